This is an optimization exercise on Yosys and OpenROAD, whose aim is small area, a short achievable clock period and few clock cycles, not a production implementation.
At most, simulation tests tie the RTL to the original design; equivalence was not proved.
Runs are listed by start time; runs that overlapped did not see each other's results, and the first one shown may already differ from the original design.
Some runs may be left out. An edit can pass the tests and still lose a function that they never use.
Function not checked in runs 2, 3, 5 to 9 and 13: the RTL went through the layout flow alone.
No activity file was given, so power comes from the tool's default toggle rates.

==> flow/design.v <==
package neuron_pkg;
    localparam logic [1:0] ACT_LINEAR = 2'd0;
    localparam logic [1:0] ACT_RELU   = 2'd1;
    localparam logic [1:0] ACT_STEP   = 2'd2;
    localparam logic [1:0] ST_IDLE  = 2'd0;
    localparam logic [1:0] ST_ACCUM = 2'd1;
    localparam logic [1:0] ST_DRAIN = 2'd2;
    localparam logic [1:0] ST_OUT   = 2'd3;
    function automatic logic signed [63:0] act_sat(
        input logic signed [63:0] acc,
        input logic [7:0]         shift,
        input logic [1:0]         mode,
        input int unsigned        dw
    );
        logic signed [63:0] r;
        logic signed [63:0] max_v;
        logic signed [63:0] min_v;
        r = acc >>> shift;
        if (mode == ACT_RELU && r < 64'sd0) begin
            r = 64'sd0;
        end else if (mode == ACT_STEP) begin
            r = (r > 64'sd0) ? 64'sd1 : 64'sd0;
        end
        max_v = (64'sd1 <<< (dw - 1)) - 64'sd1;
        min_v = -max_v - 64'sd1;
        if (r > max_v) begin
            r = max_v;
        end else if (r < min_v) begin
            r = min_v;
        end
        act_sat = r;
    endfunction
endpackage
module neuron_lane #(
    parameter int DW   = 8,
    parameter int WW   = 8,
    parameter int ACCW = 24,
    parameter int SHW  = 4
) (
    input  logic                   clk,
    input  logic                   rst,
    input  logic                   load,
    input  logic signed [ACCW-1:0] bias,
    input  logic                   beat,
    input  logic signed [DW-1:0]   in_data,
    input  logic signed [WW-1:0]   weight,
    input  logic                   capture,
    input  logic [SHW-1:0]         shift,
    input  logic [1:0]             act_mode,
    output logic [DW-1:0]          out_data
);
    logic signed [DW+WW-1:0] prod_reg;
    logic                    prod_valid_reg;
    logic signed [ACCW-1:0]  acc_reg;
    logic [DW-1:0]           out_reg;
    always_ff @(posedge clk) begin
        if (rst) begin
            prod_reg       <= '0;
            prod_valid_reg <= 1'b0;
            acc_reg        <= '0;
            out_reg        <= '0;
        end else begin
            prod_valid_reg <= beat;
            if (beat) begin
                prod_reg <= in_data * weight;
            end
            if (load) begin
                acc_reg <= bias;
            end else if (prod_valid_reg) begin
                acc_reg <= acc_reg + ACCW'(prod_reg);
            end
            if (capture) begin
                out_reg <= DW'(neuron_pkg::act_sat(64'(acc_reg), 8'(shift), act_mode, DW));
            end
        end
    end
    assign out_data = out_reg;
endmodule
module neuron_pe #(
    parameter int DW    = 8,
    parameter int WW    = 8,
    parameter int LANES = 8,
    parameter int ACCW  = 24,
    parameter int NW    = 16,
    parameter int SHW   = 4
) (
    input  logic                    clk,
    input  logic                    rst,
    input  logic                    start,
    input  logic [NW-1:0]           n_len,
    input  logic [SHW-1:0]          shift,
    input  logic [1:0]              act_mode,
    input  logic [LANES*ACCW-1:0]   bias,
    input  logic                    in_valid,
    output logic                    in_ready,
    input  logic [DW-1:0]           in_data,
    input  logic [LANES*WW-1:0]     weight,
    output logic                    out_valid,
    input  logic                    out_ready,
    output logic [LANES*DW-1:0]     out_data,
    output logic                    busy
);
    logic [1:0]     state_reg;
    logic [1:0]     state_next;
    logic [NW-1:0]  cnt_reg;
    logic [NW-1:0]  len_reg;
    logic [SHW-1:0] shift_reg;
    logic [1:0]     mode_reg;
    logic           drain_reg;
    logic accept_start;
    logic beat;
    logic last_beat;
    logic capture;
    assign accept_start = (state_reg == neuron_pkg::ST_IDLE) && start;
    assign beat         = (state_reg == neuron_pkg::ST_ACCUM) && in_valid;
    assign last_beat    = beat && (({1'b0, cnt_reg} + (NW+1)'(1)) == {1'b0, len_reg});
    assign capture      = (state_reg == neuron_pkg::ST_DRAIN) && drain_reg;
    assign in_ready  = (state_reg == neuron_pkg::ST_ACCUM);
    assign out_valid = (state_reg == neuron_pkg::ST_OUT);
    assign busy      = (state_reg != neuron_pkg::ST_IDLE);
    always_comb begin
        state_next = state_reg;
        case (state_reg)
            neuron_pkg::ST_IDLE:  if (start)     state_next = (n_len == '0) ? neuron_pkg::ST_DRAIN : neuron_pkg::ST_ACCUM;
            neuron_pkg::ST_ACCUM: if (last_beat) state_next = neuron_pkg::ST_DRAIN;
            neuron_pkg::ST_DRAIN: if (drain_reg) state_next = neuron_pkg::ST_OUT;
            neuron_pkg::ST_OUT:   if (out_ready) state_next = neuron_pkg::ST_IDLE;
            default:                 state_next = neuron_pkg::ST_IDLE;
        endcase
    end
    always_ff @(posedge clk) begin
        if (rst) begin
            state_reg <= neuron_pkg::ST_IDLE;
            cnt_reg   <= '0;
            len_reg   <= '0;
            shift_reg <= '0;
            mode_reg  <= '0;
            drain_reg <= 1'b0;
        end else begin
            state_reg <= state_next;
            if (accept_start) begin
                len_reg   <= n_len;
                shift_reg <= shift;
                mode_reg  <= act_mode;
                cnt_reg   <= '0;
                drain_reg <= 1'b0;
            end else begin
                if (beat) begin
                    cnt_reg <= cnt_reg + NW'(1);
                end
                if (state_reg == neuron_pkg::ST_DRAIN) begin
                    drain_reg <= ~drain_reg;
                end
            end
        end
    end
    generate
        for (genvar gi = 0; gi < LANES; gi++) begin : g_lane
            neuron_lane #(
                .DW   (DW),
                .WW   (WW),
                .ACCW (ACCW),
                .SHW  (SHW)
            ) u_lane (
                .clk      (clk),
                .rst      (rst),
                .load     (accept_start),
                .bias     (bias[gi*ACCW +: ACCW]),
                .beat     (beat),
                .in_data  (in_data),
                .weight   (weight[gi*WW +: WW]),
                .capture  (capture),
                .shift    (shift_reg),
                .act_mode (mode_reg),
                .out_data (out_data[gi*DW +: DW])
            );
        end
    endgenerate
endmodule
==> flow/run.sh <==
#!/bin/bash
# synth_recipe.tcl (not shown) runs the flow's synth.tcl, then flattens the netlist and writes it again
# the make line also repeats each setting of config.mk as NAME=value (left out here)
make -C /OpenROAD-flow-scripts/flow DESIGN_CONFIG=/design/flow/config.mk WORK_HOME=/design/flow/orfs CLKGATE_MAP_FILE= SYNTH_SCRIPT=/design/flow/synth_recipe.tcl finish
==> flow/config.mk <==
export PLATFORM = sky130hd
export DESIGN_NAME = neuron_pe
export DESIGN_NICKNAME = neuron_pe
export VERILOG_FILES = /design/flow/design.v
export SDC_FILE = /design/flow/constraint.sdc
export NUM_CORES = 4
export LEC_CHECK = 0
export CAP_MARGIN = 20
export CORE_MARGIN = 2
export CORE_UTILIZATION = 40
export SLEW_MARGIN = 20
==> flow/constraint.sdc <==
create_clock -name core_clock -period 6.0 [get_ports {clk}]
set_input_delay 1.2000 -clock core_clock [delete_from_list [all_inputs] [get_ports {clk}]]
set_output_delay 1.2000 -clock core_clock [all_outputs]
set_load 0.01 [all_outputs]
==> results of run 1 <==
-- worst max path at each step --
stage / slack, ps / to / from
2_1_floorplan: 80 / g_lane[1].u_lane.prod_reg[15]$_SDFFE_PP0P_ / in_data[1]
3_3_place_gp: -210 / g_lane[1].u_lane.prod_reg[15]$_SDFFE_PP0P_ / weight[12]
3_5_place_dp: -270 / g_lane[1].u_lane.prod_reg[15]$_SDFFE_PP0P_ / weight[12]
4_1_cts: 390 / g_lane[1].u_lane.prod_reg[15]$_SDFFE_PP0P_ / weight[12]
5_1_grt: 5 / g_lane[4].u_lane.prod_reg[14]$_SDFFE_PP0P_ / weight[34]
6_report: 360 / g_lane[2].u_lane.prod_reg[14]$_SDFFE_PP0P_ / weight[19]
-- metal layers --
metal | track usage, % | wire length [um] | vias up
met4 | 4.80 | 3420 | 16
met2 | 36.0 | 72900 | 1525
met1 | 39.3 | 90500 | 23700
met5 | 0 | 98 | -
met3 | 5.19 | 14500 | 179
li1 | - | - | 23500
-- placed cells by master (no fill, tap or decap), drive strengths merged, types with 14 or more instances in the layout --
cell / netlist / routed
nand2: 777 / 777
inv: 755 / 756
a21oi: 571 / 571
fa: 448 / 448
nor2: 444 / 444
dfxtp: 426 / 426
ha: 422 / 422
o21ai: 393 / 393
clkdlybuf4s50: 0 / 344
and2: 333 / 333
buf: 113 / 286
xnor2: 185 / 185
mux2i: 178 / 178
a211oi: 170 / 170
mux4: 121 / 121
nand3: 107 / 107
nor3: 89 / 89
a21o: 80 / 80
nor2b: 78 / 78
clkbuf: 251 / 74
xor2: 70 / 70
nand2b: 63 / 63
o211ai: 43 / 43
or3: 39 / 39
a31oi: 39 / 39
mux2: 36 / 36
nand4: 34 / 34
a21boi: 30 / 30
and3: 29 / 29
o21a: 25 / 25
o21bai: 25 / 25
nor4b: 20 / 20
or4: 19 / 19
nor4: 19 / 19
o31a: 19 / 19
or2: 15 / 15
o31ai: 15 / 15
clkinv: 1 / 15
nor3b: 14 / 14
-- metrics by stage --
step / area [um2] / TNS [ps] / setup WS [ps]
after global placement: 60900 / -1710 / -210
after global routing: 62700 / 0 / 5.03
after detailed placement: 60900 / -3420 / -267
after CTS: 62700 / 0 / 394
after floorplan: 54700 / 0 / 84.6
final: 62700 / 0 / 362
-- cell usage after synthesis (all sizes together), types with 34 or more instances --
library cell / number / share of area [%]
a211oi: 170 / 2.4
a21o: 80 / 1.1
a21oi: 571 / 5.2
a31oi: 39 / 0.46
and2: 333 / 3.8
buf: 113 / 1.6
clkbuf: 251 / 2.0
dfxtp: 426 / 16
fa: 448 / 16
ha: 422 / 9.6
inv: 755 / 5.2
mux2: 36 / 0.74
mux2i: 178 / 3.3
mux4: 121 / 5.3
nand2: 777 / 5.3
nand2b: 63 / 0.73
nand3: 107 / 0.99
nand4: 34 / 0.39
nor2: 444 / 3.1
nor2b: 78 / 0.89
nor3: 89 / 0.84
o211ai: 43 / 0.59
o21ai: 393 / 3.6
or3: 39 / 0.45
xnor2: 185 / 3.0
xor2: 70 / 1.1
-- critical path: cells and delay by family --
kind	cells	cell delay (ps)
AO/OA/AOI/OAI	7	1160
adder cells (fa/ha/maj)	5	2250
buffers and inverters	2	660
AND/OR/NAND/NOR	4	940
-- logic make-up (layout without fill, tap and decap cells) --
kind of cell	Yosys count	in the layout	share of synthesized area [%]
simple gates	2113	2113	18.6
compound gates	1563	1563	17.6
buf+inv	1123	1487	8.85
fa+ha+maj	870	870	26.0
flops	426	426	15.6
mux	335	335	9.26
xor+xnor	255	255	4.08
other cells	0	6	0
-- final cells by class --
type	instances	area, um2
antenna	6	15.0
timing repair buffer	634	5900
clock inverter	23	293
clock buffer	74	1520
fill	13400	72900
tap	1781	2230
multi-input combinational	5136	41400
sequential	426	8550
inverter	756	2850
-- power groups by stage --
| stage | registers [mW] | logic, mW | clock network, mW |
|---|---|---|---|
| CTS | 4.62 | 14.5 | 3.48 |
| global placement | 4.65 | 14.2 | 0 |
| finish | 4.65 | 14.6 | 3.41 |
| floorplan | 3.99 | 10.7 | 0 |
| detailed placement | 4.68 | 14.4 | 0 |
| global route | 4.74 | 16.3 | 3.58 |
==> reports/results.tsv, run 1 <==
metric	value	unit
Synth-to-Final Area Change	14.6	%
Synth Cell Area	54700	um2
drt first pass iters	5	
Setup Crit Path Kind	in -> reg	
f_max	0.177	GHz
I/O Pins	358	
Reg clk slew, reported paths	60	ps
Top FF cell, synth	dfxtp_1	
worst r2r dst	g_lane[5].u_lane.out_reg[7]$_SDFFE_PP0P_	
startpoint types	input pin	
Post-Route Utilization	46.2	%
clk sink count	426	
reg2reg start	shift_reg[1]$_SDFFE_PP0P_	
R2R cell count	10	
wire length per cell	20.5	um
Seq pwr share	20.6	%
Synth warnings	2	
Largest stage delay, worst path	610	ps
final WL	182000	um
P_int	11.8	mW
Final Cycle Share	94.0	%
post-CTS resize count	0	
Final Hold Vio Count	0	
Max-Cap Viols	0	
crit-path cells	clkdlybuf4s50_1 -> and2_1 -> fa_1 -> fa_1 -> ha_1 -> inv_1 -> fa_1 -> fa_1 -> nor2b_1 -> o21ai_0 -> a21boi_0 -> o21ai_0 -> a21boi_0 -> o21ai_0 -> a21oi_1 -> o21ai_0 -> or4_1 -> nand3_1	
worst-margin pin slew	1080	ps
r2r setup slk	1950	ps
Initial Util	40.3	%
Core Box Area	136000	um2
IO Port Bufs	357	
via count	49000	
syn_nets	7846	
Rows	135	
VDD IR-drop max	0.000225	V
CP Data Arrival Time	6220	ps
DRC	0	
slowest stage cell, crit path	clkdlybuf4s50_1	
kind of end point of the critical path	flip-flop	
Iter 0 DRT Violations	4101	
Post-Syn Instances	6685	
final setup vio count	0	
worst hold path startpoint	g_lane[3].u_lane.out_reg[7]$_SDFFE_PP0P_	
All-Layer GR Usage	25.4	%
Bufs on Longest Clock Path	3	
post-layout min period	5640	ps
Post-synth ARST share	0	%
Fin Clk Skew	29.5	ps
hold_buf cts	0	
GP Congestion	0.934	
mean post-synth cell area	8.19	um2
Leak	27.3	nW
Largest register FFs	192	
Net Sw Power	10.8	mW
setup bufs post-CTS	0	
crit-path max FO	8	
Pins Over Slew Limit	0	
#FFs+latches synth	426	
hold-critical path depth	2	
Overflow after GRT	0	
CTS tree	built	
DRT antenna net count	0	
CP required	6580	ps
Skew-Pair Late Insertion Delay	650	ps
Worst Hold Endpoint	g_lane[3].u_lane.out_reg[7]$_SDFFE_PP0P_	
post-synthesis sequential area ratio	15.6	%
Worst Hold Class	reg -> reg	
Comb pwr share	64.4	%
Num CTS Buffers	52	
clock root cell	clkbuf_16	
first-pass GRT wire length	281000	um
die area	140000	um2
Slew HR	27.5	%
Final Power	22.6	mW
clock share of power	15.1	%
number of global-route vias before repair	46800	
Post-synth EDFFs	0	
share of layout cells above drive strength 1	8.07	%
hpwl dp	144000	um
fin cells	8836	
Pwr Density	361	nW/um2
Layout Nets	8167	
Die X	374	um
initial antenna violation count	21	
Via density	5.54	
unrepaired setup endpoints after global routing	no	
Placed Cells	8733	
Sw Share	47.6	%
Die Ht	374	um
Synth cell types	106	
outcome	no timing/DRC/antenna violations	
Max H-tree Level	2	
hold slack	457	ps
largest net degree at the start of global routing	175	
Testbench counts, summed over its fixed seeds: cycles 10,187.
==> inputs of run 2 (changes only) <==
==> flow/design.v (replaced) <==
package neuron_pkg;
    localparam logic [1:0] ACT_LINEAR = 2'd0;
    localparam logic [1:0] ACT_RELU   = 2'd1;
    localparam logic [1:0] ACT_STEP   = 2'd2;
endpackage
module neuron_lane (
    input  logic        clk,
    input  logic        free,       
    input  logic        job,        
    input  logic        cap,        
    input  logic [23:0] bias,
    input  logic [3:0]  neg,        
    input  logic [3:0]  one,
    input  logic [3:0]  two,
    input  logic [7:0]  weight,
    input  logic [3:0]  shift,
    input  logic [15:0] m,          
    input  logic [1:0]  act_mode,
    output logic [7:0]  out_data
);
    logic [23:0] s_reg, c_reg, s_in, s_nx, c_nx;
    logic [7:0]  w_reg;
    logic [7:0]  out_reg;
    always_ff @(posedge clk) w_reg <= weight;
    assign s_in = cap ? 24'd0 : s_reg;
    logic [9:0] wx;
    assign wx = {{2{w_reg[7]}}, w_reg};
    logic [8:0] t0, t1, t2, t3;
    logic       e0, e1, e2, e3;
    assign t0 = ((one[0] ? wx[8:0] : 9'd0) | (two[0] ? {wx[7:0], 1'b0} : 9'd0)) ^ {9{neg[0]}};
    assign t1 = ((one[1] ? wx[8:0] : 9'd0) | (two[1] ? {wx[7:0], 1'b0} : 9'd0)) ^ {9{neg[1]}};
    assign t2 = ((one[2] ? wx[8:0] : 9'd0) | (two[2] ? {wx[7:0], 1'b0} : 9'd0)) ^ {9{neg[2]}};
    assign t3 = ((one[3] ? wx[8:0] : 9'd0) | (two[3] ? {wx[7:0], 1'b0} : 9'd0)) ^ {9{neg[3]}};
    assign e0 = ((one[0] | two[0]) & w_reg[7]) ^ neg[0];
    assign e1 = ((one[1] | two[1]) & w_reg[7]) ^ neg[1];
    assign e2 = ((one[2] | two[2]) & w_reg[7]) ^ neg[2];
    assign e3 = ((one[3] | two[3]) & w_reg[7]) ^ neg[3];
    logic fs1;
    logic fc2;
    logic fs3;
    logic fc4;
    logic fs5;
    logic fc6;
    logic fs7;
    logic fc8;
    logic fs9;
    logic fc10;
    logic fs11;
    logic fc12;
    logic fs13;
    logic fc14;
    logic fs15;
    logic fc16;
    logic fs17;
    logic fc18;
    logic fs19;
    logic fc20;
    logic fs21;
    logic fc22;
    logic fs23;
    logic fc24;
    logic fs25;
    logic fc26;
    logic fs27;
    logic fc28;
    logic fs29;
    logic fc30;
    logic fs31;
    logic fc32;
    logic fs33;
    logic fc34;
    logic fs35;
    logic fc36;
    logic fs37;
    logic fc38;
    logic fs39;
    logic fc40;
    logic fs41;
    logic fc42;
    logic fs43;
    logic fc44;
    logic fs45;
    logic fc46;
    logic fs47;
    logic fc48;
    logic fs49;
    logic fc50;
    logic fs51;
    logic fc52;
    logic fs53;
    logic fc54;
    logic fs55;
    logic fc56;
    logic fs57;
    logic fc58;
    logic fs59;
    logic fc60;
    logic fs61;
    logic fc62;
    logic fs63;
    logic fc64;
    logic fs65;
    logic fc66;
    logic fs67;
    logic fc68;
    logic fs69;
    logic fc70;
    logic fs71;
    logic fc72;
    logic fs73;
    logic fc74;
    logic fs75;
    logic fc76;
    logic fs77;
    logic fc78;
    logic fs79;
    logic fc80;
    logic fs81;
    logic fc82;
    logic fs83;
    logic fc84;
    logic fs85;
    logic fc86;
    logic fs87;
    logic fc88;
    logic fs89;
    logic fc90;
    logic fs91;
    logic fc92;
    logic fs93;
    logic fc94;
    logic fs95;
    logic fc96;
    logic fs97;
    logic fc98;
    logic fs99;
    logic fc100;
    logic fs101;
    logic fc102;
    logic fs103;
    logic fc104;
    logic fs105;
    logic fc106;
    logic fs107;
    logic fc108;
    logic fs109;
    logic fc110;
    logic fs111;
    logic fc112;
    logic fs113;
    logic fc114;
    logic fs115;
    logic fc116;
    logic fs117;
    logic fc118;
    logic fs119;
    logic fc120;
    logic fs121;
    logic fc122;
    logic fs123;
    logic fc124;
    logic fs125;
    logic fs126;
    assign fs1 = c_reg[0] ^ s_in[0] ^ neg[0];
    assign fc2 = (c_reg[0] & s_in[0]) | (c_reg[0] & neg[0]) | (s_in[0] & neg[0]);
    assign fs3 = c_reg[1] ^ s_in[1] ^ fc2;
    assign fc4 = (c_reg[1] & s_in[1]) | (c_reg[1] & fc2) | (s_in[1] & fc2);
    assign fs5 = c_reg[2] ^ s_in[2] ^ neg[1];
    assign fc6 = (c_reg[2] & s_in[2]) | (c_reg[2] & neg[1]) | (s_in[2] & neg[1]);
    assign fs7 = t0[2] ^ t1[0] ^ fs5;
    assign fc8 = (t0[2] & t1[0]) | (t0[2] & fs5) | (t1[0] & fs5);
    assign fs9 = c_reg[3] ^ s_in[3] ^ fc6;
    assign fc10 = (c_reg[3] & s_in[3]) | (c_reg[3] & fc6) | (s_in[3] & fc6);
    assign fs11 = t0[3] ^ t1[1] ^ fc8;
    assign fc12 = (t0[3] & t1[1]) | (t0[3] & fc8) | (t1[1] & fc8);
    assign fs13 = c_reg[4] ^ s_in[4] ^ neg[2];
    assign fc14 = (c_reg[4] & s_in[4]) | (c_reg[4] & neg[2]) | (s_in[4] & neg[2]);
    assign fs15 = t0[4] ^ t1[2] ^ t2[0];
    assign fc16 = (t0[4] & t1[2]) | (t0[4] & t2[0]) | (t1[2] & t2[0]);
    assign fs17 = fs13 ^ fc10 ^ fs15;
    assign fc18 = (fs13 & fc10) | (fs13 & fs15) | (fc10 & fs15);
    assign fs19 = c_reg[5] ^ s_in[5] ^ fc14;
    assign fc20 = (c_reg[5] & s_in[5]) | (c_reg[5] & fc14) | (s_in[5] & fc14);
    assign fs21 = t0[5] ^ t1[3] ^ t2[1];
    assign fc22 = (t0[5] & t1[3]) | (t0[5] & t2[1]) | (t1[3] & t2[1]);
    assign fs23 = fc16 ^ fs19 ^ fs21;
    assign fc24 = (fc16 & fs19) | (fc16 & fs21) | (fs19 & fs21);
    assign fs25 = c_reg[6] ^ s_in[6] ^ neg[3];
    assign fc26 = (c_reg[6] & s_in[6]) | (c_reg[6] & neg[3]) | (s_in[6] & neg[3]);
    assign fs27 = t0[6] ^ t1[4] ^ t2[2];
    assign fc28 = (t0[6] & t1[4]) | (t0[6] & t2[2]) | (t1[4] & t2[2]);
    assign fs29 = t3[0] ^ fs25 ^ fc20;
    assign fc30 = (t3[0] & fs25) | (t3[0] & fc20) | (fs25 & fc20);
    assign fs31 = fc22 ^ fs27 ^ fs29;
    assign fc32 = (fc22 & fs27) | (fc22 & fs29) | (fs27 & fs29);
    assign fs33 = c_reg[7] ^ s_in[7] ^ fc26;
    assign fc34 = (c_reg[7] & s_in[7]) | (c_reg[7] & fc26) | (s_in[7] & fc26);
    assign fs35 = t0[7] ^ t1[5] ^ t2[3];
    assign fc36 = (t0[7] & t1[5]) | (t0[7] & t2[3]) | (t1[5] & t2[3]);
    assign fs37 = t3[1] ^ fc28 ^ fs33;
    assign fc38 = (t3[1] & fc28) | (t3[1] & fs33) | (fc28 & fs33);
    assign fs39 = fs35 ^ fc30 ^ fs37;
    assign fc40 = (fs35 & fc30) | (fs35 & fs37) | (fc30 & fs37);
    assign fs41 = c_reg[8] ^ s_in[8] ^ t0[8];
    assign fc42 = (c_reg[8] & s_in[8]) | (c_reg[8] & t0[8]) | (s_in[8] & t0[8]);
    assign fs43 = t1[6] ^ t2[4] ^ t3[2];
    assign fc44 = (t1[6] & t2[4]) | (t1[6] & t3[2]) | (t2[4] & t3[2]);
    assign fs45 = fc34 ^ fc36 ^ fs41;
    assign fc46 = (fc34 & fc36) | (fc34 & fs41) | (fc36 & fs41);
    assign fs47 = fs43 ^ fc38 ^ fs45;
    assign fc48 = (fs43 & fc38) | (fs43 & fs45) | (fc38 & fs45);
    assign fs49 = c_reg[9] ^ s_in[9] ^ e0;
    assign fc50 = (c_reg[9] & s_in[9]) | (c_reg[9] & e0) | (s_in[9] & e0);
    assign fs51 = t1[7] ^ t2[5] ^ t3[3];
    assign fc52 = (t1[7] & t2[5]) | (t1[7] & t3[3]) | (t2[5] & t3[3]);
    assign fs53 = fc42 ^ fc44 ^ fs49;
    assign fc54 = (fc42 & fc44) | (fc42 & fs49) | (fc44 & fs49);
    assign fs55 = fs51 ^ fc46 ^ fs53;
    assign fc56 = (fs51 & fc46) | (fs51 & fs53) | (fc46 & fs53);
    assign fs57 = c_reg[10] ^ s_in[10] ^ e0;
    assign fc58 = (c_reg[10] & s_in[10]) | (c_reg[10] & e0) | (s_in[10] & e0);
    assign fs59 = t1[8] ^ t2[6] ^ t3[4];
    assign fc60 = (t1[8] & t2[6]) | (t1[8] & t3[4]) | (t2[6] & t3[4]);
    assign fs61 = fc50 ^ fc52 ^ fs57;
    assign fc62 = (fc50 & fc52) | (fc50 & fs57) | (fc52 & fs57);
    assign fs63 = fs59 ^ fc54 ^ fs61;
    assign fc64 = (fs59 & fc54) | (fs59 & fs61) | (fc54 & fs61);
    assign fs65 = c_reg[11] ^ s_in[11] ^ ~e0;
    assign fc66 = (c_reg[11] & s_in[11]) | (c_reg[11] & ~e0) | (s_in[11] & ~e0);
    assign fs67 = ~e1 ^ t2[7] ^ t3[5];
    assign fc68 = (~e1 & t2[7]) | (~e1 & t3[5]) | (t2[7] & t3[5]);
    assign fs69 = fc58 ^ fc60 ^ fs65;
    assign fc70 = (fc58 & fc60) | (fc58 & fs65) | (fc60 & fs65);
    assign fs71 = fs67 ^ fc62 ^ fs69;
    assign fc72 = (fs67 & fc62) | (fs67 & fs69) | (fc62 & fs69);
    assign fs73 = 1'b1 ^ c_reg[12] ^ s_in[12];
    assign fc74 = (1'b1 & c_reg[12]) | (1'b1 & s_in[12]) | (c_reg[12] & s_in[12]);
    assign fs75 = t2[8] ^ t3[6] ^ fs73;
    assign fc76 = (t2[8] & t3[6]) | (t2[8] & fs73) | (t3[6] & fs73);
    assign fs77 = fc66 ^ fc68 ^ fs75;
    assign fc78 = (fc66 & fc68) | (fc66 & fs75) | (fc68 & fs75);
    assign fs79 = fc70 ^ fs77;
    assign fc80 = fc70 & fs77;
    assign fs81 = c_reg[13] ^ s_in[13] ^ fc74;
    assign fc82 = (c_reg[13] & s_in[13]) | (c_reg[13] & fc74) | (s_in[13] & fc74);
    assign fs83 = ~e2 ^ t3[7] ^ fc76;
    assign fc84 = (~e2 & t3[7]) | (~e2 & fc76) | (t3[7] & fc76);
    assign fs85 = fs81 ^ fs83 ^ fc78;
    assign fc86 = (fs81 & fs83) | (fs81 & fc78) | (fs83 & fc78);
    assign fs87 = 1'b1 ^ c_reg[14] ^ s_in[14];
    assign fc88 = (1'b1 & c_reg[14]) | (1'b1 & s_in[14]) | (c_reg[14] & s_in[14]);
    assign fs89 = t3[8] ^ fs87 ^ fc82;
    assign fc90 = (t3[8] & fs87) | (t3[8] & fc82) | (fs87 & fc82);
    assign fs91 = fs89 ^ fc84;
    assign fc92 = fs89 & fc84;
    assign fs93 = c_reg[15] ^ s_in[15] ^ fc88;
    assign fc94 = (c_reg[15] & s_in[15]) | (c_reg[15] & fc88) | (s_in[15] & fc88);
    assign fs95 = ~e3 ^ fs93 ^ fc90;
    assign fc96 = (~e3 & fs93) | (~e3 & fc90) | (fs93 & fc90);
    assign fs97 = 1'b1 ^ c_reg[16] ^ s_in[16];
    assign fc98 = (1'b1 & c_reg[16]) | (1'b1 & s_in[16]) | (c_reg[16] & s_in[16]);
    assign fs99 = fs97 ^ fc94;
    assign fc100 = fs97 & fc94;
    assign fs101 = 1'b1 ^ c_reg[17] ^ s_in[17];
    assign fc102 = (1'b1 & c_reg[17]) | (1'b1 & s_in[17]) | (c_reg[17] & s_in[17]);
    assign fs103 = fc98 ^ fs101;
    assign fc104 = fc98 & fs101;
    assign fs105 = 1'b1 ^ c_reg[18] ^ s_in[18];
    assign fc106 = (1'b1 & c_reg[18]) | (1'b1 & s_in[18]) | (c_reg[18] & s_in[18]);
    assign fs107 = fc102 ^ fs105;
    assign fc108 = fc102 & fs105;
    assign fs109 = 1'b1 ^ c_reg[19] ^ s_in[19];
    assign fc110 = (1'b1 & c_reg[19]) | (1'b1 & s_in[19]) | (c_reg[19] & s_in[19]);
    assign fs111 = fc106 ^ fs109;
    assign fc112 = fc106 & fs109;
    assign fs113 = 1'b1 ^ c_reg[20] ^ s_in[20];
    assign fc114 = (1'b1 & c_reg[20]) | (1'b1 & s_in[20]) | (c_reg[20] & s_in[20]);
    assign fs115 = fc110 ^ fs113;
    assign fc116 = fc110 & fs113;
    assign fs117 = 1'b1 ^ c_reg[21] ^ s_in[21];
    assign fc118 = (1'b1 & c_reg[21]) | (1'b1 & s_in[21]) | (c_reg[21] & s_in[21]);
    assign fs119 = fc114 ^ fs117;
    assign fc120 = fc114 & fs117;
    assign fs121 = 1'b1 ^ c_reg[22] ^ s_in[22];
    assign fc122 = (1'b1 & c_reg[22]) | (1'b1 & s_in[22]) | (c_reg[22] & s_in[22]);
    assign fs123 = fc118 ^ fs121;
    assign fc124 = fc118 & fs121;
    assign fs125 = 1'b1 ^ c_reg[23] ^ s_in[23];
    assign fs126 = fc122 ^ fs125;
    assign s_nx = {fc124, fc120, fc116, fc112, fc108, fc104, fs103, fs99, fc92, fs91, fc80, fc72, fc64, fc56, fc48, fc40, fc32, fc24, fc18, fc12, fs9, fc4, t0[1], t0[0]};
    assign c_nx = {fs126, fs123, fs119, fs115, fs111, fs107, fc100, fc96, fs95, fc86, fs85, fs79, fs71, fs63, fs55, fs47, fs39, fs31, fs23, fs17, fs11, fs7, fs3, fs1};
    always_ff @(posedge clk) begin
        if (free) begin
            s_reg <= job ? s_reg + c_reg : 24'd0;
            c_reg <= bias;
        end else begin
            s_reg <= s_nx;
            c_reg <= c_nx;
        end
    end
    logic [23:0] r;
    logic [15:0] eqm;
    logic        sgn, fits, pos;
    logic [7:0]  res;
    always_comb begin
        r    = $signed(s_reg) >>> shift;
        sgn  = s_reg[23];
        for (int k = 0; k < 16; k++) eqm[k] = !m[k] || (s_reg[k+7] == sgn);
        fits = &eqm;
        pos  = !sgn && ((|s_reg[22:15]) || (|(s_reg[14:0] & m[14:0])));
        case (act_mode)
            neuron_pkg::ACT_RELU: res = sgn ? 8'h00 : (fits ? r[7:0] : 8'h7f);
            neuron_pkg::ACT_STEP: res = {7'd0, pos};
            default:              res = fits ? r[7:0] : (sgn ? 8'h80 : 8'h7f);
        endcase
    end
    always_ff @(posedge clk) begin
        if (cap) out_reg <= res;
    end
    assign out_data = out_reg;
endmodule
module neuron_pe #(
    parameter int DW    = 8,
    parameter int WW    = 8,
    parameter int LANES = 8,
    parameter int ACCW  = 24,
    parameter int NW    = 16,
    parameter int SHW   = 4
) (
    input  logic                    clk,
    input  logic                    rst,
    input  logic                    start,
    input  logic [NW-1:0]           n_len,
    input  logic [SHW-1:0]          shift,
    input  logic [1:0]              act_mode,
    input  logic [LANES*ACCW-1:0]   bias,
    input  logic                    in_valid,
    output logic                    in_ready,
    input  logic [DW-1:0]           in_data,
    input  logic [LANES*WW-1:0]     weight,
    output logic                    out_valid,
    input  logic                    out_ready,
    output logic [LANES*DW-1:0]     out_data,
    output logic                    busy
);
    logic           job_reg;     
    logic           rdy_reg;     
    logic [NW-1:0]  rem_reg;     
    logic           tok_reg;     
    logic           fin_reg;     
    logic           cap_reg;     
    logic           ov_reg;      
    logic [SHW-1:0] shift_reg, shift_cap;
    logic [1:0]     mode_reg, mode_cap;
    logic [3:0]     neg_reg, one_reg, two_reg;
    logic beat, last_beat, free;
    assign beat      = in_valid && rdy_reg;
    assign last_beat = beat && (rem_reg == NW'(1));
    assign free      = !job_reg || (fin_reg && !ov_reg);
    assign in_ready  = rdy_reg;
    assign out_valid = ov_reg;
    assign busy      = !free;
    always_ff @(posedge clk) begin
        if (rst) begin
            job_reg <= 1'b0;
            rdy_reg <= 1'b0;
            tok_reg <= 1'b0;
            fin_reg <= 1'b0;
            cap_reg <= 1'b0;
            ov_reg  <= 1'b0;
        end else begin
            cap_reg <= free && job_reg;
            if (free) begin
                job_reg <= start;
                rdy_reg <= start && (n_len != '0);
                tok_reg <= start && (n_len == '0);
                fin_reg <= 1'b0;
            end else begin
                if (last_beat) rdy_reg <= 1'b0;
                tok_reg <= last_beat;
                if (tok_reg) fin_reg <= 1'b1;
            end
            if (cap_reg)        ov_reg <= 1'b1;
            else if (out_ready) ov_reg <= 1'b0;
        end
    end
    always_ff @(posedge clk) begin
        if (free) begin
            shift_reg <= shift;
            mode_reg  <= act_mode;
            shift_cap <= shift_reg;
            mode_cap  <= mode_reg;
            rem_reg   <= n_len;
        end else if (beat) begin
            rem_reg   <= rem_reg - NW'(1);
        end
    end
    always_ff @(posedge clk) begin
        for (int i = 0; i < 4; i++) begin
            logic b2, b1, b0;
            b2 = in_data[2*i+1];
            b1 = in_data[2*i];
            b0 = (i == 0) ? 1'b0 : in_data[2*i-1];
            neg_reg[i] <= beat && b2;
            one_reg[i] <= beat && (b1 ^ b0);
            two_reg[i] <= beat && ((b2 && !b1 && !b0) || (!b2 && b1 && b0));
        end
    end
    logic [15:0] shift_mask;
    always_comb begin
        for (int k = 0; k < 16; k++) shift_mask[k] = (k >= int'(shift_cap));
    end
    for (genvar gi = 0; gi < LANES; gi++) begin : g_lane
        neuron_lane u_lane (
            .clk      (clk),
            .free     (free),
            .job      (job_reg),
            .cap      (cap_reg),
            .bias     (bias[gi*ACCW +: ACCW]),
            .neg      (neg_reg),
            .one      (one_reg),
            .two      (two_reg),
            .weight   (weight[gi*WW +: WW]),
            .shift    (shift_cap),
            .m        (shift_mask),
            .act_mode (mode_cap),
            .out_data (out_data[gi*DW +: DW])
        );
    end
endmodule
==> run 2 against run 1 <==
Critical endpoint is now g_lane[3].u_lane.out_reg[1]$_DFFE_PP_. Still clean on timing, DRC and antenna. Synthesized cell count shrank 5.5%. Count of clock-buffer cells in the layout rose by 17. Worst setup slack improved by 1500 ps. Worst hold slack got worse by 29 ps. Cell area down 4.6%. Highest routed layer unchanged. First-iteration DRC count down 0.32%. Non-clock buffer count fell by 203. Power shrank 22%. Area after synthesis shrank 3.3%.
==> reports/results.tsv, run 2 <==
metric	value	unit	change
clock root cell	clkbuf_16		
Top FF cell, synth	dfxtp_1		
Total Neg Setup Slack	0	ps	unchanged
Final Power	17.7	mW	-22%
kind of end point of the critical path	flip-flop		
# fillers	12900		-4.0%
Post-synth EDFFs	92		+92
Setup Crit Path Kind	reg -> reg		
dpl cell area	57300	um2	-5.9%
Post-synth ARST share	0	%	unchanged
Post-Place Setup Slack	2040	ps	+2310 ps
setup bufs post-CTS	0		unchanged
Seq pwr share	30.1	%	+9.5 points
most frequent cells in the layout	960 x nand2_1, 468 x inv_1, 454 x dfxtp_1, 414 x o21ai_0, 384 x xnor2_1		
Via density	5.76		+3.9%
Placed Cells	8062		-7.7%
syn_nets	7299		-7.0%
unrepaired setup endpoints after global routing	no		
number of global-route vias before repair	45900		-2.0%
Synth top area share	17.6	%	+1.2 points
Synth-to-Final Area Change	13.2	%	
Leak	25.8	nW	-5.6%
hpwl dp	141000	um	-2.5%
hold-critical path depth	0		-2
Final Hold Vio Count	0		unchanged
Die Ht	368	um	-1.7%
Pins Over Slew Limit	0		unchanged
slowest stage cell, crit path	nor2_2		
setup ws final	1850	ps	+1490 ps
I/O Pins	358		unchanged
R2R cell count	8		-2
VDD IR-drop max	0.000212	V	-5.7%
Core Box Area	131000	um2	-3.2%
worst hold path startpoint	mode_reg[0]$_DFFE_PN_		
initial antenna violation count	6		-71%
mean post-synth cell area	8.37	um2	+2.3%
Post-Syn Instances	6316		-5.5%
Sw Share	40.9	%	-6.7 points
Fin Clk Skew	33.0	ps	+3.56 ps
final instance area	59900	um2	-4.6%
via count	47200		-3.6%
Synth warnings	2		unchanged
hold slack	427	ps	-29.4 ps
Bufs on Longest Clock Path	3		unchanged
Pwr Density	296	nW/um2	-18%
Max-Cap Viols	0		unchanged
drt first pass iters	8		+3
Worst Hold Class	reg -> reg		
Max H-tree Level	3		+1
commonest non-fill, non-tap cell in the layout	nand2_1		
Synth cell types	95		-10%
r2r setup slk	1850	ps	-100 ps
Slew HR	29.8	%	+2.3 points
Skew-Pair Late Insertion Delay	700	ps	+50 ps
share of layout cells above drive strength 1	5.51	%	-2.6 points
IO Port Bufs	357		unchanged
GP Congestion	0.930		-0.47%
fin cells	8197		-7.2%
Post-Route Utilization	45.6	%	-0.65 points
Num CTS Buffers	75		+44%
CP required	6510	ps	-70 ps
final setup vio count	0		unchanged
CTS tree	built		
DRC	0		unchanged
outcome	no timing/DRC/antenna violations		
Rows	133		-1.5%
Overflow after GRT	0		unchanged
f_max	0.241	GHz	+36%
crit-path max FO	72		+64
register area	12100	um2	+42%
Post-synth top cells	962 x nand2_1, 471 x inv_1, 466 x dfxtp_1		
P_int	10.5	mW	-11%
hold_buf cts	0		unchanged
Iter 0 DRT Violations	4088		-0.32%
wire length per cell	22.9	um	+12%
startpoint types	flip-flop		
clock share of power	26.7	%	+12 points
All-Layer GR Usage	27.3	%	+1.9 points
CP Data Arrival Time	4660	ps	-1560 ps
worst-margin pin slew	1050	ps	-31.6 ps
most frequent cell after synthesis	nand2_1		
ranking of synthesized cells by area	dfxtp_1 18%, fa_1 13%, ha_1 8.4%		
Final Cycle Share	69.2	%	-25 points
post-layout min period	4150	ps	-1490 ps
Largest stage delay, worst path	830	ps	+220 ps
die area	135000	um2	-3.3%
DRT antenna net count	0		unchanged
Reg clk slew, reported paths	60	ps	about the same
Net Sw Power	7.25	mW	-33%
first-pass GRT wire length	285000	um	+1.5%
Initial Util	40.3	%	-0.060 points
post-synthesis sequential area ratio	22.9	%	+7.3 points
Synth Cell Area	52900	um2	-3.3%
largest net degree at the start of global routing	129		-26%
#FFs+latches synth	558		+31%
Die X	368	um	-1.7%
Layout Nets	7367		-9.8%
Multi-input gate area	37000	um2	-10%
final WL	188000	um	+3.6%
Comb pwr share	43.3	%	-21 points
post-CTS resize count	0		unchanged
clk sink count	558		+31%
crit-path cells	buf_4 -> nand2_1 -> nor2_2 -> o211ai_1 -> a2111oi_0 -> o211a_1 -> o21ai_1 -> a21oi_1		
reg2reg start	shift_cap[3]$_DFFE_PN_		
Worst Hold Endpoint	mode_cap[0]$_DFFE_PN_		
worst r2r dst	g_lane[3].u_lane.out_reg[1]$_DFFE_PP_		
cell taking the most area after synthesis	dfxtp_1		
run 2: cell types whose count changed after synthesis, moves of 65 or more:
cell and delta:
a211oi_1 -65, a21oi_1 -236, a22oi_1 +245, and2_1 -313, edfxtp_1 +92, fa_1 -112, ha_1 -66, inv_1 -281
mux2i_1 -68, nand2_1 +185, nand2b_1 +76, nor2_1 -154, xnor2_1 +199
run 2: kinds of logic (layout without fill, tap and decap cells):
logic type	count (synthesis)	count (layout)	share of synthesized area [%]
flip-flops	558	558	22.9
multiplexers	206	206	5.03
AND/OR/NAND/NOR	1800	1800	15.2
other	0	2	0
AO/OA/AOI/OAI	1632	1632	20.1
buffers and inverters	916	1040	7.14
XOR/XNOR	505	505	8.36
adder cells (fa/ha/maj)	699	699	21.3
run 2: routing by layer:
metal  part of all wire, %  wire [um]  track usage, %  vias up
met2                    43      81400            41.2     1898
li1                      -          -               -    22000
met1                    45      85500            39.0    23000
met3                   7.9      14900            4.78      271
met5                 0.010         19               0        -
met4                   3.3       6150            9.38        2
run 2: final cells by class:
class                           instances  area share [%]
Tap cell                             1755            3.67
Sequential cell                       558            20.2
Clock inverter                         42           0.803
Antenna cell                            2         0.00836
Inverter                              476            3.00
Timing Repair Buffer                  431            6.98
Multi-Input combinational cell       4842            61.9
Clock buffer                           91            3.42
run 2: critical path, delay by kind of cell (launching register included):
kind                   cells  cell delay, ps
and+or+nand+nor            2            1530
AOI/OAI and AO/OA          5            1360
buffers and inverters      1             680
DFF                        1             360
run 2: how the worst max path moves through the flow:
stage,start,end,slack [ps],depth (start not counted)
after floorplan,cap_reg$_SDFF_PP0_,g_lane[3].u_lane.c_reg[6]$_DFF_P_,1520,9
after global placement,shift_cap[3]$_DFFE_PN_,g_lane[3].u_lane.out_reg[1]$_DFFE_PP_,2140,8
after detailed placement,one_reg[0]$_DFF_P_,g_lane[0].u_lane.c_reg[8]$_DFF_P_,2040,9
after CTS,one_reg[0]$_DFF_P_,g_lane[7].u_lane.c_reg[8]$_DFF_P_,1980,9
after global routing,shift_cap[3]$_DFFE_PN_,g_lane[1].u_lane.out_reg[1]$_DFFE_PP_,1630,8
final,shift_cap[3]$_DFFE_PN_,g_lane[3].u_lane.out_reg[1]$_DFFE_PP_,1850,8
run 2: power by group through the flow:
stage / Sequential, mW / Clock [mW] / Combinational [mW]
finish: 5.33 / 4.73 / 7.68
CTS: 5.32 / 4.82 / 7.64
global placement: 5.39 / 0 / 7.44
floorplan: 4.88 / 0 / 5.94
global route: 5.39 / 4.95 / 8.78
detailed placement: 5.39 / 0 / 7.55
==> inputs of run 3 (changes only) <==
--- a/flow/config.mk
+++ b/flow/config.mk
@@ -5,7 +5,9 @@
 export SDC_FILE = /design/flow/constraint.sdc
 export NUM_CORES = 4
 export LEC_CHECK = 0
+export ABC_CLOCK_PERIOD_IN_PS = 2500
 export CAP_MARGIN = 20
 export CORE_MARGIN = 2
 export CORE_UTILIZATION = 40
+export SETUP_SLACK_MARGIN = 3.4
 export SLEW_MARGIN = 20
==> run 3 against run 2 <==
Largest power group unchanged. Still clean. Count of clock-buffer cells in the layout grew 11. First-iteration DRC count grew 41%. Combinational power up 22%. Register-to-register slack better by 1200 ps. Power increased by 9.5%. Critical path depth is 1 higher. Sequential power grew 2%. Sequential share of layout area fell by 2.7 points. Synthesized cell count is the same. Worst hold slack better by 5.9 ps.
==> reports/results.tsv, run 3 <==
metric	value	unit	change
outcome	no timing/DRC/antenna violations		
Multi-input gate area	41300	um2	+12%
Top FF cell, synth	dfxtp_1		
P_int	11.3	mW	+7.9%
CP required	6570	ps	+60 ps
commonest non-fill, non-tap cell in the layout	nand2_1		
Num CTS Buffers	74		-1.3%
first-pass GRT wire length	319000	um	+12%
post-layout min period	2970	ps	-1180 ps
DRT antenna net count	0		unchanged
Rows	133		unchanged
kind of end point of the critical path	flip-flop		
Slew HR	21.8	%	-8.0 points
DRC	0		unchanged
worst setup path startpoint	neg_reg[3]$_DFF_P_		
synthesized-area fraction occupied by adder cells	21.3	%	unchanged
post-synthesis compound-gate area fraction	20.1	%	unchanged
Post-synth EDFFs	92		unchanged
Iter 0 DRT Violations	5745		+41%
startpoint types	flip-flop		
Synth Cell Area	52900	um2	unchanged
worst-margin pin slew	1170	ps	+120 ps
Final Cycle Share	49.5	%	-20 points
Final Hold Vio Count	0		unchanged
worst hold path startpoint	mode_reg[0]$_DFFE_PN_		
largest family of logic cells by synthesized area	adder cells		
Skew-Pair Late Insertion Delay	710	ps	about the same
VDD IR-drop max	0.000223	V	+5.2%
Post-synth top cells	962 x nand2_1, 471 x inv_1, 466 x dfxtp_1		
Fin Clk Skew	32.6	ps	-0.436 ps
final setup vio count	0		unchanged
CTS tree	built		
Sw Share	41.7	%	+0.84 points
Post-synth ARST share	0	%	unchanged
clk sink count	558		unchanged
Total Neg Setup Slack	0	ps	unchanged
Setup Crit Path Kind	reg -> reg		
syn_nets	7299		unchanged
IO Port Bufs	357		unchanged
post-synthesis sequential area ratio	22.9	%	unchanged
Die X	368	um	unchanged
Simple-Gate Fraction of Synth Area	15.2	%	unchanged
Max H-tree Level	3		unchanged
Seq pwr share	28.0	%	-2.1 points
Die Ht	368	um	unchanged
f_max	0.337	GHz	+40%
Synth-to-Final Area Change	31.9	%	
Synth cell types	95		unchanged
All-Layer GR Usage	31.2	%	+3.9 points
via count	51600		+9.3%
mean post-synth cell area	8.37	um2	unchanged
fin cells	8558		+4.4%
drt first pass iters	9		+1
wire length per cell	27.0	um	+18%
GP Congestion	0.958		+3.0%
Core Box Area	131000	um2	unchanged
crit-path cells	clkinv_16 -> buf_12 -> fa_2 -> inv_2 -> fa_2 -> fa_2 -> fa_2 -> nand2_1 -> nand2_1		
register area	12300	um2	+1.3%
multiplexer area fraction after synthesis	5.03	%	unchanged
CP Data Arrival Time	3540	ps	-1120 ps
final instance area	69800	um2	+17%
share of layout cells above drive strength 1	23.3	%	+18 points
# fillers	11700		-8.9%
Leak	28.9	nW	+12%
initial antenna violation count	12		+6
reg2reg start	neg_reg[3]$_DFF_P_		
Layout Nets	7723		+4.8%
most frequent cells in the layout	908 x nand2_1, 405 x inv_1, 372 x dfxtp_1, 338 x o21ai_0, 335 x xnor2_1		
Largest stage delay, worst path	580	ps	-250 ps
Net Sw Power	8.10	mW	+12%
Synth warnings	2		unchanged
Post-Syn Instances	6316		unchanged
clock root cell	clkbuf_16		
Max-Cap Viols	0		unchanged
I/O Pins	358		unchanged
slowest stage cell, crit path	fa_2		
Via density	6.03		+4.7%
hold slack	433	ps	+5.91 ps
Placed Cells	8042		-0.25%
Pwr Density	278	nW/um2	-6.1%
post-synthesis xor/xnor area fraction	8.36	%	unchanged
Comb pwr share	48.3	%	+5.0 points
number of global-route vias before repair	49100		+6.9%
die area	135000	um2	unchanged
Initial Util	40.3	%	unchanged
cell taking the most area after synthesis	dfxtp_1		
largest net degree at the start of global routing	158		+22%
final WL	231000	um	+23%
clock share of power	23.8	%	-2.9 points
Overflow after GRT	0		unchanged
unrepaired setup endpoints after global routing	yes		
most frequent cell after synthesis	nand2_1		
#FFs+latches synth	558		unchanged
ranking of synthesized cells by area	dfxtp_1 18%, fa_1 13%, ha_1 8.4%		
CP most frequent cell	fa_2		
Reg clk slew, reported paths	60	ps	about the same
dpl cell area	57900	um2	+1.0%
crit-path max FO	7		-90%
Synth top area share	17.6	%	unchanged
Worst Hold Class	reg -> reg		
hpwl dp	141000	um	about the same
Pins Over Slew Limit	0		unchanged
Bufs on Longest Clock Path	3		unchanged
==> run 3: cell counts after synthesis <==
No cell type changed its count.
==> run 3: layout make-up <==
class,count,area share [%]
Clock inverter,33,0.407
Tap cell,1755,3.15
Clock buffer,102,3.11
Multi-Input combinational cell,4844,59.2
Timing Repair inverter,4,0.0538
Sequential cell,558,17.6
Timing Repair Buffer,782,13.7
Inverter,476,2.71
Antenna cell,4,0.0143
==> run 3: worst max-delay path, delay by kind of cell (launching register included) <==
kind / cells / cell delay [ps]
flops: 1 / 460
simple gates: 2 / 140
fa+ha+maj: 4 / 1810
buf+inv: 3 / 380
==> run 3: kinds of logic after synthesis <==
logic type,Yosys count
mux,206
compound gates,1632
fa+ha+maj,699
simple gates,1800
flops,558
xor+xnor,505
buf+inv,916
==> run 3: worst paths after layout <==
| kind | endpoint | slack (ps) | depth (start not counted) |
|---|---|---|---|
| worst min register to register | mode_cap[0]$_DFFE_PN_ | 430 | 0 |
| worst max register to register | g_lane[5].u_lane.c_reg[7]$_DFF_P_ | 3030 | 9 |
| worst max-delay path | g_lane[5].u_lane.c_reg[7]$_DFF_P_ | 3030 | 9 |
| worst min-delay path | mode_cap[0]$_DFFE_PN_ | 430 | 0 |
==> run 3: power by group through the flow <==
| stage | Combinational (mW) | Clock (mW) | Sequential (mW) |
|---|---|---|---|
| final | 9.38 | 4.62 | 5.43 |
| after global routing | 10.4 | 4.82 | 5.47 |
| after global placement | 7.61 | 0 | 5.40 |
| after detailed placement | 7.73 | 0 | 5.41 |
| after floorplan | 6.07 | 0 | 4.88 |
| after CTS | 8.37 | 4.67 | 5.34 |
==> run 3: layer usage <==
layer / part of all wire (%) / GRT usage [%] / vias to the layer above
li1: - / - / 22800
met1: 40 / 42.6 / 25100
met2: 42 / 47.0 / 3031
met3: 11 / 6.27 / 716
met4: 6.8 / 14.8 / 4
met5: 0.014 / 0 / -
==> run 3: through the flow <==
| stage | power [mW] | worst slack, ps | util [%] |
|---|---|---|---|
| 6_report | 19.4 | 3030 | 53.1 |
| 3_5_place_dp | 13.1 | 2200 | 44.1 |
| 4_1_cts | 18.4 | 3080 | 49.5 |
| 5_1_grt | 20.7 | 2990 | 53.1 |
| 3_3_place_gp | 13.0 | 2390 | 44.1 |
| 2_1_floorplan | 11.0 | 2860 | - |
==> run 3: repair_timing <==
item                       4_1_cts  5_1_grt
hold endpoints to repair         0        0
pin swaps                      125      264
gates resized for setup        704      687
setup endpoints to repair      424      353
cloned                          44       31
setup buffers                  162      140
hold buffers                     0        0
==> inputs of run 4 (changes only) <==
--- a/flow/design.v
+++ b/flow/design.v
@@ -298,12 +298,14 @@
             c_reg <= c_nx;
         end
     end
+    logic signed [23:0] s_sg;
     logic [23:0] r;
     logic [15:0] eqm;
     logic        sgn, fits, pos;
     logic [7:0]  res;
     always_comb begin
-        r    = $signed(s_reg) >>> shift;
+        s_sg = s_reg;
+        r    = s_sg >>> shift;
         sgn  = s_reg[23];
         for (int k = 0; k < 16; k++) eqm[k] = !m[k] || (s_reg[k+7] == sgn);
         fits = &eqm;
==> run 4 against run 3 <==
Still clean on timing, DRC and antenna. Count of clock-buffer cells in the layout stayed put. Sequential power hardly changed. Power stayed put. Final cell count stayed put.
==> reports/results.tsv, run 4 <==
metric	value	unit	change
outcome	no timing/DRC/antenna violations		
drt first pass iters	9		unchanged
DRT antenna net count	0		unchanged
wire length per cell	27.0	um	unchanged
Die X	368	um	unchanged
# fillers	11700		unchanged
dpl cell area	57900	um2	unchanged
cell taking the most area after synthesis	dfxtp_1		
Pwr Density	278	nW/um2	unchanged
hold slack	433	ps	unchanged
via count	51600		unchanged
Num CTS Buffers	74		unchanged
Max-Cap Viols	0		unchanged
Post-synth top cells	962 x nand2_1, 471 x inv_1, 466 x dfxtp_1		
Die Ht	368	um	unchanged
Rows	133		unchanged
post-layout min period	2970	ps	unchanged
Bufs on Longest Clock Path	3		unchanged
Synth cell types	95		unchanged
Initial Util	40.3	%	unchanged
Overflow after GRT	0		unchanged
worst-margin pin slew	1170	ps	unchanged
reg2reg start	neg_reg[3]$_DFF_P_		
Iter 0 DRT Violations	5745		unchanged
GP Congestion	0.958		unchanged
Post-synth EDFFs	92		unchanged
mean post-synth cell area	8.37	um2	unchanged
R2R cell count	9		unchanged
first-pass GRT wire length	319000	um	unchanged
top cell family by delay on the critical path	adder cells		
f_max	0.337	GHz	unchanged
ranking of synthesized cells by area	dfxtp_1 18%, fa_1 13%, ha_1 8.4%		
register area	12300	um2	unchanged
kind of end point of the critical path	flip-flop		
I/O Pins	358		unchanged
share of layout cells above drive strength 1	23.3	%	unchanged
Post-synth ARST share	0	%	unchanged
slowest stage cell, crit path	fa_2		
clk sink count	558		unchanged
All-Layer GR Usage	31.2	%	unchanged
Core Box Area	131000	um2	unchanged
Worst Hold Endpoint	mode_cap[0]$_DFFE_PN_		
#FFs+latches synth	558		unchanged
most frequent cell after synthesis	nand2_1		
post-synthesis sequential area ratio	22.9	%	unchanged
CP Data Arrival Time	3540	ps	about the same
clock root cell	clkbuf_16		
Final Cycle Share	49.5	%	unchanged
Synth-to-Final Area Change	31.9	%	unchanged
Reg clk slew, reported paths	60	ps	about the same
setup ws final	3030	ps	unchanged
Max H-tree Level	3		unchanged
Largest stage delay, worst path	580	ps	about the same
r2r setup slk	3030	ps	about the same
DRC	0		unchanged
Top FF cell, synth	dfxtp_1		
commonest non-fill, non-tap cell in the layout	nand2_1		
most frequent cells in the layout	908 x nand2_1, 405 x inv_1, 372 x dfxtp_1, 338 x o21ai_0, 335 x xnor2_1		
Multi-input gate area	41300	um2	unchanged
Worst Hold Class	reg -> reg		
final WL	231000	um	unchanged
Fin Clk Skew	32.6	ps	unchanged
worst r2r dst	g_lane[5].u_lane.c_reg[7]$_DFF_P_		
Post-Route Utilization	53.1	%	unchanged
Layout Nets	7723		unchanged
final setup vio count	0		unchanged
IO Port Bufs	357		unchanged
startpoint types	flip-flop		
number of global-route vias before repair	49100		unchanged
unrepaired setup endpoints after global routing	yes		
CP required	6570	ps	about the same
Leak	28.9	nW	unchanged
Slew HR	21.8	%	unchanged
Synth Cell Area	52900	um2	unchanged
syn_nets	7299		unchanged
hpwl dp	141000	um	unchanged
Synth warnings	2		unchanged
Critical path buffers and inverters	3		unchanged
Setup Crit Path Kind	reg -> reg		
Via density	6.03		unchanged
Final Hold Vio Count	0		unchanged
CTS tree	built		
die area	135000	um2	unchanged
initial antenna violation count	12		unchanged
Post-Syn Instances	6316		unchanged
final instance area	69800	um2	unchanged
CP most frequent cell	fa_2		
Pins Over Slew Limit	0		unchanged
Post-Place Setup Slack	2200	ps	unchanged
crit-path cells	clkinv_16 -> buf_12 -> fa_2 -> inv_2 -> fa_2 -> fa_2 -> fa_2 -> nand2_1 -> nand2_1		
hold-critical path depth	0		unchanged
worst hold path startpoint	mode_reg[0]$_DFFE_PN_		
largest net degree at the start of global routing	158		unchanged
Total Neg Setup Slack	0	ps	unchanged
VDD IR-drop max	0.000223	V	unchanged
Skew-Pair Late Insertion Delay	710	ps	about the same
crit-path max FO	7		unchanged
Synth top area share	17.6	%	unchanged
-- run 4: cell counts in the layout (fill, tap and decap cells not counted) --
No cell type changed its count.
-- run 4: what timing repair did --
action	in CTS	in global routing
resized for setup	704	687
endpoints found under the setup margin	424	353
pin swaps	125	264
gates cloned	44	31
hold buffers	0	0
setup buffers	162	140
-- run 4: cells by family after synthesis --
group	share of synthesized area (%)
simple gates	15.2
compound gates	20.1
buf+inv	7.14
fa+ha+maj	21.3
flops	22.9
xor+xnor	8.36
mux	5.03
-- run 4: worst max path at each step --
stage                                       from                                    end  slack (ps)  cells after the start
after floorplan               cap_reg$_SDFF_PP0_      g_lane[7].u_lane.c_reg[7]$_DFF_P_        2860                     10
after global placement        neg_reg[3]$_DFF_P_      g_lane[5].u_lane.c_reg[7]$_DFF_P_        2390                      9
after detailed placement  shift_cap[2]$_DFFE_PN_  g_lane[1].u_lane.out_reg[0]$_DFFE_PP_        2200                      8
after CTS                     cap_reg$_SDFF_PP0_      g_lane[0].u_lane.c_reg[7]$_DFF_P_        3080                      9
after global routing          neg_reg[3]$_DFF_P_      g_lane[7].u_lane.c_reg[7]$_DFF_P_        2990                      9
final                         neg_reg[3]$_DFF_P_      g_lane[5].u_lane.c_reg[7]$_DFF_P_        3030                      9
-- run 4: final cells by class --
cell class | count | area share (%)
clock inverter | 33 | 0.407
timing repair buffer | 782 | 13.7
sequential | 558 | 17.6
antenna | 4 | 0.0143
timing repair inverter | 4 | 0.0538
clock buffer | 102 | 3.11
tap | 1755 | 3.15
multi-input combinational | 4844 | 59.2
inverter | 476 | 2.71
-- run 4: through the flow --
step	total power, mW	instances
after global routing	20.7	8555
final	19.4	8558
after CTS	18.4	8383
after detailed placement	13.1	8042
after global placement	13.0	8042
after floorplan	11.0	6316
-- run 4: power breakdown --
part | switching, mW | leakage [nW] | internal, mW
Combinational | 5.13 | 23.0 | 4.25
Clock | 1.95 | 1.20 | 2.66
Sequential | 1.02 | 4.78 | 4.41
Total | 8.10 | 28.9 | 11.3
-- run 4: layer usage --
layer	vias to the layer above	global-route usage, %	part of all wire (%)
li1	22800	-	-
met1	25100	42.6	40
met2	3031	47.0	42
met3	716	6.27	11
met4	4	14.8	6.8
met5	-	0	0.014
Testbench counts for the RTL of run 4, summed over its fixed seeds: cycles 9,187.
==> inputs of run 5 (changes only) <==
--- a/flow/design.v
+++ b/flow/design.v
@@ -9,10 +9,12 @@
     input  logic        job,        
     input  logic        cap,        
     input  logic [23:0] bias,
-    input  logic [3:0]  neg,        
-    input  logic [3:0]  one,
-    input  logic [3:0]  two,
+    input  logic [3:0]  p1,         
+    input  logic [3:0]  p2,         
+    input  logic [3:0]  n1,
+    input  logic [3:0]  n2,
     input  logic [7:0]  weight,
+    input  logic [8:0]  nweight,    
     input  logic [3:0]  shift,
     input  logic [15:0] m,          
     input  logic [1:0]  act_mode,
@@ -20,21 +22,31 @@
 );
     logic [23:0] s_reg, c_reg, s_in, s_nx, c_nx;
     logic [7:0]  w_reg;
+    logic [8:0]  nw_reg;
     logic [7:0]  out_reg;
-    always_ff @(posedge clk) w_reg <= weight;
+    always_ff @(posedge clk) begin
+        w_reg  <= weight;
+        nw_reg <= nweight;
+    end
     assign s_in = cap ? 24'd0 : s_reg;
-    logic [9:0] wx;
+    logic [9:0] wx, nx;
     assign wx = {{2{w_reg[7]}}, w_reg};
+    assign nx = {nw_reg[8], nw_reg};
+    logic [9:0] pp0, pp1, pp2, pp3;
+    assign pp0 = (p1[0] ? wx : 10'd0) | (p2[0] ? {wx[8:0], 1'b0} : 10'd0) | (n1[0] ? nx : 10'd0) | (n2[0] ? {nx[8:0], 1'b0} : 10'd0);
+    assign pp1 = (p1[1] ? wx : 10'd0) | (p2[1] ? {wx[8:0], 1'b0} : 10'd0) | (n1[1] ? nx : 10'd0) | (n2[1] ? {nx[8:0], 1'b0} : 10'd0);
+    assign pp2 = (p1[2] ? wx : 10'd0) | (p2[2] ? {wx[8:0], 1'b0} : 10'd0) | (n1[2] ? nx : 10'd0) | (n2[2] ? {nx[8:0], 1'b0} : 10'd0);
+    assign pp3 = (p1[3] ? wx : 10'd0) | (p2[3] ? {wx[8:0], 1'b0} : 10'd0) | (n1[3] ? nx : 10'd0) | (n2[3] ? {nx[8:0], 1'b0} : 10'd0);
     logic [8:0] t0, t1, t2, t3;
     logic       e0, e1, e2, e3;
-    assign t0 = ((one[0] ? wx[8:0] : 9'd0) | (two[0] ? {wx[7:0], 1'b0} : 9'd0)) ^ {9{neg[0]}};
-    assign t1 = ((one[1] ? wx[8:0] : 9'd0) | (two[1] ? {wx[7:0], 1'b0} : 9'd0)) ^ {9{neg[1]}};
-    assign t2 = ((one[2] ? wx[8:0] : 9'd0) | (two[2] ? {wx[7:0], 1'b0} : 9'd0)) ^ {9{neg[2]}};
-    assign t3 = ((one[3] ? wx[8:0] : 9'd0) | (two[3] ? {wx[7:0], 1'b0} : 9'd0)) ^ {9{neg[3]}};
-    assign e0 = ((one[0] | two[0]) & w_reg[7]) ^ neg[0];
-    assign e1 = ((one[1] | two[1]) & w_reg[7]) ^ neg[1];
-    assign e2 = ((one[2] | two[2]) & w_reg[7]) ^ neg[2];
-    assign e3 = ((one[3] | two[3]) & w_reg[7]) ^ neg[3];
+    assign t0 = pp0[8:0];
+    assign t1 = pp1[8:0];
+    assign t2 = pp2[8:0];
+    assign t3 = pp3[8:0];
+    assign e0 = pp0[9];
+    assign e1 = pp1[9];
+    assign e2 = pp2[9];
+    assign e3 = pp3[9];
     logic fs1;
     logic fc2;
     logic fs3;
@@ -161,44 +173,44 @@
     logic fc124;
     logic fs125;
     logic fs126;
-    assign fs1 = c_reg[0] ^ s_in[0] ^ neg[0];
-    assign fc2 = (c_reg[0] & s_in[0]) | (c_reg[0] & neg[0]) | (s_in[0] & neg[0]);
+    assign fs1 = c_reg[0] ^ s_in[0];
+    assign fc2 = c_reg[0] & s_in[0];
     assign fs3 = c_reg[1] ^ s_in[1] ^ fc2;
     assign fc4 = (c_reg[1] & s_in[1]) | (c_reg[1] & fc2) | (s_in[1] & fc2);
-    assign fs5 = c_reg[2] ^ s_in[2] ^ neg[1];
-    assign fc6 = (c_reg[2] & s_in[2]) | (c_reg[2] & neg[1]) | (s_in[2] & neg[1]);
-    assign fs7 = t0[2] ^ t1[0] ^ fs5;
-    assign fc8 = (t0[2] & t1[0]) | (t0[2] & fs5) | (t1[0] & fs5);
-    assign fs9 = c_reg[3] ^ s_in[3] ^ fc6;
-    assign fc10 = (c_reg[3] & s_in[3]) | (c_reg[3] & fc6) | (s_in[3] & fc6);
-    assign fs11 = t0[3] ^ t1[1] ^ fc8;
-    assign fc12 = (t0[3] & t1[1]) | (t0[3] & fc8) | (t1[1] & fc8);
-    assign fs13 = c_reg[4] ^ s_in[4] ^ neg[2];
-    assign fc14 = (c_reg[4] & s_in[4]) | (c_reg[4] & neg[2]) | (s_in[4] & neg[2]);
-    assign fs15 = t0[4] ^ t1[2] ^ t2[0];
-    assign fc16 = (t0[4] & t1[2]) | (t0[4] & t2[0]) | (t1[2] & t2[0]);
-    assign fs17 = fs13 ^ fc10 ^ fs15;
-    assign fc18 = (fs13 & fc10) | (fs13 & fs15) | (fc10 & fs15);
-    assign fs19 = c_reg[5] ^ s_in[5] ^ fc14;
-    assign fc20 = (c_reg[5] & s_in[5]) | (c_reg[5] & fc14) | (s_in[5] & fc14);
-    assign fs21 = t0[5] ^ t1[3] ^ t2[1];
-    assign fc22 = (t0[5] & t1[3]) | (t0[5] & t2[1]) | (t1[3] & t2[1]);
-    assign fs23 = fc16 ^ fs19 ^ fs21;
-    assign fc24 = (fc16 & fs19) | (fc16 & fs21) | (fs19 & fs21);
-    assign fs25 = c_reg[6] ^ s_in[6] ^ neg[3];
-    assign fc26 = (c_reg[6] & s_in[6]) | (c_reg[6] & neg[3]) | (s_in[6] & neg[3]);
-    assign fs27 = t0[6] ^ t1[4] ^ t2[2];
-    assign fc28 = (t0[6] & t1[4]) | (t0[6] & t2[2]) | (t1[4] & t2[2]);
-    assign fs29 = t3[0] ^ fs25 ^ fc20;
-    assign fc30 = (t3[0] & fs25) | (t3[0] & fc20) | (fs25 & fc20);
-    assign fs31 = fc22 ^ fs27 ^ fs29;
-    assign fc32 = (fc22 & fs27) | (fc22 & fs29) | (fs27 & fs29);
-    assign fs33 = c_reg[7] ^ s_in[7] ^ fc26;
-    assign fc34 = (c_reg[7] & s_in[7]) | (c_reg[7] & fc26) | (s_in[7] & fc26);
-    assign fs35 = t0[7] ^ t1[5] ^ t2[3];
-    assign fc36 = (t0[7] & t1[5]) | (t0[7] & t2[3]) | (t1[5] & t2[3]);
-    assign fs37 = t3[1] ^ fc28 ^ fs33;
-    assign fc38 = (t3[1] & fc28) | (t3[1] & fs33) | (fc28 & fs33);
+    assign fs5 = c_reg[2] ^ s_in[2] ^ fc4;
+    assign fc6 = (c_reg[2] & s_in[2]) | (c_reg[2] & fc4) | (s_in[2] & fc4);
+    assign fs7 = t0[2] ^ t1[0];
+    assign fc8 = t0[2] & t1[0];
+    assign fs9 = c_reg[3] ^ s_in[3] ^ t0[3];
+    assign fc10 = (c_reg[3] & s_in[3]) | (c_reg[3] & t0[3]) | (s_in[3] & t0[3]);
+    assign fs11 = t1[1] ^ fc8 ^ fc6;
+    assign fc12 = (t1[1] & fc8) | (t1[1] & fc6) | (fc8 & fc6);
+    assign fs13 = c_reg[4] ^ s_in[4] ^ t0[4];
+    assign fc14 = (c_reg[4] & s_in[4]) | (c_reg[4] & t0[4]) | (s_in[4] & t0[4]);
+    assign fs15 = t1[2] ^ t2[0] ^ fc10;
+    assign fc16 = (t1[2] & t2[0]) | (t1[2] & fc10) | (t2[0] & fc10);
+    assign fs17 = fs13 ^ fc12;
+    assign fc18 = fs13 & fc12;
+    assign fs19 = c_reg[5] ^ s_in[5] ^ t0[5];
+    assign fc20 = (c_reg[5] & s_in[5]) | (c_reg[5] & t0[5]) | (s_in[5] & t0[5]);
+    assign fs21 = t1[3] ^ t2[1] ^ fc14;
+    assign fc22 = (t1[3] & t2[1]) | (t1[3] & fc14) | (t2[1] & fc14);
+    assign fs23 = fs19 ^ fc16 ^ fs21;
+    assign fc24 = (fs19 & fc16) | (fs19 & fs21) | (fc16 & fs21);
+    assign fs25 = c_reg[6] ^ s_in[6] ^ t0[6];
+    assign fc26 = (c_reg[6] & s_in[6]) | (c_reg[6] & t0[6]) | (s_in[6] & t0[6]);
+    assign fs27 = t1[4] ^ t2[2] ^ t3[0];
+    assign fc28 = (t1[4] & t2[2]) | (t1[4] & t3[0]) | (t2[2] & t3[0]);
+    assign fs29 = fc20 ^ fs25 ^ fs27;
+    assign fc30 = (fc20 & fs25) | (fc20 & fs27) | (fs25 & fs27);
+    assign fs31 = fc22 ^ fs29;
+    assign fc32 = fc22 & fs29;
+    assign fs33 = c_reg[7] ^ s_in[7] ^ t0[7];
+    assign fc34 = (c_reg[7] & s_in[7]) | (c_reg[7] & t0[7]) | (s_in[7] & t0[7]);
+    assign fs35 = t1[5] ^ t2[3] ^ t3[1];
+    assign fc36 = (t1[5] & t2[3]) | (t1[5] & t3[1]) | (t2[3] & t3[1]);
+    assign fs37 = fc26 ^ fc28 ^ fs33;
+    assign fc38 = (fc26 & fc28) | (fc26 & fs33) | (fc28 & fs33);
     assign fs39 = fs35 ^ fc30 ^ fs37;
     assign fc40 = (fs35 & fc30) | (fs35 & fs37) | (fc30 & fs37);
     assign fs41 = c_reg[8] ^ s_in[8] ^ t0[8];
@@ -235,24 +247,24 @@
     assign fc72 = (fs67 & fc62) | (fs67 & fs69) | (fc62 & fs69);
     assign fs73 = 1'b1 ^ c_reg[12] ^ s_in[12];
     assign fc74 = (1'b1 & c_reg[12]) | (1'b1 & s_in[12]) | (c_reg[12] & s_in[12]);
-    assign fs75 = t2[8] ^ t3[6] ^ fs73;
-    assign fc76 = (t2[8] & t3[6]) | (t2[8] & fs73) | (t3[6] & fs73);
+    assign fs75 = fs73 ^ t2[8] ^ t3[6];
+    assign fc76 = (fs73 & t2[8]) | (fs73 & t3[6]) | (t2[8] & t3[6]);
     assign fs77 = fc66 ^ fc68 ^ fs75;
     assign fc78 = (fc66 & fc68) | (fc66 & fs75) | (fc68 & fs75);
     assign fs79 = fc70 ^ fs77;
     assign fc80 = fc70 & fs77;
     assign fs81 = c_reg[13] ^ s_in[13] ^ fc74;
     assign fc82 = (c_reg[13] & s_in[13]) | (c_reg[13] & fc74) | (s_in[13] & fc74);
-    assign fs83 = ~e2 ^ t3[7] ^ fc76;
-    assign fc84 = (~e2 & t3[7]) | (~e2 & fc76) | (t3[7] & fc76);
-    assign fs85 = fs81 ^ fs83 ^ fc78;
-    assign fc86 = (fs81 & fs83) | (fs81 & fc78) | (fs83 & fc78);
+    assign fs83 = ~e2 ^ t3[7] ^ fs81;
+    assign fc84 = (~e2 & t3[7]) | (~e2 & fs81) | (t3[7] & fs81);
+    assign fs85 = fc76 ^ fs83 ^ fc78;
+    assign fc86 = (fc76 & fs83) | (fc76 & fc78) | (fs83 & fc78);
     assign fs87 = 1'b1 ^ c_reg[14] ^ s_in[14];
     assign fc88 = (1'b1 & c_reg[14]) | (1'b1 & s_in[14]) | (c_reg[14] & s_in[14]);
-    assign fs89 = t3[8] ^ fs87 ^ fc82;
-    assign fc90 = (t3[8] & fs87) | (t3[8] & fc82) | (fs87 & fc82);
-    assign fs91 = fs89 ^ fc84;
-    assign fc92 = fs89 & fc84;
+    assign fs89 = fs87 ^ t3[8] ^ fc82;
+    assign fc90 = (fs87 & t3[8]) | (fs87 & fc82) | (t3[8] & fc82);
+    assign fs91 = fc84 ^ fs89;
+    assign fc92 = fc84 & fs89;
     assign fs93 = c_reg[15] ^ s_in[15] ^ fc88;
     assign fc94 = (c_reg[15] & s_in[15]) | (c_reg[15] & fc88) | (s_in[15] & fc88);
     assign fs95 = ~e3 ^ fs93 ^ fc90;
@@ -287,8 +299,8 @@
     assign fc124 = fc118 & fs121;
     assign fs125 = 1'b1 ^ c_reg[23] ^ s_in[23];
     assign fs126 = fc122 ^ fs125;
-    assign s_nx = {fc124, fc120, fc116, fc112, fc108, fc104, fs103, fs99, fc92, fs91, fc80, fc72, fc64, fc56, fc48, fc40, fc32, fc24, fc18, fc12, fs9, fc4, t0[1], t0[0]};
-    assign c_nx = {fs126, fs123, fs119, fs115, fs111, fs107, fc100, fc96, fs95, fc86, fs85, fs79, fs71, fs63, fs55, fs47, fs39, fs31, fs23, fs17, fs11, fs7, fs3, fs1};
+    assign s_nx = {fc124, fc120, fc116, fc112, fc108, fc104, fs103, fs99, fc92, fs91, fc80, fs79, fc64, fc56, fc48, fc40, fc32, fc24, fc18, fs15, fs9, fs7, t0[1], fs1};
+    assign c_nx = {fs126, fs123, fs119, fs115, fs111, fs107, fc100, fc96, fs95, fc86, fs85, fc72, fs71, fs63, fs55, fs47, fs39, fs31, fs23, fs17, fs11, fs5, fs3, t0[0]};
     always_ff @(posedge clk) begin
         if (free) begin
             s_reg <= job ? s_reg + c_reg : 24'd0;
@@ -354,14 +366,25 @@
     logic           ov_reg;      
     logic [SHW-1:0] shift_reg, shift_cap;
     logic [1:0]     mode_reg, mode_cap;
-    logic [3:0]     neg_reg, one_reg, two_reg;
+    logic [3:0]     p1_reg, p2_reg, n1_reg, n2_reg;
+    logic           free_reg;    
     logic beat, last_beat, free;
     assign beat      = in_valid && rdy_reg;
     assign last_beat = beat && (rem_reg == NW'(1));
-    assign free      = !job_reg || (fin_reg && !ov_reg);
+    assign free      = free_reg;
     assign in_ready  = rdy_reg;
     assign out_valid = ov_reg;
     assign busy      = !free;
+    logic job_nx, fin_nx, ov_nx;
+    always_comb begin
+        job_nx = free ? start : job_reg;
+        fin_nx = !free && (fin_reg || tok_reg);
+        ov_nx  = cap_reg || (ov_reg && !out_ready);
+    end
+    always_ff @(posedge clk) begin
+        if (rst) free_reg <= 1'b1;
+        else     free_reg <= !job_nx || (fin_nx && !ov_nx);
+    end
     always_ff @(posedge clk) begin
         if (rst) begin
             job_reg <= 1'b0;
@@ -403,9 +426,10 @@
             b2 = in_data[2*i+1];
             b1 = in_data[2*i];
             b0 = (i == 0) ? 1'b0 : in_data[2*i-1];
-            neg_reg[i] <= beat && b2;
-            one_reg[i] <= beat && (b1 ^ b0);
-            two_reg[i] <= beat && ((b2 && !b1 && !b0) || (!b2 && b1 && b0));
+            p1_reg[i] <= beat && !b2 && (b1 ^ b0);
+            p2_reg[i] <= beat && !b2 && b1 && b0;
+            n1_reg[i] <= beat && b2 && (b1 ^ b0);
+            n2_reg[i] <= beat && b2 && !b1 && !b0;
         end
     end
     logic [15:0] shift_mask;
@@ -419,10 +443,12 @@
             .job      (job_reg),
             .cap      (cap_reg),
             .bias     (bias[gi*ACCW +: ACCW]),
-            .neg      (neg_reg),
-            .one      (one_reg),
-            .two      (two_reg),
+            .p1       (p1_reg),
+            .p2       (p2_reg),
+            .n1       (n1_reg),
+            .n2       (n2_reg),
             .weight   (weight[gi*WW +: WW]),
+            .nweight  (9'd0 - {weight[gi*WW+WW-1], weight[gi*WW +: WW]}),
             .shift    (shift_cap),
             .m        (shift_mask),
             .act_mode (mode_cap),
==> run 5 against run 4 <==
Worst hold slack better by 2.3 ps. Final cell count down 1.5%. Register-to-register slack worse by 60 ps. Via count increased by 4.7%. Critical path type unchanged. Still clean. Maximum frequency is 1.8% lower.
==> reports/results.tsv, run 5 <==
metric	value	unit	change
outcome	no timing/DRC/antenna violations		
# fillers	11700		+0.094%
Core Box Area	136000	um2	+3.3%
Rows	135		+1.5%
Die X	374	um	+1.8%
Comb pwr share	53.1	%	+4.8 points
setup ws final	2970	ps	-55.1 ps
Worst setup endpoint	g_lane[3].u_lane.c_reg[13]$_DFF_P_		
post-synthesis xor/xnor area fraction	4.09	%	-4.3 points
Synth top area share	19.5	%	+1.9 points
Synth Cell Area	54800	um2	+3.6%
ranking of synthesized cells by area	dfxtp_1 20%, fa_1 11%, ha_1 9.0%		
final WL	254000	um	+9.9%
Setup Crit Path Kind	reg -> reg		
Slew HR	32.1	%	+10 points
die area	140000	um2	+3.5%
post-synthesis compound-gate area fraction	23.7	%	+3.6 points
Sw Share	43.8	%	+2.1 points
clk sink count	626		+12%
Via density	6.41		+6.3%
IO Port Bufs	357		unchanged
via count	54000		+4.7%
Pins Over Slew Limit	0		unchanged
number of global-route vias before repair	50500		+3.0%
most frequent cell after synthesis	inv_1		
final setup vio count	0		unchanged
VDD IR-drop max	0.000225	V	+0.98%
largest net degree at the start of global routing	119		-25%
Post-synth top cells	559 x inv_1, 534 x dfxtp_1, 430 x nand2_1		
Iter 0 DRT Violations	8721		+52%
share of layout cells above drive strength 1	29.4	%	+6.1 points
post-synthesis sequential area ratio	24.6	%	+1.7 points
Post-synth EDFFs	92		unchanged
kind of end point of the critical path	flip-flop		
Die Ht	374	um	+1.8%
Net Sw Power	11.7	mW	+44%
Final Hold Vio Count	0		unchanged
r2r setup slk	2970	ps	-60 ps
Total Neg Setup Slack	0	ps	unchanged
startpoint types	flip-flop		
GP Congestion	0.993		+3.6%
cell taking the most area after synthesis	dfxtp_1		
Final Cycle Share	50.4	%	+0.92 points
syn_nets	7062		-3.2%
Synth-to-Final Area Change	33.8	%	
Worst Hold Class	reg -> reg		
DRC	0		unchanged
CP Data Arrival Time	3620	ps	+80 ps
Post-Place Setup Slack	2210	ps	+17.0 ps
hold_buf cts	0		unchanged
Reg clk slew, reported paths	60	ps	about the same
Seq pwr share	26.4	%	-1.6 points
crit-path max FO	5		-2
Initial Util	40.4	%	+0.11 points
P_int	14.9	mW	+32%
Post-Syn Instances	6071		-3.9%
mean post-synth cell area	9.02	um2	+7.8%
Max-Cap Viols	0		unchanged
Layout Nets	7563		-2.1%
worst r2r dst	g_lane[3].u_lane.c_reg[13]$_DFF_P_		
Max H-tree Level	3		unchanged
Skew-Pair Late Insertion Delay	710	ps	about the same
f_max	0.331	GHz	-1.8%
Post-synth ARST share	0	%	unchanged
Num CTS Buffers	81		+9.5%
initial antenna violation count	12		unchanged
Overflow after GRT	0		unchanged
wire length per cell	30.2	um	+12%
synthesized-area fraction occupied by adder cells	20.3	%	-0.93 points
clock root cell	clkbuf_16		
hpwl dp	160000	um	+13%
worst-margin pin slew	1020	ps	-155 ps
drt first pass iters	10		+1
unrepaired setup endpoints after global routing	yes		
R2R cell count	10		+1
Leak	30.8	nW	+6.6%
reg2reg start	cap_reg$_SDFF_PP0_		
Top FF cell, synth	dfxtp_1		
clock share of power	20.5	%	-3.3 points
I/O Pins	358		unchanged
#FFs+latches synth	626		+12%
CTS tree	built		
DRT antenna net count	0		unchanged
Synth cell types	95		unchanged
worst setup path startpoint	cap_reg$_SDFF_PP0_		
Synth warnings	2		unchanged
Fin Clk Skew	43.3	ps	+10.7 ps
commonest non-fill, non-tap cell in the layout	inv_1		
CP required	6600	ps	+30 ps
largest family of logic cells by synthesized area	compound AO/OA/AOI/OAI gates		
most frequent cells in the layout	440 x inv_1, 414 x nand2_1, 411 x dfxtp_1, 303 x ha_1, 290 x clkdlybuf4s50_1		
first-pass GRT wire length	352000	um	+10%
Bufs on Longest Clock Path	3		unchanged
Simple-Gate Fraction of Synth Area	11.9	%	-3.4 points
multiplexer area fraction after synthesis	7.99	%	+3.0 points
All-Layer GR Usage	33.7	%	+2.5 points
post-layout min period	3030	ps	+55.1 ps
Pwr Density	363	nW/um2	+30%
## run 5: cell types whose count changed after synthesis, moves of 37 or more
| cell | previous run | this run |
|---|---|---|
| dfxtp_1 | 466 | 534 |
| o21ai_0 | 414 | 242 |
| nor2b_1 | 98 | 144 |
| a221oi_1 | 26 | 119 |
| a22oi_1 | 246 | 136 |
| xnor2_1 | 384 | 167 |
| inv_1 | 471 | 559 |
| clkbuf_1 | 253 | 290 |
| a22o_1 | 7 | 229 |
| ha_1 | 356 | 396 |
| mux2_2 | 53 | 201 |
| clkbuf_2 | 52 | 0 |
| nand2_1 | 962 | 430 |
| a222oi_1 | 1 | 96 |
## run 5: what timing repair did
item | in CTS | in global routing
endpoints found under the setup margin | 431 | 329
cloned | 49 | 23
gates resized for setup | 947 | 586
pin swaps | 265 | 302
setup buffers | 233 | 127
## run 5: power by group through the flow
stage / combinational (mW) / sequential [mW] / clock (mW)
final: 14.1 / 7.02 / 5.46
after global routing: 15.5 / 7.05 / 5.66
after CTS: 12.5 / 6.85 / 5.53
after detailed placement: 11.2 / 6.92 / 0
after global placement: 11.0 / 6.92 / 0
after floorplan: 8.70 / 5.88 / 0
## run 5: layout make-up
cell class	count	area [um2]	share of cell area, %
Multi-Input combinational cell	4445	42000	57.3
Clock buffer	96	2190	2.98
Inverter	562	2150	2.94
Tap cell	1781	2230	3.04
Clock inverter	54	743	1.01
Antenna cell	7	17.5	0.0239
Timing Repair inverter	2	17.5	0.0239
Timing Repair Buffer	854	10200	13.9
Sequential cell	626	13700	18.7
## run 5: cell families (layout without fill, tap and decap cells)
family / after synthesis / in the layout
multiplexers: 351 / 351
adder cells (fa/ha/maj): 710 / 710
AO/OA/AOI/OAI: 1791 / 1791
AND/OR/NAND/NOR: 1332 / 1337
flip-flops: 626 / 626
XOR/XNOR: 256 / 256
buffers and inverters: 1005 / 1568
other: 0 / 7
## run 5: worst min-delay path by stage
| stage | from | end | slack [ps] | cells after the start |
|---|---|---|---|---|
| 3_3_place_gp | mode_reg[1]$_DFFE_PP_ | mode_cap[1]$_DFFE_PP_ | 420 | 0 |
| 6_report | mode_reg[1]$_DFFE_PP_ | mode_cap[1]$_DFFE_PP_ | 440 | 0 |
| 3_5_place_dp | mode_reg[1]$_DFFE_PP_ | mode_cap[1]$_DFFE_PP_ | 430 | 0 |
| 5_1_grt | mode_reg[1]$_DFFE_PP_ | mode_cap[1]$_DFFE_PP_ | 440 | 0 |
| 4_1_cts | mode_reg[1]$_DFFE_PP_ | mode_cap[1]$_DFFE_PP_ | 430 | 0 |
| 2_1_floorplan | mode_reg[0]$_DFFE_PP_ | mode_cap[0]$_DFFE_PP_ | 400 | 0 |
## run 5: per-layer routing
metal / track usage (%) / vias to the layer above / part of all wire [%]
met4: 16.8 / 8 / 7.0
met5: 0 / - / 0.022
li1: - / 23200 / -
met3: 9.86 / 912 / 14
met2: 46.1 / 3858 / 39
met1: 47.7 / 26100 / 40
## run 5: critical path: stages (launching register included)
cell and delay [ps]:
dfxtp_4 360, buf_12 150, buf_12 140, buf_12 120, nand2b_4 140, ha_4 170
fa_2 550, inv_2 50, fa_2 550, fa_2 430, mux2_2 260
## run 5: per-stage QoR
stage          area, um2  util [%]  power (mW)  hold WS (ps)  instances
6_report           73300      54.0        26.6           436       8427
5_1_grt            73300      54.0        28.2           442       8420
4_1_cts            69200      51.1        24.9           432       8270
3_5_place_dp       59800      44.1        18.1           427       7838
3_3_place_gp       59800      44.1        18.0           424       7837
2_1_floorplan      55500         -        14.6           400       6071
==> inputs of run 6 (changes only) <==
==> flow/design.v (replaced) <==
package neuron_pkg;
    localparam logic [1:0] ACT_LINEAR = 2'd0;
    localparam logic [1:0] ACT_RELU   = 2'd1;
    localparam logic [1:0] ACT_STEP   = 2'd2;
endpackage
module neuron_lane (
    input  logic        clk,
    input  logic        free,       
    input  logic        job,        
    input  logic        cap,        
    input  logic [23:0] bias,
    input  logic [3:0]  neg,        
    input  logic [3:0]  one,
    input  logic [3:0]  two,
    input  logic [7:0]  weight,
    input  logic [3:0]  shift,
    input  logic [15:0] m,          
    input  logic [1:0]  act_mode,
    output logic [7:0]  out_data
);
    logic [23:0] s_reg, c_reg, s_in, s_nx, c_nx;
    logic [7:0]  w_reg;
    logic [7:0]  out_reg;
    always_ff @(posedge clk) w_reg <= weight;
    assign s_in = s_reg;
    logic [9:0] wx;
    assign wx = {{2{w_reg[7]}}, w_reg};
    logic [8:0] t0, t1, t2, t3;
    logic       e0, e1, e2, e3;
    assign t0 = ((one[0] ? wx[8:0] : 9'd0) | (two[0] ? {wx[7:0], 1'b0} : 9'd0)) ^ {9{neg[0]}};
    assign t1 = ((one[1] ? wx[8:0] : 9'd0) | (two[1] ? {wx[7:0], 1'b0} : 9'd0)) ^ {9{neg[1]}};
    assign t2 = ((one[2] ? wx[8:0] : 9'd0) | (two[2] ? {wx[7:0], 1'b0} : 9'd0)) ^ {9{neg[2]}};
    assign t3 = ((one[3] ? wx[8:0] : 9'd0) | (two[3] ? {wx[7:0], 1'b0} : 9'd0)) ^ {9{neg[3]}};
    assign e0 = ((one[0] | two[0]) & w_reg[7]) ^ neg[0];
    assign e1 = ((one[1] | two[1]) & w_reg[7]) ^ neg[1];
    assign e2 = ((one[2] | two[2]) & w_reg[7]) ^ neg[2];
    assign e3 = ((one[3] | two[3]) & w_reg[7]) ^ neg[3];
    logic fs1;
    logic fc2;
    logic fs3;
    logic fc4;
    logic fs5;
    logic fc6;
    logic fs7;
    logic fc8;
    logic fs9;
    logic fc10;
    logic fs11;
    logic fc12;
    logic fs13;
    logic fc14;
    logic fs15;
    logic fc16;
    logic fs17;
    logic fc18;
    logic fs19;
    logic fc20;
    logic fs21;
    logic fc22;
    logic fs23;
    logic fc24;
    logic fs25;
    logic fc26;
    logic fs27;
    logic fc28;
    logic fs29;
    logic fc30;
    logic fs31;
    logic fc32;
    logic fs33;
    logic fc34;
    logic fs35;
    logic fc36;
    logic fs37;
    logic fc38;
    logic fs39;
    logic fc40;
    logic fs41;
    logic fc42;
    logic fs43;
    logic fc44;
    logic fs45;
    logic fc46;
    logic fs47;
    logic fc48;
    logic fs49;
    logic fc50;
    logic fs51;
    logic fc52;
    logic fs53;
    logic fc54;
    logic fs55;
    logic fc56;
    logic fs57;
    logic fc58;
    logic fs59;
    logic fc60;
    logic fs61;
    logic fc62;
    logic fs63;
    logic fc64;
    logic fs65;
    logic fc66;
    logic fs67;
    logic fc68;
    logic fs69;
    logic fc70;
    logic fs71;
    logic fc72;
    logic fs73;
    logic fc74;
    logic fs75;
    logic fc76;
    logic fs77;
    logic fc78;
    logic fs79;
    logic fc80;
    logic fs81;
    logic fc82;
    logic fs83;
    logic fc84;
    logic fs85;
    logic fc86;
    logic fs87;
    logic fc88;
    logic fs89;
    logic fc90;
    logic fs91;
    logic fc92;
    logic fs93;
    logic fc94;
    logic fs95;
    logic fc96;
    logic fs97;
    logic fc98;
    logic fs99;
    logic fc100;
    logic fs101;
    logic fc102;
    logic fs103;
    logic fc104;
    logic fs105;
    logic fc106;
    logic fs107;
    logic fc108;
    logic fs109;
    logic fc110;
    logic fs111;
    logic fc112;
    logic fs113;
    logic fc114;
    logic fs115;
    logic fc116;
    logic fs117;
    logic fc118;
    logic fs119;
    logic fc120;
    logic fs121;
    logic fc122;
    logic fs123;
    logic fc124;
    logic fs125;
    logic fs126;
    assign fs1 = s_in[0] ^ c_reg[0] ^ neg[0];
    assign fc2 = (s_in[0] & c_reg[0]) | (s_in[0] & neg[0]) | (c_reg[0] & neg[0]);
    assign fs3 = s_in[1] ^ c_reg[1] ^ fc2;
    assign fc4 = (s_in[1] & c_reg[1]) | (s_in[1] & fc2) | (c_reg[1] & fc2);
    assign fs5 = s_in[2] ^ c_reg[2] ^ neg[1];
    assign fc6 = (s_in[2] & c_reg[2]) | (s_in[2] & neg[1]) | (c_reg[2] & neg[1]);
    assign fs7 = t0[2] ^ t1[0] ^ fs5;
    assign fc8 = (t0[2] & t1[0]) | (t0[2] & fs5) | (t1[0] & fs5);
    assign fs9 = s_in[3] ^ c_reg[3] ^ fc6;
    assign fc10 = (s_in[3] & c_reg[3]) | (s_in[3] & fc6) | (c_reg[3] & fc6);
    assign fs11 = t0[3] ^ t1[1] ^ fc8;
    assign fc12 = (t0[3] & t1[1]) | (t0[3] & fc8) | (t1[1] & fc8);
    assign fs13 = s_in[4] ^ c_reg[4] ^ neg[2];
    assign fc14 = (s_in[4] & c_reg[4]) | (s_in[4] & neg[2]) | (c_reg[4] & neg[2]);
    assign fs15 = t0[4] ^ t1[2] ^ t2[0];
    assign fc16 = (t0[4] & t1[2]) | (t0[4] & t2[0]) | (t1[2] & t2[0]);
    assign fs17 = fs13 ^ fc10 ^ fs15;
    assign fc18 = (fs13 & fc10) | (fs13 & fs15) | (fc10 & fs15);
    assign fs19 = s_in[5] ^ c_reg[5] ^ fc14;
    assign fc20 = (s_in[5] & c_reg[5]) | (s_in[5] & fc14) | (c_reg[5] & fc14);
    assign fs21 = t0[5] ^ t1[3] ^ t2[1];
    assign fc22 = (t0[5] & t1[3]) | (t0[5] & t2[1]) | (t1[3] & t2[1]);
    assign fs23 = fc16 ^ fs19 ^ fs21;
    assign fc24 = (fc16 & fs19) | (fc16 & fs21) | (fs19 & fs21);
    assign fs25 = s_in[6] ^ c_reg[6] ^ neg[3];
    assign fc26 = (s_in[6] & c_reg[6]) | (s_in[6] & neg[3]) | (c_reg[6] & neg[3]);
    assign fs27 = t0[6] ^ t1[4] ^ t2[2];
    assign fc28 = (t0[6] & t1[4]) | (t0[6] & t2[2]) | (t1[4] & t2[2]);
    assign fs29 = t3[0] ^ fs25 ^ fc20;
    assign fc30 = (t3[0] & fs25) | (t3[0] & fc20) | (fs25 & fc20);
    assign fs31 = fc22 ^ fs27 ^ fs29;
    assign fc32 = (fc22 & fs27) | (fc22 & fs29) | (fs27 & fs29);
    assign fs33 = s_in[7] ^ c_reg[7] ^ fc26;
    assign fc34 = (s_in[7] & c_reg[7]) | (s_in[7] & fc26) | (c_reg[7] & fc26);
    assign fs35 = t0[7] ^ t1[5] ^ t2[3];
    assign fc36 = (t0[7] & t1[5]) | (t0[7] & t2[3]) | (t1[5] & t2[3]);
    assign fs37 = t3[1] ^ fc28 ^ fs33;
    assign fc38 = (t3[1] & fc28) | (t3[1] & fs33) | (fc28 & fs33);
    assign fs39 = fs35 ^ fc30 ^ fs37;
    assign fc40 = (fs35 & fc30) | (fs35 & fs37) | (fc30 & fs37);
    assign fs41 = s_in[8] ^ c_reg[8] ^ t0[8];
    assign fc42 = (s_in[8] & c_reg[8]) | (s_in[8] & t0[8]) | (c_reg[8] & t0[8]);
    assign fs43 = t1[6] ^ t2[4] ^ t3[2];
    assign fc44 = (t1[6] & t2[4]) | (t1[6] & t3[2]) | (t2[4] & t3[2]);
    assign fs45 = fc34 ^ fc36 ^ fs41;
    assign fc46 = (fc34 & fc36) | (fc34 & fs41) | (fc36 & fs41);
    assign fs47 = fs43 ^ fc38 ^ fs45;
    assign fc48 = (fs43 & fc38) | (fs43 & fs45) | (fc38 & fs45);
    assign fs49 = s_in[9] ^ c_reg[9] ^ e0;
    assign fc50 = (s_in[9] & c_reg[9]) | (s_in[9] & e0) | (c_reg[9] & e0);
    assign fs51 = t1[7] ^ t2[5] ^ t3[3];
    assign fc52 = (t1[7] & t2[5]) | (t1[7] & t3[3]) | (t2[5] & t3[3]);
    assign fs53 = fc42 ^ fc44 ^ fs49;
    assign fc54 = (fc42 & fc44) | (fc42 & fs49) | (fc44 & fs49);
    assign fs55 = fs51 ^ fc46 ^ fs53;
    assign fc56 = (fs51 & fc46) | (fs51 & fs53) | (fc46 & fs53);
    assign fs57 = s_in[10] ^ c_reg[10] ^ e0;
    assign fc58 = (s_in[10] & c_reg[10]) | (s_in[10] & e0) | (c_reg[10] & e0);
    assign fs59 = t1[8] ^ t2[6] ^ t3[4];
    assign fc60 = (t1[8] & t2[6]) | (t1[8] & t3[4]) | (t2[6] & t3[4]);
    assign fs61 = fc50 ^ fc52 ^ fs57;
    assign fc62 = (fc50 & fc52) | (fc50 & fs57) | (fc52 & fs57);
    assign fs63 = fs59 ^ fc54 ^ fs61;
    assign fc64 = (fs59 & fc54) | (fs59 & fs61) | (fc54 & fs61);
    assign fs65 = s_in[11] ^ c_reg[11] ^ ~e0;
    assign fc66 = (s_in[11] & c_reg[11]) | (s_in[11] & ~e0) | (c_reg[11] & ~e0);
    assign fs67 = ~e1 ^ t2[7] ^ t3[5];
    assign fc68 = (~e1 & t2[7]) | (~e1 & t3[5]) | (t2[7] & t3[5]);
    assign fs69 = fc58 ^ fc60 ^ fs65;
    assign fc70 = (fc58 & fc60) | (fc58 & fs65) | (fc60 & fs65);
    assign fs71 = fs67 ^ fc62 ^ fs69;
    assign fc72 = (fs67 & fc62) | (fs67 & fs69) | (fc62 & fs69);
    assign fs73 = 1'b1 ^ s_in[12] ^ c_reg[12];
    assign fc74 = (1'b1 & s_in[12]) | (1'b1 & c_reg[12]) | (s_in[12] & c_reg[12]);
    assign fs75 = fs73 ^ t2[8] ^ t3[6];
    assign fc76 = (fs73 & t2[8]) | (fs73 & t3[6]) | (t2[8] & t3[6]);
    assign fs77 = fc66 ^ fc68 ^ fs75;
    assign fc78 = (fc66 & fc68) | (fc66 & fs75) | (fc68 & fs75);
    assign fs79 = fc70 ^ fs77;
    assign fc80 = fc70 & fs77;
    assign fs81 = s_in[13] ^ c_reg[13] ^ fc74;
    assign fc82 = (s_in[13] & c_reg[13]) | (s_in[13] & fc74) | (c_reg[13] & fc74);
    assign fs83 = ~e2 ^ t3[7] ^ fs81;
    assign fc84 = (~e2 & t3[7]) | (~e2 & fs81) | (t3[7] & fs81);
    assign fs85 = fc76 ^ fs83 ^ fc78;
    assign fc86 = (fc76 & fs83) | (fc76 & fc78) | (fs83 & fc78);
    assign fs87 = 1'b1 ^ s_in[14] ^ c_reg[14];
    assign fc88 = (1'b1 & s_in[14]) | (1'b1 & c_reg[14]) | (s_in[14] & c_reg[14]);
    assign fs89 = fs87 ^ fc82 ^ t3[8];
    assign fc90 = (fs87 & fc82) | (fs87 & t3[8]) | (fc82 & t3[8]);
    assign fs91 = fc84 ^ fs89;
    assign fc92 = fc84 & fs89;
    assign fs93 = s_in[15] ^ c_reg[15] ^ fc88;
    assign fc94 = (s_in[15] & c_reg[15]) | (s_in[15] & fc88) | (c_reg[15] & fc88);
    assign fs95 = ~e3 ^ fs93 ^ fc90;
    assign fc96 = (~e3 & fs93) | (~e3 & fc90) | (fs93 & fc90);
    assign fs97 = 1'b1 ^ s_in[16] ^ c_reg[16];
    assign fc98 = (1'b1 & s_in[16]) | (1'b1 & c_reg[16]) | (s_in[16] & c_reg[16]);
    assign fs99 = fs97 ^ fc94;
    assign fc100 = fs97 & fc94;
    assign fs101 = 1'b1 ^ s_in[17] ^ c_reg[17];
    assign fc102 = (1'b1 & s_in[17]) | (1'b1 & c_reg[17]) | (s_in[17] & c_reg[17]);
    assign fs103 = fc98 ^ fs101;
    assign fc104 = fc98 & fs101;
    assign fs105 = 1'b1 ^ s_in[18] ^ c_reg[18];
    assign fc106 = (1'b1 & s_in[18]) | (1'b1 & c_reg[18]) | (s_in[18] & c_reg[18]);
    assign fs107 = fc102 ^ fs105;
    assign fc108 = fc102 & fs105;
    assign fs109 = 1'b1 ^ s_in[19] ^ c_reg[19];
    assign fc110 = (1'b1 & s_in[19]) | (1'b1 & c_reg[19]) | (s_in[19] & c_reg[19]);
    assign fs111 = fc106 ^ fs109;
    assign fc112 = fc106 & fs109;
    assign fs113 = 1'b1 ^ s_in[20] ^ c_reg[20];
    assign fc114 = (1'b1 & s_in[20]) | (1'b1 & c_reg[20]) | (s_in[20] & c_reg[20]);
    assign fs115 = fc110 ^ fs113;
    assign fc116 = fc110 & fs113;
    assign fs117 = 1'b1 ^ s_in[21] ^ c_reg[21];
    assign fc118 = (1'b1 & s_in[21]) | (1'b1 & c_reg[21]) | (s_in[21] & c_reg[21]);
    assign fs119 = fc114 ^ fs117;
    assign fc120 = fc114 & fs117;
    assign fs121 = 1'b1 ^ s_in[22] ^ c_reg[22];
    assign fc122 = (1'b1 & s_in[22]) | (1'b1 & c_reg[22]) | (s_in[22] & c_reg[22]);
    assign fs123 = fc118 ^ fs121;
    assign fc124 = fc118 & fs121;
    assign fs125 = 1'b1 ^ s_in[23] ^ c_reg[23];
    assign fs126 = fc122 ^ fs125;
    assign s_nx = {fc124, fc120, fc116, fc112, fc108, fc104, fs103, fs99, fc92, fs91, fc80, fs79, fc64, fc56, fc48, fc40, fc32, fc24, fc18, fc12, fs9, fc4, t0[1], fs1};
    assign c_nx = {fs126, fs123, fs119, fs115, fs111, fs107, fc100, fc96, fs95, fc86, fs85, fc72, fs71, fs63, fs55, fs47, fs39, fs31, fs23, fs17, fs11, fs7, fs3, t0[0]};
    always_ff @(posedge clk) begin
        if (!free && !cap) begin
            s_reg <= s_nx;
            c_reg <= c_nx;
        end else begin
            s_reg <= (free && job) ? s_reg + c_reg : 24'd0;
            c_reg <= free ? bias : c_reg;
        end
    end
    logic signed [23:0] s_sg;
    logic [23:0] r;
    logic [15:0] eqm;
    logic        sgn, fits, pos;
    logic [7:0]  res;
    always_comb begin
        s_sg = s_reg;
        r    = s_sg >>> shift;
        sgn  = s_reg[23];
        for (int k = 0; k < 16; k++) eqm[k] = !m[k] || (s_reg[k+7] == sgn);
        fits = &eqm;
        pos  = !sgn && ((|s_reg[22:15]) || (|(s_reg[14:0] & m[14:0])));
        case (act_mode)
            neuron_pkg::ACT_RELU: res = sgn ? 8'h00 : (fits ? r[7:0] : 8'h7f);
            neuron_pkg::ACT_STEP: res = {7'd0, pos};
            default:              res = fits ? r[7:0] : (sgn ? 8'h80 : 8'h7f);
        endcase
    end
    always_ff @(posedge clk) begin
        if (cap) out_reg <= res;
    end
    assign out_data = out_reg;
endmodule
module neuron_pe #(
    parameter int DW    = 8,
    parameter int WW    = 8,
    parameter int LANES = 8,
    parameter int ACCW  = 24,
    parameter int NW    = 16,
    parameter int SHW   = 4
) (
    input  logic                    clk,
    input  logic                    rst,
    input  logic                    start,
    input  logic [NW-1:0]           n_len,
    input  logic [SHW-1:0]          shift,
    input  logic [1:0]              act_mode,
    input  logic [LANES*ACCW-1:0]   bias,
    input  logic                    in_valid,
    output logic                    in_ready,
    input  logic [DW-1:0]           in_data,
    input  logic [LANES*WW-1:0]     weight,
    output logic                    out_valid,
    input  logic                    out_ready,
    output logic [LANES*DW-1:0]     out_data,
    output logic                    busy
);
    logic           job_reg;     
    logic           rdy_reg;     
    logic [NW-1:0]  rem_reg;     
    logic           tok_reg;     
    logic           fin_reg;     
    logic           cap_reg;     
    logic           ov_reg;      
    logic [SHW-1:0] shift_reg, shift_cap;
    logic [1:0]     mode_reg, mode_cap;
    logic [3:0]     neg_reg, one_reg, two_reg;
    logic           free_reg;    
    logic beat, last_beat, free;
    assign beat      = in_valid && rdy_reg;
    assign last_beat = beat && (rem_reg == NW'(1));
    assign free      = free_reg;
    assign in_ready  = rdy_reg;
    assign out_valid = ov_reg;
    assign busy      = !free;
    logic job_nx, fin_nx, ov_nx;
    always_comb begin
        job_nx = free ? start : job_reg;
        fin_nx = !free && (fin_reg || tok_reg);
        ov_nx  = cap_reg || (ov_reg && !out_ready);
    end
    always_ff @(posedge clk) begin
        if (rst) free_reg <= 1'b1;
        else     free_reg <= !job_nx || (fin_nx && !ov_nx);
    end
    always_ff @(posedge clk) begin
        if (rst) begin
            job_reg <= 1'b0;
            rdy_reg <= 1'b0;
            tok_reg <= 1'b0;
            fin_reg <= 1'b0;
            cap_reg <= 1'b0;
            ov_reg  <= 1'b0;
        end else begin
            cap_reg <= free && job_reg;
            if (free) begin
                job_reg <= start;
                rdy_reg <= start && (n_len != '0);
                tok_reg <= start && (n_len == '0);
                fin_reg <= 1'b0;
            end else begin
                if (last_beat) rdy_reg <= 1'b0;
                tok_reg <= last_beat;
                if (tok_reg) fin_reg <= 1'b1;
            end
            if (cap_reg)        ov_reg <= 1'b1;
            else if (out_ready) ov_reg <= 1'b0;
        end
    end
    always_ff @(posedge clk) begin
        if (free) begin
            shift_reg <= shift;
            mode_reg  <= act_mode;
            shift_cap <= shift_reg;
            mode_cap  <= mode_reg;
            rem_reg   <= n_len;
        end else if (beat) begin
            rem_reg   <= rem_reg - NW'(1);
        end
    end
    always_ff @(posedge clk) begin
        for (int i = 0; i < 4; i++) begin
            logic b2, b1, b0;
            b2 = in_data[2*i+1];
            b1 = in_data[2*i];
            b0 = (i == 0) ? 1'b0 : in_data[2*i-1];
            neg_reg[i] <= beat && b2;
            one_reg[i] <= beat && (b1 ^ b0);
            two_reg[i] <= beat && ((b2 && !b1 && !b0) || (!b2 && b1 && b0));
        end
    end
    logic [15:0] shift_mask;
    always_comb begin
        for (int k = 0; k < 16; k++) shift_mask[k] = (k >= int'(shift_cap));
    end
    for (genvar gi = 0; gi < LANES; gi++) begin : g_lane
        neuron_lane u_lane (
            .clk      (clk),
            .free     (free),
            .job      (job_reg),
            .cap      (cap_reg),
            .bias     (bias[gi*ACCW +: ACCW]),
            .neg      (neg_reg),
            .one      (one_reg),
            .two      (two_reg),
            .weight   (weight[gi*WW +: WW]),
            .shift    (shift_cap),
            .m        (shift_mask),
            .act_mode (mode_cap),
            .out_data (out_data[gi*DW +: DW])
        );
    end
endmodule
==> run 6 against run 5 <==
Sequential share of layout area up 1.5 points. Final cell count about the same. First-iteration DRC count down 34%. Combinational power down 18%. Utilization down 0.43 points. Die area down 3.6%. Global-route usage down 1.8 points. Worst setup slack better by 9.0 ps. Maximum frequency up 0.30%. Clock skew down 13 ps. Via count down 7.0%. Sequential cell count down 67. Largest power group unchanged. Highest routed layer unchanged.
==> reports/results.tsv, run 6 <==
metric	value	unit	change
#FFs+latches synth	559		-11%
post-synthesis xor/xnor area fraction	8.89	%	+4.8 points
Leak	29.1	nW	-5.5%
worst-margin pin slew	1270	ps	+252 ps
share of layout cells above drive strength 1	25.1	%	-4.3 points
hpwl dp	147000	um	-8.1%
Setup Crit Path Kind	reg -> reg		
Max-Cap Viols	0		unchanged
Fin Clk Skew	30.6	ps	-12.7 ps
Reg clk slew, reported paths	60	ps	about the same
clk sink count	559		-11%
# fillers	11600		-1.5%
hold_buf cts	0		unchanged
first-pass GRT wire length	322000	um	-8.3%
ranking of synthesized cells by area	edfxtp_1 16%, fa_1 13%, dfxtp_1 10%		
DRT antenna net count	0		unchanged
outcome	no timing/DRC/antenna violations		
Initial Util	40.2	%	-0.17 points
Critical path buffers and inverters	2		-2
dpl cell area	58300	um2	-2.5%
Seq pwr share	27.3	%	+0.9 points
All-Layer GR Usage	31.9	%	-1.8 points
f_max	0.331	GHz	+0.30%
Synth-to-Final Area Change	33.3	%	
Skew-Pair Late Insertion Delay	710	ps	about the same
post-synthesis sequential area ratio	26.6	%	+2.0 points
startpoint types	flip-flop		
DRC	0		unchanged
Slew HR	15.3	%	-17 points
Post-synth EDFFs	284		+210%
cell taking the most area after synthesis	edfxtp_1		
clock root cell	clkbuf_16		
GP Congestion	0.979		-1.4%
Final Cycle Share	50.3	%	-0.15 points
I/O Pins	358		unchanged
final WL	229000	um	-9.7%
Top FF cell, synth	edfxtp_1		
largest family of logic cells by synthesized area	adder cells		
GR peak layer	met2		
register area	14300	um2	+3.9%
routing usage on met3	7.09	%	-2.8 points
crit-path max FO	7		+2
final instance area	70400	um2	-4.0%
syn_nets	7056		-0.085%
top cell family by delay on the critical path	adder cells		
P_int	12.6	mW	-16%
Simple-Gate Fraction of Synth Area	12.1	%	+0.25 points
Synth top area share	16.1	%	-3.4 points
Pins Over Slew Limit	0		unchanged
Multi-input gate area	39100	um2	-7.0%
die area	135000	um2	-3.6%
Synth warnings	2		unchanged
Die Ht	367	um	-1.8%
CP required	6450	ps	-150 ps
most frequent cell after synthesis	nand2_1		
Post-Syn Instances	6081		+0.16%
Die X	367	um	-1.8%
Rows	133		-1.5%
Net Sw Power	9.77	mW	-16%
CP most frequent cell	fa_2		
Synth Cell Area	52800	um2	-3.6%
Bufs on Longest Clock Path	3		unchanged
Pwr Density	317	nW/um2	-13%
Post-synth ARST share	0	%	unchanged
initial antenna violation count	9		-3
IO Port Bufs	357		unchanged
kind of end point of the critical path	flip-flop		
CTS tree	built		
Via density	5.96		-7.0%
number of global-route vias before repair	48200		-4.6%
largest net degree at the start of global routing	169		+42%
Total Neg Setup Slack	0	ps	unchanged
Largest stage delay, worst path	580	ps	+30 ps
commonest non-fill, non-tap cell in the layout	nand2_1		
Iter 0 DRT Violations	5768		-34%
grt met2 use	48.9	%	+2.9 points
Core Box Area	131000	um2	-3.2%
Comb pwr share	51.9	%	-1.2 points
Max H-tree Level	3		unchanged
Layout Nets	7584		+0.28%
Synth cell types	88		-7.4%
unrepaired setup endpoints after global routing	yes		
synthesized-area fraction occupied by adder cells	21.2	%	+0.87 points
clock share of power	20.8	%	+0.3 points
Post-Route Utilization	53.6	%	-0.43 points
Post-synth top cells	980 x nand2_1, 660 x inv_1, 450 x o21ai_0		
most frequent cells in the layout	919 x nand2_1, 555 x inv_1, 353 x o21ai_0, 325 x xnor2_1, 290 x clkdlybuf4s50_1		
Final Hold Vio Count	0		unchanged
post-layout min period	3020	ps	-9.05 ps
Sw Share	43.7	%	-0.11 points
multiplexer area fraction after synthesis	4.35	%	-3.6 points
Worst Hold Class	reg -> reg		
mean post-synth cell area	8.68	um2	-3.8%
Num CTS Buffers	74		-8.6%
GR met1 Demand/Resource	41.8	%	-5.9 points
drt first pass iters	9		-1
via count	50300		-7.0%
CP Data Arrival Time	3470	ps	-150 ps
Overflow after GRT	0		unchanged
VDD IR-drop max	0.000204	V	-9.4%
crit-path cells	buf_16 -> buf_12 -> fa_2 -> fa_2 -> fa_2 -> fa_2 -> nand2_1 -> nand2_1		
wire length per cell	27.2	um	-9.8%
slowest stage cell, crit path	fa_2		
final setup vio count	0		unchanged
post-synthesis compound-gate area fraction	18.9	%	-4.8 points
run 6: final timing paths:
check / start / end / slack (ps) / cells past startpoint
hold / removal: mode_reg[0]$_DFFE_PP_ / mode_cap[0]$_DFFE_PP_ / 430 / 0
setup reg to reg: neg_reg[3]$_DFF_P_ / g_lane[4].u_lane.c_reg[7]$_DFFE_PP_ / 2980 / 8
setup / recovery: neg_reg[3]$_DFF_P_ / g_lane[4].u_lane.c_reg[7]$_DFFE_PP_ / 2980 / 8
hold reg to reg: mode_reg[0]$_DFFE_PP_ / mode_cap[0]$_DFFE_PP_ / 430 / 0
run 6: power by group through the flow:
stage / Sequential (mW) / Clock [mW] / Combinational, mW
after floorplan: 5.33 / 0 / 7.14
after global placement: 6.04 / 0 / 9.22
after detailed placement: 6.05 / 0 / 9.31
after CTS: 5.99 / 4.69 / 10.3
after global routing: 6.15 / 4.82 / 12.7
final: 6.11 / 4.64 / 11.6
run 6: area by class of cell:
type	count	area share, %
Antenna cell	5	0.0178
Clock buffer	100	3.02
Clock inverter	37	0.485
Inverter	663	3.67
Multi-Input combinational cell	4460	55.5
Sequential cell	559	20.3
Tap cell	1755	3.12
Timing Repair Buffer	846	13.8
Timing Repair inverter	5	0.146
run 6: stage by stage:
stage / setup slack (ps) / total power, mW / std cells / hold WS, ps
finish: 2980 / 22.3 / 8430 / 427
CTS: 3000 / 21.0 / 8243 / 435
floorplan: 3120 / 12.5 / 6081 / 400
global placement: 2030 / 15.3 / 7857 / 410
global route: 2920 / 23.7 / 8427 / 444
detailed placement: 1970 / 15.4 / 7858 / 408
run 6: cells by family after synthesis:
group           after synthesis
fa+ha+maj                   684
compound gates             1565
flops                       559
buf+inv                    1063
xor+xnor                    536
simple gates               1519
mux                         155
run 6: per-layer routing:
layer | routed length (um) | vias to the layer above | part of all wire (%)
met1 | 89300 | 24500 | 39
met5 | 46 | - | 0.020
met3 | 24000 | 788 | 10
li1 | - | 21900 | -
met2 | 99300 | 3060 | 43
met4 | 16700 | 6 | 7.3
run 6: what timing repair did:
action                     in CTS  in global routing
gates cloned                   38                 16
gates resized for setup       887                636
pin swaps                     210                326
setup buffers                 210                166
setup endpoints to repair     502                332
==> inputs of run 7 (changes only) <==
--- a/flow/design.v
+++ b/flow/design.v
@@ -289,32 +289,51 @@
     assign fs126 = fc122 ^ fs125;
     assign s_nx = {fc124, fc120, fc116, fc112, fc108, fc104, fs103, fs99, fc92, fs91, fc80, fs79, fc64, fc56, fc48, fc40, fc32, fc24, fc18, fc12, fs9, fc4, t0[1], fs1};
     assign c_nx = {fs126, fs123, fs119, fs115, fs111, fs107, fc100, fc96, fs95, fc86, fs85, fc72, fs71, fs63, fs55, fs47, fs39, fs31, fs23, fs17, fs11, fs7, fs3, t0[0]};
+    logic [23:0] sum_sc, pg_g, pg_p;
+    always_comb begin
+        pg_g = s_reg & c_reg;
+        pg_p = s_reg ^ c_reg;
+        for (int l = 1; l < 24; l = l * 2)
+            for (int i = 0; i < 24; i++)
+                if ((i / l) % 2 == 1) begin
+                    pg_g[i] = pg_g[i] | (pg_p[i] & pg_g[(i / l) * l - 1]);
+                    pg_p[i] = pg_p[i] & pg_p[(i / l) * l - 1];
+                end
+        sum_sc[0] = s_reg[0] ^ c_reg[0];
+        for (int i = 1; i < 24; i++) sum_sc[i] = s_reg[i] ^ c_reg[i] ^ pg_g[i-1];
+    end
     always_ff @(posedge clk) begin
         if (!free && !cap) begin
             s_reg <= s_nx;
             c_reg <= c_nx;
         end else begin
-            s_reg <= (free && job) ? s_reg + c_reg : 24'd0;
+            s_reg <= (free && job) ? sum_sc : 24'd0;
             c_reg <= free ? bias : c_reg;
         end
     end
-    logic signed [23:0] s_sg;
-    logic [23:0] r;
+    logic [14:0] a4;
+    logic [10:0] a2;
+    logic [8:0]  a1;
+    logic [7:0]  r;
     logic [15:0] eqm;
-    logic        sgn, fits, pos;
+    logic        sgn, fits, pos, relu, step, zero, use_r;
     logic [7:0]  res;
     always_comb begin
-        s_sg = s_reg;
-        r    = s_sg >>> shift;
-        sgn  = s_reg[23];
+        sgn = s_reg[23];
+        for (int k = 0; k < 15; k++) a4[k] = shift[3] ? ((k + 8 <= 23) ? s_reg[k+8] : sgn) : s_reg[k];
+        for (int k = 0; k < 11; k++) a2[k] = shift[2] ? a4[k+4] : a4[k];
+        for (int k = 0; k < 9; k++)  a1[k] = shift[1] ? a2[k+2] : a2[k];
+        for (int k = 0; k < 8; k++)  r[k]  = shift[0] ? a1[k+1] : a1[k];
         for (int k = 0; k < 16; k++) eqm[k] = !m[k] || (s_reg[k+7] == sgn);
-        fits = &eqm;
-        pos  = !sgn && ((|s_reg[22:15]) || (|(s_reg[14:0] & m[14:0])));
-        case (act_mode)
-            neuron_pkg::ACT_RELU: res = sgn ? 8'h00 : (fits ? r[7:0] : 8'h7f);
-            neuron_pkg::ACT_STEP: res = {7'd0, pos};
-            default:              res = fits ? r[7:0] : (sgn ? 8'h80 : 8'h7f);
-        endcase
+        fits  = &eqm;
+        pos   = !sgn && ((|s_reg[22:15]) || (|(s_reg[14:0] & m[14:0])));
+        relu  = (act_mode == neuron_pkg::ACT_RELU);
+        step  = (act_mode == neuron_pkg::ACT_STEP);
+        use_r = fits && !step && !(relu && sgn);
+        zero  = (relu && sgn) || step;
+        res[7] = use_r ? r[7] : (!zero && sgn);
+        for (int k = 1; k < 7; k++) res[k] = use_r ? r[k] : (!zero && !sgn);
+        res[0] = use_r ? r[0] : (step ? pos : (!zero && !sgn));
     end
     always_ff @(posedge clk) begin
         if (cap) out_reg <= res;
==> run 7 against run 6 <==
Via count down 13%. Global-route usage down 0.34 points. First-iteration DRC count is 14% lower. Largest cell class unchanged.
==> reports/results.tsv, run 7 <==
metric	value	unit	change
Pins Over Slew Limit	0		unchanged
final WL	204000	um	-11%
Leak	27.2	nW	-6.8%
Rows	128		-3.8%
Largest stage delay, worst path	580	ps	about the same
Die Ht	353	um	-3.8%
Multi-input gate area	34500	um2	-12%
GP Congestion	0.984		+0.58%
final setup vio count	0		unchanged
Bufs on Longest Clock Path	3		unchanged
post-layout min period	3110	ps	+95.1 ps
Final Hold Vio Count	0		unchanged
Via density	5.78		-3.1%
Max H-tree Level	3		unchanged
Post-synth ARST share	0	%	unchanged
Overflow after GRT	0		unchanged
Num CTS Buffers	74		unchanged
most frequent cell after synthesis	nand2_1		
outcome	no timing/DRC/antenna violations		
Net Sw Power	8.66	mW	-11%
clk sink count	559		unchanged
Die X	353	um	-3.8%
syn_nets	6341		-10%
Skew-Pair Late Insertion Delay	680	ps	-30 ps
mean post-synth cell area	9.13	um2	+5.2%
setup ws final	2890	ps	-95.1 ps
hold_buf cts	0		unchanged
Sw Share	41.9	%	-1.8 points
DRC	0		unchanged
Worst Hold Class	reg -> reg		
wire length per cell	27.0	um	-0.88%
Final Cycle Share	51.9	%	+1.6 points
drt first pass iters	6		-3
Setup Crit Path Kind	reg -> reg		
unrepaired setup endpoints after global routing	yes		
Slew HR	27.6	%	+12 points
initial antenna violation count	5		-4
cell taking the most area after synthesis	edfxtp_1		
IO Port Bufs	357		unchanged
DRT antenna net count	0		unchanged
hold-critical path depth	0		unchanged
Synth warnings	2		unchanged
register area	14200	um2	-0.21%
CP required	6430	ps	-20 ps
clock share of power	22.6	%	+1.8 points
clock root cell	clkbuf_16		
Worst Hold Endpoint	mode_cap[0]$_DFFE_PP_		
Post-synth top cells	950 x nand2_1, 692 x inv_1, 384 x fa_1		
Fin Clk Skew	36.0	ps	+5.37 ps
reg2reg start	one_reg[0]$_DFF_P_		
Initial Util	40.2	%	about the same
R2R cell count	11		+3
CP Data Arrival Time	3540	ps	+70 ps
fin cells	7575		-10%
P_int	12.0	mW	-4.7%
worst r2r dst	g_lane[3].u_lane.c_reg[9]$_DFFE_PP_		
VDD IR-drop max	0.000254	V	+24%
All-Layer GR Usage	31.6	%	-0.34 points
post-synthesis sequential area ratio	28.8	%	+2.2 points
die area	125000	um2	-7.5%
r2r setup slk	2890	ps	-100 ps
Seq pwr share	29.0	%	+1.7 points
CP most frequent cell	fa_2		
kind of end point of the critical path	flip-flop		
Top FF cell, synth	edfxtp_1		
Synth cell types	72		-18%
Placed Cells	7051		-10%
number of global-route vias before repair	43100		-11%
dpl cell area	54300	um2	-6.9%
Post-Place Setup Slack	1910	ps	-60.3 ps
crit-path max FO	5		-2
largest net degree at the start of global routing	174		+3.0%
Comb pwr share	48.4	%	-3.5 points
share of layout cells above drive strength 1	24.4	%	-0.72 points
I/O Pins	358		unchanged
Iter 0 DRT Violations	4952		-14%
most frequent cells in the layout	868 x nand2_1, 582 x inv_1, 290 x clkdlybuf4s50_1, 288 x ha_1, 286 x xnor2_1		
worst-margin pin slew	1090	ps	-184 ps
Synth Cell Area	48800	um2	-7.6%
#FFs+latches synth	559		unchanged
worst setup path startpoint	one_reg[0]$_DFF_P_		
ranking of synthesized cells by area	edfxtp_1 17%, fa_1 16%, dfxtp_1 11%		
Total Neg Setup Slack	0	ps	unchanged
first-pass GRT wire length	293000	um	-9.2%
Synth top area share	17.5	%	+1.3 points
Layout Nets	6884		-9.2%
Post-Route Utilization	53.5	%	-0.14 points
f_max	0.321	GHz	-3.1%
Post-synth EDFFs	284		unchanged
Synth-to-Final Area Change	33.0	%	
CTS tree	built		
Max-Cap Viols	0		unchanged
worst hold path startpoint	mode_reg[0]$_DFFE_PP_		
Post-Syn Instances	5344		-12%
startpoint types	flip-flop		
hpwl dp	138000	um	-5.8%
via count	43800		-13%
Core Box Area	121000	um2	-7.5%
Pwr Density	318	nW/um2	+0.22%
crit-path cells	or2_4 -> buf_12 -> nand2_8 -> xnor2_4 -> inv_2 -> fa_2 -> inv_2 -> fa_2 -> fa_2 -> nand2_1 -> nand2_1		
commonest non-fill, non-tap cell in the layout	nand2_1		
Reg clk slew, reported paths	70	ps	about the same
slowest stage cell, crit path	fa_2		
# fillers	10900		-6.0%
final instance area	64900	um2	-7.8%
-- run 7: cell count changes in the layout (fill, tap and decap cells not counted), sizes merged, moves of 22 or more --
cell,before,now
fa,352,384
o211ai,56,30
nand2,980,950
a21o,79,54
dlygate4sd2,9,36
buf,501,419
o21ai,456,322
inv,664,704
xnor2,394,331
nor2,251,156
nand3,45,20
a21oi,333,202
o21bai,40,18
-- run 7: power groups by stage --
stage	sequential (mW)	combinational [mW]	clock, mW
6_report	5.98	9.99	4.68
5_1_grt	6.01	11.0	4.85
4_1_cts	5.89	9.03	4.74
3_5_place_dp	5.95	7.90	0
3_3_place_gp	5.95	7.84	0
2_1_floorplan	5.28	5.82	0
-- run 7: worst max-delay path by stage --
| stage | to | slack [ps] | cells after the start |
|---|---|---|---|
| floorplan | g_lane[0].u_lane.c_reg[9]$_DFFE_PP_ | 3070 | 11 |
| detailed placement | g_lane[1].u_lane.out_reg[0]$_DFFE_PP_ | 1910 | 8 |
| finish | g_lane[3].u_lane.c_reg[9]$_DFFE_PP_ | 2890 | 11 |
| global route | g_lane[7].u_lane.s_reg[23]$_DFF_P_ | 2830 | 14 |
| CTS | g_lane[5].u_lane.c_reg[9]$_DFFE_PP_ | 2940 | 11 |
| global placement | g_lane[6].u_lane.out_reg[0]$_DFFE_PP_ | 1970 | 9 |
-- run 7: kinds of logic (layout without fill, tap and decap cells) --
kind of cell / after synthesis / in the layout / synth area share [%]
flip-flops: 559 / 559 / 28.8
adder cells (fa/ha/maj): 706 / 706 / 24.0
multiplexers: 139 / 139 / 4.65
buffers and inverters: 1032 / 1634 / 8.15
AND/OR/NAND/NOR: 1318 / 1320 / 11.2
other: 0 / 2 / 0
XOR/XNOR: 468 / 468 / 8.40
AO/OA/AOI/OAI: 1122 / 1122 / 14.9
-- run 7: worst max-delay path: cells and delay by family, from the launching register on --
kind,cells,cell delay [ps]
XOR/XNOR,1,130
adder cells (fa/ha/maj),3,1550
buffers and inverters,3,300
flip-flops,1,350
AND/OR/NAND/NOR,4,550
-- run 7: timing repair --
| action | 4_1_cts | 5_1_grt |
|---|---|---|
| resized for setup | 866 | 434 |
| pin swaps | 280 | 247 |
| endpoints found under the setup margin | 423 | 375 |
| gates cloned | 26 | 9 |
| setup buffers | 246 | 104 |
-- run 7: area by class of cell --
class                      count  area share [%]
timing repair buffer         797            13.7
clock inverter                31           0.490
multi-input combinational   3755            53.1
tap                         1625            3.13
clock buffer                 106            3.35
timing repair inverter         3          0.0443
inverter                     697            4.15
sequential                   559            21.9
antenna                        2         0.00771
-- run 7: routing by layer --
metal  vias to the layer above  GRT usage (%)  wire length, um
met5                         -              0               69
met1                     21600           44.0            84700
met3                       563           8.90            23400
li1                      19100              -                -
met2                      2493           46.1            85700
met4                         6           12.6            10500
-- run 7: metrics by stage --
stage | power (mW) | hold WS (ps)
floorplan | 11.1 | 400
detailed placement | 13.9 | 408
CTS | 19.7 | 422
global placement | 13.8 | 401
global route | 21.8 | 425
finish | 20.7 | 422
==> inputs of run 8 (changes only) <==
--- a/flow/config.mk
+++ b/flow/config.mk
@@ -9,5 +9,5 @@
 export CAP_MARGIN = 20
 export CORE_MARGIN = 2
 export CORE_UTILIZATION = 40
-export SETUP_SLACK_MARGIN = 3.4
+export SETUP_SLACK_MARGIN = 3.0
 export SLEW_MARGIN = 20
==> run 8 against run 7 <==
Still clean on timing, DRC and antenna. Worst setup slack lost 13 ps. Die area is the same. Final cell count shrank 3.4%. Sequential share of layout area grew 2.2 points. Global-route usage shrank 2.2 points. Cell area shrank 9.3%. Clock skew shrank 15 ps. Power shrank 6.7%. Routed wire length shrank 7.5%. Combinational power shrank 15%. Critical endpoint is now g_lane[7].u_lane.c_reg[10]$_DFFE_PP_. Largest power group unchanged.
==> reports/results.tsv, run 8 <==
metric	value	unit	change
IO Port Bufs	357		unchanged
top cell family by delay on the critical path	adder cells		
number of global-route vias before repair	40900		-5.1%
hpwl dp	137000	um	-1.3%
share of layout cells above drive strength 1	11.4	%	-13 points
startpoint types	flip-flop		
outcome	no timing/DRC/antenna violations		
CTS tree	built		
via count	41700		-4.8%
Synth warnings	2		unchanged
I/O Pins	358		unchanged
Critical path buffers and inverters	4		+1
Pwr Density	328	nW/um2	+3.0%
Num CTS Buffers	74		unchanged
Via density	5.69		-1.5%
Post-synth top cells	950 x nand2_1, 692 x inv_1, 384 x fa_1		
clk sink count	559		unchanged
die area	125000	um2	unchanged
Bufs on Longest Clock Path	3		unchanged
# fillers	11500		+6.2%
register area	14200	um2	-0.45%
fin cells	7318		-3.4%
Post-Place Setup Slack	1820	ps	-85.7 ps
Synth-to-Final Area Change	20.6	%	
reg2reg start	two_reg[0]$_DFF_P_		
P_int	11.3	mW	-5.9%
syn_nets	6341		unchanged
clock share of power	25.1	%	+2.5 points
VDD IR-drop max	0.000225	V	-11%
Synth cell types	72		unchanged
drt first pass iters	6		unchanged
Total Neg Setup Slack	0	ps	unchanged
Largest stage delay, worst path	520	ps	-60 ps
Post-synth EDFFs	284		unchanged
post-synthesis sequential area ratio	28.8	%	unchanged
Layout Nets	6624		-3.8%
Skew-Pair Late Insertion Delay	680	ps	about the same
All-Layer GR Usage	29.4	%	-2.2 points
mean post-synth cell area	9.13	um2	unchanged
Max-Cap Viols	0		unchanged
Leak	24.9	nW	-8.1%
first-pass GRT wire length	276000	um	-5.8%
Die X	353	um	unchanged
Sw Share	41.5	%	-0.44 points
Post-synth ARST share	0	%	unchanged
Overflow after GRT	0		unchanged
Post-Syn Instances	5344		unchanged
Fin Clk Skew	20.9	ps	-15.1 ps
crit-path max FO	7		+2
Pins Over Slew Limit	0		unchanged
kind of end point of the critical path	flip-flop		
cell taking the most area after synthesis	edfxtp_1		
Core Box Area	121000	um2	unchanged
Placed Cells	7055		+0.057%
Worst Hold Class	reg -> reg		
Final Hold Vio Count	0		unchanged
Synth Cell Area	48800	um2	unchanged
initial antenna violation count	5		unchanged
worst setup path startpoint	two_reg[0]$_DFF_P_		
#FFs+latches synth	559		unchanged
Die Ht	353	um	unchanged
Synth top area share	17.5	%	unchanged
CP Data Arrival Time	3540	ps	about the same
Comb pwr share	44.1	%	-4.3 points
Top FF cell, synth	edfxtp_1		
GP Congestion	0.981		-0.35%
Initial Util	40.2	%	unchanged
most frequent cells in the layout	926 x nand2_1, 673 x inv_1, 359 x fa_1, 357 x clkdlybuf4s50_1		
commonest non-fill, non-tap cell in the layout	nand2_1		
Rows	128		unchanged
unrepaired setup endpoints after global routing	yes		
slowest stage cell, crit path	fa_1		
Seq pwr share	30.8	%	+1.8 points
most frequent cell after synthesis	nand2_1		
f_max	0.320	GHz	-0.40%
DRC	0		unchanged
CP most frequent cell	fa_1		
Multi-input gate area	31700	um2	-8.0%
Slew HR	29.2	%	+1.7 points
setup ws final	2880	ps	-12.5 ps
clock root cell	clkbuf_16		
wire length per cell	25.8	um	-4.3%
Reg clk slew, reported paths	60	ps	about the same
Net Sw Power	8.00	mW	-7.6%
crit-path cells	or2_4 -> buf_12 -> nand2_8 -> xnor2_4 -> buf_4 -> fa_1 -> inv_1 -> fa_1 -> inv_1 -> fa_1 -> nand2_1 -> nand2_1		
post-layout min period	3120	ps	+12.5 ps
final WL	189000	um	-7.5%
Iter 0 DRT Violations	4902		-1.0%
Setup Crit Path Kind	reg -> reg		
CP required	6420	ps	about the same
DRT antenna net count	0		unchanged
Final Cycle Share	52.1	%	+0.21 points
Final Power	19.3	mW	-6.7%
Max H-tree Level	3		unchanged
ranking of synthesized cells by area	edfxtp_1 17%, fa_1 16%, dfxtp_1 11%		
largest net degree at the start of global routing	119		-32%
final setup vio count	0		unchanged
worst hold path startpoint	mode_reg[1]$_DFFE_PP_		
worst-margin pin slew	1060	ps	-24.8 ps
-- run 8: final timing paths --
check / endpoint / slack (ps) / cells past startpoint
hold / removal: mode_cap[1]$_DFFE_PP_ / 430 / 0
setup reg to reg: g_lane[7].u_lane.c_reg[10]$_DFFE_PP_ / 2880 / 12
hold reg to reg: mode_cap[1]$_DFFE_PP_ / 430 / 0
setup / recovery: g_lane[7].u_lane.c_reg[10]$_DFFE_PP_ / 2880 / 12
-- run 8: worst reg2reg max path: cells and delay by family, from the launching register on --
family        cells  cell delay, ps
xor+xnor          1             140
fa+ha+maj         3            1410
buf+inv           4             470
flops             1             350
simple gates      4             500
-- run 8: per-stage QoR --
stage	cell area [um2]	utilization, %	hold WS (ps)
floorplan	48900	-	400
global placement	53700	44.2	412
detailed placement	53700	44.2	419
CTS	57700	47.5	433
global route	58800	48.5	441
finish	58800	48.5	430
-- run 8: cell families after synthesis --
group / share of synthesized area, %
adder cells (fa/ha/maj): 24.0
flip-flops: 28.8
XOR/XNOR: 8.40
buffers and inverters: 8.15
multiplexers: 4.65
AND/OR/NAND/NOR: 11.2
AO/OA/AOI/OAI: 14.9
-- run 8: cell type report --
cell class	instances	area share [%]
clock buffers	87	3.41
clock inverters	50	1.00
diodes	5	0.0213
inverters	697	4.48
flip-flops and latches	559	24.1
multi-input cells	3754	53.9
well taps	1625	3.46
repair buffers	541	9.63
-- run 8: power by group through the flow --
stage / logic, mW / clock network [mW] / registers (mW)
5_1_grt: 9.53 / 5.04 / 5.97
3_3_place_gp: 7.80 / 0 / 5.97
2_1_floorplan: 5.74 / 0 / 5.28
3_5_place_dp: 7.87 / 0 / 5.95
4_1_cts: 8.19 / 4.90 / 5.87
6_report: 8.51 / 4.83 / 5.94
-- run 8: metal layers --
layer | vias to the layer above | global-route usage, % | share of wire [%]
met1 | 20500 | 43.1 | 44
li1 | 18500 | - | -
met3 | 350 | 6.75 | 10
met2 | 2284 | 42.4 | 42
met5 | - | 0 | 0
met4 | 0 | 10.2 | 3.8
-- run 8: timing repair --
item                       4_1_cts  5_1_grt
hold buffers                     0        0
resized for setup              194      185
setup buffers                   66       44
cloned                           6        5
setup endpoints to repair      316      185
pin swaps                       34       64
==> inputs of run 9 (changes only) <==
==> flow/flow/run.sh (new file) <==
#!/bin/bash
# The standard layout (standard.sh, unchanged synthesis and steps),
# with one change: the port buffers that placement inserts on every input and
# output are sky130_fd_sc_hd__buf_1 instead of the tool's default pick
# (clkdlybuf4s50_1, a slower delay cell with almost three times the area).
# ORFS's own logs stay under orfs/logs/; make's output goes to make_*.log here.
set -euo pipefail
export BUFFER_PORTS_ARGS="-buffer_cell sky130_fd_sc_hd__buf_1"
bash standard.sh synth > make_synth.log 2>&1
bash standard.sh finish > make_finish.log 2>&1
==> flow/standard.sh (new file) <==
#!/bin/bash
# synth_recipe.tcl (not shown) runs the flow's synth.tcl, then flattens the netlist and writes it again
# the make line also repeats each setting of config.mk as NAME=value (left out here)
make -C /OpenROAD-flow-scripts/flow DESIGN_CONFIG=/design/flow/config.mk WORK_HOME=/design/flow/orfs CLKGATE_MAP_FILE= SYNTH_SCRIPT=/design/flow/synth_recipe.tcl "${@:-finish}"
removed: flow/run.sh
==> run 9 against run 8 <==
Maximum frequency rose by 1.9%. Utilization fell by 1.4 points. Sequential power barely moved. Still clean. Routed wire length fell by 0.37%. Clock skew rose by 12 ps. Highest routed layer is now met5. Largest power group unchanged.
==> reports/results.tsv, run 9 <==
metric	value	unit	change
largest net degree at the start of global routing	133		+12%
Skew-Pair Late Insertion Delay	700	ps	+20 ps
final instance area	57200	um2	-2.8%
clk sink count	559		unchanged
Synth Cell Area	48800	um2	unchanged
Post-Place Setup Slack	1610	ps	-211 ps
startpoint types	flip-flop		
kind of end point of the critical path	flip-flop		
Critical path buffers and inverters	4		unchanged
ranking of synthesized cells by area	edfxtp_1 17%, fa_1 16%, dfxtp_1 11%		
Synth warnings	2		unchanged
Top FF cell, synth	edfxtp_1		
Leak	24.2	nW	-3.0%
die area	125000	um2	unchanged
top cell family by delay on the critical path	adder cells		
Largest stage delay, worst path	510	ps	about the same
DRT antenna net count	0		unchanged
Placed Cells	7058		+0.043%
slowest stage cell, crit path	fa_2		
Die Ht	353	um	unchanged
post-synthesis sequential area ratio	28.8	%	unchanged
Setup Crit Path Kind	reg -> reg		
most frequent cell after synthesis	nand2_1		
first-pass GRT wire length	272000	um	-1.4%
cell taking the most area after synthesis	edfxtp_1		
drt first pass iters	6		unchanged
Initial Util	40.2	%	unchanged
post-layout min period	3060	ps	-59.7 ps
syn_nets	6341		unchanged
Slew HR	33.4	%	+4.2 points
Iter 0 DRT Violations	4416		-9.9%
crit-path max FO	5		-2
CP required	6450	ps	+30 ps
Layout Nets	6667		+0.65%
clock root cell	clkbuf_16		
Pins Over Slew Limit	0		unchanged
#FFs+latches synth	559		unchanged
Final Power	19.1	mW	-1.0%
commonest non-fill, non-tap cell in the layout	nand2_1		
Post-synth EDFFs	284		unchanged
Max H-tree Level	3		unchanged
crit-path cells	or2_4 -> buf_12 -> nand2_8 -> xnor2_4 -> buf_4 -> fa_1 -> inv_1 -> fa_2 -> inv_1 -> fa_1 -> nand2_1 -> nand2_1		
Post-synth ARST share	0	%	unchanged
Pwr Density	334	nW/um2	+1.8%
Total Neg Setup Slack	0	ps	unchanged
hold_buf cts	0		unchanged
Core Box Area	121000	um2	unchanged
CP Data Arrival Time	3520	ps	-20 ps
share of layout cells above drive strength 1	12.6	%	+1.2 points
Via density	5.70		about the same
Overflow after GRT	0		unchanged
most frequent cells in the layout	922 x nand2_1, 666 x inv_1, 357 x buf_1, 341 x fa_1		
mean post-synth cell area	9.13	um2	unchanged
worst-margin pin slew	997	ps	-64.5 ps
IO Port Bufs	357		unchanged
hpwl dp	136000	um	-0.41%
outcome	no timing/DRC/antenna violations		
Final Cycle Share	51.1	%	-1.0 points
Die X	353	um	unchanged
f_max	0.326	GHz	+1.9%
Num CTS Buffers	74		unchanged
CTS tree	built		
VDD IR-drop max	0.000230	V	+2.0%
Rows	128		unchanged
unrepaired setup endpoints after global routing	yes		
All-Layer GR Usage	29.1	%	-0.30 points
initial antenna violation count	5		unchanged
Synth top area share	17.5	%	unchanged
final WL	188000	um	-0.37%
Synth-to-Final Area Change	17.2	%	
Post-Syn Instances	5344		unchanged
Fin Clk Skew	32.8	ps	+11.9 ps
wire length per cell	25.6	um	-0.91%
dpl cell area	51500	um2	-4.1%
Bufs on Longest Clock Path	3		unchanged
DRC	0		unchanged
via count	41900		+0.64%
Max-Cap Viols	0		unchanged
number of global-route vias before repair	40700		-0.34%
Final Hold Vio Count	0		unchanged
final setup vio count	0		unchanged
setup ws final	2940	ps	+59.7 ps
fin cells	7358		+0.55%
Worst Hold Class	reg -> reg		
GP Congestion	0.978		-0.30%
Reg clk slew, reported paths	60	ps	about the same
Synth cell types	72		unchanged
Post-synth top cells	950 x nand2_1, 692 x inv_1, 384 x fa_1		
I/O Pins	358		unchanged
[run 9: cell counts after synthesis]
Identical to the previous run, type by type.
[run 9: layout make-up]
cell class / instances / area, um2
Fill cell: 11600 / 64200
Multi-Input combinational cell: 3753 / 32000
Sequential cell: 559 / 14200
Timing Repair Buffer: 584 / 3820
Inverter: 697 / 2660
Clock buffer: 99 / 2130
Tap cell: 1625 / 2030
Clock inverter: 39 / 404
Timing Repair inverter: 1 / 8.76
Antenna cell: 1 / 2.50
[run 9: stage by stage]
stage	hold WS (ps)	util, %
finish	419	47.1
global route	428	47.1
CTS	419	45.8
floorplan	400	-
detailed placement	406	42.4
global placement	405	42.4
[run 9: worst paths after layout]
| path | start | to | slack (ps) | cells past startpoint |
|---|---|---|---|---|
| max | two_reg[0]$_DFF_P_ | g_lane[1].u_lane.c_reg[10]$_DFFE_PP_ | 2940 | 12 |
| min | mode_reg[0]$_DFFE_PP_ | mode_cap[0]$_DFFE_PP_ | 420 | 0 |
| max reg2reg | two_reg[0]$_DFF_P_ | g_lane[1].u_lane.c_reg[10]$_DFFE_PP_ | 2940 | 12 |
| min reg2reg | mode_reg[0]$_DFFE_PP_ | mode_cap[0]$_DFFE_PP_ | 420 | 0 |
[run 9: cell families (layout without fill, tap and decap cells)]
group	Yosys count	in the layout	share of synthesized area, %
compound gates	1122	1122	14.9
xor+xnor	468	468	8.40
fa+ha+maj	706	706	24.0
buf+inv	1032	1420	8.15
flops	559	559	28.8
mux	139	139	4.65
other cells	0	1	0
simple gates	1318	1318	11.2
[run 9: power by group]
group,switching [mW],internal (mW)
clock network,1.93,2.77
logic,4.88,3.56
registers,1.17,4.77
[run 9: per-layer routing]
metal | wire length [um] | track usage [%] | up-vias | part of all wire, %
met5 | 7 | 0 | - | 0.0037
li1 | - | - | 18600 | -
met3 | 20800 | 7.58 | 404 | 11
met4 | 8400 | 11.2 | 2 | 4.5
met2 | 78600 | 42.0 | 2299 | 42
met1 | 80500 | 41.6 | 20600 | 43
[run 9: repair_timing]
action | in CTS | in global routing
resized for setup | 210 | 211
setup endpoints to repair | 297 | 170
pin swaps | 47 | 92
endpoints found under the hold margin | 0 | 0
cloned | 7 | 8
setup buffers | 69 | 77
==> inputs of run 10 (changes only) <==
--- a/flow/design.v
+++ b/flow/design.v
@@ -373,15 +373,17 @@
     logic           ov_reg;      
     logic [SHW-1:0] shift_reg, shift_cap;
     logic [1:0]     mode_reg, mode_cap;
-    logic [3:0]     neg_reg, one_reg, two_reg;
+    logic [3:0]     neg_reg, one_reg, two_reg;     
+    logic [3:0]     negn_reg, onen_reg, twon_reg;  
     logic           free_reg;    
+    logic           busy_reg;    
     logic beat, last_beat, free;
     assign beat      = in_valid && rdy_reg;
     assign last_beat = beat && (rem_reg == NW'(1));
     assign free      = free_reg;
     assign in_ready  = rdy_reg;
     assign out_valid = ov_reg;
-    assign busy      = !free;
+    assign busy      = busy_reg;
     logic job_nx, fin_nx, ov_nx;
     always_comb begin
         job_nx = free ? start : job_reg;
@@ -389,8 +391,13 @@
         ov_nx  = cap_reg || (ov_reg && !out_ready);
     end
     always_ff @(posedge clk) begin
-        if (rst) free_reg <= 1'b1;
-        else     free_reg <= !job_nx || (fin_nx && !ov_nx);
+        if (rst) begin
+            free_reg <= 1'b1;
+            busy_reg <= 1'b0;
+        end else begin
+            free_reg <= !job_nx || (fin_nx && !ov_nx);
+            busy_reg <= !(!job_nx || (fin_nx && !ov_nx));
+        end
     end
     always_ff @(posedge clk) begin
         if (rst) begin
@@ -421,26 +428,36 @@
             shift_reg <= shift;
             mode_reg  <= act_mode;
             shift_cap <= shift_reg;
+            mask_cap  <= shift_mask;
             mode_cap  <= mode_reg;
             rem_reg   <= n_len;
         end else if (beat) begin
             rem_reg   <= rem_reg - NW'(1);
         end
     end
-    always_ff @(posedge clk) begin
+    logic [3:0] neg_d, one_d, two_d;
+    always_comb begin
         for (int i = 0; i < 4; i++) begin
             logic b2, b1, b0;
             b2 = in_data[2*i+1];
             b1 = in_data[2*i];
             b0 = (i == 0) ? 1'b0 : in_data[2*i-1];
-            neg_reg[i] <= beat && b2;
-            one_reg[i] <= beat && (b1 ^ b0);
-            two_reg[i] <= beat && ((b2 && !b1 && !b0) || (!b2 && b1 && b0));
+            neg_d[i] = beat && b2;
+            one_d[i] = beat && (b1 ^ b0);
+            two_d[i] = beat && ((b2 && !b1 && !b0) || (!b2 && b1 && b0));
         end
     end
-    logic [15:0] shift_mask;
+    always_ff @(posedge clk) begin
+        neg_reg  <= neg_d;
+        one_reg  <= one_d;
+        two_reg  <= two_d;
+        negn_reg <= ~neg_d;
+        onen_reg <= ~one_d;
+        twon_reg <= ~two_d;
+    end
+    logic [15:0] shift_mask, mask_cap;
     always_comb begin
-        for (int k = 0; k < 16; k++) shift_mask[k] = (k >= int'(shift_cap));
+        for (int k = 0; k < 16; k++) shift_mask[k] = (k >= int'(shift_reg));
     end
     for (genvar gi = 0; gi < LANES; gi++) begin : g_lane
         neuron_lane u_lane (
@@ -449,12 +466,12 @@
             .job      (job_reg),
             .cap      (cap_reg),
             .bias     (bias[gi*ACCW +: ACCW]),
-            .neg      (neg_reg),
-            .one      (one_reg),
-            .two      (two_reg),
+            .neg      ((gi < LANES / 2) ? neg_reg : ~negn_reg),
+            .one      ((gi < LANES / 2) ? one_reg : ~onen_reg),
+            .two      ((gi < LANES / 2) ? two_reg : ~twon_reg),
             .weight   (weight[gi*WW +: WW]),
             .shift    (shift_cap),
-            .m        (shift_mask),
+            .m        (mask_cap),
             .act_mode (mode_cap),
             .out_data (out_data[gi*DW +: DW])
         );
==> run 10 against run 9 <==
Still clean. Register-to-register slack better by 110 ps. Sequential power up 2%. Power up 0.40%. Clock skew up 8.1 ps. Maximum frequency up 3.6%. Sequential cell count up 28. Die area up 1.8%. Final cell count down 0.41%. Cell area about the same. First-iteration DRC count down 14%. Routed wire length down 9.6%. Worst hold slack better by 9.5 ps. Critical path type unchanged. Largest cell class unchanged.
==> reports/results.tsv, run 10 <==
metric	value	unit	change
Post-Syn Instances	5315		-0.54%
GP Congestion	0.946		-3.3%
Max H-tree Level	3		unchanged
Synth-to-Final Area Change	15.1	%	
IO Port Bufs	357		unchanged
Overflow after GRT	0		unchanged
Max-Cap Viols	0		unchanged
hpwl dp	124000	um	-8.6%
largest family of logic cells by synthesized area	adder cells		
number of global-route vias before repair	40200		-1.3%
post-synthesis xor/xnor area fraction	8.65	%	+0.25 points
# fillers	11800		+2.1%
Worst Hold Class	reg -> reg		
VDD IR-drop max	0.000249	V	+8.5%
Total Neg Setup Slack	0	ps	unchanged
drt first pass iters	6		unchanged
syn_nets	6312		-0.46%
Initial Util	40.3	%	+0.063 points
Setup Crit Path Kind	reg -> reg		
Slew HR	32.9	%	-0.47 points
Bufs on Longest Clock Path	3		unchanged
Skew-Pair Late Insertion Delay	680	ps	-20 ps
clk sink count	587		+5.0%
post-synthesis compound-gate area fraction	14.0	%	-0.86 points
Post-synth EDFFs	299		+5.3%
Die Ht	357	um	+0.92%
synthesized-area fraction occupied by adder cells	23.6	%	-0.44 points
crit-path max FO	4		-1
Rows	129		+0.78%
kind of end point of the critical path	flip-flop		
multiplexer area fraction after synthesis	5.42	%	+0.77 points
P_int	11.3	mW	+2.0%
#FFs+latches synth	587		+5.0%
Synth top area share	18.1	%	+0.58 points
cell taking the most area after synthesis	edfxtp_1		
Leak	24.3	nW	+0.61%
DRT antenna net count	0		unchanged
I/O Pins	358		unchanged
Final Hold Vio Count	0		unchanged
Core Box Area	123000	um2	+1.7%
Final Cycle Share	49.3	%	-1.8 points
ANT cells	0		-1
Top FF cell, synth	edfxtp_1		
most frequent cell after synthesis	nand2_1		
final WL	170000	um	-9.6%
unrepaired setup endpoints after global routing	yes		
Net Sw Power	7.83	mW	-1.8%
CTS tree	built		
worst-margin pin slew	1010	ps	+9.06 ps
Layout Nets	6628		-0.58%
Synth cell types	67		-6.9%
Placed Cells	7079		+0.30%
Pwr Density	335	nW/um2	+0.35%
Seq pwr share	31.6	%	+0.5 points
wire length per cell	23.2	um	-9.2%
startpoint types	flip-flop		
commonest non-fill, non-tap cell in the layout	nand2_1		
Via density	5.56		-2.4%
final setup vio count	0		unchanged
via count	40700		-2.8%
DRC	0		unchanged
Die X	357	um	+0.92%
die area	127000	um2	+1.8%
most frequent cells in the layout	854 x nand2_1, 726 x inv_1, 375 x fa_1, 357 x buf_1, 331 x xnor2_1		
Sw Share	40.9	%	-0.91 points
mean post-synth cell area	9.35	um2	+2.4%
Simple-Gate Fraction of Synth Area	10.7	%	-0.49 points
hold_buf cts	0		unchanged
Post-synth ARST share	0	%	unchanged
fin cells	7328		-0.41%
Reg clk slew, reported paths	60	ps	about the same
CP required	6600	ps	+150 ps
ranking of synthesized cells by area	edfxtp_1 18%, fa_1 15%, dfxtp_1 12%		
first-pass GRT wire length	253000	um	-7.1%
clock root cell	clkbuf_16		
Comb pwr share	43.6	%	-0.6 points
outcome	no timing/DRC/antenna violations		
final instance area	57200	um2	about the same
Synth warnings	2		unchanged
Synth Cell Area	49700	um2	+1.9%
f_max	0.338	GHz	+3.6%
post-synthesis sequential area ratio	29.7	%	+0.90 points
Num CTS Buffers	76		+2.7%
CP Data Arrival Time	3560	ps	+40 ps
clock share of power	24.7	%	about the same
share of layout cells above drive strength 1	10.6	%	-2.0 points
Fin Clk Skew	40.9	ps	+8.12 ps
largest net degree at the start of global routing	167		+26%
Iter 0 DRT Violations	3816		-14%
All-Layer GR Usage	26.3	%	-2.9 points
initial antenna violation count	5		unchanged
Pins Over Slew Limit	0		unchanged
Post-synth top cells	862 x nand2_1, 733 x inv_1, 384 x fa_1		
dpl cell area	52600	um2	+2.2%
post-layout min period	2960	ps	-105 ps
==> run 10: cell types whose count changed after synthesis, sizes merged, moves of 17 or more <==
cell / change
o22ai: +110
nand2: -88
a22oi: -87
a21oi: -63
inv: +43
buf: -38
nand3: +26
mux2: +24
o21ai: -20
a211oi: -17
nor4: +17
==> run 10: area by class of cell <==
type,count,area [um2],share of cell area [%]
Multi-Input combinational cell,3679,31700,55.4
Sequential cell,587,14900,26.0
Timing Repair Buffer,545,3270,5.72
Inverter,741,2820,4.93
Clock buffer,102,2150,3.76
Tap cell,1637,2050,3.58
Clock inverter,36,360,0.630
Timing Repair inverter,1,8.76,0.0153
==> run 10: metal layers <==
layer / up-vias / GRT usage (%) / share of wire [%]
li1: 18500 / - / -
met1: 20000 / 35.1 / 41
met4: 4 / 10.4 / 4.3
met5: - / 0 / 0.012
met3: 331 / 4.81 / 8.7
met2: 1811 / 42.2 / 46
==> run 10: what timing repair did <==
item	in CTS	in global routing
setup buffers	31	73
pin swaps	34	62
cloned	0	6
resized for setup	150	131
setup endpoints to repair	218	136
==> run 10: cell families (layout without fill, tap and decap cells) <==
kind of cell               after synthesis  after routing
and+or+nand+nor                       1270           1270
DFF                                    587            587
AOI/OAI and AO/OA                     1046           1046
buffers and inverters                 1049           1425
adders and majority gates              706            706
xor gates and xnor gates               491            491
muxes                                  166            166
==> run 10: power by group through the flow <==
stage / clock (mW) / combinational [mW] / sequential [mW]
final: 4.73 / 8.36 / 6.06
after global routing: 5.00 / 9.47 / 6.12
after CTS: 4.83 / 8.12 / 6.03
after detailed placement: 0 / 7.89 / 6.10
after global placement: 0 / 7.75 / 6.09
after floorplan: 0 / 5.96 / 5.56
==> run 10: path summary, 6_finish.rpt <==
kind                                startpoint                                  to  slack, ps  cells after the start
min                      mode_reg[1]$_DFFE_PP_               mode_cap[1]$_DFFE_PP_        430                      0
max          g_lane[2].u_lane.s_reg[0]$_DFF_P_  g_lane[2].u_lane.s_reg[17]$_DFF_P_       3040                     12
max reg2reg  g_lane[2].u_lane.s_reg[0]$_DFF_P_  g_lane[2].u_lane.s_reg[17]$_DFF_P_       3040                     12
min reg2reg              mode_reg[1]$_DFFE_PP_               mode_cap[1]$_DFFE_PP_        430                      0
==> run 10: critical path: stages, from the launching register on <==
cell,delay [ps]
dfxtp_1,400
ha_2,200
inv_2,40
fa_2,370
nor2b_2,160
o2111ai_2,140
a211oi_2,330
a221o_1,290
a221oi_4,120
buf_4,160
fa_1,420
xor2_1,140
o21ai_0,130
==> run 10: through the flow <==
| step | setup slack, ps | power, mW | hold slack, ps | util, % |
|---|---|---|---|---|
| 2_1_floorplan | 3000 | 11.5 | 400 | - |
| 3_3_place_gp | 2240 | 13.8 | 426 | 42.6 |
| 3_5_place_dp | 2160 | 14.0 | 415 | 42.6 |
| 4_1_cts | 2980 | 19.0 | 429 | 45.3 |
| 5_1_grt | 2900 | 20.6 | 429 | 46.3 |
| 6_report | 3040 | 19.2 | 428 | 46.3 |
Testbench counts for the RTL of run 10, summed over its fixed seeds: cycles 9,187.
==> inputs of run 11 (changes only) <==
--- a/flow/config.mk
+++ b/flow/config.mk
@@ -8,6 +8,7 @@
 export ABC_CLOCK_PERIOD_IN_PS = 2500
 export CAP_MARGIN = 20
 export CORE_MARGIN = 2
-export CORE_UTILIZATION = 40
+export CORE_UTILIZATION = 60
+export PLACE_DENSITY = 0.75
 export SETUP_SLACK_MARGIN = 3.0
 export SLEW_MARGIN = 20
==> run 11 against run 10 <==
Area after synthesis unchanged. Critical path depth decreased by 5. Sequential cell count did not move. First-iteration DRC count rose by 29%. Critical endpoint is now g_lane[3].u_lane.out_reg[3]$_DFFE_PP_. Still clean on timing, DRC and antenna. Worst hold slack got worse by 3.4 ps. Final cell count shrank 7.9%. Critical path type unchanged.
==> reports/results.tsv, run 11 <==
metric	value	unit	change
outcome	no timing/DRC/antenna violations		
Metal-1 WL	60800	um	-13%
Multi-input gate area	31600	um2	-0.17%
final setup vio count	0		unchanged
Setup Crit Path Kind	reg -> reg		
P_int	11.2	mW	-1.2%
wire length per cell	23.8	um	+2.6%
Fin Clk Skew	36.5	ps	-4.42 ps
Placed Cells	6509		-8.1%
post-layout min period	3110	ps	+153 ps
Overflow after GRT	0		unchanged
Post-Place Setup Slack	2150	ps	-11.3 ps
highest routed metal layer	met5		
Synth cell types	67		unchanged
cell taking the most area after synthesis	edfxtp_1		
#FFs+latches synth	587		unchanged
register area	14900	um2	+0.11%
largest net degree at the start of global routing	174		+4.2%
via count	41800		+2.7%
Worst Hold Class	reg -> reg		
Skew-Pair Late Insertion Delay	650	ps	-30 ps
r2r setup slk	2890	ps	-150 ps
ANT cells	0		unchanged
Bufs on Longest Clock Path	3		unchanged
Post-synth top cells	862 x nand2_1, 733 x inv_1, 384 x fa_1		
Post-Syn Instances	5315		unchanged
first-pass GRT wire length	240000	um	-4.8%
f_max	0.321	GHz	-4.9%
DRC	0		unchanged
CP Data Arrival Time	3390	ps	-170 ps
Die Ht	292	um	-18%
Top FF cell, synth	edfxtp_1		
Post-synth ARST share	0	%	unchanged
initial antenna violation count	3		-2
Pins Over Slew Limit	0		unchanged
Via density	6.20		+12%
most frequent cells in the layout	854 x nand2_1, 730 x inv_1, 377 x fa_1, 357 x buf_1, 331 x xnor2_1		
Reg clk slew, reported paths	60	ps	about the same
commonest non-fill, non-tap cell in the layout	nand2_1		
share of layout cells above drive strength 1	10.4	%	-0.17 points
Slew HR	26.8	%	-6.1 points
All-Layer GR Usage	36.9	%	+11 points
post-synthesis sequential area ratio	29.7	%	unchanged
clock root cell	clkbuf_16		
Synth-to-Final Area Change	13.0	%	
setup ws final	2890	ps	-153 ps
Final Hold Vio Count	0		unchanged
Pwr Density	338	nW/um2	+0.87%
drt first pass iters	8		+2
Seq pwr share	31.9	%	+0.3 points
number of global-route vias before repair	41100		+2.3%
Iter 0 DRT Violations	4914		+29%
Max H-tree Level	3		unchanged
Post-synth EDFFs	299		unchanged
syn_nets	6312		unchanged
Rows	105		-19%
final instance area	56200	um2	-1.9%
hold slack	425	ps	-3.40 ps
Num CTS Buffers	70		-7.9%
crit-path max FO	15		+11
Comb pwr share	44.5	%	+0.9 points
Max-Cap Viols	0		unchanged
Initial Util	60.6	%	+20 points
kind of end point of the critical path	flip-flop		
unrepaired setup endpoints after global routing	yes		
Synth top area share	18.1	%	unchanged
IO Port Bufs	357		unchanged
Core Box Area	82100	um2	-34%
Leak	24.2	nW	-0.57%
VDD IR-drop max	0.000259	V	+4.0%
CP required	6280	ps	-320 ps
Sw Share	41.0	%	+0.13 points
CTS tree	built		
final WL	161000	um	-5.6%
Net Sw Power	7.78	mW	-0.69%
GP Congestion	0.968		+2.3%
clock share of power	23.6	%	-1.1 points
Total Neg Setup Slack	0	ps	unchanged
Die X	292	um	-18%
die area	85200	um2	-33%
routed wl met2	70100	um	-10%
# fillers	6302		-47%
Layout Nets	6617		-0.17%
ranking of synthesized cells by area	edfxtp_1 18%, fa_1 15%, dfxtp_1 12%		
Final Cycle Share	51.9	%	+2.5 points
DRT antenna net count	0		unchanged
Synth warnings	2		unchanged
startpoint types	flip-flop		
worst-margin pin slew	1100	ps	+90.8 ps
WL met3	19800	um	+34%
clk sink count	587		unchanged
hpwl dp	114000	um	-8.2%
Synth Cell Area	49700	um2	unchanged
dpl cell area	51900	um2	-1.4%
I/O Pins	358		unchanged
hold_buf cts	0		unchanged
most frequent cell after synthesis	nand2_1		
fin cells	6748		-7.9%
mean post-synth cell area	9.35	um2	unchanged
-- run 11: critical path, cell delays in order (launching register included) --
cell and delay [ps]:
edfxtp_1 990, a222oi_1 200, nand3_1 130, nor2_1 40, a41oi_1 240, nor4_2 70
buf_4 200, o21ai_0 860
-- run 11: repair_timing --
action / 4_1_cts / 5_1_grt
resized for setup: 121 / 138
setup buffers: 35 / 67
endpoints found under the setup margin: 327 / 257
gates cloned: 2 / 5
pin swaps: 28 / 45
-- run 11: logic make-up (layout without fill, tap and decap cells) --
family	after synthesis	in the layout	synth area share (%)
multiplexers	166	166	5.42
AND/OR/NAND/NOR	1270	1272	10.7
adder cells (fa/ha/maj)	706	706	23.6
buffers and inverters	1049	1410	8.02
flip-flops	587	587	29.7
AO/OA/AOI/OAI	1046	1046	14.0
XOR/XNOR	491	491	8.65
-- run 11: final cells by class --
cell class	count	area share (%)
clock inverters	33	0.517
repair buffers	538	5.49
repair inverters	1	0.0201
clock buffers	97	3.71
flip-flops and latches	587	26.5
inverters	741	5.05
multi-input cells	3681	56.3
well taps	1070	2.38
-- run 11: path summary, 6_finish.rpt --
kind,cells past startpoint,start,endpoint
hold reg to reg,0,mode_reg[0]$_DFFE_PP_,mode_cap[0]$_DFFE_PP_
setup reg to reg,7,mask_cap[12]$_DFFE_PP_,g_lane[3].u_lane.out_reg[3]$_DFFE_PP_
setup / recovery,7,mask_cap[12]$_DFFE_PP_,g_lane[3].u_lane.out_reg[3]$_DFFE_PP_
hold / removal,0,mode_reg[0]$_DFFE_PP_,mode_cap[0]$_DFFE_PP_
-- run 11: stage by stage --
stage | util [%] | power, mW
after floorplan | - | 11.5
after global placement | 63.2 | 13.6
after detailed placement | 63.2 | 13.9
after CTS | 67.0 | 18.6
after global routing | 68.4 | 20.2
final | 68.4 | 19.0
-- run 11: power by group through the flow --
stage / clock network [mW] / logic (mW) / registers (mW)
4_1_cts: 4.51 / 8.11 / 5.98
3_5_place_dp: 0 / 7.84 / 6.06
3_3_place_gp: 0 / 7.60 / 6.04
5_1_grt: 4.64 / 9.45 / 6.09
2_1_floorplan: 0 / 5.96 / 5.56
6_report: 4.48 / 8.44 / 6.05
-- run 11: routing by layer --
layer | up-vias | track usage, %
met5 | - | 0
met2 | 2664 | 55.3
met1 | 20000 | 48.9
met3 | 604 | 9.75
met4 | 6 | 20.0
li1 | 18500 | -
==> inputs of run 12 (changes only) <==
--- a/flow/config.mk
+++ b/flow/config.mk
@@ -6,9 +6,10 @@
 export NUM_CORES = 4
 export LEC_CHECK = 0
 export ABC_CLOCK_PERIOD_IN_PS = 2500
-export CAP_MARGIN = 20
+export CAP_MARGIN = 10
 export CORE_MARGIN = 2
-export CORE_UTILIZATION = 60
-export PLACE_DENSITY = 0.75
+export CORE_UTILIZATION = 40
+export CTS_BUF_LIST = sky130_fd_sc_hd__clkbuf_4 sky130_fd_sc_hd__clkbuf_8
+export CTS_CLUSTER_SIZE = 30
 export SETUP_SLACK_MARGIN = 3.0
-export SLEW_MARGIN = 20
+export SLEW_MARGIN = 10
==> run 12 against run 11 <==
Still clean on timing, DRC and antenna. Cell area rose by 1.9%. Critical path depth grew 1. Non-clock buffer count rose by 2. Via count fell by 1.6%. Register-to-register slack gained 140 ps. Clock skew is 23 ps higher. First-iteration DRC count down 27%. Largest power group unchanged. Highest routed layer unchanged.
==> reports/results.tsv, run 12 <==
metric	value	unit	change
Initial Util	40.3	%	-20 points
Pins Over Slew Limit	0		unchanged
first-pass GRT wire length	253000	um	+5.2%
CTS tree	built		
DRT antenna net count	0		unchanged
All-Layer GR Usage	26.3	%	-11 points
I/O Pins	358		unchanged
via count	41200		-1.6%
Max H-tree Level	3		unchanged
# fillers	11800		+87%
CP required	6510	ps	+230 ps
Synth cell types	67		unchanged
worst-margin pin slew	1130	ps	+33.6 ps
Final Power	19.1	mW	+0.79%
Post-synth EDFFs	299		unchanged
Setup Crit Path Kind	reg -> reg		
Multi-input gate area	31600	um2	-0.12%
Fin Clk Skew	59.9	ps	+23.4 ps
post-synthesis sequential area ratio	29.7	%	unchanged
Synth Cell Area	49700	um2	unchanged
final WL	171000	um	+6.4%
Worst Hold Class	reg -> reg		
CP most frequent cell	buf_4		
Iter 0 DRT Violations	3598		-27%
Leak	24.5	nW	+1.1%
unrepaired setup endpoints after global routing	yes		
drt first pass iters	8		unchanged
hold_buf cts	0		unchanged
Final Hold Vio Count	0		unchanged
Die X	357	um	+22%
IO Port Bufs	357		unchanged
hpwl dp	124000	um	+9.0%
GP Congestion	0.946		-2.3%
Max-Cap Viols	0		unchanged
crit-path cells	buf_4 -> a222oi_1 -> nand3_1 -> nor2_1 -> a41oi_1 -> nor4_2 -> buf_4 -> o21ai_0		
Bufs on Longest Clock Path	3		unchanged
VDD IR-drop max	0.000179	V	-31%
Largest stage delay, worst path	780	ps	-210 ps
wire length per cell	23.1	um	-3.0%
Skew-Pair Late Insertion Delay	850	ps	+200 ps
largest net degree at the start of global routing	167		-4.0%
Via density	5.56		-10%
DRC	0		unchanged
Rows	129		+23%
post-layout min period	2970	ps	-140 ps
most frequent cell after synthesis	nand2_1		
kind of end point of the critical path	flip-flop		
startpoint types	flip-flop		
crit-path max FO	16		+1
Synth top area share	18.1	%	unchanged
Post-synth top cells	862 x nand2_1, 733 x inv_1, 384 x fa_1		
Die Ht	357	um	+22%
Total Neg Setup Slack	0	ps	unchanged
Reg clk slew, reported paths	60	ps	about the same
Core Box Area	123000	um2	+50%
clk sink count	587		unchanged
Synth-to-Final Area Change	15.1	%	
#FFs+latches synth	587		unchanged
share of layout cells above drive strength 1	11.9	%	+1.5 points
Top FF cell, synth	edfxtp_1		
top cell family by delay on the critical path	compound AO/OA/AOI/OAI gates		
Num CTS Buffers	114		+63%
mean post-synth cell area	9.35	um2	unchanged
syn_nets	6312		unchanged
cell taking the most area after synthesis	edfxtp_1		
f_max	0.337	GHz	+4.7%
commonest non-fill, non-tap cell in the layout	nand2_1		
Final Cycle Share	49.5	%	-2.3 points
slowest stage cell, crit path	o21ai_0		
outcome	no timing/DRC/antenna violations		
most frequent cells in the layout	854 x nand2_1, 731 x inv_1, 371 x fa_1, 357 x buf_1, 328 x xnor2_1		
Post-synth ARST share	0	%	unchanged
die area	127000	um2	+49%
number of global-route vias before repair	40500		-1.5%
final setup vio count	0		unchanged
Pwr Density	334	nW/um2	-1.1%
Critical path buffers and inverters	2		+1
Synth warnings	2		unchanged
Post-Syn Instances	5315		unchanged
Slew HR	24.6	%	-2.2 points
register area	14900	um2	-0.11%
clock root cell	clkbuf_8		
CP Data Arrival Time	3480	ps	+90 ps
Layout Nets	6661		+0.66%
setup ws final	3030	ps	+140 ps
ranking of synthesized cells by area	edfxtp_1 18%, fa_1 15%, dfxtp_1 12%		
Overflow after GRT	0		unchanged
initial antenna violation count	7		+4
Post-Place Setup Slack	2160	ps	+11.3 ps
## run 12: cell counts after synthesis
No cell type changed its count.
## run 12: worst paths after layout
check / to / from / slack [ps] / cells after the start
worst min register to register: mode_cap[1]$_DFFE_PP_ / mode_reg[1]$_DFFE_PP_ / 430 / 0
worst min-delay path: mode_cap[1]$_DFFE_PP_ / mode_reg[1]$_DFFE_PP_ / 430 / 0
worst max-delay path: g_lane[3].u_lane.out_reg[7]$_DFFE_PP_ / mask_cap[12]$_DFFE_PP_ / 3030 / 8
worst max register to register: g_lane[3].u_lane.out_reg[7]$_DFFE_PP_ / mask_cap[12]$_DFFE_PP_ / 3030 / 8
## run 12: per-stage QoR
| stage | hold WS, ps | instance area (um2) | cells | util [%] |
|---|---|---|---|---|
| 2_1_floorplan | 400 | 49800 | 5315 | - |
| 3_3_place_gp | 426 | 52600 | 7079 | 42.6 |
| 3_5_place_dp | 415 | 52600 | 7079 | 42.6 |
| 4_1_cts | 370 | 56100 | 7331 | 45.4 |
| 5_1_grt | 422 | 57200 | 7403 | 46.3 |
| 6_report | 433 | 57200 | 7405 | 46.4 |
## run 12: logic make-up (layout without fill, tap and decap cells)
| family | count (synthesis) | count (layout) | synth area share, % |
|---|---|---|---|
| simple gates | 1270 | 1270 | 10.7 |
| buf+inv | 1049 | 1499 | 8.02 |
| compound gates | 1046 | 1046 | 14.0 |
| fa+ha+maj | 706 | 706 | 23.6 |
| flops | 587 | 587 | 29.7 |
| xor+xnor | 491 | 491 | 8.65 |
| mux | 166 | 166 | 5.42 |
| other cells | 0 | 3 | 0 |
## run 12: what timing repair did
action / CTS / global route
setup buffers: 34 / 64
gates cloned: 1 / 7
gates resized for setup: 143 / 125
endpoints found under the setup margin: 219 / 172
pin swaps: 36 / 49
## run 12: metal layers
| metal | GRT usage, % | share of wire (%) | up-vias |
|---|---|---|---|
| met2 | 41.6 | 45 | 1979 |
| met3 | 5.35 | 9.5 | 396 |
| li1 | - | - | 18600 |
| met4 | 11.7 | 4.6 | 2 |
| met1 | 34.9 | 41 | 20100 |
| met5 | 0 | 0.0076 | - |
## run 12: report_power, final
group / internal [mW] / total (mW) / switching (mW) / leakage (nW)
registers: 5.00 / 6.06 / 1.06 / 5.49
clock network: 2.72 / 4.73 / 2.00 / 1.39
logic: 3.52 / 8.32 / 4.79 / 17.6
total: 11.2 / 19.1 / 7.86 / 24.5
## run 12: layout make-up
type	instances	share of cell area [%]
Tap cell	1637	3.58
Clock buffer	173	3.76
Antenna cell	3	0.0131
Inverter	741	4.93
Sequential cell	587	26.0
Multi-Input combinational cell	3679	55.2
Timing Repair inverter	1	0.0153
Timing Repair Buffer	540	5.65
Clock inverter	44	0.874
## run 12: worst reg2reg max path: cells and delay by family, from the launching register on
kind | cells | cell delay [ps]
flip-flops | 1 | 700
AO/OA/AOI/OAI | 3 | 1170
AND/OR/NAND/NOR | 3 | 190
buffers and inverters | 2 | 600
==> inputs of run 13 (changes only) <==
--- a/flow/design.v
+++ b/flow/design.v
@@ -428,7 +428,6 @@
             shift_reg <= shift;
             mode_reg  <= act_mode;
             shift_cap <= shift_reg;
-            mask_cap  <= shift_mask;
             mode_cap  <= mode_reg;
             rem_reg   <= n_len;
         end else if (beat) begin
@@ -455,9 +454,9 @@
         onen_reg <= ~one_d;
         twon_reg <= ~two_d;
     end
-    logic [15:0] shift_mask, mask_cap;
+    logic [15:0] shift_mask;
     always_comb begin
-        for (int k = 0; k < 16; k++) shift_mask[k] = (k >= int'(shift_reg));
+        for (int k = 0; k < 16; k++) shift_mask[k] = (k >= int'(shift_cap));
     end
     for (genvar gi = 0; gi < LANES; gi++) begin : g_lane
         neuron_lane u_lane (
@@ -471,7 +470,7 @@
             .two      ((gi < LANES / 2) ? two_reg : ~twon_reg),
             .weight   (weight[gi*WW +: WW]),
             .shift    (shift_cap),
-            .m        (mask_cap),
+            .m        (shift_mask),
             .act_mode (mode_cap),
             .out_data (out_data[gi*DW +: DW])
         );
==> flow/config.mk (replaced) <==
export PLATFORM = sky130hd
export DESIGN_NAME = neuron_pe
export DESIGN_NICKNAME = neuron_pe
export VERILOG_FILES = /design/flow/design.v
export SDC_FILE = /design/flow/constraint.sdc
export NUM_CORES = 4
export LEC_CHECK = 0
export ABC_CLOCK_PERIOD_IN_PS = 2500
export CAP_MARGIN = 20
export CORE_MARGIN = 2
export CORE_UTILIZATION = 40
export SETUP_SLACK_MARGIN = 3.0
export SLEW_MARGIN = 20
==> run 13 against run 12 <==
Still clean on timing, DRC and antenna. Critical path depth grew 2. Final cell count shrank 0.49%. Routed wire length grew 2.7%. Sequential power shrank 1%. Die area shrank 1.2%. Sequential cell count shrank 15. Synthesized cell count grew 0.90%. Utilization grew 0.40 points. Highest routed layer unchanged.
==> reports/results.tsv, run 13 <==
metric	value	unit	change
Die X	354	um	-0.60%
multiplexer area fraction after synthesis	4.82	%	-0.60 points
Largest stage delay, worst path	450	ps	-330 ps
Post-Syn Instances	5363		+0.90%
Overflow after GRT	0		unchanged
Synth-to-Final Area Change	16.0	%	
Top FF cell, synth	dfxtp_1		
final WL	176000	um	+2.7%
mean post-synth cell area	9.16	um2	-2.1%
post-synthesis xor/xnor area fraction	8.49	%	-0.16 points
Synth top area share	17.4	%	-0.70 points
top cell family by delay on the critical path	compound AO/OA/AOI/OAI gates		
largest family of logic cells by synthesized area	adder cells		
Total Neg Setup Slack	0	ps	unchanged
Iter 0 DRT Violations	3584		-0.39%
clk sink count	572		-2.6%
die area	126000	um2	-1.2%
IO Port Bufs	357		unchanged
Worst Hold Class	reg -> reg		
post-synthesis sequential area ratio	29.1	%	-0.56 points
commonest non-fill, non-tap cell in the layout	nand2_1		
share of layout cells above drive strength 1	10.2	%	-1.7 points
Synth Cell Area	49100	um2	-1.2%
Bufs on Longest Clock Path	3		unchanged
CP required	6530	ps	+20 ps
Slew HR	31.3	%	+6.7 points
Multi-input gate area	31600	um2	about the same
Num CTS Buffers	74		-35%
final instance area	57000	um2	-0.45%
hold slack	430	ps	-2.74 ps
Skew-Pair Late Insertion Delay	700	ps	-150 ps
Post-Route Utilization	46.7	%	+0.40 points
kind of end point of the critical path	flip-flop		
synthesized-area fraction occupied by adder cells	23.9	%	+0.33 points
Post-synth ARST share	0	%	unchanged
final setup vio count	0		unchanged
initial antenna violation count	9		+2
fin cells	7369		-0.49%
Synth warnings	2		unchanged
Pins Over Slew Limit	0		unchanged
Post-synth top cells	927 x nand2_1, 743 x inv_1, 384 x fa_1		
I/O Pins	358		unchanged
post-synthesis compound-gate area fraction	14.4	%	+0.42 points
register area	14400	um2	-3.0%
Via density	5.63		+1.2%
outcome	no timing/DRC/antenna violations		
crit-path max FO	3		-13
clock root cell	clkbuf_16		
CTS tree	built		
DRC	0		unchanged
wire length per cell	23.8	um	+3.3%
dpl cell area	52000	um2	-1.3%
cell taking the most area after synthesis	edfxtp_1		
GP Congestion	0.963		+1.8%
Final Cycle Share	50.5	%	+1.0 points
via count	41500		+0.73%
f_max	0.330	GHz	-2.0%
Final Hold Vio Count	0		unchanged
Post-synth EDFFs	284		-5.0%
# fillers	11600		-1.5%
Rows	128		-0.78%
CP most frequent cell	a221o_1		
hold_buf cts	0		unchanged
unrepaired setup endpoints after global routing	yes		
hpwl dp	127000	um	+1.7%
Placed Cells	7116		+0.52%
Die Ht	354	um	-0.60%
Reg clk slew, reported paths	60	ps	about the same
Pwr Density	329	nW/um2	-1.4%
Setup Crit Path Kind	reg -> reg		
syn_nets	6360		+0.76%
setup ws final	2970	ps	-61.1 ps
Simple-Gate Fraction of Synth Area	11.1	%	+0.44 points
post-layout min period	3030	ps	+61.1 ps
worst-margin pin slew	1030	ps	-101 ps
Synth cell types	80		+19%
Core Box Area	122000	um2	-1.3%
drt first pass iters	7		-1
Leak	24.5	nW	about the same
ranking of synthesized cells by area	edfxtp_1 17%, fa_1 16%, dfxtp_1 12%		
Final Power	18.8	mW	-1.9%
crit-path cells	ha_4 -> and2_4 -> a221o_1 -> a221o_1 -> a22o_1 -> o31a_1 -> a41oi_2 -> a21oi_2 -> xnor2_1 -> o21ai_1		
ANT cells	0		-3
most frequent cells in the layout	910 x nand2_1, 736 x inv_1, 372 x fa_1, 357 x buf_1, 345 x xnor2_1		
number of global-route vias before repair	41500		+2.5%
#FFs+latches synth	572		-2.6%
most frequent cell after synthesis	nand2_1		
Initial Util	40.3	%	about the same
Fin Clk Skew	31.2	ps	-28.7 ps
Critical path buffers and inverters	0		-2
slowest stage cell, crit path	edfxtp_1		
CP Data Arrival Time	3570	ps	+90 ps
largest net degree at the start of global routing	135		-19%
startpoint types	flip-flop		
Post-Place Setup Slack	1450	ps	-709 ps
first-pass GRT wire length	260000	um	+2.8%
DRT antenna net count	0		unchanged
VDD IR-drop max	0.000229	V	+28%
Max H-tree Level	3		unchanged
Layout Nets	6682		+0.32%
Max-Cap Viols	0		unchanged
All-Layer GR Usage	27.2	%	+0.91 points
## run 13: cell count changes after synthesis, moves of 18 or more
cell	before	now
a21oi_1	139	167
a22oi_1	156	130
clkbuf_1	233	201
mux2_2	26	3
nand2_1	862	927
nand3_1	46	23
o21ai_0	296	324
o31ai_1	30	12
xor2_1	148	118
## run 13: power by group
part	switching (mW)	internal (mW)
combinational	4.56	3.49
clock	1.93	2.80
sequential	1.13	4.85
## run 13: what timing repair did
item / 4_1_cts / 5_1_grt
pin swaps: 33 / 58
gates cloned: 7 / 8
setup buffers: 50 / 53
gates resized for setup: 199 / 149
endpoints found under the setup margin: 264 / 159
## run 13: cell type report
| cell class | count | share of cell area [%] |
|---|---|---|
| Multi-Input combinational cell | 3744 | 55.4 |
| Sequential cell | 572 | 25.3 |
| Timing Repair Buffer | 544 | 6.25 |
| Inverter | 749 | 5.07 |
| Clock buffer | 105 | 3.78 |
| Tap cell | 1625 | 3.57 |
| Clock inverter | 30 | 0.600 |
## run 13: worst register-to-register path: cells and delay by family, from the launching register on
| family | cells | cell delay, ps |
|---|---|---|
| compound gates | 7 | 1870 |
| flops | 1 | 450 |
| fa+ha+maj | 1 | 270 |
| simple gates | 1 | 160 |
| xor+xnor | 1 | 140 |
## run 13: logic make-up after synthesis
logic type      after synthesis
compound gates             1108
xor+xnor                    476
fa+ha+maj                   708
buf+inv                    1048
flops                       572
mux                         141
simple gates               1310
## run 13: final timing paths
kind	from	endpoint	slack, ps	cells past startpoint
worst max-delay path	g_lane[1].u_lane.c_reg[5]$_DFFE_PP_	g_lane[1].u_lane.s_reg[23]$_DFF_P_	2970	10
worst min-delay path	mode_reg[1]$_DFFE_PP_	mode_cap[1]$_DFFE_PP_	430	0
worst max register to register	g_lane[1].u_lane.c_reg[5]$_DFFE_PP_	g_lane[1].u_lane.s_reg[23]$_DFF_P_	2970	10
worst min register to register	mode_reg[1]$_DFFE_PP_	mode_cap[1]$_DFFE_PP_	430	0
## run 13: metal layers
| layer | global-route usage [%] | vias to the layer above | routed length, um |
|---|---|---|---|
| li1 | - | 18700 | - |
| met1 | 36.1 | 20200 | 72300 |
| met2 | 41.9 | 2042 | 77500 |
| met3 | 6.66 | 488 | 16500 |
| met4 | 12.8 | 16 | 9310 |
| met5 | 0 | - | 104 |

afterwards: timing with drivers on the ports:
Ports are ideal in the flow. The routed layouts listed here were re-timed in OpenROAD. Step 1 (the two cells are an assumption about what drives the block):
set clk [get_ports {clk}]
set_driving_cell -lib_cell sky130_fd_sc_hd__clkbuf_16 $clk
set_driving_cell -lib_cell sky130_fd_sc_hd__buf_2 [delete_from_list [all_inputs] $clk]
Step 2 also shifts input and output timing later by t, the mid clock arrival at the registers, as if the neighbouring blocks saw the same clock. a / b / c = no drivers / after step 1 / after step 2; a / b = the first two.
run	shift t [ns]	slack for setup (ns)	worst hold slack (ns)
run 1	0.708	0.362 / 0.413 / -0.296	0.457 / 0.457 / 0.457
run 2	0.756	1.851 / 1.851 / 1.851	0.427 / 0.427 / 0.427
run 3	0.775	3.029 / 3.029 / 2.945	0.433 / 0.433 / 0.433
run 4	0.775	3.029 / 3.029 / 2.945	0.433 / 0.433 / 0.433
run 5	0.774	2.974 / 2.974 / 2.803	0.436 / 0.436 / 0.436
run 6	0.778	2.983 / 2.983 / 2.958	0.427 / 0.427 / 0.427
run 7	0.733	2.888 / 2.888 / 2.888	0.422 / 0.422 / 0.422
run 8	0.739	2.876 / 2.876 / 2.876	0.430 / 0.430 / 0.430
run 9	0.758	2.936 / 2.936 / 2.936	0.419 / 0.419 / 0.419
run 10	0.730	3.041 / 3.041 / 3.041	0.428 / 0.428 / 0.428
run 11	0.701	2.888 / 2.888 / 2.888	0.425 / 0.425 / 0.425
run 12	0.892	3.028 / 3.028 / 3.028	0.433 / 0.412 / 0.433
run 13	0.756	2.967 / 2.967 / 2.967	0.430 / 0.430 / 0.430
With both steps, setup timing fails in run 1, where it was met with ideal ports. For run 1, which loses most, drivers alone change the setup slack by +0.051 ns; drivers and shift together by -0.658 ns.
